This is an optimization exercise on Yosys and OpenROAD, whose aim is small area, not a production implementation.
Where RTL was checked, it was by simulation tests only, not by an equivalence proof against the original.
The runs stand in the order in which they began. Some may have run side by side, so a run need not build on the results above it, and the first need not be the original design.
Some runs may be left out. An edit can pass the tests and still lose a function that they never use.
The RTL of runs 2 to 7, 10, 11, 14 to 16, 30, 32 and 34 was laid out without a check of its function.
Power and IR drop assume default switching activity.

==> flow/design.v <==
`default_nettype none
package alu_types_pkg;
	typedef logic [32-1:0] word_t;
	typedef logic [2*32-1:0] dword_t;
	typedef enum logic [3:0] {
		OP_AND  = 4'd0,
		OP_OR   = 4'd1,
		OP_NEG  = 4'd2,
		OP_NOT  = 4'd3,
		OP_ADD  = 4'd4,
		OP_SUB  = 4'd5,
		OP_MUL  = 4'd6,
		OP_DIV  = 4'd7,
		OP_SHR  = 4'd8,
		OP_SHRA = 4'd9,
		OP_SHL  = 4'd10,
		OP_ROR  = 4'd11,
		OP_ROL  = 4'd12
	} alu_op_t;
	typedef struct packed {
		alu_op_t op;
		word_t   y;
		word_t   b;
	} operand_s;
endpackage
`default_nettype wire
`default_nettype none
package alu_ctrl_pkg;
	typedef enum logic [1:0] {
		DIV_IDLE,
		DIV_PREP,
		DIV_ITER,
		DIV_FIX
	} div_state_t;
	typedef struct packed {
		logic [32-1:0] hi;
		logic [32-1:0] lo;
	} result_s;
endpackage
`default_nettype wire
`timescale 1ns/1ps
`default_nettype none
module operand_stage (
	input  wire                          clock,
	input  wire                          rst_n,
	input  wire alu_types_pkg::word_t    bus,
	input  wire                          y_in,
	input  wire                          start,
	input  wire alu_types_pkg::alu_op_t  op,
	input  wire                          busy,
	output alu_types_pkg::operand_s      opnd,
	output logic                         opnd_valid
);
	alu_types_pkg::word_t y_q;
	logic take;
	assign take = start && !busy;
	always_ff @(posedge clock or negedge rst_n) begin
		if (!rst_n) begin
			y_q <= '0;
		end else if (y_in) begin
			y_q <= bus;
		end
	end
	always_ff @(posedge clock or negedge rst_n) begin
		if (!rst_n) begin
			opnd_valid <= 1'b0;
		end else begin
			opnd_valid <= take;
		end
	end
	always_ff @(posedge clock) begin
		if (take) begin
			opnd.op <= op;
			opnd.y  <= y_q;
			opnd.b  <= bus;
		end
	end
endmodule
`default_nettype wire
`timescale 1ns/1ps
`default_nettype none
module bit_pair_multiplier (
	input  wire alu_types_pkg::word_t  y,
	input  wire alu_types_pkg::word_t  b,
	output alu_types_pkg::dword_t      product
);
	localparam int DIGITS = 32 / 2;
	logic [32:0] b_ext;
	alu_types_pkg::dword_t y_ext;
	alu_types_pkg::dword_t y_ext2;
	logic [2:0] group [DIGITS];
	alu_types_pkg::dword_t pp [DIGITS];
	assign b_ext = {b, 1'b0};
	assign y_ext  = {{32{y[32-1]}}, y};
	assign y_ext2 = y_ext << 1;
	for (genvar g = 0; g < DIGITS; g++) begin : g_recode
		assign group[g] = b_ext[2*g+2 -: 3];
	end
	always_comb begin
		for (int i = 0; i < DIGITS; i++) begin
			case (group[i])
				3'b001, 3'b010: pp[i] = y_ext;
				3'b011:         pp[i] = y_ext2;
				3'b100:         pp[i] = -y_ext2;
				3'b101, 3'b110: pp[i] = -y_ext;
				default:        pp[i] = '0;
			endcase
		end
	end
	always_comb begin
		product = '0;
		for (int i = 0; i < DIGITS; i++) begin
			product = product + (pp[i] << (2 * i));
		end
	end
endmodule
`default_nettype wire
`timescale 1ns/1ps
`default_nettype none
module nonrestoring_divider (
	input  wire                        clock,
	input  wire                        rst_n,
	input  wire                        go,
	input  wire alu_types_pkg::word_t  dividend,
	input  wire alu_types_pkg::word_t  divisor,
	output alu_types_pkg::word_t       quotient,
	output alu_types_pkg::word_t       remainder,
	output logic                       fin
);
	localparam int W = 32;
	localparam int CNT_W = $clog2(32);
	alu_ctrl_pkg::div_state_t state;
	logic [CNT_W-1:0] count;
	alu_types_pkg::word_t a_q;
	alu_types_pkg::word_t b_q;
	alu_types_pkg::word_t a_mag;
	alu_types_pkg::word_t b_mag;
	alu_types_pkg::word_t q_q;
	logic [W:0] d_q;
	logic [W:0] r_q;
	logic [W:0] r_shift;
	logic [W:0] r_step;
	logic [W:0] r_fix;
	logic neg_q;
	logic neg_r;
	logic by_zero;
	assign a_mag = a_q[W-1] ? -a_q : a_q;
	assign b_mag = b_q[W-1] ? -b_q : b_q;
	assign r_shift = {r_q[W-1:0], q_q[W-1]};
	assign r_step  = r_q[W] ? r_shift + d_q : r_shift - d_q;
	assign r_fix = r_q[W] ? r_q + d_q : r_q;
	always_ff @(posedge clock or negedge rst_n) begin
		if (!rst_n) begin
			state <= alu_ctrl_pkg::DIV_IDLE;
			count <= '0;
		end else begin
			case (state)
				alu_ctrl_pkg::DIV_IDLE: begin
					if (go) begin
						state <= alu_ctrl_pkg::DIV_PREP;
					end
				end
				alu_ctrl_pkg::DIV_PREP: begin
					state <= alu_ctrl_pkg::DIV_ITER;
					count <= '0;
				end
				alu_ctrl_pkg::DIV_ITER: begin
					count <= count + 1'b1;
					if (count == CNT_W'(32 - 1)) begin
						state <= alu_ctrl_pkg::DIV_FIX;
					end
				end
				default: state <= alu_ctrl_pkg::DIV_IDLE;
			endcase
		end
	end
	always_ff @(posedge clock) begin
		case (state)
			alu_ctrl_pkg::DIV_IDLE: begin
				if (go) begin
					a_q <= dividend;
					b_q <= divisor;
				end
			end
			alu_ctrl_pkg::DIV_PREP: begin
				q_q     <= a_mag;
				d_q     <= {1'b0, b_mag};
				r_q     <= '0;
				neg_q   <= a_q[W-1] ^ b_q[W-1];
				neg_r   <= a_q[W-1];
				by_zero <= (b_q == '0);
			end
			alu_ctrl_pkg::DIV_ITER: begin
				r_q <= r_step;
				q_q <= {q_q[W-2:0], ~r_step[W]};
			end
			default: begin
			end
		endcase
	end
	assign quotient  = by_zero ? '1 : (neg_q ? -q_q : q_q);
	assign remainder = by_zero ? a_q : (neg_r ? -r_fix[W-1:0] : r_fix[W-1:0]);
	assign fin = (state == alu_ctrl_pkg::DIV_FIX);
endmodule
`default_nettype wire
`timescale 1ns/1ps
`default_nettype none
module alu (
	input  wire                            clock,
	input  wire                            rst_n,
	input  wire alu_types_pkg::operand_s   opnd,
	input  wire                            opnd_valid,
	output alu_ctrl_pkg::result_s          res,
	output logic                           res_valid,
	output logic                           busy
);
	logic [5-1:0] shamt;
	alu_types_pkg::dword_t product;
	alu_types_pkg::word_t quotient;
	alu_types_pkg::word_t remainder;
	logic is_div;
	logic div_go;
	logic div_fin;
	logic div_pending;
	function automatic alu_types_pkg::word_t logic_unit(
		input alu_types_pkg::alu_op_t op,
		input alu_types_pkg::word_t   y,
		input alu_types_pkg::word_t   b
	);
		case (op)
			alu_types_pkg::OP_AND: logic_unit = y & b;
			alu_types_pkg::OP_OR:  logic_unit = y | b;
			alu_types_pkg::OP_NEG: logic_unit = -y;
			alu_types_pkg::OP_NOT: logic_unit = ~y;
			default:               logic_unit = '0;
		endcase
	endfunction
	function automatic alu_types_pkg::word_t add_sub(
		input alu_types_pkg::word_t a,
		input alu_types_pkg::word_t b,
		input logic                 sub
	);
		alu_types_pkg::word_t bx;
		bx = sub ? ~b : b;
		add_sub = a + bx + {{(32-1){1'b0}}, sub};
	endfunction
	function automatic alu_types_pkg::word_t shift_rot(
		input alu_types_pkg::alu_op_t op,
		input alu_types_pkg::word_t   y,
		input logic [5-1:0]    sh
	);
		alu_types_pkg::dword_t dbl;
		alu_types_pkg::dword_t right;
		alu_types_pkg::dword_t left;
		dbl   = {y, y};
		right = dbl >> sh;
		left  = dbl << sh;
		case (op)
			alu_types_pkg::OP_SHR:  shift_rot = y >> sh;
			alu_types_pkg::OP_SHRA: shift_rot = $signed(y) >>> sh;
			alu_types_pkg::OP_SHL:  shift_rot = y << sh;
			alu_types_pkg::OP_ROR:  shift_rot = right[32-1:0];
			alu_types_pkg::OP_ROL:  shift_rot = left[2*32-1:32];
			default:                shift_rot = '0;
		endcase
	endfunction
	assign shamt = opnd.b[5-1:0];
	bit_pair_multiplier u_mul (
		.y       (opnd.y),
		.b       (opnd.b),
		.product (product)
	);
	nonrestoring_divider u_div (
		.clock     (clock),
		.rst_n     (rst_n),
		.go        (div_go),
		.dividend  (opnd.y),
		.divisor   (opnd.b),
		.quotient  (quotient),
		.remainder (remainder),
		.fin       (div_fin)
	);
	always_comb begin
		res = '0;
		if (div_fin) begin
			res.hi = remainder;
			res.lo = quotient;
		end else begin
			case (opnd.op)
				alu_types_pkg::OP_AND, alu_types_pkg::OP_OR,
				alu_types_pkg::OP_NEG, alu_types_pkg::OP_NOT:
					res.lo = logic_unit(opnd.op, opnd.y, opnd.b);
				alu_types_pkg::OP_ADD: res.lo = add_sub(opnd.y, opnd.b, 1'b0);
				alu_types_pkg::OP_SUB: res.lo = add_sub(opnd.y, opnd.b, 1'b1);
				alu_types_pkg::OP_MUL: res = alu_ctrl_pkg::result_s'(product);
				alu_types_pkg::OP_SHR, alu_types_pkg::OP_SHRA, alu_types_pkg::OP_SHL,
				alu_types_pkg::OP_ROR, alu_types_pkg::OP_ROL:
					res.lo = shift_rot(opnd.op, opnd.y, shamt);
				default: res = '0;
			endcase
		end
	end
	assign is_div    = (opnd.op == alu_types_pkg::OP_DIV);
	assign div_go    = opnd_valid && is_div;
	assign res_valid = (opnd_valid && !is_div) || div_fin;
	assign busy      = opnd_valid || div_pending;
	always_ff @(posedge clock or negedge rst_n) begin
		if (!rst_n) begin
			div_pending <= 1'b0;
		end else if (div_go) begin
			div_pending <= 1'b1;
		end else if (div_fin) begin
			div_pending <= 1'b0;
		end
	end
endmodule
`default_nettype wire
`timescale 1ns/1ps
`default_nettype none
module z_register (
	input  wire                          clock,
	input  wire                          rst_n,
	input  wire alu_ctrl_pkg::result_s   res,
	input  wire                          res_valid,
	output alu_types_pkg::word_t         z_hi,
	output alu_types_pkg::word_t         z_lo,
	output logic                         done
);
	alu_ctrl_pkg::result_s z_q;
	always_ff @(posedge clock or negedge rst_n) begin
		if (!rst_n) begin
			z_q  <= '0;
			done <= 1'b0;
		end else begin
			done <= res_valid;
			if (res_valid) begin
				z_q <= res;
			end
		end
	end
	assign z_hi = z_q.hi;
	assign z_lo = z_q.lo;
endmodule
`default_nettype wire
`timescale 1ns/1ps
`default_nettype none
module alu_datapath (
	input  wire                          clock,
	input  wire                          rst_n,
	input  wire alu_types_pkg::word_t    bus,
	input  wire                          y_in,
	input  wire                          start,
	input  wire alu_types_pkg::alu_op_t  op,
	output alu_types_pkg::word_t         z_hi,
	output alu_types_pkg::word_t         z_lo,
	output logic                         done,
	output logic                         busy
);
	alu_types_pkg::operand_s opnd;
	logic opnd_valid;
	alu_ctrl_pkg::result_s res;
	logic res_valid;
	operand_stage u_opnd (
		.clock      (clock),
		.rst_n      (rst_n),
		.bus        (bus),
		.y_in       (y_in),
		.start      (start),
		.op         (op),
		.busy       (busy),
		.opnd       (opnd),
		.opnd_valid (opnd_valid)
	);
	alu u_alu (
		.clock      (clock),
		.rst_n      (rst_n),
		.opnd       (opnd),
		.opnd_valid (opnd_valid),
		.res        (res),
		.res_valid  (res_valid),
		.busy       (busy)
	);
	z_register u_z (
		.clock     (clock),
		.rst_n     (rst_n),
		.res       (res),
		.res_valid (res_valid),
		.z_hi      (z_hi),
		.z_lo      (z_lo),
		.done      (done)
	);
endmodule
`default_nettype wire
==> flow/run.sh <==
#!/bin/bash
# synth_recipe.tcl (not shown) runs the flow's synth.tcl, then flattens the netlist and writes it again
# the make line also repeats each setting of config.mk as NAME=value (left out here)
make -C /OpenROAD-flow-scripts/flow DESIGN_CONFIG=/design/flow/config.mk WORK_HOME=/design/flow/orfs CLKGATE_MAP_FILE= SYNTH_SCRIPT=/design/flow/synth_recipe.tcl finish
==> flow/config.mk <==
export PLATFORM = sky130hd
export DESIGN_NAME = alu_datapath
export DESIGN_NICKNAME = alu_datapath
export VERILOG_FILES = /design/flow/design.v
export SDC_FILE = /design/flow/constraint.sdc
export NUM_CORES = 8
export LEC_CHECK = 0
export CAP_MARGIN = 20
export CORE_MARGIN = 2
export CORE_UTILIZATION = 40
export SLEW_MARGIN = 20
==> flow/constraint.sdc <==
create_clock -name core_clock -period 13.0 [get_ports {clock}]
set_input_delay 2.6000 -clock core_clock [delete_from_list [all_inputs] [get_ports {clock}]]
set_output_delay 2.6000 -clock core_clock [all_outputs]
set_load 0.01 [all_outputs]
==> results of run 1 <==
==> flip-flops by register name (all words and copies together), names as in the netlist <==
name,count
u_alu.u_div.by_zero,1
u_alu.u_div.a_q,32
u_alu.u_div.state,2
u_alu.u_div.count,5
u_alu.u_div.r_q,33
u_z.z_q,64
u_opnd.y_q,32
u_alu.u_div.neg_r,1
u_alu.u_div.b_q,32
u_alu.u_div.neg_q,1
u_opnd.opnd,68
u_alu.div_pending,1
u_alu.u_div.d_q,32
u_opnd.opnd_valid,1
u_alu.u_div.q_q,32
u_z.done,1
==> logic make-up after synthesis <==
logic type | Yosys count | synth area share, %
muxes | 266 | 3.95
buffers and inverters | 1685 | 8.87
AOI/OAI and AO/OA | 3158 | 28.3
DFF | 338 | 13.5
and+or+nand+nor | 2468 | 15.1
xor gates and xnor gates | 582 | 7.13
adders and majority gates | 942 | 23.2
==> cells in the mapped netlist, types with 44 or more instances <==
master    instances  area (µm²)
a221o_1         103        1030
o211ai_1        144        1080
nand2_1         969        3640
or2_2            57         357
nand3_1         127         636
and2_1           53         332
nor3_1           90         450
buf_1           134         503
nor2_1          875        3280
fa_1            641       12800
mux2i_1         211        2110
a21o_1           98         736
a211oi_1         61         458
a22oi_1          69         518
a21oi_1         750        3750
dfrtp_1         106        2650
inv_1           794        2980
o31ai_1          53         398
o221ai_1         60         526
ha_1            300        3750
xor2_1          121        1060
o22ai_1         191        1190
o21ai_0         866        4330
xnor2_1         461        4040
nand2b_1         75         469
a31oi_1         189        1180
clkbuf_1        720        2700
edfxtp_1        232        6970
or3_1            44         275
a221oi_1        236        2070
mux2_2           47         529
==> worst max-delay path, delay by kind of cell, from the launching register on <==
kind	cells	cell delay, ns
xor gates and xnor gates	1	0.26
and+or+nand+nor	5	3.13
AOI/OAI and AO/OA	14	3.65
DFF	1	0.40
adders and majority gates	7	3.42
buffers and inverters	6	1.21
==> how the worst max path moves through the flow <==
stage | from | to | slack, ns | depth (start not counted)
after floorplan | u_opnd.opnd[32]$_DFFE_PP_ | u_z.z_q[60]$_DFFE_PN0P_ | 3.17 | 41
after global placement | u_opnd.opnd[34]$_DFFE_PP_ | u_z.z_q[60]$_DFFE_PN0P_ | 0.80 | 31
after detailed placement | u_opnd.opnd[34]$_DFFE_PP_ | u_z.z_q[62]$_DFFE_PN0P_ | 0.77 | 32
after CTS | u_opnd.opnd[34]$_DFFE_PP_ | u_z.z_q[62]$_DFFE_PN0P_ | 0.68 | 32
after global routing | u_opnd.opnd[34]$_DFFE_PP_ | u_z.z_q[62]$_DFFE_PN0P_ | 0.57 | 33
final | u_opnd.opnd[34]$_DFFE_PP_ | u_z.z_q[60]$_DFFE_PN0P_ | 0.71 | 33
==> through the flow <==
step | cells | area [µm²] | worst slack (ns) | hold WS [ns] | util [%]
2_1_floorplan | 9439 | 71500 | 3.17 | 0.421 | -
3_3_place_gp | 11400 | 75900 | 0.805 | 0.426 | 42.7
3_5_place_dp | 11400 | 76000 | 0.765 | 0.435 | 42.7
4_1_cts | 11500 | 77500 | 0.683 | 0.444 | 43.5
5_1_grt | 11500 | 77600 | 0.569 | 0.465 | 43.6
6_report | 11500 | 77600 | 0.707 | 0.444 | 43.6
==> cell type report <==
cell class,count,area share [%]
sequential,338,12.4
inverter,821,3.97
antenna,21,0.0677
tap,2355,3.80
clock buffer,46,1.32
timing repair buffer,515,5.51
clock inverter,26,0.580
multi-input combinational,7416,72.4
==> per-layer routing <==
layer  routed length (µm)  track usage, %
met5                  564            1.24
met1               163000            58.8
met4                38600            32.0
met2               172000            64.2
met3                71300            22.0
==> results.toml, run 1 <==
[cts]
numCtsBuffers = 39
clk_pin_slew_ns = 0.08
cts_setup_buffers = 0
htree_levels = 2
ctsLongestPathBuffers = 3
ctsHoldBuffers = 0
cts_num_sinks = 338
cts.repair.resized = 0
worstSkewPairLatency_ns = 0.62
cts_tree = "done"
root_buffer = "clkbuf_16"

[route]
drt-initial-drc-count = 13500
wl_per_cell_um = 38.6
num_vias = 81300
drc = 0
drt_first_pass_iters = 11
wl_mm = 445
ant_nets = 0
avgViaCountPerCell = 7.05

[hold_path]
min_to = "u_opnd.opnd[61]$_DFFE_PP_"
holdPathStages = 0
hold_start = "u_opnd.y_q[29]$_DFFE_PN0P_"
hp-class = "reg -> reg"

[worst_setup_path]
worstRegToRegCells = 33
critPathMaxStageDelay_ns = 0.79
cpMostUsedCell = "fa_1"
critPathRequiredTime_ns = 13.47
slowest_stage = "nor2_1"
reg2reg_from = "u_opnd.opnd[34]$_DFFE_PP_"
cp.arrival_ns = 12.77
r2r_setup_slack_ns = 0.71
rr_endpoint = "u_z.z_q[60]$_DFFE_PN0P_"
path_class = "reg -> reg"
crit_path_end_kind = "flip-flop"
cp-start-kind = "flip-flop"
cp_max_fo = 21

[floorplan]
start_util_pct = 40.2
ioPinCount = 106
dieArea_um2 = 182000
die_height_um = 427
dieWidth_um = 427
num_rows = 155
core_area_um2 = 178000

[final_layout]
layout-drive-gt1-share_pct = 8.42
fillCellCount = 18000
multi_input_area_um2 = 56200
syn2layout_area_growth_pct = 8.57
final_common_cell = "nand2_1"
regArea_um2 = 9620
final_nets = 10100
mostFrequentLayoutCells = "nand2_1, o21ai_0, nor2_1"

[logic_synthesis]
syn_avg_cell_area_um2 = 7.58
synth.distinct_cells = 105
syn_inst = 9439
netlist_area_um2 = 71500
ys_ff_latch = 338
synth_edf_count = 232
yosysWarnings = 7
yosysSeqAreaShare_pct = 13.5
synth_flop_cell = "edfxtp_1"
async_reset_ff_share_pct = 31.4

[grt]
grt_pass1_wl_mm = 607
grt_max_degree = 108
track_usage_pct = 47.3
grt_overflow_total = 0
antenna_found_initial = 33
grt_pass1_vias = 75400

[place]
dp_hpwl_mm = 327
routabilityCongestion = 1.11
portBuffers = 105

[outcome]
status = "complete, no violations"

[timing]
setup_tns_ns = 0
worst_pin_slew_ns = 1.39
fin_crit_sh_pct = 94.6
fin_skew_ns = 0.0251
fmax_ghz = 0.0813
hold_viol = 0
grt_setup_unrepaired = "false"
final_max_slew_viol_count = 0
setup_viol = 0
max-slew-margin-rel_pct = 7.27
layout_min_cycle_time_ns = 12.29

[flow_run]
cap_violations = 0
Power of run 1 is left out: the tool's default activity adds up to more than one toggle a clock period on the data nets, which glitch-free logic cannot reach.
==> run 2, diff against run 1 <==
==> flow/design.v (replaced) <==
`default_nettype none
package alu_types_pkg;
	typedef logic [32-1:0] word_t;
	typedef logic [2*32-1:0] dword_t;
	typedef enum logic [3:0] {
		OP_AND  = 4'd0,
		OP_OR   = 4'd1,
		OP_NEG  = 4'd2,
		OP_NOT  = 4'd3,
		OP_ADD  = 4'd4,
		OP_SUB  = 4'd5,
		OP_MUL  = 4'd6,
		OP_DIV  = 4'd7,
		OP_SHR  = 4'd8,
		OP_SHRA = 4'd9,
		OP_SHL  = 4'd10,
		OP_ROR  = 4'd11,
		OP_ROL  = 4'd12
	} alu_op_t;
	typedef struct packed {
		alu_op_t op;
		word_t   y;
		word_t   b;
	} operand_s;
endpackage
`default_nettype wire
`default_nettype none
package alu_ctrl_pkg;
	typedef enum logic [1:0] {
		DIV_IDLE,
		DIV_PREP,
		DIV_ITER,
		DIV_FIX
	} div_state_t;
	typedef struct packed {
		logic [32-1:0] hi;
		logic [32-1:0] lo;
	} result_s;
endpackage
`default_nettype wire
`timescale 1ns/1ps
`default_nettype none
module alu_datapath (
	input  wire        clock,
	input  wire        rst_n,
	input  wire [31:0] bus,
	input  wire        y_in,
	input  wire        start,
	input  wire [3:0]  op,
	output wire [31:0] z_hi,
	output wire [31:0] z_lo,
	output reg         done,
	output wire        busy
);
	localparam [2:0] PH_IDLE = 3'd0;
	localparam [2:0] PH_PRE  = 3'd1;
	localparam [2:0] PH_MAIN = 3'd2;
	localparam [2:0] PH_FIX1 = 3'd3;
	localparam [2:0] PH_FIX2 = 3'd4;
	localparam [2:0] PH_POST = 3'd5;
	localparam [2:0] PH_ZL   = 3'd6;
	localparam [2:0] PH_SH   = 3'd7;
	reg [31:0] y_q;
	reg [63:0] z_q;
	reg [2:0]  ph;
	reg [4:0]  cnt;
	reg [3:0]  op_q;
	reg [32:0] a;
	reg [31:0] q;
	reg [31:0] m;
	reg        c;
	reg        ys;
	assign z_hi = z_q[63:32];
	assign z_lo = z_q[31:0];
	assign busy = (ph != PH_IDLE);
	wire take = start & (ph == PH_IDLE);
	wire o_and  = (op_q == 4'd0);
	wire o_or   = (op_q == 4'd1);
	wire o_neg  = (op_q == 4'd2);
	wire o_not  = (op_q == 4'd3);
	wire o_add  = (op_q == 4'd4);
	wire o_sub  = (op_q == 4'd5);
	wire o_mul  = (op_q == 4'd6);
	wire o_div  = (op_q == 4'd7);
	wire o_shr  = (op_q == 4'd8);
	wire o_shra = (op_q == 4'd9);
	wire o_shl  = (op_q == 4'd10);
	wire o_ror  = (op_q == 4'd11);
	wire o_rol  = (op_q == 4'd12);
	wire i_mul   = (op == 4'd6);
	wire i_div   = (op == 4'd7);
	wire i_shift = op[3] & (~op[2] | (~op[1] & ~op[0]));
	wire p_pre  = (ph == PH_PRE);
	wire p_main = (ph == PH_MAIN);
	wire p_fix1 = (ph == PH_FIX1);
	wire p_fix2 = (ph == PH_FIX2);
	wire p_post = (ph == PH_POST);
	wire p_zl   = (ph == PH_ZL);
	wire p_sh   = (ph == PH_SH);
	wire cnt0 = (cnt == 5'd0);
	wire zload = p_zl | (p_sh & cnt0);
	reg en, inv, cin;
	wire nz = |a[31:0];
	always @* begin
		en = 1'b0;
		inv = 1'b0;
		cin = 1'b0;
		if (p_main & o_mul) begin
			en = q[0];
			inv = cnt0 & q[0];
			cin = inv;
		end else if (p_main) begin
			en = 1'b1;
			inv = ~a[32] ^ m[31];
			cin = inv;
		end else if (p_pre & o_div) begin
			inv = q[31];
		end else if (p_pre) begin
			en = cnt[0] & (o_and | o_or | o_add | o_sub);
		end else if (p_fix1) begin
			en = a[32];
			inv = m[31];
			cin = inv;
		end else if (p_fix2) begin
			en = ys & nz;
			inv = ~m[31];
			cin = inv;
		end
	end
	wire [32:0] bop = ({m[31], m} & {33{en}}) ^ {33{inv}};
	wire [32:0] s;
	wire [33:0] cy;
	assign cy[0] = cin;
	genvar gi;
	generate
		for (gi = 0; gi < 33; gi = gi + 1) begin : g_add
			assign s[gi] = a[gi] ^ bop[gi] ^ cy[gi];
			assign cy[gi+1] = (a[gi] & bop[gi]) | (a[gi] & cy[gi]) | (bop[gi] & cy[gi]);
		end
	endgenerate
	wire a0g = a[0] & ~o_div;
	wire iq  = o_neg | o_not | (o_div & ys);
	wire sx  = q[0] ^ iq;
	wire sy  = a0g ^ o_sub;
	wire ssum = sx ^ sy ^ c;
	wire scar = (sx & sy) | (sx & c) | (sy & c);
	wire sel_mul = p_main;
	wire sel_sra = p_sh & o_shra;
	wire sel_and = (p_post & (o_and | (op_q[3] & op_q[2] & (op_q[1] | op_q[0])))) | (p_sh & o_shr);
	wire sel_or  = (p_post & o_or) | (p_sh & o_ror) | p_pre | p_fix2;
	wire f = sel_mul ? s[0] :
	         sel_sra ? q[31] :
	         sel_and ? (q[0] & a0g) :
	         sel_or  ? (q[0] | a0g) : ssum;
	wire lfill = p_main ? ~s[32] : ((p_sh & o_shl) ? 1'b0 : q[31]);
	wire q_r = (p_main & o_mul) | p_post | p_fix2 | (p_pre & cnt[0]) | (p_sh & (o_shr | o_shra | o_ror));
	wire q_l = (p_main & o_div) | p_fix1 | (p_pre & ~cnt[0]) | (p_sh & (o_shl | o_rol));
	wire a_r = (p_main & o_mul) | (p_post & ~o_div);
	wire a_l = (p_main & o_div & ~cnt0) | (p_pre & o_div);
	wire a_u = ~a_r & ~a_l;
	always @(posedge clock) begin
		if (take) begin
			a <= 33'd0;
			q <= y_q;
			m <= bus;
			op_q <= op;
		end else begin
			if (a_r)
				a <= {s[32], s[32] & o_mul, s[31:1]};
			else if (a_l)
				a <= {s[31:0], q[31]};
			else
				a <= s;
			if (q_r)
				q <= {f, q[31:1]};
			else if (q_l)
				q <= {q[30:0], lfill};
			else
				q <= 32'd0;
		end
	end
	wire nq_c = m[31] | (ys & ~q[0]);
	always @(posedge clock) begin
		if (p_pre & ~cnt[0])
			c <= o_sub | o_neg;
		else if (p_fix2)
			c <= nq_c ^ (ys & nz);
		else
			c <= scar;
		if (p_pre)
			ys <= q[31];
		else if (p_fix2)
			ys <= nq_c;
	end
	always @(posedge clock or negedge rst_n) begin
		if (!rst_n) begin
			ph <= PH_IDLE;
		end else begin
			case (ph)
				PH_IDLE: if (start) ph <= i_shift ? PH_SH : (i_mul ? PH_MAIN : PH_PRE);
				PH_PRE:  if (cnt0) ph <= o_div ? PH_MAIN : PH_POST;
				PH_MAIN: if (cnt0) ph <= o_div ? PH_FIX1 : PH_ZL;
				PH_FIX1: ph <= PH_FIX2;
				PH_FIX2: ph <= PH_POST;
				PH_POST: if (cnt0) ph <= PH_ZL;
				PH_ZL:   ph <= PH_IDLE;
				default: if (cnt0) ph <= PH_IDLE;
			endcase
		end
	end
	always @(posedge clock) begin
		if (take)
			cnt <= i_shift ? bus[4:0] : (i_mul ? 5'd31 : (i_div ? 5'd0 : 5'd1));
		else if (~(p_fix1 | p_fix2))
			cnt <= cnt - 5'd1;
	end
	always @(posedge clock or negedge rst_n) begin
		if (!rst_n)
			y_q <= 32'd0;
		else if (y_in)
			y_q <= bus;
	end
	always @(posedge clock or negedge rst_n) begin
		if (!rst_n) begin
			z_q <= 64'd0;
			done <= 1'b0;
		end else begin
			done <= zload;
			if (zload)
				z_q <= {a[31:0], q};
		end
	end
endmodule
`default_nettype wire
==> run 2 against run 1 <==
Now fails the layout checks on negative setup slack. Clock skew shrank 0.014 ns. Core utilization grew 8.8 points. Critical path type unchanged. Worst hold slack gained 0.029 ns. Final area shrank 84%. Critical endpoint is now a[31]$_SDFF_PP0_. Sequential cell count shrank 130. Final cell count shrank 89%. Die area shrank 86%.
==> results.toml, run 2 <==
[timing]
grt_setup_unrepaired = "true"
hold_viol = 0
fin_hold_ws_ns = 0.473
fin_skew_ns = 0.0111
setup_tns_ns = -4.88
final_max_slew_viol_count = 0
fmax_ghz = 0.0705
fin_crit_sh_pct = 109
setup_slack_ns = -1.19
layout_min_cycle_time_ns = 14.19
max-slew-margin-rel_pct = 38.9
setup_viol = 6
worst_pin_slew_ns = 0.916

[logic_synthesis]
yosysMostFrequentCell = "dfrtp_1"
async_reset_ff_share_pct = 48.1
synthTopCellsByCount = "dfrtp_1, mux2_2, inv_1, dfxtp_1"
ys_ff_latch = 208
synth_mux_area_share_pct = 14.4
synth_area_leaders = "dfrtp_1, dfxtp_1, edfxtp_1, mux2_2, fa_1"
syn_inst = 816
yosys.area_share.simple_pct = 7.66
synth_edf_count = 43
synth_xor_area_share_pct = 3.65
synth_comb_area_leader = "multiplexers"
synth.distinct_cells = 57
synth_top_area_share_pct = 25.7
yosysSeqAreaShare_pct = 52.4
synth_top_area_cell = "dfrtp_1"
syn_avg_cell_area_um2 = 11.9
synth_fa_ha_area_share_pct = 6.92
synth_flop_cell = "dfrtp_1"
netlist_area_um2 = 9720
synth_compound_area_share_pct = 9.99
yosysWarnings = 1

[grt]
grt_pass1_vias = 6615
grt_pass1_wl_mm = 36.0
grt_max_degree = 101
antenna_found_initial = 0
grt_overflow_total = 0
track_usage_pct = 17.5

[worst_setup_path]
slowest_stage = "or4b_4"
cp_max_fo = 3
cpMostUsedCell = "fa_2"
critPathMaxStageDelay_ns = 0.49
cp.arrival_ns = 14.59
critPathRequiredTime_ns = 13.40
crit_path_end_kind = "flip-flop"
path_class = "reg -> reg"
cp-start-kind = "flip-flop"
worstRegToRegCells = 43

[floorplan]
num_rows = 57
start_util_pct = 40.3
dieWidth_um = 160
core_area_um2 = 24100
die_height_um = 160
ioPinCount = 106
dieArea_um2 = 25600

[final_layout]
diodes = 0
syn2layout_area_growth_pct = 29.9
utilization_pct = 52.4
layout-drive-gt1-share_pct = 28.4
stdcell_count = 1326
multi_input_area_um2 = 4340
regMostFlops = "z_q"
largest_reg_flops = 64
fillCellCount = 2179
final_common_cell = "clkdlybuf4s50_1"
final_nets = 1060
final_area_um2 = 12600
regArea_um2 = 5090
biggestRegsByFlops = "z_q: 64 flops, a: 33 flops"
mostFrequentLayoutCells = "clkdlybuf4s50_1, dfrtp_1, mux2_2"

[cts]
cts_tree = "done"
htree_levels = 1
cts_num_sinks = 208
numCtsBuffers = 23
ctsHoldBuffers = 0
root_buffer = "clkbuf_16"
ctsLongestPathBuffers = 3
worstSkewPairLatency_ns = 0.52
clk_pin_slew_ns = 0.06

[route]
wl_per_cell_um = 16.9
num_vias = 6641
drc = 0
avgViaCountPerCell = 5.01
ant_nets = 0
drt_first_pass_iters = 6
drt-initial-drc-count = 538
wl_mm = 22.4

[place]
dp_cells = 1279
postPlaceCellArea_um2 = 11800
portBuffers = 105
routabilityCongestion = 0.813
preCtsSetupSlack_ns = -1.28
dp_hpwl_mm = 15.9

[power]
p_leak_nw = 5.24
p_sw_mw = 1.38
p_seq_share_pct = 28.3
ir_drop_mv = 0.116
p_clk_share_pct = 17.8
p_comb_share_pct = 53.9
power_density_nw_per_um2 = 297
p_sw_share_pct = 36.8
p_int_mw = 2.37
total_power_mw = 3.75

[hold_path]
holdPathStages = 2
hp-class = "reg -> reg"

[outcome]
status = "complete, but fails checks"
violations = "negative setup slack"

[flow_run]
cap_violations = 0
run 2: changes by cell type in the layout (fill, tap and decap cells not counted), moves of 235 or more:
cell and delta:
nand2_1 -919, o21ai_0 -852, buf_4 -304, a221oi_1 -235, xnor2_1 -404, nor2_1 -796
a21oi_1 -727, inv_1 -718, ha_1 -296, fa_1 -640
run 2: path summary, 6_finish.rpt:
path                                        to               start  slack, ns
hold / removal                    q[1]$_DFF_P_  y_q[1]$_DFFE_PN0P_       0.47
hold reg to reg                   q[1]$_DFF_P_  y_q[1]$_DFFE_PN0P_       0.47
min in group asynchronous  z_q[51]$_DFFE_PN0P_               rst_n       2.00
setup / recovery              a[31]$_SDFF_PP0_    cnt[1]$_DFFE_PP_      -1.19
max in group asynchronous   z_q[4]$_DFFE_PN0P_               rst_n       9.76
setup reg to reg              a[31]$_SDFF_PP0_    cnt[1]$_DFFE_PP_      -1.19
run 2: timing repair:
| action | in CTS | in global routing |
|---|---|---|
| resized for setup | 6 | 5 |
| hold endpoints to repair | 0 | 0 |
| setup buffers | 5 | 1 |
| pin swaps | 2 | 3 |
| endpoints found under the setup margin | 6 | 7 |
run 2: layer usage:
layer	GRT usage (%)	share of wire (%)	vias to the layer above
li1	-	-	3253
met1	26.3	51	3230
met2	27.1	44	133
met3	2.31	3.7	25
met4	3.81	1.6	0
met5	0	0	-
run 2: layout make-up:
type	count	share of cell area, %
inverter	70	2.09
clock inverter	10	1.14
tap	324	3.21
sequential	208	40.3
clock buffer	31	5.03
timing repair buffer	197	13.8
multi-input combinational	486	34.4
run 2: cells by family (layout without fill, tap and decap cells):
group                      after synthesis  in the layout
muxes                                  128            128
AOI/OAI and AO/OA                      131            131
xor gates and xnor gates                39             39
buffers and inverters                  122            308
and+or+nand+nor                        154            154
adders and majority gates               34             34
DFF                                    208            208
run 2: power groups by stage:
stage / combinational, mW / clock (mW) / sequential, mW
CTS: 2.01 / 0.682 / 1.06
floorplan: 1.28 / 0 / 1.09
global route: 2.25 / 0.706 / 1.09
finish: 2.02 / 0.665 / 1.06
global placement: 1.95 / 0 / 1.07
detailed placement: 1.97 / 0 / 1.08
run 2: critical path, delay by kind of cell, from the launching register on:
family          cells  cell delay, ns
fa+ha+maj          33           11.85
buf+inv             3            0.20
flops               1            0.40
compound gates      1            0.24
xor+xnor            3            0.54
simple gates        3            0.80
==> run 3, diff against run 2 <==
--- a/flow/design.v
+++ b/flow/design.v
@@ -128,15 +128,24 @@
 		end
 	end
-	wire [32:0] bop = ({m[31], m} & {33{en}}) ^ {33{inv}};
-	wire [32:0] s;
-	wire [33:0] cy;
+	localparam integer SK0 = 8;
+	localparam integer SK1 = 18;
+	wire [31:0] bop = (m & {32{en}}) ^ {32{inv}};
+	wire [31:0] s;
+	wire [32:0] cy;
+	wire [32:0] cr;
 	assign cy[0] = cin;
 	genvar gi;
 	generate
-		for (gi = 0; gi < 33; gi = gi + 1) begin : g_add
+		for (gi = 0; gi < 32; gi = gi + 1) begin : g_add
 			assign s[gi] = a[gi] ^ bop[gi] ^ cy[gi];
-			assign cy[gi+1] = (a[gi] & bop[gi]) | (a[gi] & cy[gi]) | (bop[gi] & cy[gi]);
+			assign cr[gi+1] = (a[gi] & bop[gi]) | (a[gi] & cy[gi]) | (bop[gi] & cy[gi]);
+			if (gi + 1 == SK1) begin : g_skip
+				assign cy[gi+1] = (&(a[SK1-1:SK0] ^ bop[SK1-1:SK0])) ? cy[SK0] : cr[gi+1];
+			end else begin : g_rip
+				assign cy[gi+1] = cr[gi+1];
+			end
 		end
 	endgenerate
+	wire s32 = (a[31] & bop[31]) | (a[31] & s[31]) | (bop[31] & s[31]);
 	wire a0g = a[0] & ~o_div;
 	wire iq  = o_neg | o_not | (o_div & ys);
@@ -153,5 +162,5 @@
 	         sel_and ? (q[0] & a0g) :
 	         sel_or  ? (q[0] | a0g) : ssum;
-	wire lfill = p_main ? ~s[32] : ((p_sh & o_shl) ? 1'b0 : q[31]);
+	wire lfill = p_main ? ~s[31] : ((p_sh & o_shl) ? 1'b0 : q[31]);
 	wire q_r = (p_main & o_mul) | p_post | p_fix2 | (p_pre & cnt[0]) | (p_sh & (o_shr | o_shra | o_ror));
 	wire q_l = (p_main & o_div) | p_fix1 | (p_pre & ~cnt[0]) | (p_sh & (o_shl | o_rol));
@@ -159,23 +168,20 @@
 	wire a_l = (p_main & o_div & ~cnt0) | (p_pre & o_div);
 	wire a_u = ~a_r & ~a_l;
+	wire a_sr = ~take & a_r;
+	wire a_sl = ~take & a_l;
+	wire a_su = ~take & a_u;
+	wire q_ld = take;
+	wire q_sr = ~take & q_r;
+	wire q_sl = ~take & q_l;
+	wire [32:0] a_rsrc = {s32, s32 & o_mul, s[31:1]};
+	wire [32:0] a_lsrc = {s[31:0], q[31]};
+	wire [32:0] a_nxt = ({33{a_sr}} & a_rsrc) | ({33{a_sl}} & a_lsrc) | ({33{a_su}} & {s[31], s});
+	wire [31:0] q_nxt = ({32{q_ld}} & y_q) | ({32{q_sr}} & {f, q[31:1]}) | ({32{q_sl}} & {q[30:0], lfill});
 	always @(posedge clock) begin
+		a <= a_nxt;
+		q <= q_nxt;
 		if (take) begin
-			a <= 33'd0;
-			q <= y_q;
 			m <= bus;
 			op_q <= op;
-		end else begin
-			if (a_r)
-				a <= {s[32], s[32] & o_mul, s[31:1]};
-			else if (a_l)
-				a <= {s[31:0], q[31]};
-			else
-				a <= s;
-			if (q_r)
-				q <= {f, q[31:1]};
-			else if (q_l)
-				q <= {q[30:0], lfill};
-			else
-				q <= 32'd0;
 		end
 	end
==> run 3 against run 2 <==
Still fails the layout checks on negative setup slack. Clock power increased by 4.1%. Final area decreased by 0.50%. Sequential cell count unchanged. Register-to-register slack got worse by 0.20 ns. Non-clock buffer count decreased by 13. Final cell count decreased by 2.9%. Global-route usage decreased by 0.20 points. Via count decreased by 1.0%. Setup slack got worse by 0.20 ns. Count of clock-buffer cells in the layout decreased by 3. Critical path depth decreased by 1. Largest cell class unchanged.
==> results.toml, run 3 <==
[floorplan]
die_height_um = 160
ioPinCount = 106
num_rows = 57
core_area_um2 = 24100
dieArea_um2 = 25600
dieWidth_um = 160
start_util_pct = 40.4

[worst_setup_path]
cp.arrival_ns = 14.83
crit_cells = 42
cpMostUsedCell = "fa_2"
cp-start-kind = "flip-flop"
critPathRequiredTime_ns = 13.44
crit_path_end_kind = "flip-flop"
cp_max_fo = 5
critPathMaxStageDelay_ns = 0.59
path_class = "reg -> reg"
crit_family = "adder cells"
slowest_stage = "fa_1"
worstRegToRegCells = 42
cp_num_buf_inv = 2

[power]
power_density_nw_per_um2 = 225
p_seq_share_pct = 34.7
p_leak_nw = 5.38
ir_drop_mv = 0.115
p_comb_share_pct = 40.8
p_sw_mw = 0.927
p_sw_share_pct = 32.8
total_power_mw = 2.82
p_clk_share_pct = 24.5
p_int_mw = 1.90

[place]
dp_hpwl_mm = 15.7
routabilityCongestion = 0.845
dp_cells = 1243
portBuffers = 105
preCtsSetupSlack_ns = -1.52

[timing]
fmax_ghz = 0.0695
layout_min_cycle_time_ns = 14.39
fin_skew_ns = 0.0105
max-slew-margin-rel_pct = 31.6
worst_pin_slew_ns = 1.02
setup_slack_ns = -1.39
setup_viol = 6
grt_setup_unrepaired = "true"
fin_crit_sh_pct = 111
final_max_slew_viol_count = 0
hold_viol = 0

[logic_synthesis]
yosysSeqAreaShare_pct = 52.2
syn_avg_cell_area_um2 = 12.3
synth_area_leaders = "dfrtp_1, dfxtp_1, edfxtp_1, mux2_2, fa_1"
netlist_area_um2 = 9740
ys_ff_latch = 208
synth_edf_count = 42
synth_top_area_share_pct = 25.7
syn_inst = 792
yosysMostFrequentCell = "dfrtp_1"
synth_top_area_cell = "dfrtp_1"
async_reset_ff_share_pct = 48.1
synthTopCellsByCount = "dfrtp_1, mux2_2, nand2_1, dfxtp_1, inv_1"
yosysWarnings = 1
synth_flop_cell = "dfrtp_1"
synth.distinct_cells = 66

[cts]
htree_levels = 1
ctsLongestPathBuffers = 3
ctsHoldBuffers = 0
cts_tree = "done"
numCtsBuffers = 23
root_buffer = "clkbuf_16"
clk_pin_slew_ns = 0.06
worstSkewPairLatency_ns = 0.52
cts_num_sinks = 208

[grt]
antenna_found_initial = 0
grt_overflow_total = 0
grt_pass1_vias = 6508
track_usage_pct = 17.3
grt_max_degree = 72
grt_pass1_wl_mm = 35.7

[route]
avgViaCountPerCell = 5.10
ant_nets = 0
wl_per_cell_um = 17.3
drc = 0
drt_first_pass_iters = 5
drt-initial-drc-count = 498
wl_mm = 22.3
num_vias = 6573

[final_layout]
layout-drive-gt1-share_pct = 28.5
stdcell_count = 1288
largest_reg_flops = 64
utilization_pct = 52.1
mostFrequentLayoutCells = "clkdlybuf4s50_1, dfrtp_1, mux2_2"
syn2layout_area_growth_pct = 29.0
diodes = 0
final_common_cell = "clkdlybuf4s50_1"
final_nets = 1032
regMostFlops = "z_q"
biggestRegsByFlops = "z_q: 64 flops, a: 33 flops"

[flow_run]
cap_violations = 0

[hold_path]
hp-class = "reg -> reg"
holdPathStages = 2

[outcome]
status = "complete, but fails checks"
violations = "negative setup slack"
[run 3: changes by cell type after synthesis, moves of 11 or more]
cell and delta:
mux2i_1 -31, xor2_1 +29, a22oi_1 +26, xnor2_1 -29, nand2_1 +20, ha_1 +11
a21boi_0 +25, nor2_1 -37, a211oi_1 -31, inv_1 -24
[run 3: per-layer routing]
| metal | global-route usage, % | share of wire (%) | vias up |
|---|---|---|---|
| met3 | 2.65 | 4.9 | 27 |
| li1 | - | - | 3179 |
| met2 | 25.8 | 44 | 168 |
| met5 | 0 | 0 | - |
| met4 | 4.05 | 1.7 | 0 |
| met1 | 26.4 | 50 | 3199 |
[run 3: worst paths after layout]
path | startpoint | to | slack [ns]
min reg2reg | y_q[22]$_DFFE_PN0P_ | q[22]$_DFF_P_ | 0.49
min in group asynchronous | rst_n | z_q[57]$_DFFE_PN0P_ | 2.02
max reg2reg | ph[2]$_DFFE_PN0P_ | a[31]$_DFF_P_ | -1.39
max | ph[2]$_DFFE_PN0P_ | a[31]$_DFF_P_ | -1.39
min | y_q[22]$_DFFE_PN0P_ | q[22]$_DFF_P_ | 0.49
max in group asynchronous | rst_n | z_q[23]$_DFFE_PN0P_ | 9.76
[run 3: power by group through the flow]
stage	Clock [mW]	Sequential (mW)	Combinational [mW]
floorplan	0	1.03	0.610
global placement	0	0.991	1.12
detailed placement	0	0.993	1.13
CTS	0.709	0.983	1.14
global route	0.735	1.00	1.28
finish	0.692	0.980	1.15
[run 3: final cells by class]
class	instances	area, µm²
clock buffers	28	624
clock inverters	14	195
fillers	2176	11500
inverters	46	173
multi-input cells	484	4440
flip-flops and latches	208	5080
well taps	324	405
repair buffers	184	1650
[run 3: per-stage QoR]
step           hold WS (ns)  TNS [ns]  instance area, µm²
3_3_place_gp          0.455     -6.36               11700
3_5_place_dp          0.467     -6.98               11700
5_1_grt               0.514     -9.03               12600
6_report              0.488     -6.16               12600
4_1_cts               0.483     -6.55               12500
2_1_floorplan         0.446     -6.22                9870
[run 3: worst register-to-register path, delay by kind of cell (launching register included)]
kind	cells	cell delay, ns
XOR/XNOR	1	0.18
buffers and inverters	2	0.11
AO/OA/AOI/OAI	3	0.38
adder cells (fa/ha/maj)	32	11.86
AND/OR/NAND/NOR	3	1.10
multiplexers	1	0.28
flip-flops	1	0.39
[run 3: cells by family after synthesis]
logic type / count (synthesis) / share of synthesized area, %
simple gates: 149 / 7.90
compound gates: 154 / 12.4
xor+xnor: 38 / 3.42
flops: 208 / 52.2
mux: 97 / 11.2
buf+inv: 100 / 4.47
fa+ha+maj: 46 / 8.43
[run 3: repair_timing]
action                     in CTS  in global routing
gates resized for setup         6                  8
setup buffers                   0                  3
setup endpoints to repair       7                  7
gates cloned                    0                  0
pin swaps                       2                  6
==> run 4, diff against run 3 <==
--- a/flow/config.mk
+++ b/flow/config.mk
@@ -6,6 +6,8 @@
 export NUM_CORES = 8
 export LEC_CHECK = 0
-export CAP_MARGIN = 20
+export CAP_MARGIN = 0
 export CORE_MARGIN = 2
 export CORE_UTILIZATION = 40
-export SLEW_MARGIN = 20
+export CTS_BUF_LIST = sky130_fd_sc_hd__clkbuf_8
+export GPL_TIMING_DRIVEN = 0
+export SLEW_MARGIN = 0
==> run 4 against run 3 <==
The layout still fails its checks (negative setup slack). Clock power fell by 18%. Setup slack got worse by 0.25 ns. Fmax fell by 1.7%. Final area fell by 1.9%. Synthesized cell count did not move. Sequential cell count did not move. Die area did not move. Routed wire length rose by 4.1%. Core utilization fell by 1.0 points. Via count rose by 2.8%. Count of clock-buffer cells in the layout rose by 11. Largest cell class unchanged.
==> results.toml, run 4 <==
[cts]
cts_num_sinks = 208
numCtsBuffers = 37
cts_tree = "done"
worstSkewPairLatency_ns = 0.54
ctsHoldBuffers = 0
clk_pin_slew_ns = 0.06
ctsLongestPathBuffers = 3
htree_levels = 2
root_buffer = "clkbuf_8"

[timing]
hold_viol = 0
fin_skew_ns = 0.0278
final_max_slew_viol_count = 0
layout_min_cycle_time_ns = 14.64
setup_viol = 7
worst_pin_slew_ns = 1.14
setup_slack_ns = -1.64
fin_hold_ws_ns = 0.478
fin_crit_sh_pct = 113
grt_setup_unrepaired = "true"
max-slew-margin-rel_pct = 23.1
fmax_ghz = 0.0683

[logic_synthesis]
yosysSeqAreaShare_pct = 52.2
async_reset_ff_share_pct = 48.1
syn_avg_cell_area_um2 = 12.3
syn_inst = 792
synth_flop_cell = "dfrtp_1"
synth_area_leaders = "dfrtp_1, dfxtp_1, edfxtp_1, mux2_2, fa_1"
synth_top_area_share_pct = 25.7
yosysMostFrequentCell = "dfrtp_1"
synth_edf_count = 42
ys_ff_latch = 208
synthTopCellsByCount = "dfrtp_1, mux2_2, nand2_1, dfxtp_1, inv_1"
synth_top_area_cell = "dfrtp_1"
netlist_area_um2 = 9740
synth.distinct_cells = 66
yosysWarnings = 1

[final_layout]
final_common_cell = "clkdlybuf4s50_1"
largest_reg_flops = 64
biggestRegsByFlops = "z_q: 64 flops, a: 33 flops"
final_area_um2 = 12300
syn2layout_area_growth_pct = 26.5
layout-drive-gt1-share_pct = 25.4
regMostFlops = "z_q"
final_nets = 1042
diodes = 0
mostFrequentLayoutCells = "clkdlybuf4s50_1, dfrtp_1, mux2_2"

[worst_setup_path]
crit_path_end_kind = "flip-flop"
slowest_stage = "fa_2"
path_class = "reg -> reg"
critPathRequiredTime_ns = 13.46
cp.arrival_ns = 15.10
cp-start-kind = "flip-flop"
cp_max_fo = 6
cpMostUsedCell = "fa_2"
critPathMaxStageDelay_ns = 0.60

[route]
num_vias = 6758
avgViaCountPerCell = 5.17
drt_first_pass_iters = 6
drc = 0
wl_mm = 23.2
wl_per_cell_um = 17.8
ant_nets = 0
drt-initial-drc-count = 670

[power]
ir_drop_mv = 0.0848
p_sw_share_pct = 34.8
p_int_mw = 1.71
p_leak_nw = 5.27
p_clk_share_pct = 21.5
p_sw_mw = 0.914
p_comb_share_pct = 38.9
power_density_nw_per_um2 = 213
p_seq_share_pct = 39.7

[place]
routabilityCongestion = 0.901
dp_hpwl_mm = 16.9
portBuffers = 104
postPlaceCellArea_um2 = 11400

[grt]
grt_pass1_wl_mm = 37.0
grt_max_degree = 69
track_usage_pct = 18.2
grt_pass1_vias = 6916
grt_overflow_total = 0
antenna_found_initial = 0

[floorplan]
ioPinCount = 106
core_area_um2 = 24100
dieArea_um2 = 25600
die_height_um = 160
start_util_pct = 40.4
dieWidth_um = 160
num_rows = 57

[hold_path]
hp-class = "reg -> reg"

[flow_run]
cap_violations = 0

[outcome]
violations = "negative setup slack"
status = "complete, but fails checks"
[run 4: cell counts after synthesis]
Identical to the previous run, type by type.
[run 4: worst paths after layout]
check / from / to / slack (ns) / depth (start not counted)
min in group asynchronous: rst_n / done$_DFF_PN0_ / 2.01 / 1
min reg2reg: y_q[29]$_DFFE_PN0P_ / q[29]$_DFF_P_ / 0.48 / 2
max: ph[1]$_DFFE_PN0P_ / a[31]$_DFF_P_ / -1.64 / 45
min: y_q[29]$_DFFE_PN0P_ / q[29]$_DFF_P_ / 0.48 / 2
max in group asynchronous: rst_n / z_q[30]$_DFFE_PN0P_ / 10.26 / 2
max reg2reg: ph[1]$_DFFE_PN0P_ / a[31]$_DFF_P_ / -1.64 / 45
[run 4: per-stage QoR]
stage / utilization, % / worst slack (ns) / cells / total power, mW / TNS (ns)
5_1_grt: 51.1 / -2.04 / 1308 / 2.82 / -10.91
4_1_cts: 50.8 / -1.75 / 1303 / 2.63 / -8.53
3_5_place_dp: 47.2 / -2.26 / 1222 / 2.03 / -12.46
3_3_place_gp: 47.0 / -2.23 / 1220 / 2.01 / -12.10
2_1_floorplan: - / -1.41 / 792 / 1.65 / -6.22
6_report: 51.1 / -1.64 / 1308 / 2.63 / -7.94
[run 4: kinds of logic after synthesis]
kind of cell,share of synthesized area (%)
flip-flops,52.2
AO/OA/AOI/OAI,12.4
AND/OR/NAND/NOR,7.90
buffers and inverters,4.47
multiplexers,11.2
adder cells (fa/ha/maj),8.43
XOR/XNOR,3.42
[run 4: repair_timing]
action,4_1_cts,5_1_grt
hold endpoints to repair,0,0
pin swaps,10,5
endpoints found under the setup margin,9,8
setup buffers,15,5
gates resized for setup,18,9
[run 4: final cells by class]
class / count / area (µm²)
buffer: 54 / 290
clock buffer: 39 / 537
clock inverter: 27 / 155
fill: 2190 / 11800
inverter: 46 / 173
multi-input combinational: 484 / 4430
sequential: 208 / 5080
tap: 324 / 405
timing repair buffer: 126 / 1250
[run 4: critical path, delay by kind of cell (launching register included)]
family,cells,cell delay [ns]
flops,1,0.33
fa+ha+maj,32,11.88
buf+inv,5,0.50
xor+xnor,1,0.15
simple gates,3,1.02
compound gates,3,0.37
mux,1,0.28
[run 4: power by group through the flow]
stage / Combinational, mW / Sequential, mW / Clock, mW
final: 1.02 / 1.04 / 0.564
after global routing: 1.13 / 1.07 / 0.612
after CTS: 1.01 / 1.04 / 0.581
after detailed placement: 0.975 / 1.05 / 0
after global placement: 0.961 / 1.05 / 0
after floorplan: 0.610 / 1.03 / 0
[run 4: layer usage]
layer  vias up  share of wire, %  GRT usage (%)
li1       3222                 -              -
met1      3277                47           25.3
met2       208                44           28.2
met3        51               5.7           4.18
met4         0               2.8           6.55
met5         -                 0              0
==> run 5, diff against run 4 <==
--- a/flow/config.mk
+++ b/flow/config.mk
@@ -6,8 +6,10 @@
 export NUM_CORES = 8
 export LEC_CHECK = 0
-export CAP_MARGIN = 0
+export CAP_MARGIN = 20
 export CORE_MARGIN = 2
 export CORE_UTILIZATION = 40
 export CTS_BUF_LIST = sky130_fd_sc_hd__clkbuf_8
+export CTS_CLUSTER_DIAMETER = 80
+export CTS_CLUSTER_SIZE = 20
 export GPL_TIMING_DRIVEN = 0
-export SLEW_MARGIN = 0
+export SLEW_MARGIN = 20
==> run 5 against run 4 <==
Still fails the layout checks on negative setup slack. Combinational power about the same. Routed wire length decreased by 2.4%. Largest cell class unchanged. Synthesized cell count unchanged. Global-route usage decreased by 0.36 points. Worst hold slack better by 0.020 ns. Final area decreased by 3.1%. Largest power group unchanged. Total power down 8.5%.
==> results.toml, run 5 <==
[final_layout]
final_area_um2 = 11900
mostFrequentLayoutCells = "clkdlybuf4s50_1, dfrtp_1, mux2_2"
biggestRegsByFlops = "z_q: 64 flops, a: 33 flops"
largest_reg_flops = 64
diodes = 0
regMostFlops = "z_q"
layout-drive-gt1-share_pct = 23.7
final_common_cell = "clkdlybuf4s50_1"
fillCellCount = 2195
regArea_um2 = 5080
syn2layout_area_growth_pct = 22.6
final_nets = 1022
multi_input_area_um2 = 4420

[timing]
final_max_slew_viol_count = 0
setup_tns_ns = -8.38
fin_crit_sh_pct = 113
hold_viol = 0
fmax_ghz = 0.0680
grt_setup_unrepaired = "true"
max-slew-margin-rel_pct = 19.3
setup_slack_ns = -1.72
setup_viol = 7
layout_min_cycle_time_ns = 14.72
worst_pin_slew_ns = 1.20
fin_skew_ns = 0.0310

[route]
drt-initial-drc-count = 719
ant_nets = 0
wl_per_cell_um = 17.9
avgViaCountPerCell = 5.16
drc = 0
wl_mm = 22.7
drt_first_pass_iters = 8
num_vias = 6558

[cts]
ctsLongestPathBuffers = 3
clk_pin_slew_ns = 0.12
root_buffer = "clkbuf_8"
cts_num_sinks = 208
htree_levels = 1
cts_tree = "done"
worstSkewPairLatency_ns = 0.52
ctsHoldBuffers = 0
numCtsBuffers = 15

[power]
p_clk_share_pct = 14.4
power_density_nw_per_um2 = 201
p_int_mw = 1.54
p_seq_share_pct = 43.1
p_leak_nw = 5.02
ir_drop_mv = 0.106
p_comb_share_pct = 42.5
p_sw_share_pct = 35.8
p_sw_mw = 0.860

[logic_synthesis]
synth_area_leaders = "dfrtp_1, dfxtp_1, edfxtp_1, mux2_2, fa_1"
synth.distinct_cells = 66
synth_top_area_cell = "dfrtp_1"
yosysSeqAreaShare_pct = 52.2
yosysWarnings = 1
synthTopCellsByCount = "dfrtp_1, mux2_2, nand2_1, dfxtp_1, inv_1"
syn_inst = 792
synth_edf_count = 42
yosysMostFrequentCell = "dfrtp_1"
ys_ff_latch = 208
synth_flop_cell = "dfrtp_1"
netlist_area_um2 = 9740
synth_top_area_share_pct = 25.7
syn_avg_cell_area_um2 = 12.3
async_reset_ff_share_pct = 48.1

[worst_setup_path]
slowest_stage = "fa_2"
cp.arrival_ns = 15.16
cp_max_fo = 6
cpMostUsedCell = "fa_2"
path_class = "reg -> reg"
crit_family = "adder cells"
critPathMaxStageDelay_ns = 0.63
critPathRequiredTime_ns = 13.45
crit_cells = 45
cp-start-kind = "flip-flop"
cp_num_buf_inv = 5
worstRegToRegCells = 45
crit_path_end_kind = "flip-flop"
r2r_setup_slack_ns = -1.72

[grt]
grt_overflow_total = 0
grt_max_degree = 76
antenna_found_initial = 0
grt_pass1_vias = 6652
grt_pass1_wl_mm = 36.7
track_usage_pct = 17.9

[hold_path]
holdPathStages = 2
hp-class = "reg -> reg"

[floorplan]
die_height_um = 160
core_area_um2 = 24100
dieWidth_um = 160
start_util_pct = 40.4
num_rows = 57
ioPinCount = 106
dieArea_um2 = 25600

[place]
routabilityCongestion = 0.901
dp_hpwl_mm = 16.9
postPlaceCellArea_um2 = 11400
portBuffers = 104

[flow_run]
cap_violations = 0

[outcome]
status = "complete, but fails checks"
violations = "negative setup slack"
## run 5: per-layer routing
layer	up-vias	routed length (µm)	GRT usage, %
met3	24	1270	2.99
li1	3157	-	-
met2	179	10300	28.5
met5	-	0	0
met4	0	414	3.48
met1	3198	10700	25.9
## run 5: power groups by stage
stage               Sequential [mW]  Clock (mW)  Combinational [mW]
global route                   1.07       0.386                1.14
finish                         1.04       0.346                1.02
floorplan                      1.03           0               0.610
detailed placement             1.05           0               0.975
global placement               1.05           0               0.961
CTS                            1.04       0.362                1.00
## run 5: kinds of logic after synthesis
| group | Yosys count | share of synthesized area, % |
|---|---|---|
| flops | 208 | 52.2 |
| compound gates | 154 | 12.4 |
| simple gates | 149 | 7.90 |
| buf+inv | 100 | 4.47 |
| mux | 97 | 11.2 |
| fa+ha+maj | 46 | 8.43 |
| xor+xnor | 38 | 3.42 |
## run 5: timing repair
item                                    4_1_cts  5_1_grt
endpoints found under the hold margin         0        0
endpoints found under the setup margin        9        8
gates resized for setup                      14       10
setup buffers                                13        9
pin swaps                                    15        2
## run 5: path summary, 6_finish.rpt
kind                              startpoint            endpoint
setup / recovery           ph[1]$_DFFE_PN0P_       a[31]$_DFF_P_
hold / removal                  q[7]$_DFF_P_        q[8]$_DFF_P_
setup reg to reg           ph[1]$_DFFE_PN0P_       a[31]$_DFF_P_
hold reg to reg                 q[7]$_DFF_P_        q[8]$_DFF_P_
max in group asynchronous              rst_n  z_q[6]$_DFFE_PN0P_
min in group asynchronous              rst_n      done$_DFF_PN0_
## run 5: final cells by class
class	count	area share [%]
inverter	46	1.45
buffer	54	2.44
multi-input combinational	484	37.0
timing repair buffer	128	10.6
clock inverter	11	0.765
tap	324	3.39
sequential	208	42.6
clock buffer	15	1.73
## run 5: metrics by stage
step / instances / setup WS, ns / total power [mW] / util, % / hold WS [ns]
2_1_floorplan: 792 / -1.41 / 1.65 / - / 0.446
6_report: 1270 / -1.72 / 2.40 / 49.5 / 0.498
5_1_grt: 1270 / -2.13 / 2.59 / 49.5 / 0.533
3_5_place_dp: 1222 / -2.26 / 2.03 / 47.2 / 0.475
4_1_cts: 1261 / -1.78 / 2.40 / 49.1 / 0.493
3_3_place_gp: 1220 / -2.23 / 2.01 / 47.0 / 0.456
## run 5: tightest hold or removal path: stages, from the launching register on
cell      delay [ns]
dfxtp_1         0.37
a222oi_1        0.08
inv_1           0.05
==> run 6, diff against run 5 <==
==> flow/design.v (replaced) <==
`default_nettype none
package alu_types_pkg;
	typedef logic [32-1:0] word_t;
	typedef logic [2*32-1:0] dword_t;
	typedef enum logic [3:0] {
		OP_AND  = 4'd0,
		OP_OR   = 4'd1,
		OP_NEG  = 4'd2,
		OP_NOT  = 4'd3,
		OP_ADD  = 4'd4,
		OP_SUB  = 4'd5,
		OP_MUL  = 4'd6,
		OP_DIV  = 4'd7,
		OP_SHR  = 4'd8,
		OP_SHRA = 4'd9,
		OP_SHL  = 4'd10,
		OP_ROR  = 4'd11,
		OP_ROL  = 4'd12
	} alu_op_t;
	typedef struct packed {
		alu_op_t op;
		word_t   y;
		word_t   b;
	} operand_s;
endpackage
`default_nettype wire
`default_nettype none
package alu_ctrl_pkg;
	typedef enum logic [1:0] {
		DIV_IDLE,
		DIV_PREP,
		DIV_ITER,
		DIV_FIX
	} div_state_t;
	typedef struct packed {
		logic [32-1:0] hi;
		logic [32-1:0] lo;
	} result_s;
endpackage
`default_nettype wire
`timescale 1ns/1ps
`default_nettype none
module alu_datapath (
	input  wire        clock,
	input  wire        rst_n,
	input  wire [31:0] bus,
	input  wire        y_in,
	input  wire        start,
	input  wire [3:0]  op,
	output wire [31:0] z_hi,
	output wire [31:0] z_lo,
	output reg         done,
	output wire        busy
);
	localparam [2:0] PH_IDLE = 3'd0;
	localparam [2:0] PH_PRE = 3'd4;
	localparam [2:0] PH_MAIN = 3'd1;
	localparam [2:0] PH_FIX1 = 3'd6;
	localparam [2:0] PH_FIX2 = 3'd7;
	localparam [2:0] PH_POST = 3'd3;
	localparam [2:0] PH_ZL = 3'd2;
	localparam [2:0] PH_SH = 3'd5;
	reg [31:0] y_q;
	reg [63:0] z_q;
	reg [2:0]  ph;
	reg [4:0]  cnt;
	reg [3:0]  op_q;
	reg [31:0] a;
	reg [31:0] q;
	reg [31:0] m;
	reg        c;
	reg        ys;
	assign z_hi = z_q[63:32];
	assign z_lo = z_q[31:0];
	assign busy = (ph != PH_IDLE);
	wire idle = (ph == PH_IDLE);
	wire p_pre  = (ph == PH_PRE);
	wire p_main = (ph == PH_MAIN);
	wire p_fix1 = (ph == PH_FIX1);
	wire p_fix2 = (ph == PH_FIX2);
	wire p_post = (ph == PH_POST);
	wire p_zl   = (ph == PH_ZL);
	wire p_sh   = (ph == PH_SH);
	wire cnt0  = (cnt == 5'd0);
	wire cnt31 = (cnt == 5'd31);
	wire o3 = op_q[3];
	wire o2 = op_q[2];
	wire o1 = op_q[1];
	wire o0 = op_q[0];
	wire o_mul  = ~o3 & o2 & o1 & ~o0;
	wire o_div  = ~o3 & o2 & o1 & o0;
	wire o_ldb  = ~o3 & ~o1;                        
	wire o_neg  = ~o3 & ~o2 & o1;                   
	wire o_sub  = ~o3 & o2 & ~o1 & o0;
	wire o_andc = (~o2 & ~o1 & ~o0) | (o3 & o2);    
	wire o_orc  = ~o2 & o0 & (o3 == o1);            
	wire o_sra  = o3 & ~o2 & ~o1 & o0;
	wire o_left = o2 | (o1 & ~o0);                  
	wire i_mul   = (op == 4'd6);
	wire i_div   = (op == 4'd7);
	wire i_shift = op[3] & (~op[2] | (~op[1] & ~op[0]));
	wire i_c0    = (op == 4'd5) | (op == 4'd2);     
	wire nz = |a[31:0];
	wire dinv = ~c ^ m[31];
	wire en = p_main ? (o0 | q[0]) :
	          p_fix1 ? c :
	          p_fix2 ? (ys & nz) :
	          (p_post & cnt31 & o_ldb);
	wire inv = p_main ? (o0 ? dinv : (cnt0 & q[0])) :
	           (p_fix1 | p_fix2) ? dinv :
	           (p_pre & q[31]);
	wire cin = inv & ~p_pre;
	localparam integer SPL = 24;
	wire [31:0] bop = (m & {32{en}}) ^ {32{inv}};
	wire [31:0] s;
	wire [31:0] u;
	wire [32:0] cy;
	wire [31:SPL] pp;
	assign cy[0] = cin;
	genvar gi;
	generate
		for (gi = 0; gi < 32; gi = gi + 1) begin : g_add
			wire ci = (gi == SPL) ? 1'b0 : cy[gi];
			assign u[gi] = a[gi] ^ bop[gi] ^ ci;
			assign cy[gi+1] = (a[gi] & bop[gi]) | (a[gi] & ci) | (bop[gi] & ci);
			if (gi < SPL) begin : g_lo
				assign s[gi] = u[gi];
			end else begin : g_hi
				if (gi == SPL) begin : g_p0
					assign pp[gi] = 1'b1;
				end else begin : g_pn
					assign pp[gi] = pp[gi-1] & u[gi-1];
				end
				assign s[gi] = u[gi] ^ (cy[SPL] & pp[gi]);
			end
		end
	endgenerate
	wire s32 = (a[31] & bop[31]) | (a[31] & s[31]) | (bop[31] & s[31]);
	wire s0g  = s[0] & ~o_div;
	wire sx   = q[0] ^ (o_neg | (o_div & ys));
	wire sy   = s0g ^ o_sub;
	wire ssum = sx ^ sy ^ c;
	wire scar = (sx & sy) | (sx & c) | (sy & c);
	wire f = p_main ? s[0] :
	         (p_sh & o_sra) ? q[31] :
	         o_andc ? (q[0] & s0g) :
	         (o_orc | p_fix2) ? (q[0] | s0g) : ssum;
	wire lfill = p_main ? ~s[31] : (q[31] & ~(p_sh & o1));
	wire q_sr = (p_main & ~o0) | p_post | p_fix2 | (p_sh & ~o_left);
	wire q_sl = (p_main & o0) | p_pre | p_fix1 | (p_sh & o_left);
	wire a_r  = (p_main & ~o0) | (p_post & ~o_div);
	wire a_l  = (p_main & o0 & ~cnt0) | p_pre;
	wire a_sr = a_r;
	wire a_sl = a_l;
	wire a_su = ~idle & ~a_r & ~a_l;
	wire q_ld = idle;
	wire q_rr = q_sr;
	wire q_ll = q_sl;
	wire [31:0] a_rsrc = {s32 & o_mul, s[31:1]};
	wire [31:0] a_lsrc = {s[30:0], q[31]};
	wire [31:0] a_nxt = ({32{a_sr}} & a_rsrc) | ({32{a_sl}} & a_lsrc) | ({32{a_su}} & s);
	wire [31:0] q_nxt = ({32{q_ld}} & y_q) | ({32{q_rr}} & {f, q[31:1]}) | ({32{q_ll}} & {q[30:0], lfill});
	always @(posedge clock) begin
		a <= a_nxt;
		q <= q_nxt;
		if (idle) begin
			m <= bus;
			op_q <= op;
		end
	end
	wire nq = m[31] | (ys & ~q[0]);
	always @(posedge clock) begin
		if (idle)
			c <= i_c0;
		else if (p_fix2)
			c <= nq ^ (ys & nz);
		else if (p_pre | (p_main & o0) | p_fix1)
			c <= s[31];
		else
			c <= scar;
		if (p_pre)
			ys <= q[31];
		else if (p_fix2)
			ys <= nq;
	end
	always @(posedge clock or negedge rst_n) begin
		if (!rst_n) begin
			ph <= PH_IDLE;
		end else begin
			case (ph)
				PH_IDLE: if (start) ph <= i_shift ? PH_SH : (i_mul ? PH_MAIN : (i_div ? PH_PRE : PH_POST));
				PH_PRE:  ph <= PH_MAIN;
				PH_MAIN: if (cnt0) ph <= o0 ? PH_FIX1 : PH_ZL;
				PH_FIX1: ph <= PH_FIX2;
				PH_FIX2: ph <= PH_POST;
				PH_POST: if (cnt0) ph <= PH_ZL;
				PH_ZL:   ph <= PH_IDLE;
				default: if (cnt0) ph <= PH_IDLE;
			endcase
		end
	end
	always @(posedge clock) begin
		if (idle)
			cnt <= i_shift ? bus[4:0] : {5{~i_div}};
		else if (~(p_fix1 | p_fix2))
			cnt <= cnt - 5'd1;
	end
	wire zload = p_zl | (p_sh & cnt0);
	always @(posedge clock or negedge rst_n) begin
		if (!rst_n)
			y_q <= 32'd0;
		else if (y_in)
			y_q <= bus;
	end
	always @(posedge clock or negedge rst_n) begin
		if (!rst_n) begin
			z_q <= 64'd0;
			done <= 1'b0;
		end else begin
			done <= zload;
			if (zload)
				z_q <= {a[31:0], q};
		end
	end
endmodule
`default_nettype wire
==> flow/flow/run.sh (new file) <==
#!/bin/bash
# Standard layout (standard.sh), with two changes:
#  - every I/O port is buffered by the smallest buffer (buf_1);
#  - CTS inserts no dummy loads.
set -o pipefail
export BUFFER_PORTS_ARGS="-buffer_cell sky130_fd_sc_hd__buf_1"
export CTS_ARGS="-sink_clustering_enable -repair_clock_nets -buf_list {sky130_fd_sc_hd__clkbuf_4 sky130_fd_sc_hd__clkbuf_8} -sink_clustering_size 12 -sink_clustering_max_diameter 50 -dont_use_dummy_load"
bash standard.sh > standard.log 2>&1
==> flow/standard.sh (new file) <==
#!/bin/bash
# synth_recipe.tcl (not shown) runs the flow's synth.tcl, then flattens the netlist and writes it again
# the make line also repeats each setting of config.mk as NAME=value (left out here)
make -C /OpenROAD-flow-scripts/flow DESIGN_CONFIG=/design/flow/config.mk WORK_HOME=/design/flow/orfs CLKGATE_MAP_FILE= SYNTH_SCRIPT=/design/flow/synth_recipe.tcl "${@:-finish}"
removed: flow/run.sh
==> run 6 against run 5 <==
Register-to-register slack improved by 2.3 ns. Synthesized cell count fell by 4.4%. Fmax grew 19%. The run now finishes clean. Highest routed layer unchanged. Routed wire length decreased by 4.7%. Non-clock buffer count fell by 25. Critical path depth fell by 6. Clock skew increased by 0.016 ns. Count of clock-buffer cells in the layout rose by 10. Final cell count is 4.3% lower.
==> results.toml, run 6 <==
[final_layout]
diodes = 0
mostFrequentLayoutCells = "buf_1, dfrtp_1, mux2_2"
regArea_um2 = 5070
fillCellCount = 2211
final_nets = 977
layout-drive-gt1-share_pct = 19.2
regMostFlops = "z_q"
largest_reg_flops = 64
final_common_cell = "buf_1"
multi_input_area_um2 = 3920
syn2layout_area_growth_pct = 14.6
stdcell_count = 1216
utilization_pct = 46.2

[worst_setup_path]
critPathMaxStageDelay_ns = 0.45
critPathRequiredTime_ns = 13.47
cp_max_fo = 5
reg2reg_from = "cnt[0]$_DFFE_PP_"
crit_path_end_kind = "flip-flop"
cp.arrival_ns = 12.89
r2r_setup_slack_ns = 0.58
path_class = "reg -> reg"
worstRegToRegCells = 39
cp-start-kind = "flip-flop"
rr_endpoint = "a[31]$_DFF_P_"
slowest_stage = "fa_1"
cpMostUsedCell = "fa_1"

[floorplan]
die_height_um = 157
core_area_um2 = 23300
start_util_pct = 40.3
num_rows = 56
dieArea_um2 = 24700
dieWidth_um = 157
ioPinCount = 106

[cts]
cts_tree = "done"
htree_levels = 1
numCtsBuffers = 25
clk_pin_slew_ns = 0.08
worstSkewPairLatency_ns = 0.55
ctsLongestPathBuffers = 3
root_buffer = "clkbuf_8"
cts_num_sinks = 207

[logic_synthesis]
synthTopCellsByCount = "dfrtp_1, mux2_2, inv_1, dfxtp_1, nand2_1"
synth_edf_count = 42
synth_area_leaders = "dfrtp_1, dfxtp_1, edfxtp_1, mux2_2, fa_1"
syn_avg_cell_area_um2 = 12.4
synth_top_area_share_pct = 26.7
synth_top_area_cell = "dfrtp_1"
yosysSeqAreaShare_pct = 54.0
async_reset_ff_share_pct = 48.3
yosysWarnings = 1
synth.distinct_cells = 64
yosysMostFrequentCell = "dfrtp_1"
netlist_area_um2 = 9380
synth_flop_cell = "dfrtp_1"
syn_inst = 757
ys_ff_latch = 207

[route]
num_vias = 6330
drc = 0
wl_mm = 21.6
wl_per_cell_um = 17.8
drt_first_pass_iters = 6
ant_nets = 0
avgViaCountPerCell = 5.21
drt-initial-drc-count = 488

[timing]
fin_crit_sh_pct = 95.5
fin_hold_ws_ns = 0.475
fin_skew_ns = 0.0467
worst_pin_slew_ns = 0.930
max-slew-margin-rel_pct = 37.7
layout_min_cycle_time_ns = 12.42
grt_setup_unrepaired = "false"
setup_viol = 0
hold_viol = 0
final_max_slew_viol_count = 0
fmax_ghz = 0.0805

[grt]
grt_pass1_vias = 6055
track_usage_pct = 17.6
grt_overflow_total = 0
grt_pass1_wl_mm = 33.9
antenna_found_initial = 0
grt_max_degree = 34

[outcome]
status = "complete, no violations"

[flow_run]
cap_violations = 0

[place]
routabilityCongestion = 0.893
portBuffers = 104
dp_hpwl_mm = 16.5
dp_cells = 1184

[hold_path]
min_to = "q[30]$_DFF_P_"
holdPathStages = 2
hold_start = "y_q[30]$_DFFE_PN0P_"
hp-class = "reg -> reg"
==> run 6: metrics by stage <==
step | worst slack, ns | cell area (µm²) | TNS [ns]
after global placement | -0.204 | 10200 | -0.401
after CTS | 0.0131 | 10600 | 0
final | 0.583 | 10700 | 0
after detailed placement | -0.217 | 10300 | -0.425
after global routing | 0.0505 | 10700 | 0
after floorplan | 0.807 | 9380 | 0
==> run 6: area by class of cell <==
type,instances,share of cell area (%)
Clock buffer,25,3.20
Sequential cell,207,47.1
Inverter,74,2.58
Buffer,42,1.92
Timing Repair Buffer,115,4.95
Multi-Input combinational cell,434,36.5
Tap cell,319,3.71
==> run 6: how the worst max path moves through the flow <==
stage / startpoint / end / slack, ns / depth (start not counted)
6_report: cnt[0]$_DFFE_PP_ / a[31]$_DFF_P_ / 0.58 / 39
5_1_grt: op_q[3]$_DFFE_PP_ / q[0]$_DFF_P_ / 0.05 / 41
4_1_cts: ph[2]$_DFFE_PN0P_ / a[31]$_DFF_P_ / 0.01 / 40
3_5_place_dp: op_q[1]$_DFFE_PP_ / q[0]$_DFF_P_ / -0.22 / 41
3_3_place_gp: op_q[1]$_DFFE_PP_ / a[31]$_DFF_P_ / -0.20 / 41
2_1_floorplan: op_q[1]$_DFFE_PP_ / a[31]$_DFF_P_ / 0.81 / 41
==> run 6: what timing repair did <==
item	CTS	global route
resized for setup	4	16
setup endpoints to repair	3	9
setup buffers	1	6
pin swaps	0	2
endpoints found under the hold margin	0	0
hold buffers	0	0
==> run 6: critical path, delay by kind of cell, from the launching register on <==
| family | cells | cell delay, ns |
|---|---|---|
| AOI/OAI and AO/OA | 2 | 0.45 |
| xor gates and xnor gates | 2 | 0.35 |
| adders and majority gates | 25 | 9.49 |
| buffers and inverters | 4 | 0.37 |
| DFF | 1 | 0.43 |
| and+or+nand+nor | 6 | 1.25 |
==> run 6: per-layer routing <==
metal	GRT usage, %	up-vias	part of all wire, %	wire length (µm)
met5	0	-	0	0
met4	4.98	0	2.5	541
met3	2.81	31	5.8	1250
met2	26.9	220	44	9560
met1	25.9	3064	47	10200
li1	-	3015	-	-
==> run 6: kinds of logic (layout without fill, tap and decap cells) <==
group / after synthesis / count (layout) / synth area share, %
simple gates: 124 / 124 / 6.72
compound gates: 135 / 135 / 11.4
buf+inv: 116 / 256 / 5.08
fa+ha+maj: 38 / 38 / 7.55
flops: 207 / 207 / 54.0
xor+xnor: 45 / 45 / 4.20
mux: 92 / 92 / 11.0
Power of run 6 is not shown: the default activity estimate is doubtful for this run.
==> run 7, diff against run 6 <==
==> flow/flow/run.sh (replaced) <==
#!/bin/bash
# Standard layout (standard.sh), with these changes:
#  - every I/O port is buffered by the smallest buffer (buf_1);
#  - CTS inserts no dummy loads;
#  - the buffers Yosys/ABC put in are removed at floorplan; repair_design
#    then buffers what still needs it.
set -o pipefail
export BUFFER_PORTS_ARGS="-buffer_cell sky130_fd_sc_hd__buf_1"
export CTS_ARGS="-sink_clustering_enable -repair_clock_nets -buf_list sky130_fd_sc_hd__clkbuf_8 -sink_clustering_size 16 -sink_clustering_max_diameter 60 -dont_use_dummy_load"
export REMOVE_ABC_BUFFERS=1
bash standard.sh > standard.log 2>&1
==> run 7 against run 6 <==
Die area did not move. Highest routed layer unchanged. Final cell count fell by 2.2%. Fmax hardly changed. Critical path depth shrank 1. Core utilization grew 0.29 points. Global-route usage shrank 0.084 points. Routed wire length fell by 0.76%. Via count shrank 1.3%. First-iteration DRC count grew 13%.
==> results.toml, run 7 <==
[outcome]
status = "complete, no violations"

[final_layout]
layout-drive-gt1-share_pct = 19.7
fillCellCount = 2221
final_common_cell = "buf_1"
syn2layout_area_growth_pct = 15.3
diodes = 0
final_nets = 950
regMostFlops = "z_q"
mostFrequentLayoutCells = "buf_1, dfrtp_1, mux2_2"
largest_reg_flops = 64
utilization_pct = 46.5

[timing]
setup_slack_ns = 0.587
worst_pin_slew_ns = 0.921
setup_viol = 0
grt_setup_unrepaired = "false"
final_max_slew_viol_count = 0
fin_hold_ws_ns = 0.485
setup_tns_ns = 0
fmax_ghz = 0.0806
fin_crit_sh_pct = 95.5
fin_skew_ns = 0.0586
layout_min_cycle_time_ns = 12.41
max-slew-margin-rel_pct = 38.5
hold_viol = 0

[logic_synthesis]
synth_flop_cell = "dfrtp_1"
yosysSeqAreaShare_pct = 54.0
synth_area_leaders = "dfrtp_1, dfxtp_1, edfxtp_1, mux2_2, fa_1"
async_reset_ff_share_pct = 48.3
synth_edf_count = 42
synthTopCellsByCount = "dfrtp_1, mux2_2, inv_1, dfxtp_1, nand2_1"
synth.distinct_cells = 64
ys_ff_latch = 207
syn_inst = 757
synth_top_area_cell = "dfrtp_1"
yosysWarnings = 1
syn_avg_cell_area_um2 = 12.4
netlist_area_um2 = 9380
yosysMostFrequentCell = "dfrtp_1"
synth_top_area_share_pct = 26.7

[worst_setup_path]
cp_max_fo = 5
cp-start-kind = "flip-flop"
cp.arrival_ns = 12.81
cpMostUsedCell = "fa_1"
cp_num_buf_inv = 5
critPathMaxStageDelay_ns = 0.44
critPathRequiredTime_ns = 13.40
crit_path_end_kind = "flip-flop"
slowest_stage = "edfxtp_1"
path_class = "reg -> reg"
crit_family = "adder cells"

[grt]
antenna_found_initial = 0
grt_pass1_wl_mm = 34.0
grt_pass1_vias = 6057
track_usage_pct = 17.5
grt_max_degree = 33
grt_overflow_total = 0

[cts]
clk_pin_slew_ns = 0.10
cts_num_sinks = 207
cts_tree = "done"
numCtsBuffers = 19
root_buffer = "clkbuf_8"
worstSkewPairLatency_ns = 0.53
ctsLongestPathBuffers = 3
htree_levels = 1

[route]
drt_first_pass_iters = 9
avgViaCountPerCell = 5.25
num_vias = 6246
drc = 0
wl_mm = 21.4
drt-initial-drc-count = 552
wl_per_cell_um = 18.0
ant_nets = 0

[floorplan]
dieArea_um2 = 24700
die_height_um = 157
start_util_pct = 40.3
num_rows = 56
dieWidth_um = 157
core_area_um2 = 23300
ioPinCount = 106

[flow_run]
cap_violations = 0

[place]
portBuffers = 105
routabilityCongestion = 0.820
dp_hpwl_mm = 15.5
preCtsSetupSlack_ns = -0.865

[hold_path]
hp-class = "reg -> reg"
==> run 7: cell count changes in the layout (fill, tap and decap cells not counted), moves of 3 or more <==
cell / before / now
buf_16: 1 / 5
clkbuf_1: 16 / 0
buf_1: 106 / 103
buf_2: 18 / 2
buf_4: 10 / 13
buf_8: 0 / 7
clkbuf_8: 25 / 19
==> run 7: cell families after synthesis <==
logic type	after synthesis	synth area share, %
flops	207	54.0
mux	92	11.0
xor+xnor	45	4.20
buf+inv	116	5.08
compound gates	135	11.4
fa+ha+maj	38	7.55
simple gates	124	6.72
==> run 7: stage by stage <==
step           cell area (µm²)  instances
5_1_grt                  10800       1189
3_3_place_gp              9970       1139
3_5_place_dp             10400       1156
2_1_floorplan             9180        715
6_report                 10800       1189
4_1_cts                  10600       1178
==> run 7: final cells by class <==
type,instances,area [µm²],share of cell area (%)
multi-input cells,435,3970,36.7
clock buffers,19,262,2.42
repair buffers,135,828,7.66
inverters,74,278,2.57
flip-flops and latches,207,5070,46.9
well taps,319,399,3.69
==> run 7: worst paths after layout <==
path / slack [ns] / start / cells past startpoint / end
setup / recovery: 0.59 / cnt[0]$_DFFE_PP_ / 38 / q[0]$_DFF_P_
hold / removal: 0.48 / y_q[18]$_DFFE_PN0P_ / 2 / q[18]$_DFF_P_
setup reg to reg: 0.59 / cnt[0]$_DFFE_PP_ / 38 / q[0]$_DFF_P_
hold reg to reg: 0.48 / y_q[18]$_DFFE_PN0P_ / 2 / q[18]$_DFF_P_
max in group asynchronous: 10.15 / rst_n / 3 / z_q[0]$_DFFE_PN0P_
min in group asynchronous: 2.05 / rst_n / 1 / z_q[17]$_DFFE_PN0P_
==> run 7: per-layer routing <==
| metal | share of wire (%) | global-route usage (%) | wire [µm] | vias up |
|---|---|---|---|---|
| li1 | - | - | - | 2965 |
| met1 | 47 | 25.4 | 10000 | 3063 |
| met2 | 45 | 27.5 | 9680 | 197 |
| met3 | 6.4 | 2.92 | 1380 | 21 |
| met4 | 1.6 | 4.29 | 333 | 0 |
| met5 | 0 | 0 | 0 | - |
==> run 7: what timing repair did <==
item / in CTS / in global routing
gates cloned: 1 / 0
setup endpoints to repair: 12 / 11
endpoints found under the hold margin: 0 / 0
pin swaps: 1 / 5
hold buffers: 0 / 0
resized for setup: 2 / 21
setup buffers: 2 / 11
==> run 7: tightest hold or removal path, delay by kind of cell, from the launching register on <==
kind	cells	cell delay [ns]
AOI/OAI and AO/OA	1	0.09
buffers and inverters	1	0.05
DFF	1	0.35
Power of run 7 is not shown: the default activity estimate is doubtful for this run.
==> run 8, diff against run 7 <==
--- a/flow/design.v
+++ b/flow/design.v
@@ -206,5 +206,17 @@
 			cnt <= cnt - 5'd1;
 	end
-	wire zload = p_zl | (p_sh & cnt0);
+	wire zl_next = (p_main & cnt0 & ~o0) | (p_post & cnt0) |
+	               (idle & start & i_shift & (bus[4:0] == 5'd0)) |
+	               (p_sh & (cnt == 5'd1));
+	reg zl;
+	reg zln;
+	always @(posedge clock or negedge rst_n) begin
+		if (!rst_n)
+			zl <= 1'b0;
+		else
+			zl <= zl_next;
+	end
+	always @(posedge clock)
+		zln <= ~zl_next;
 	always @(posedge clock or negedge rst_n) begin
 		if (!rst_n)
@@ -218,7 +230,6 @@
 			done <= 1'b0;
 		end else begin
-			done <= zload;
-			if (zload)
-				z_q <= {a[31:0], q};
+			done <= zl;
+			z_q <= ({64{zl}} & {a[31:0], q}) | ({64{zln}} & z_q);
 		end
 	end
==> run 8 against run 7 <==
Register-to-register slack lost 0.06 ns. Fmax shrank 0.49%. Still clean on timing, DRC and antenna. Sequential share of layout area grew 1.7 points. Highest routed layer unchanged. Non-clock buffer count shrank 15.
==> results.toml, run 8 <==
[logic_synthesis]
synth_fa_ha_area_share_pct = 7.65
synth_flop_cell = "dfrtp_1"
synth_comb_area_leader = "compound AO/OA/AOI/OAI gates"
yosysSeqAreaShare_pct = 54.2
yosysMostFrequentCell = "dfrtp_1"
yosys.area_share.simple_pct = 7.01
synth_top_area_share_pct = 26.8
yosysWarnings = 1
syn_avg_cell_area_um2 = 12.0
synth_area_leaders = "dfrtp_1, dfxtp_1, edfxtp_1, fa_1, a22o_1"
synth_xor_area_share_pct = 4.18
synth_edf_count = 42
netlist_area_um2 = 9420
synth_mux_area_share_pct = 4.04
async_reset_ff_share_pct = 48.3
ys_ff_latch = 209
synthTopCellsByCount = "dfrtp_1, inv_1, dfxtp_1, a22o_1, nand2_1"
synth_top_area_cell = "dfrtp_1"
synth.distinct_cells = 61
synth_compound_area_share_pct = 17.3
syn_inst = 784

[route]
wl_per_cell_um = 18.7
drt_first_pass_iters = 8
avgViaCountPerCell = 5.49
drc = 0
drt-initial-drc-count = 599
num_vias = 6523
ant_nets = 0
wl_mm = 22.2

[timing]
fmax_ghz = 0.0802
max-slew-margin-rel_pct = 29.3
fin_crit_sh_pct = 96.0
setup_slack_ns = 0.526
layout_min_cycle_time_ns = 12.47
setup_viol = 0
hold_viol = 0
fin_skew_ns = 0.0442
grt_setup_unrepaired = "false"
worst_pin_slew_ns = 1.06
setup_tns_ns = 0
final_max_slew_viol_count = 0

[place]
portBuffers = 105
routabilityCongestion = 0.790
dp_cells = 1163
preCtsSetupSlack_ns = -0.532
dp_hpwl_mm = 14.8

[grt]
track_usage_pct = 18.1
grt_pass1_vias = 6417
grt.busiest_layer = "met2"
grt_pass1_wl_mm = 35.5
antenna_found_initial = 0
met3_usage_pct = 3.77
grt_use_met2_pct = 29.3
grtUsageMet1_pct = 25.0
grt_overflow_total = 0
grt_max_degree = 65

[cts]
ctsLongestPathBuffers = 3
ctsHoldBuffers = 0
cts_num_sinks = 209
worstSkewPairLatency_ns = 0.52
clk_pin_slew_ns = 0.11
htree_levels = 1
root_buffer = "clkbuf_8"
numCtsBuffers = 18
cts_tree = "done"

[final_layout]
largest_reg_flops = 64
diodes = 0
final_common_cell = "buf_1"
stdcell_count = 1188
fillCellCount = 2214
layout-drive-gt1-share_pct = 10.7
final_nets = 950
regMostFlops = "z_q"
mostFrequentLayoutCells = "buf_1, dfrtp_1, inv_1"
syn2layout_area_growth_pct = 12.0

[worst_setup_path]
path_class = "reg -> reg"
crit_path_end_kind = "flip-flop"
setup.worst_path.start = "cnt[0]$_DFFE_PP_"
cp_max_fo = 5
critPathRequiredTime_ns = 13.42
cp-start-kind = "flip-flop"
slowest_stage = "or4b_4"
cp.arrival_ns = 12.90
cpMostUsedCell = "fa_1"
reg2reg_from = "cnt[0]$_DFFE_PP_"
r2r_setup_slack_ns = 0.53
critPathMaxStageDelay_ns = 0.51

[floorplan]
dieArea_um2 = 24800
dieWidth_um = 157
num_rows = 56
die_height_um = 157
start_util_pct = 40.5
core_area_um2 = 23300
ioPinCount = 106

[flow_run]
cap_violations = 0

[outcome]
status = "complete, no violations"

[hold_path]
hold_start = "y_q[24]$_DFFE_PN0P_"
hp-class = "reg -> reg"
[run 8: cell types whose count changed after synthesis, sizes merged, moves of 3 or more]
cell    previous run  this run
a22o               0        64
mux2              90        32
clkbuf            17        30
nand2b             2         7
o22a               4         0
or3                0         4
a211oi             4         1
a22oi              1         4
inv               74        71
nor2b              4         7
or2                0         3
[run 8: final timing paths]
check / to / depth (start not counted)
setup / recovery: c$_DFF_P_ / 38
hold / removal: q[24]$_DFF_P_ / 2
setup reg to reg: c$_DFF_P_ / 38
hold reg to reg: q[24]$_DFF_P_ / 2
max in group asynchronous: z_q[61]$_DFF_PN0_ / 3
min in group asynchronous: z_q[10]$_DFF_PN0_ / 1
[run 8: cell families after synthesis]
| kind of cell | count (synthesis) |
|---|---|
| xor gates and xnor gates | 45 |
| and+or+nand+nor | 133 |
| DFF | 209 |
| adders and majority gates | 39 |
| muxes | 34 |
| buffers and inverters | 125 |
| AOI/OAI and AO/OA | 199 |
[run 8: routing by layer]
| layer | part of all wire (%) | vias to the layer above |
|---|---|---|
| met3 | 6.4 | 25 |
| met2 | 47 | 195 |
| met4 | 1.4 | 0 |
| met5 | 0 | - |
| met1 | 46 | 3248 |
| li1 | - | 3055 |
[run 8: final cells by class]
type | instances | area [µm²] | area share (%)
Multi-Input combinational cell | 451 | 3860 | 36.6
Clock buffer | 18 | 248 | 2.35
Inverter | 71 | 269 | 2.55
Sequential cell | 209 | 5120 | 48.6
Timing Repair Buffer | 120 | 644 | 6.11
Tap cell | 319 | 399 | 3.78
[run 8: worst max-delay path, delay by kind of cell (launching register included)]
family	cells	cell delay, ns
compound gates	4	0.69
xor+xnor	2	0.40
fa+ha+maj	25	9.45
buf+inv	3	0.25
flops	1	0.46
simple gates	4	1.14
[run 8: through the flow]
step                      util [%]  hold WS, ns  instance area, µm²
after floorplan                  -        0.446                9170
after global placement        42.8        0.453                9960
after detailed placement      43.8        0.462               10200
after CTS                     45.1        0.468               10500
after global routing          45.3        0.494               10500
final                         45.3        0.464               10500
[run 8: timing repair]
item,in CTS,in global routing
resized for setup,9,9
setup endpoints to repair,10,11
pin swaps,3,3
setup buffers,2,4
cloned,1,0
Power of run 8 is not shown: the default activity estimate is doubtful for this run.
==> run 9, diff against run 8 <==
==> flow/config.mk (replaced) <==
export PLATFORM = sky130hd
export DESIGN_NAME = alu_datapath
export DESIGN_NICKNAME = alu_datapath
export VERILOG_FILES = /design/flow/design.v
export SDC_FILE = /design/flow/constraint.sdc
export NUM_CORES = 8
export LEC_CHECK = 0
export CAP_MARGIN = 0
export CORE_MARGIN = 2
export CORE_UTILIZATION = 40
export GPL_TIMING_DRIVEN = 0
export SLEW_MARGIN = 0
==> run 9 against run 8 <==
Still clean on timing, DRC and antenna. Sequential share of layout area grew 0.20 points. Count of clock-buffer cells in the layout is the same. Critical path depth stayed put. Critical path type unchanged. Largest cell class unchanged. Highest routed layer unchanged.
==> results.toml, run 9 <==
[floorplan]
ioPinCount = 106
num_rows = 56
dieArea_um2 = 24800
dieWidth_um = 157
core_area_um2 = 23300
start_util_pct = 40.5
die_height_um = 157

[logic_synthesis]
synth_comb_area_leader = "compound AO/OA/AOI/OAI gates"
netlist_area_um2 = 9420
ys_ff_latch = 209
yosysSeqAreaShare_pct = 54.2
synth_area_leaders = "dfrtp_1, dfxtp_1, edfxtp_1, fa_1, a22o_1"
synth_fa_ha_area_share_pct = 7.65
synth_xor_area_share_pct = 4.18
synthTopCellsByCount = "dfrtp_1, inv_1, dfxtp_1, a22o_1, nand2_1"
yosys.area_share.simple_pct = 7.01
synth_flop_cell = "dfrtp_1"
synth.distinct_cells = 61
synth_mux_area_share_pct = 4.04
synth_top_area_cell = "dfrtp_1"
yosysWarnings = 1
syn_inst = 784
yosysMostFrequentCell = "dfrtp_1"
synth_compound_area_share_pct = 17.3
synth_top_area_share_pct = 26.8
async_reset_ff_share_pct = 48.3
synth_edf_count = 42
syn_avg_cell_area_um2 = 12.0

[cts]
clk_pin_slew_ns = 0.10
htree_levels = 1
root_buffer = "clkbuf_8"
numCtsBuffers = 18
ctsHoldBuffers = 0
cts_tree = "done"
worstSkewPairLatency_ns = 0.52
ctsLongestPathBuffers = 3
cts_num_sinks = 209

[timing]
fin_skew_ns = 0.0357
hold_viol = 0
fin_hold_ws_ns = 0.478
fin_crit_sh_pct = 95.8
fmax_ghz = 0.0803
grt_setup_unrepaired = "false"
layout_min_cycle_time_ns = 12.45
worst_pin_slew_ns = 1.05
max-slew-margin-rel_pct = 29.9
setup_viol = 0
setup_tns_ns = 0
final_max_slew_viol_count = 0

[route]
drt-initial-drc-count = 661
ant_nets = 0
drc = 0
highest_layer = "met4"
met1_length_mm = 10.1
wl_met2_mm = 10.2
avgViaCountPerCell = 5.48
wl_mm = 22.1
num_vias = 6510
wl_per_cell_um = 18.6
dr_wl_met3_mm = 1.42
drt_first_pass_iters = 10

[final_layout]
mostFrequentLayoutCells = "buf_1, dfrtp_1, inv_1"
diodes = 0
stdcell_count = 1187
layout-drive-gt1-share_pct = 10.9
final_common_cell = "buf_1"
syn2layout_area_growth_pct = 11.5
largest_reg_flops = 64
final_nets = 949
regMostFlops = "z_q"
fillCellCount = 2213

[worst_setup_path]
crit_path_end_kind = "flip-flop"
rr_endpoint = "c$_DFF_P_"
reg2reg_from = "cnt[0]$_DFFE_PP_"
critPathRequiredTime_ns = 13.44
crit_family = "adder cells"
cp_num_buf_inv = 3
worstRegToRegCells = 38
r2r_setup_slack_ns = 0.55
path_class = "reg -> reg"
cp_max_fo = 5
cp.arrival_ns = 12.89
cpMostUsedCell = "fa_1"
slowest_stage = "or4b_4"
cp-start-kind = "flip-flop"
critPathMaxStageDelay_ns = 0.52

[hold_path]
hp-class = "reg -> reg"
hold_start = "y_q[29]$_DFFE_PN0P_"
min_to = "q[29]$_DFF_P_"
holdPathStages = 2

[grt]
grt_overflow_total = 0
grt_pass1_wl_mm = 34.7
track_usage_pct = 17.7
grt_pass1_vias = 6227
grt_max_degree = 81
antenna_found_initial = 0

[outcome]
status = "complete, no violations"

[place]
portBuffers = 105
dp_hpwl_mm = 14.8
dp_cells = 1160
routabilityCongestion = 0.790

[flow_run]
cap_violations = 0
-- run 9: routing by layer --
layer | up-vias | GRT usage (%)
met1 | 3255 | 24.9
li1 | 3042 | -
met5 | - | 0
met4 | 0 | 4.50
met3 | 32 | 3.74
met2 | 181 | 28.1
-- run 9: how the worst max path moves through the flow --
stage / startpoint / to / slack, ns / depth (start not counted)
finish: cnt[0]$_DFFE_PP_ / c$_DFF_P_ / 0.55 / 38
global route: cnt[0]$_DFFE_PP_ / c$_DFF_P_ / 0.02 / 38
CTS: a[17]$_DFF_P_ / c$_DFF_P_ / 0.03 / 39
detailed placement: cnt[0]$_DFFE_PP_ / c$_DFF_P_ / -1.00 / 38
global placement: cnt[0]$_DFFE_PP_ / c$_DFF_P_ / -0.97 / 37
floorplan: cnt[0]$_DFFE_PP_ / c$_DFF_P_ / 0.03 / 38
-- run 9: kinds of logic after synthesis --
logic type / count (synthesis)
DFF: 209
muxes: 34
adders and majority gates: 39
and+or+nand+nor: 133
AOI/OAI and AO/OA: 199
xor gates and xnor gates: 45
buffers and inverters: 125
-- run 9: per-stage QoR --
step / util, % / cell area (µm²) / worst slack [ns]
floorplan: - / 9170 / 0.0287
global placement: 42.8 / 9960 / -0.975
detailed placement: 43.5 / 10100 / -1.00
CTS: 44.8 / 10400 / 0.0305
global route: 45.1 / 10500 / 0.0235
finish: 45.1 / 10500 / 0.550
-- run 9: repair_timing --
item / in CTS / in global routing
setup buffers: 3 / 5
setup endpoints to repair: 12 / 10
cloned: 1 / 0
gates resized for setup: 9 / 14
pin swaps: 1 / 4
-- run 9: tightest hold or removal path: stages (launching register included) --
cell and delay, ns:
dfrtp_1 0.34, a222oi_1 0.06, inv_1 0.06
-- run 9: cell type report --
cell class | instances | area, µm² | share of cell area, %
Clock buffer | 18 | 248 | 2.36
Inverter | 71 | 269 | 2.56
Multi-Input combinational cell | 451 | 3870 | 36.9
Sequential cell | 209 | 5120 | 48.8
Tap cell | 319 | 399 | 3.80
Timing Repair Buffer | 119 | 592 | 5.64
Power of run 9 is not shown: the default activity estimate is doubtful for this run.
==> run 10, diff against run 9 <==
--- a/flow/design.v
+++ b/flow/design.v
@@ -175,5 +175,5 @@
 		else if (p_fix2)
 			c <= nq ^ (ys & nz);
-		else if (p_pre | (p_main & o0) | p_fix1)
+		else if (p_pre | p_main | p_fix1)
 			c <= s[31];
 		else
==> run 10 against run 9 <==
Core utilization grew 1.3 points. Fmax shrank 0.54%. Clock skew shrank 0.00067 ns. Critical path type unchanged. Final area grew 0.75%. Worst hold slack gained 0.0039 ns. Still clean on timing, DRC and antenna.
==> results.toml, run 10 <==
[logic_synthesis]
ys_ff_latch = 209
yosys.area_share.simple_pct = 6.57
synth_edf_count = 42
synth_compound_area_share_pct = 17.5
syn_avg_cell_area_um2 = 12.0
synth_top_area_cell = "dfrtp_1"
synth_area_leaders = "dfrtp_1, dfxtp_1, edfxtp_1, fa_1, a22o_1"
synth_mux_area_share_pct = 4.18
synth_top_area_share_pct = 27.0
yosysMostFrequentCell = "dfrtp_1"
netlist_area_um2 = 9350
synth_xor_area_share_pct = 4.12
synthTopCellsByCount = "dfrtp_1, inv_1, dfxtp_1, a22o_1, a222oi_1"
synth.distinct_cells = 55
synth_flop_cell = "dfrtp_1"
yosysWarnings = 1
yosysSeqAreaShare_pct = 54.7
syn_inst = 777
async_reset_ff_share_pct = 48.3
synth_fa_ha_area_share_pct = 7.71
synth_comb_area_leader = "compound AO/OA/AOI/OAI gates"

[worst_setup_path]
slowest_stage = "or4b_4"
cpMostUsedCell = "fa_1"
critPathMaxStageDelay_ns = 0.53
cp_max_fo = 14
crit_path_end_kind = "flip-flop"
path_class = "reg -> reg"
critPathRequiredTime_ns = 13.38
cp-start-kind = "flip-flop"
cp.arrival_ns = 12.89

[grt]
grt_max_degree = 81
track_usage_pct = 18.2
antenna_found_initial = 0
grt_pass1_wl_mm = 35.2
grt_pass1_vias = 6183
grt_overflow_total = 0

[route]
drt-initial-drc-count = 741
avgViaCountPerCell = 5.57
ant_nets = 0
wl_mm = 22.5
drt_first_pass_iters = 10
wl_per_cell_um = 19.1
num_vias = 6569
drc = 0

[final_layout]
syn2layout_area_growth_pct = 13.2
regArea_um2 = 5120
final_common_cell = "buf_1"
mostFrequentLayoutCells = "buf_1, dfrtp_1, inv_1"
layout-drive-gt1-share_pct = 12.1
diodes = 0
largest_reg_flops = 64
fillCellCount = 2090
multi_input_area_um2 = 3890
stdcell_count = 1179
final_nets = 947
regMostFlops = "z_q"

[place]
routabilityCongestion = 0.848
preCtsSetupSlack_ns = -1.06
dp_cells = 1152
dp_hpwl_mm = 15.7
portBuffers = 105

[timing]
setup_tns_ns = 0
hold_viol = 0
max-slew-margin-rel_pct = 29.6
fmax_ghz = 0.0799
layout_min_cycle_time_ns = 12.52
setup_viol = 0
final_max_slew_viol_count = 0
fin_skew_ns = 0.0350
fin_crit_sh_pct = 96.3
setup_slack_ns = 0.483
worst_pin_slew_ns = 1.06
fin_hold_ws_ns = 0.481

[cts]
root_buffer = "clkbuf_8"
worstSkewPairLatency_ns = 0.52
ctsLongestPathBuffers = 3
numCtsBuffers = 18
cts_tree = "done"
cts_num_sinks = 209
htree_levels = 1
clk_pin_slew_ns = 0.10

[flow_run]
cap_violations = 0

[floorplan]
dieArea_um2 = 24600
core_area_um2 = 22800
num_rows = 55
die_height_um = 157
start_util_pct = 41.0
dieWidth_um = 157
ioPinCount = 106

[outcome]
status = "complete, no violations"

[hold_path]
hp-class = "reg -> reg"
## run 10: final timing paths
path / depth (start not counted) / slack [ns] / startpoint / end
hold reg to reg: 2 / 0.48 / y_q[8]$_DFFE_PN0P_ / q[8]$_DFF_P_
setup / recovery: 40 / 0.48 / cnt[1]$_DFFE_PP_ / c$_DFF_P_
setup reg to reg: 40 / 0.48 / cnt[1]$_DFFE_PP_ / c$_DFF_P_
max in group asynchronous: 4 / 9.92 / rst_n / z_q[29]$_DFF_PN0_
hold / removal: 2 / 0.48 / y_q[8]$_DFFE_PN0P_ / q[8]$_DFF_P_
min in group asynchronous: 1 / 2.06 / rst_n / done$_DFF_PN0_
## run 10: per-layer routing
layer  part of all wire, %  global-route usage, %  wire length (µm)  up-vias
met2                    44                   26.5             10000      239
met4                   3.5                   6.86               784        0
li1                      -                      -                 -     3032
met3                   5.3                   2.66              1200       47
met1                    47                   27.4             10500     3251
met5                     0                      0                 0        -
## run 10: worst max-delay path: cells and delay by family (launching register included)
family / cells / cell delay (ns)
XOR/XNOR: 2 / 0.41
flip-flops: 1 / 0.39
multiplexers: 1 / 0.06
buffers and inverters: 5 / 0.62
AO/OA/AOI/OAI: 3 / 0.58
adder cells (fa/ha/maj): 25 / 9.45
AND/OR/NAND/NOR: 4 / 0.89
## run 10: area by class of cell
| class | instances | share of cell area [%] |
|---|---|---|
| inverter | 76 | 2.72 |
| sequential | 209 | 48.4 |
| clock buffer | 18 | 2.34 |
| tap | 313 | 3.70 |
| timing repair buffer | 124 | 6.09 |
| multi-input combinational | 439 | 36.8 |
## run 10: logic make-up (layout without fill, tap and decap cells)
kind of cell	after synthesis	in the layout
compound gates	197	197
xor+xnor	44	44
fa+ha+maj	39	39
buf+inv	129	218
flops	209	209
mux	35	35
simple gates	124	124
## run 10: timing repair
item,in CTS,in global routing
setup endpoints to repair,12,11
gates resized for setup,12,16
setup buffers,4,5
pin swaps,1,3
hold buffers,0,0
## run 10: through the flow
step                      cell area [µm²]  util [%]
after global placement               9930      43.6
after detailed placement            10100      44.5
after global routing                10600      46.4
after floorplan                      9140         -
final                               10600      46.4
after CTS                           10500      46.0
Power of run 10 is not shown: the default activity estimate is doubtful for this run.
==> run 11, diff against run 10 <==
--- a/flow/flow/run.sh
+++ b/flow/flow/run.sh
@@ -9,3 +9,4 @@
 export CTS_ARGS="-sink_clustering_enable -repair_clock_nets -buf_list sky130_fd_sc_hd__clkbuf_8 -sink_clustering_size 16 -sink_clustering_max_diameter 60 -dont_use_dummy_load"
 export REMOVE_ABC_BUFFERS=1
+export DONT_USE_CELLS="sky130_fd_sc_hd__buf_12 sky130_fd_sc_hd__buf_16 sky130_fd_sc_hd__buf_8"
 bash standard.sh > standard.log 2>&1
==> run 11 against run 10 <==
Worst hold slack did not move. Sequential cell count did not move. Final cell count did not move. Routed wire length did not move. Critical path depth did not move. First-iteration DRC count did not move. Area after synthesis did not move. Sequential share of layout area did not move.
==> results.toml, run 11 <==
[worst_setup_path]
cp-start-kind = "flip-flop"
r2r_setup_slack_ns = 0.48
rr_endpoint = "c$_DFF_P_"
reg2reg_from = "cnt[1]$_DFFE_PP_"
slowest_stage = "or4b_4"
path_class = "reg -> reg"
cpMostUsedCell = "fa_1"
crit_path_end_kind = "flip-flop"
critPathRequiredTime_ns = 13.38
cp.arrival_ns = 12.89
critPathMaxStageDelay_ns = 0.53
cp_max_fo = 14
worstRegToRegCells = 40

[cts]
ctsHoldBuffers = 0
worstSkewPairLatency_ns = 0.52
clk_pin_slew_ns = 0.10
numCtsBuffers = 18
ctsLongestPathBuffers = 3
cts_tree = "done"
root_buffer = "clkbuf_8"
htree_levels = 1
cts_num_sinks = 209

[logic_synthesis]
synth_area_leaders = "dfrtp_1, dfxtp_1, edfxtp_1, fa_1, a22o_1"
synthTopCellsByCount = "dfrtp_1, inv_1, dfxtp_1, a22o_1, a222oi_1"
synth_top_area_share_pct = 27.0
ys_ff_latch = 209
synth_flop_cell = "dfrtp_1"
yosysSeqAreaShare_pct = 54.7
synth_edf_count = 42
yosysMostFrequentCell = "dfrtp_1"
synth.distinct_cells = 55
netlist_area_um2 = 9350
async_reset_ff_share_pct = 48.3
syn_inst = 777
synth_top_area_cell = "dfrtp_1"
syn_avg_cell_area_um2 = 12.0
yosysWarnings = 1

[route]
drc = 0
num_vias = 6569
drt_first_pass_iters = 10
avgViaCountPerCell = 5.57
ant_nets = 0
wl_mm = 22.5
wl_per_cell_um = 19.1
drt-initial-drc-count = 741

[hold_path]
min_to = "q[8]$_DFF_P_"
hold_start = "y_q[8]$_DFFE_PN0P_"
hp-class = "reg -> reg"
holdPathStages = 2

[final_layout]
regArea_um2 = 5120
syn2layout_area_growth_pct = 13.2
diodes = 0
final_nets = 947
final_common_cell = "buf_1"
mostFrequentLayoutCells = "buf_1, dfrtp_1, inv_1"
largest_reg_flops = 64
fillCellCount = 2090
multi_input_area_um2 = 3890
layout-drive-gt1-share_pct = 12.1
regMostFlops = "z_q"
stdcell_count = 1179

[place]
dp_cells = 1152
routabilityCongestion = 0.848
preCtsSetupSlack_ns = -1.06
dp_hpwl_mm = 15.7
portBuffers = 105

[timing]
layout_min_cycle_time_ns = 12.52
fmax_ghz = 0.0799
setup_slack_ns = 0.483
fin_crit_sh_pct = 96.3
max-slew-margin-rel_pct = 29.6
final_max_slew_viol_count = 0
setup_viol = 0
worst_pin_slew_ns = 1.06
hold_viol = 0
fin_skew_ns = 0.0350

[floorplan]
core_area_um2 = 22800
ioPinCount = 106
start_util_pct = 41.0
num_rows = 55
dieWidth_um = 157
die_height_um = 157
dieArea_um2 = 24600

[flow_run]
cap_violations = 0

[grt]
grt_max_degree = 81
track_usage_pct = 18.2
grt_pass1_vias = 6183
antenna_found_initial = 0
grt_overflow_total = 0
grt_pass1_wl_mm = 35.2

[outcome]
status = "complete, no violations"
## run 11: routing by layer
metal  track usage, %  vias up  share of wire (%)
met2             26.5      239                 44
met3             2.66       47                5.3
met1             27.4     3251                 47
met5                0        -                  0
met4             6.86        0                3.5
li1                 -     3032                  -
## run 11: worst max-delay path by stage
stage / startpoint / to / slack [ns] / depth (start not counted)
finish: cnt[1]$_DFFE_PP_ / c$_DFF_P_ / 0.48 / 40
global route: cnt[1]$_DFFE_PP_ / c$_DFF_P_ / -0.002 / 40
CTS: cnt[1]$_DFFE_PP_ / c$_DFF_P_ / 0.01 / 40
detailed placement: ph[1]$_DFFE_PN0P_ / q[0]$_DFF_P_ / -1.06 / 38
global placement: ph[1]$_DFFE_PN0P_ / q[0]$_DFF_P_ / -2.05 / 36
floorplan: cnt[0]$_DFFE_PP_ / a[30]$_DFF_P_ / -0.48 / 37
## run 11: layout make-up
class,count,area share (%)
inverters,76,2.72
flip-flops and latches,209,48.4
clock buffers,18,2.34
repair buffers,124,6.09
well taps,313,3.70
multi-input cells,439,36.8
## run 11: kinds of logic (layout without fill, tap and decap cells)
kind of cell	count (synthesis)	count (layout)	synth area share [%]
xor+xnor	44	44	4.12
buf+inv	129	218	5.26
compound gates	197	197	17.5
simple gates	124	124	6.57
mux	35	35	4.18
flops	209	209	54.7
fa+ha+maj	39	39	7.71
## run 11: timing repair
action                     4_1_cts  5_1_grt
resized for setup               12       16
hold endpoints to repair         0        0
setup buffers                    4        5
setup endpoints to repair       12       11
pin swaps                        1        3
## run 11: worst max-delay path: cells and delay by family, from the launching register on
| kind | cells | cell delay [ns] |
|---|---|---|
| multiplexers | 1 | 0.06 |
| AO/OA/AOI/OAI | 3 | 0.58 |
| flip-flops | 1 | 0.39 |
| adder cells (fa/ha/maj) | 25 | 9.45 |
| AND/OR/NAND/NOR | 4 | 0.89 |
| buffers and inverters | 5 | 0.62 |
| XOR/XNOR | 2 | 0.41 |
## run 11: through the flow
step	instance area (µm²)	hold WS (ns)	setup TNS (ns)	util (%)
after CTS	10500	0.482	0	46.0
after detailed placement	10100	0.463	-8.24	44.5
final	10600	0.481	0	46.4
after global placement	9930	0.450	-21.78	43.6
after floorplan	9140	0.446	-4.27	-
after global routing	10600	0.512	-0.00239	46.4
Power of run 11 is not shown: the default activity estimate is doubtful for this run.
==> run 12, diff against run 11 <==
--- a/flow/design.v
+++ b/flow/design.v
@@ -175,5 +175,5 @@
 		else if (p_fix2)
 			c <= nq ^ (ys & nz);
-		else if (p_pre | p_main | p_fix1)
+		else if (p_pre | (p_main & o0) | p_fix1)
 			c <= s[31];
 		else
--- a/flow/flow/run.sh
+++ b/flow/flow/run.sh
@@ -9,4 +9,4 @@
 export CTS_ARGS="-sink_clustering_enable -repair_clock_nets -buf_list sky130_fd_sc_hd__clkbuf_8 -sink_clustering_size 16 -sink_clustering_max_diameter 60 -dont_use_dummy_load"
 export REMOVE_ABC_BUFFERS=1
-export DONT_USE_CELLS="sky130_fd_sc_hd__buf_12 sky130_fd_sc_hd__buf_16 sky130_fd_sc_hd__buf_8"
+export RECOVER_POWER=100
 bash standard.sh > standard.log 2>&1
==> run 12 against run 11 <==
The layout now fails its checks (max-capacitance violations, max-slew violations). Critical path depth fell by 2. Synthesized cell count rose by 0.90%. Worst hold slack got worse by 0.013 ns. Non-clock buffer count fell by 5. Via count fell by 1.5%. Area after synthesis rose by 0.79%. Clock skew fell by 0.00062 ns. First-iteration DRC count fell by 10%. Final cell count rose by 0.68%.
==> results.toml, run 12 <==
[outcome]
status = "complete, but fails checks"
violations = "max-capacitance violations, max-slew violations"

[timing]
setup_viol = 0
max-slew-margin-rel_pct = -110
fmax_ghz = 0.0804
layout_min_cycle_time_ns = 12.43
worst_pin_slew_ns = 3.13
hold_viol = 0
fin_crit_sh_pct = 95.6
final_max_slew_viol_count = 219
fin_skew_ns = 0.0344
grt_setup_unrepaired = "false"

[final_layout]
mostFrequentLayoutCells = "buf_1, dfrtp_1, inv_1"
largest_reg_flops = 64
final_common_cell = "buf_1"
regMostFlops = "z_q"
syn2layout_area_growth_pct = 10.5
diodes = 0
final_nets = 949
layout-drive-gt1-share_pct = 9.79
fillCellCount = 2228
stdcell_count = 1187

[worst_setup_path]
cpMostUsedCell = "fa_1"
r2r_setup_slack_ns = 0.57
cp_max_fo = 5
critPathMaxStageDelay_ns = 0.52
critPathRequiredTime_ns = 13.43
cp-start-kind = "flip-flop"
path_class = "reg -> reg"
crit_path_end_kind = "flip-flop"
worstRegToRegCells = 38
slowest_stage = "or4b_4"
cp.arrival_ns = 12.87
reg2reg_from = "cnt[0]$_DFFE_PP_"
rr_endpoint = "c$_DFF_P_"

[logic_synthesis]
syn_avg_cell_area_um2 = 12.0
async_reset_ff_share_pct = 48.3
synth_edf_count = 42
synth_top_area_share_pct = 26.8
synth.distinct_cells = 61
netlist_area_um2 = 9420
synth_area_leaders = "dfrtp_1, dfxtp_1, edfxtp_1, fa_1, a22o_1"
synth_flop_cell = "dfrtp_1"
synthTopCellsByCount = "dfrtp_1, inv_1, dfxtp_1, a22o_1, nand2_1"
ys_ff_latch = 209
synth_top_area_cell = "dfrtp_1"
yosysMostFrequentCell = "dfrtp_1"
syn_inst = 784
yosysWarnings = 1
yosysSeqAreaShare_pct = 54.2

[cts]
cts_num_sinks = 209
cts_tree = "done"
numCtsBuffers = 18
root_buffer = "clkbuf_8"
htree_levels = 1
clk_pin_slew_ns = 0.10
worstSkewPairLatency_ns = 0.52
ctsLongestPathBuffers = 3
ctsHoldBuffers = 0

[grt]
track_usage_pct = 17.7
grt_overflow_total = 0
antenna_found_initial = 0
grt_pass1_wl_mm = 34.7
grt_max_degree = 81
grt_pass1_vias = 6227

[place]
portBuffers = 105
dp_cells = 1160
routabilityCongestion = 0.790
dp_hpwl_mm = 14.8

[floorplan]
start_util_pct = 40.5
core_area_um2 = 23300
dieArea_um2 = 24800
die_height_um = 157
dieWidth_um = 157
ioPinCount = 106
num_rows = 56

[route]
drc = 0
avgViaCountPerCell = 5.45
drt-initial-drc-count = 666
ant_nets = 0
wl_mm = 22.1
drt_first_pass_iters = 10
num_vias = 6471
wl_per_cell_um = 18.6

[hold_path]
holdPathStages = 2
hold_start = "y_q[29]$_DFFE_PN0P_"
min_to = "q[29]$_DFF_P_"
hp-class = "reg -> reg"

[flow_run]
cap_violations = 5
run 12: cell count changes after synthesis, sizes merged, moves of 4 or more:
cell and change:
o221ai +5, nand4b +4, inv -5, clkbuf -10, xnor2 +25, o21ai +4, nand2 +11, xor2 -24
buf +11
run 12: worst max-delay path by stage:
stage / startpoint / end / slack, ns / cells past startpoint
2_1_floorplan: cnt[0]$_DFFE_PP_ / c$_DFF_P_ / 0.03 / 38
3_3_place_gp: cnt[0]$_DFFE_PP_ / c$_DFF_P_ / -0.97 / 37
3_5_place_dp: cnt[0]$_DFFE_PP_ / c$_DFF_P_ / -1.00 / 38
4_1_cts: a[17]$_DFF_P_ / c$_DFF_P_ / 0.03 / 39
5_1_grt: cnt[0]$_DFFE_PP_ / c$_DFF_P_ / 0.02 / 38
6_report: cnt[0]$_DFFE_PP_ / c$_DFF_P_ / 0.57 / 38
run 12: routing by layer:
metal,part of all wire (%),global-route usage [%]
met4,1.3,4.50
met1,45,24.9
met5,0,0
met2,46,28.1
met3,6.8,3.74
run 12: per-stage QoR:
stage                     hold slack, ns  util (%)  setup TNS (ns)  setup WS [ns]  cell area [µm²]
after floorplan                    0.446         -               0         0.0287             9170
after global placement             0.453      42.8           -6.57         -0.975             9960
final                              0.469      44.8               0          0.566            10400
after CTS                          0.472      44.8               0         0.0305            10400
after detailed placement           0.462      43.5           -7.20          -1.00            10100
after global routing               0.500      44.8               0         0.0212            10400
run 12: layout make-up:
| type | instances | area [µm²] | area share [%] |
|---|---|---|---|
| clock buffers | 18 | 248 | 2.38 |
| inverters | 71 | 268 | 2.57 |
| multi-input cells | 451 | 3870 | 37.1 |
| flip-flops and latches | 209 | 5120 | 49.2 |
| well taps | 319 | 399 | 3.83 |
| repair buffers | 119 | 513 | 4.93 |
run 12: worst max-delay path: cells and delay by family (launching register included):
kind,cells,cell delay (ns)
XOR/XNOR,2,0.39
flip-flops,1,0.47
AO/OA/AOI/OAI,4,0.72
buffers and inverters,3,0.25
adder cells (fa/ha/maj),25,9.35
AND/OR/NAND/NOR,4,1.17
run 12: repair_timing:
action	in CTS	in global routing
pin swaps	1	4
setup buffers	3	5
endpoints found under the setup margin	12	10
gates resized for setup	9	14
gates cloned	1	0
run 12: cell families after synthesis:
logic type                 after synthesis  synth area share [%]
DFF                                    209                  54.2
and+or+nand+nor                        133                  7.01
AOI/OAI and AO/OA                      199                  17.3
buffers and inverters                  125                  5.54
adders and majority gates               39                  7.65
xor gates and xnor gates                45                  4.18
muxes                                   34                  4.04
Power of run 12 is not shown: the default activity estimate is doubtful for this run.
==> run 13, diff against run 12 <==
==> flow/flow/run.sh (replaced) <==
#!/bin/bash
# The standard layout (standard.sh) with these changes:
#  - ABC maps the logic for area (&nf -a) instead of delay; timing is
#    repaired by OpenROAD later in the flow, as usual;
#  - every I/O port is buffered by the smallest buffer (buf_1);
#  - CTS inserts no dummy loads.
# Each tool's output goes to the ORFS logs under orfs/logs; this script's
# own output goes to run.log.
set -o pipefail
exec > run.log 2>&1
cp -r "$FLOW_HOME/scripts" ./scripts_area
printf '&get -n\n&st\n&dch\n&nf -a\n&put\n' > ./scripts_area/abc_area.script
export SCRIPTS_DIR="$PWD/scripts_area"
export BUFFER_PORTS_ARGS="-buffer_cell sky130_fd_sc_hd__buf_1"
export CTS_ARGS="-sink_clustering_enable -repair_clock_nets -buf_list sky130_fd_sc_hd__clkbuf_8 -sink_clustering_size 16 -sink_clustering_max_diameter 60 -dont_use_dummy_load"
export REMOVE_ABC_BUFFERS=1
bash standard.sh
--- a/flow/config.mk
+++ b/flow/config.mk
@@ -6,4 +6,5 @@
 export NUM_CORES = 8
 export LEC_CHECK = 0
+export ABC_AREA = 1
 export CAP_MARGIN = 0
 export CORE_MARGIN = 2
==> run 13 against run 12 <==
The run now finishes clean. Core utilization grew 2.9 points. Non-clock buffer count increased by 9. Global-route usage is essentially flat. Critical path depth rose by 3. Final cell count down 4.6%. Count of clock-buffer cells in the layout did not move. Register-to-register slack got worse by 0.06 ns. Clock skew increased by 0.010 ns. Worst hold slack improved by 0.024 ns. Die area down 5.0%. First-iteration DRC count decreased by 9.5%. Via count shrank 4.5%.
==> results.toml, run 13 <==
[worst_setup_path]
critPathRequiredTime_ns = 13.40
crit_path_end_kind = "flip-flop"
cp_num_buf_inv = 3
cp_max_fo = 11
path_class = "reg -> reg"
reg2reg_from = "ph[2]$_DFFE_PN0P_"
crit_family = "adder cells"
cp.arrival_ns = 12.89
cpMostUsedCell = "fa_1"
slowest_stage = "dfrtp_2"
critPathMaxStageDelay_ns = 0.49
r2r_setup_slack_ns = 0.50
cp-start-kind = "flip-flop"
worstRegToRegCells = 41
rr_endpoint = "q[0]$_DFF_P_"

[logic_synthesis]
syn_inst = 704
synthTopCellsByCount = "dfrtp_1, clkinv_1, dfxtp_1, a22o_1, nand2_1"
yosysMostFrequentCell = "dfrtp_1"
synth_top_area_cell = "dfrtp_1"
async_reset_ff_share_pct = 48.3
syn_avg_cell_area_um2 = 12.7
synth_flop_cell = "dfrtp_1"
yosysWarnings = 1
yosysSeqAreaShare_pct = 57.2
synth.distinct_cells = 41
synth_area_leaders = "dfrtp_1, dfxtp_1, edfxtp_1, fa_1, a22o_1"
synth_edf_count = 42
synth_top_area_share_pct = 28.3
netlist_area_um2 = 8940
ys_ff_latch = 209

[timing]
fin_crit_sh_pct = 96.1
max-slew-margin-rel_pct = 46.5
setup_viol = 0
grt_setup_unrepaired = "false"
fmax_ghz = 0.0800
hold_viol = 0
worst_pin_slew_ns = 0.802
layout_min_cycle_time_ns = 12.50
final_max_slew_viol_count = 0
fin_hold_ws_ns = 0.492
fin_skew_ns = 0.0447

[grt]
antenna_found_initial = 0
track_usage_pct = 17.7
grt_max_degree = 44
grt_overflow_total = 0
grt_pass1_wl_mm = 33.9
grt_pass1_vias = 6210

[cts]
cts_tree = "done"
numCtsBuffers = 18
ctsLongestPathBuffers = 3
cts_num_sinks = 209
worstSkewPairLatency_ns = 0.51
ctsHoldBuffers = 0
clk_pin_slew_ns = 0.10
root_buffer = "clkbuf_8"
htree_levels = 1

[final_layout]
regArea_um2 = 5120
layout-drive-gt1-share_pct = 10.1
multi_input_area_um2 = 3790
largest_reg_flops = 64
regMostFlops = "z_q"
syn2layout_area_growth_pct = 16.7
fillCellCount = 2030
final_common_cell = "buf_1"
diodes = 0
utilization_pct = 47.7
final_nets = 933
mostFrequentLayoutCells = "buf_1, dfrtp_1, clkinv_1"

[outcome]
status = "complete, no violations"

[floorplan]
core_area_um2 = 21900
dieWidth_um = 154
die_height_um = 154
dieArea_um2 = 23600
ioPinCount = 106
start_util_pct = 40.8
num_rows = 54

[hold_path]
hold_start = "y_q[16]$_DFFE_PN0P_"
hp-class = "reg -> reg"
min_to = "q[16]$_DFF_P_"
holdPathStages = 2

[route]
avgViaCountPerCell = 5.46
drt_first_pass_iters = 8
drt-initial-drc-count = 603
drc = 0
wl_mm = 21.1
num_vias = 6178
wl_per_cell_um = 18.7
ant_nets = 0

[place]
portBuffers = 105
routabilityCongestion = 0.856
dp_hpwl_mm = 14.7

[flow_run]
cap_violations = 0
[run 13: layout make-up]
class	instances	area share, %
flip-flops and latches	209	49.1
well taps	280	3.36
repair buffers	128	6.31
multi-input cells	425	36.3
inverters	72	2.60
clock buffers	18	2.37
[run 13: cell families after synthesis]
group	after synthesis	share of synthesized area, %
flops	209	57.2
compound gates	179	16.6
simple gates	129	6.76
buf+inv	72	3.02
xor+xnor	43	4.21
fa+ha+maj	39	8.06
mux	33	4.16
[run 13: layer usage]
| layer | GRT usage, % | up-vias | wire [µm] |
|---|---|---|---|
| met5 | 0 | - | 0 |
| met4 | 6.29 | 0 | 682 |
| met3 | 2.79 | 50 | 1140 |
| met2 | 27.4 | 176 | 9440 |
| met1 | 25.4 | 2993 | 9860 |
| li1 | - | 2959 | - |
[run 13: repair_timing]
action                     4_1_cts  5_1_grt
gates resized for setup         27       17
gates cloned                     2        0
pin swaps                        8        9
setup endpoints to repair       13        6
setup buffers                    5        9
[run 13: per-stage QoR]
step           instance area (µm²)  worst slack, ns  instances  setup TNS (ns)
3_5_place_dp                  9870            -1.37       1098           -7.96
2_1_floorplan                 8940           -0.537        704           -1.22
6_report                     10400            0.503       1132               0
5_1_grt                      10400           0.0355       1132               0
3_3_place_gp                  9690            -1.78       1089          -13.48
4_1_cts                      10300          0.00221       1123               0
[run 13: tightest hold or removal path, delay by kind of cell, from the launching register on]
kind | cells | cell delay, ns
AOI/OAI and AO/OA | 1 | 0.09
buffers and inverters | 1 | 0.05
DFF | 1 | 0.35
[run 13: worst max-delay path by stage]
stage / start / to / slack (ns) / cells past startpoint
6_report: ph[2]$_DFFE_PN0P_ / q[0]$_DFF_P_ / 0.50 / 41
5_1_grt: a[16]$_DFF_P_ / q[0]$_DFF_P_ / 0.04 / 41
2_1_floorplan: ph[0]$_DFFE_PN0P_ / q[0]$_DFF_P_ / -0.54 / 40
4_1_cts: a[15]$_DFF_P_ / q[0]$_DFF_P_ / 0.002 / 41
3_3_place_gp: ph[0]$_DFFE_PN0P_ / q[0]$_DFF_P_ / -1.78 / 40
3_5_place_dp: a[16]$_DFF_P_ / q[0]$_DFF_P_ / -1.37 / 41
Power of run 13 is not shown: the default activity estimate is doubtful for this run.
==> run 14, diff against run 13 <==
--- a/flow/design.v
+++ b/flow/design.v
@@ -111,5 +111,5 @@
 	           (p_pre & q[31]);
 	wire cin = inv & ~p_pre;
-	localparam integer SPL = 24;
+	localparam integer SPL = 22;
 	wire [31:0] bop = (m & {32{en}}) ^ {32{inv}};
 	wire [31:0] s;
==> run 14 against run 13 <==
Count of clock-buffer cells in the layout up 1. Still clean. Sequential share of layout area rose by 0.62 points. Final area fell by 1.4%. Largest cell class unchanged. Register-to-register slack gained 0.04 ns. Via count shrank 0.70%. First-iteration DRC count shrank 17%. Global-route usage shrank 0.24 points. Final cell count shrank 0.53%.
==> results.toml, run 14 <==
[outcome]
status = "complete, no violations"

[route]
num_vias = 6135
ant_nets = 0
wl_mm = 20.6
drt_first_pass_iters = 6
avgViaCountPerCell = 5.45
drt-initial-drc-count = 502
drc = 0
wl_per_cell_um = 18.3

[worst_setup_path]
cp_max_fo = 17
crit_path_end_kind = "flip-flop"
cp-start-kind = "flip-flop"
cp.arrival_ns = 12.84
critPathRequiredTime_ns = 13.39
cpMostUsedCell = "fa_1"
critPathMaxStageDelay_ns = 0.50
path_class = "reg -> reg"
slowest_stage = "edfxtp_1"

[place]
portBuffers = 105
preCtsSetupSlack_ns = -0.113
routabilityCongestion = 0.840
dp_hpwl_mm = 15.1

[grt]
grt_max_degree = 47
grt_overflow_total = 0
antenna_found_initial = 0
grt_pass1_wl_mm = 33.2
track_usage_pct = 17.4
grt_pass1_vias = 6032

[cts]
worstSkewPairLatency_ns = 0.51
numCtsBuffers = 19
clk_pin_slew_ns = 0.10
cts_tree = "done"
ctsLongestPathBuffers = 3
root_buffer = "clkbuf_8"
htree_levels = 1
cts_num_sinks = 209

[floorplan]
die_height_um = 154
dieArea_um2 = 23700
num_rows = 54
core_area_um2 = 22000
start_util_pct = 40.9
dieWidth_um = 154
ioPinCount = 106

[timing]
worst_pin_slew_ns = 1.12
final_max_slew_viol_count = 0
setup_viol = 0
max-slew-margin-rel_pct = 25.3
fmax_ghz = 0.0803
hold_viol = 0
fin_crit_sh_pct = 95.8
layout_min_cycle_time_ns = 12.46
fin_skew_ns = 0.0381
fin_hold_ws_ns = 0.495
grt_setup_unrepaired = "false"
setup_slack_ns = 0.544

[final_layout]
layout-drive-gt1-share_pct = 5.44
final_common_cell = "buf_1"
fillCellCount = 2004
mostFrequentLayoutCells = "buf_1, dfrtp_1, clkinv_1"
regArea_um2 = 5110
largest_reg_flops = 64
syn2layout_area_growth_pct = 14.6
diodes = 0
regMostFlops = "z_q"
multi_input_area_um2 = 3680
final_nets = 927
utilization_pct = 46.9

[logic_synthesis]
synthTopCellsByCount = "dfrtp_1, clkinv_1, dfxtp_1, a22o_1, nand2_1"
yosysWarnings = 1
async_reset_ff_share_pct = 48.3
synth_edf_count = 42
yosysMostFrequentCell = "dfrtp_1"
ys_ff_latch = 209
yosysSeqAreaShare_pct = 56.9
synth_top_area_share_pct = 28.1
synth.distinct_cells = 46
syn_avg_cell_area_um2 = 12.7
synth_area_leaders = "dfrtp_1, dfxtp_1, edfxtp_1, fa_1, a22o_1"
syn_inst = 709
netlist_area_um2 = 8980
synth_top_area_cell = "dfrtp_1"
synth_flop_cell = "dfrtp_1"

[flow_run]
cap_violations = 0

[hold_path]
hp-class = "reg -> reg"
## run 14: cell types whose count changed after synthesis, moves of 2 or more
cell / previous run / this run
clkinv_1: 72 / 68
nand4_1: 3 / 5
and2_0: 5 / 3
o21ai_0: 14 / 16
nor4_1: 10 / 8
a222oi_1: 52 / 50
a31oi_1: 2 / 4
or3_1: 3 / 1
nor2_1: 14 / 18
## run 14: area by class of cell
class	instances	share of cell area, %
tap	280	3.40
timing repair buffer	117	6.14
sequential	209	49.7
multi-input combinational	433	35.8
clock buffer	19	2.54
inverter	68	2.49
## run 14: timing repair
action,in CTS,in global routing
setup buffers,0,1
hold buffers,0,0
endpoints found under the setup margin,2,11
cloned,0,1
endpoints found under the hold margin,0,0
pin swaps,0,1
resized for setup,1,4
## run 14: metrics by stage
| stage | std cells | TNS (ns) | area, µm² |
|---|---|---|---|
| after floorplan | 709 | 0 | 8980 |
| after global placement | 1094 | -10.37 | 9720 |
| after detailed placement | 1105 | -0.117 | 9980 |
| after CTS | 1124 | 0 | 10200 |
| after global routing | 1126 | 0 | 10300 |
| final | 1126 | 0 | 10300 |
## run 14: routing by layer
layer | global-route usage [%] | part of all wire, % | routed length (µm) | vias to the layer above
li1 | - | - | - | 2973
met1 | 25.6 | 47 | 9720 | 2950
met2 | 27.4 | 45 | 9290 | 187
met3 | 2.73 | 5.9 | 1210 | 25
met4 | 3.96 | 1.7 | 343 | 0
met5 | 0 | 0 | 0 | -
## run 14: cell families after synthesis
family	Yosys count	share of synthesized area, %
and+or+nand+nor	132	7.00
DFF	209	56.9
AOI/OAI and AO/OA	185	16.9
muxes	32	4.01
buffers and inverters	68	2.84
xor gates and xnor gates	44	4.29
adders and majority gates	39	8.03
## run 14: final timing paths
check | from | to | slack [ns] | cells after the start
min in group asynchronous | rst_n | z_q[21]$_DFF_PN0_ | 2.05 | 1
max in group asynchronous | rst_n | z_q[43]$_DFF_PN0_ | 10.16 | 3
worst min-delay path | y_q[24]$_DFFE_PN0P_ | q[24]$_DFF_P_ | 0.49 | 2
worst max-delay path | cnt[2]$_DFFE_PP_ | a[23]$_DFF_P_ | 0.54 | 34
worst max register to register | cnt[2]$_DFFE_PP_ | a[23]$_DFF_P_ | 0.54 | 34
worst min register to register | y_q[24]$_DFFE_PN0P_ | q[24]$_DFF_P_ | 0.49 | 2
## run 14: critical path: cells and delay by family (launching register included)
kind	cells	cell delay [ns]
DFF	1	0.50
and+or+nand+nor	3	1.19
AOI/OAI and AO/OA	2	0.70
buffers and inverters	4	0.47
adders and majority gates	23	9.03
xor gates and xnor gates	2	0.43
Power of run 14 is not shown: the default activity estimate is doubtful for this run.
==> run 15, diff against run 14 <==
--- a/flow/design.v
+++ b/flow/design.v
@@ -111,5 +111,5 @@
 	           (p_pre & q[31]);
 	wire cin = inv & ~p_pre;
-	localparam integer SPL = 22;
+	localparam integer SPL = 16;
 	wire [31:0] bop = (m & {32{en}}) ^ {32{inv}};
 	wire [31:0] s;
==> run 15 against run 14 <==
Routed wire length up 5.3%. Via count grew 3.6%. Critical path depth is 1 lower. Setup slack better by 1.8 ns. Register-to-register slack better by 1.8 ns. Sequential share of layout area fell by 0.22 points. Critical path type unchanged. Highest routed layer unchanged.
==> results.toml, run 15 <==
[cts]
cts.repair.resized = 0
cts_tree = "done"
clk_pin_slew_ns = 0.10
cts_num_sinks = 209
worstSkewPairLatency_ns = 0.54
ctsLongestPathBuffers = 3
numCtsBuffers = 18
htree_levels = 1
ctsHoldBuffers = 0
cts_setup_buffers = 0
root_buffer = "clkbuf_8"

[final_layout]
fillCellCount = 2127
final_common_cell = "buf_1"
mostFrequentLayoutCells = "buf_1, dfrtp_1, nand2_1"
largest_reg_flops = 64
final_nets = 950
regArea_um2 = 5110
multi_input_area_um2 = 3770
layout-drive-gt1-share_pct = 4.60
syn2layout_area_growth_pct = 13.6
diodes = 0
regMostFlops = "z_q"

[route]
num_vias = 6353
drt-initial-drc-count = 616
drc = 0
drt_first_pass_iters = 7
ant_nets = 0
wl_per_cell_um = 18.8
wl_mm = 21.6
avgViaCountPerCell = 5.51

[logic_synthesis]
ys_ff_latch = 209
synth_edf_count = 42
async_reset_ff_share_pct = 48.3
yosysMostFrequentCell = "dfrtp_1"
synthTopCellsByCount = "dfrtp_1, nand2_1, clkinv_1, dfxtp_1, a22o_1"
synth_area_leaders = "dfrtp_1, dfxtp_1, edfxtp_1, fa_1, a22o_1"
netlist_area_um2 = 9100
syn_inst = 735
synth_flop_cell = "dfrtp_1"
yosysWarnings = 1
synth_top_area_cell = "dfrtp_1"
yosysSeqAreaShare_pct = 56.1
syn_avg_cell_area_um2 = 12.4
synth_top_area_share_pct = 27.8
synth.distinct_cells = 46

[floorplan]
die_height_um = 155
core_area_um2 = 22500
dieArea_um2 = 24000
start_util_pct = 40.4
ioPinCount = 106
num_rows = 55
dieWidth_um = 155

[place]
preCtsSetupSlack_ns = 2.32
dp_hpwl_mm = 15.7
portBuffers = 105
routabilityCongestion = 0.851

[timing]
max-slew-margin-rel_pct = 23.3
fin_skew_ns = 0.0892
fmax_ghz = 0.0936
setup_viol = 0
fin_hold_ws_ns = 0.487
worst_pin_slew_ns = 1.15
fin_crit_sh_pct = 82.2
setup_slack_ns = 2.32
setup_tns_ns = 0
layout_min_cycle_time_ns = 10.68
final_max_slew_viol_count = 0
hold_viol = 0
grt_setup_unrepaired = "false"

[grt]
grt_pass1_wl_mm = 34.9
antenna_found_initial = 0
track_usage_pct = 18.2
grt_overflow_total = 0
grt_pass1_vias = 6277
grt_max_degree = 51

[worst_setup_path]
cp_num_buf_inv = 3
cp_max_fo = 22
critPathMaxStageDelay_ns = 0.61
crit_path_end_kind = "flip-flop"
cpMostUsedCell = "fa_1"
critPathRequiredTime_ns = 13.37
crit_family = "adder cells"
slowest_stage = "nor3b_1"
cp.arrival_ns = 11.06
cp-start-kind = "flip-flop"
path_class = "reg -> reg"

[flow_run]
cap_violations = 0

[hold_path]
hp-class = "reg -> reg"

[outcome]
status = "complete, no violations"
-- run 15: cell count changes after synthesis, moves of 3 or more --
| cell | before | now |
|---|---|---|
| nand2_1 | 62 | 72 |
| o21ai_0 | 16 | 21 |
| or3_1 | 1 | 4 |
| a222oi_1 | 50 | 43 |
| nor2_1 | 18 | 21 |
| o221ai_1 | 2 | 11 |
-- run 15: final timing paths --
| kind | start | slack (ns) | depth (start not counted) | end |
|---|---|---|---|---|
| hold / removal | q[26]$_DFF_P_ | 0.49 | 2 | q[25]$_DFF_P_ |
| max in group asynchronous | rst_n | 10.33 | 2 | zl$_DFF_PN0_ |
| min in group asynchronous | rst_n | 2.02 | 1 | z_q[15]$_DFF_PN0_ |
| hold reg to reg | q[26]$_DFF_P_ | 0.49 | 2 | q[25]$_DFF_P_ |
| setup reg to reg | ph[0]$_DFFE_PN0P_ | 2.32 | 33 | q[0]$_DFF_P_ |
| setup / recovery | ph[0]$_DFFE_PN0P_ | 2.32 | 33 | q[0]$_DFF_P_ |
-- run 15: worst min-delay path: stages (launching register included) --
cell and delay [ns]:
dfxtp_1 0.39, a222oi_1 0.09, clkinv_1 0.05
-- run 15: through the flow --
stage | instances | util [%] | area, µm²
CTS | 1154 | 45.9 | 10300
floorplan | 735 | - | 9100
detailed placement | 1136 | 44.8 | 10100
global route | 1154 | 45.9 | 10300
finish | 1154 | 45.9 | 10300
global placement | 1125 | 43.8 | 9850
-- run 15: routing by layer --
layer | track usage [%] | share of wire, % | vias to the layer above
met5 | 0 | 0 | -
met4 | 4.50 | 1.8 | 0
li1 | - | - | 3049
met3 | 2.55 | 5.3 | 27
met2 | 27.8 | 45 | 171
met1 | 27.5 | 48 | 3106
-- run 15: area by class of cell --
type	count	area share, %
multi-input cells	457	36.5
clock buffers	18	2.40
flip-flops and latches	209	49.4
well taps	285	3.45
inverters	69	2.52
repair buffers	116	5.70
-- run 15: kinds of logic (layout without fill, tap and decap cells) --
group	count (synthesis)	in the layout	share of synthesized area [%]
muxes	32	32	3.96
adders and majority gates	39	39	7.92
xor gates and xnor gates	46	46	4.43
and+or+nand+nor	149	149	7.70
DFF	209	209	56.1
buffers and inverters	69	203	2.85
AOI/OAI and AO/OA	191	191	17.0
Power of run 15 is not shown: the default activity estimate is doubtful for this run.
==> run 16, diff against run 15 <==
--- a/flow/design.v
+++ b/flow/design.v
@@ -111,5 +111,5 @@
 	           (p_pre & q[31]);
 	wire cin = inv & ~p_pre;
-	localparam integer SPL = 16;
+	localparam integer SPL = 18;
 	wire [31:0] bop = (m & {32{en}}) ^ {32{inv}};
 	wire [31:0] s;
==> run 16 against run 15 <==
Routed wire length decreased by 1.2%. Die area decreased by 0.26%. Setup slack got worse by 0.96 ns. Final cell count decreased by 0.69%. Register-to-register slack got worse by 0.96 ns. Fmax decreased by 8.2%. Sequential share of layout area about the same. Count of clock-buffer cells in the layout increased by 2. Area after synthesis decreased by 0.27%. Worst hold slack got worse by 0.011 ns. Core utilization increased by 0.13 points.
==> results.toml, run 16 <==
[timing]
fin_crit_sh_pct = 89.5
final_max_slew_viol_count = 0
grt_setup_unrepaired = "false"
setup_viol = 0
setup_tns_ns = 0
max-slew-margin-rel_pct = 19.0
hold_viol = 0
layout_min_cycle_time_ns = 11.64
fin_skew_ns = 0.0604
fmax_ghz = 0.0859
fin_hold_ws_ns = 0.476
worst_pin_slew_ns = 1.21

[worst_setup_path]
cp_max_fo = 33
crit_path_end_kind = "flip-flop"
critPathRequiredTime_ns = 13.39
cpMostUsedCell = "fa_1"
cp-start-kind = "flip-flop"
cp.arrival_ns = 12.03
slowest_stage = "o22a_1"
critPathMaxStageDelay_ns = 0.89
path_class = "reg -> reg"

[cts]
cts_tree = "done"
clk_pin_slew_ns = 0.10
cts.repair.resized = 0
ctsLongestPathBuffers = 3
htree_levels = 1
worstSkewPairLatency_ns = 0.53
root_buffer = "clkbuf_8"
ctsHoldBuffers = 0
cts_setup_buffers = 0
cts_num_sinks = 209
numCtsBuffers = 20

[grt]
grt_overflow_total = 0
grt_max_degree = 43
grt_pass1_wl_mm = 34.5
track_usage_pct = 18.0
grt_pass1_vias = 6174
antenna_found_initial = 0

[logic_synthesis]
async_reset_ff_share_pct = 48.3
syn_avg_cell_area_um2 = 12.5
synth_top_area_share_pct = 27.8
ys_ff_latch = 209
synth_edf_count = 42
yosysSeqAreaShare_pct = 56.3
synth_flop_cell = "dfrtp_1"
yosysMostFrequentCell = "dfrtp_1"
yosysWarnings = 1
synth.distinct_cells = 45
synth_area_leaders = "dfrtp_1, dfxtp_1, edfxtp_1, fa_1, a22o_1"
netlist_area_um2 = 9080
syn_inst = 726
synth_top_area_cell = "dfrtp_1"
synthTopCellsByCount = "dfrtp_1, nand2_1, dfxtp_1, a22o_1, clkinv_1"

[final_layout]
layout-drive-gt1-share_pct = 4.65
final_common_cell = "buf_1"
regMostFlops = "z_q"
multi_input_area_um2 = 3760
syn2layout_area_growth_pct = 13.9
fillCellCount = 2096
final_nets = 942
regArea_um2 = 5110
mostFrequentLayoutCells = "buf_1, dfrtp_1, nand2_1"
largest_reg_flops = 64
diodes = 0

[route]
num_vias = 6262
ant_nets = 0
drc = 0
avgViaCountPerCell = 5.46
drt-initial-drc-count = 518
wl_per_cell_um = 18.7
drt_first_pass_iters = 6
wl_mm = 21.4

[place]
routabilityCongestion = 0.847
dp_hpwl_mm = 15.4
portBuffers = 105

[floorplan]
die_height_um = 155
start_util_pct = 40.5
core_area_um2 = 22400
num_rows = 55
ioPinCount = 106
dieArea_um2 = 23900
dieWidth_um = 155

[outcome]
status = "complete, no violations"

[flow_run]
cap_violations = 0

[hold_path]
hp-class = "reg -> reg"
## run 16: cell types whose count changed after synthesis, sizes merged, moves of 3 or more
cell    previous run  this run
xnor2             38        35
nor2              21        15
o221ai            11         5
clkinv            69        64
o21ai             21        17
o211ai             1         4
xor2               8        11
## run 16: layer usage
layer / GRT usage [%] / wire length [µm]
met2: 27.9 / 9730
met3: 2.58 / 1180
met4: 5.07 / 435
met1: 26.6 / 10000
met5: 0 / 0
## run 16: worst paths after layout
| path | start | to | slack, ns | cells past startpoint |
|---|---|---|---|---|
| setup / recovery | ph[0]$_DFFE_PN0P_ | a[28]$_DFF_P_ | 1.36 | 34 |
| hold / removal | y_q[2]$_DFFE_PN0P_ | q[2]$_DFF_P_ | 0.48 | 2 |
| setup reg to reg | ph[0]$_DFFE_PN0P_ | a[28]$_DFF_P_ | 1.36 | 34 |
| hold reg to reg | y_q[2]$_DFFE_PN0P_ | q[2]$_DFF_P_ | 0.48 | 2 |
| max in group asynchronous | rst_n | ph[1]$_DFFE_PN0P_ | 10.34 | 2 |
| min in group asynchronous | rst_n | y_q[21]$_DFFE_PN0P_ | 2.04 | 1 |
## run 16: cell families (layout without fill, tap and decap cells)
| logic type | after synthesis | in the layout | share of synthesized area [%] |
|---|---|---|---|
| and+or+nand+nor | 146 | 146 | 7.57 |
| muxes | 33 | 33 | 4.09 |
| adders and majority gates | 39 | 39 | 7.94 |
| DFF | 209 | 209 | 56.3 |
| AOI/OAI and AO/OA | 189 | 189 | 17.0 |
| buffers and inverters | 64 | 199 | 2.65 |
| xor gates and xnor gates | 46 | 46 | 4.44 |
## run 16: final cells by class
cell class | count | area share (%)
Clock buffer | 20 | 2.66
Sequential cell | 209 | 49.5
Multi-Input combinational cell | 453 | 36.4
Tap cell | 285 | 3.45
Inverter | 64 | 2.34
Timing Repair Buffer | 115 | 5.74
## run 16: through the flow
| step | utilization [%] | instance area [µm²] | instances | setup slack [ns] |
|---|---|---|---|---|
| 5_1_grt | 46.1 | 10300 | 1146 | 0.678 |
| 2_1_floorplan | - | 9080 | 726 | 2.17 |
| 4_1_cts | 46.1 | 10300 | 1146 | 1.28 |
| 3_3_place_gp | 43.8 | 9830 | 1116 | 1.02 |
| 6_report | 46.1 | 10300 | 1146 | 1.36 |
| 3_5_place_dp | 44.8 | 10100 | 1126 | 1.32 |
## run 16: worst max-delay path, delay by kind of cell, from the launching register on
family / cells / cell delay [ns]
fa+ha+maj: 18 / 7.07
flops: 1 / 0.59
compound gates: 5 / 1.79
simple gates: 6 / 1.15
xor+xnor: 2 / 0.46
buf+inv: 3 / 0.41
Power of run 16 is not shown: the default activity estimate is doubtful for this run.
==> run 17, diff against run 16 <==
--- a/flow/design.v
+++ b/flow/design.v
@@ -111,5 +111,5 @@
 	           (p_pre & q[31]);
 	wire cin = inv & ~p_pre;
-	localparam integer SPL = 18;
+	localparam integer SPL = 20;
 	wire [31:0] bop = (m & {32{en}}) ^ {32{inv}};
 	wire [31:0] s;
==> run 17 against run 16 <==
Still clean. Critical path depth increased by 3. Final area is 0.74% lower. Core utilization grew 0.65 points. Die area shrank 0.74%. Synthesized cell count shrank 1.8%. Setup slack worse by 0.54 ns. Global-route usage down 0.13 points. Area after synthesis decreased by 0.76%. Via count is 0.24% lower. Fmax fell by 4.4%. Worst hold slack improved by 0.0052 ns. Highest routed layer unchanged.
==> results.toml, run 17 <==
[outcome]
status = "complete, no violations"

[worst_setup_path]
cp-start-kind = "flip-flop"
slowest_stage = "nor4_1"
cp_max_fo = 12
critPathRequiredTime_ns = 13.39
cpMostUsedCell = "fa_1"
rr_endpoint = "q[0]$_DFF_P_"
critPathMaxStageDelay_ns = 0.54
crit_family = "adder cells"
cp_num_buf_inv = 3
worstRegToRegCells = 37
path_class = "reg -> reg"
cp.arrival_ns = 12.57
reg2reg_from = "a[16]$_DFF_P_"
crit_path_end_kind = "flip-flop"
r2r_setup_slack_ns = 0.82

[cts]
cts_num_sinks = 209
cts_tree = "done"
cts.repair.resized = 0
ctsHoldBuffers = 0
worstSkewPairLatency_ns = 0.53
htree_levels = 1
cts_setup_buffers = 0
root_buffer = "clkbuf_8"
ctsLongestPathBuffers = 3
numCtsBuffers = 18
clk_pin_slew_ns = 0.10

[final_layout]
stdcell_count = 1129
multi_input_area_um2 = 3670
fillCellCount = 2022
mostFrequentLayoutCells = "buf_1, dfrtp_1, nand2_1, clkinv_1, dfxtp_1"
syn2layout_area_growth_pct = 13.9
utilization_pct = 46.7
diodes = 0
regArea_um2 = 5110
final_common_cell = "buf_1"
final_nets = 930
layout-drive-gt1-share_pct = 4.83
largest_reg_flops = 64
regMostFlops = "z_q"

[timing]
worst_pin_slew_ns = 1.20
fin_skew_ns = 0.0594
setup_tns_ns = 0
layout_min_cycle_time_ns = 12.18
max-slew-margin-rel_pct = 20.0
grt_setup_unrepaired = "false"
fmax_ghz = 0.0821
fin_crit_sh_pct = 93.7
setup_viol = 0
final_max_slew_viol_count = 0
hold_viol = 0

[place]
routabilityCongestion = 0.847
dp_cells = 1109
portBuffers = 105
dp_hpwl_mm = 15.3

[logic_synthesis]
ys_ff_latch = 209
syn_inst = 713
syn_avg_cell_area_um2 = 12.6
yosys.area_share.simple_pct = 7.08
synth.distinct_cells = 46
netlist_area_um2 = 9010
synth_mux_area_share_pct = 4.13
synth_fa_ha_area_share_pct = 8.00
synth_flop_cell = "dfrtp_1"
synthTopCellsByCount = "dfrtp_1, clkinv_1, dfxtp_1, nand2_1, a22o_1"
synth_xor_area_share_pct = 4.38
synth_compound_area_share_pct = 16.9
yosysWarnings = 1
synth_edf_count = 42
synth_area_leaders = "dfrtp_1, dfxtp_1, edfxtp_1, fa_1, a22o_1"
synth_top_area_cell = "dfrtp_1"
yosysMostFrequentCell = "dfrtp_1"
synth_top_area_share_pct = 28.1
synth_comb_area_leader = "compound AO/OA/AOI/OAI gates"
async_reset_ff_share_pct = 48.3
yosysSeqAreaShare_pct = 56.7

[grt]
grt_overflow_total = 0
grt_pass1_wl_mm = 34.1
antenna_found_initial = 0
grt_max_degree = 49
grt_pass1_vias = 6098
track_usage_pct = 17.9

[floorplan]
start_util_pct = 41.0
core_area_um2 = 22000
dieWidth_um = 154
num_rows = 54
dieArea_um2 = 23700
die_height_um = 154
ioPinCount = 106

[route]
num_vias = 6247
drt_first_pass_iters = 5
drt-initial-drc-count = 577
ant_nets = 0
wl_per_cell_um = 18.6
drc = 0
avgViaCountPerCell = 5.53
wl_mm = 21.0

[flow_run]
cap_violations = 0

[hold_path]
hp-class = "reg -> reg"
hold_start = "q[13]$_DFF_P_"
min_to = "q[12]$_DFF_P_"
holdPathStages = 2
run 17: metal layers:
metal / global-route usage (%) / share of wire, % / wire (µm) / up-vias
met1: 26.7 / 49 / 10200 / 3081
li1: - / - / - / 2979
met3: 2.99 / 5.2 / 1100 / 23
met4: 4.41 / 1.7 / 359 / 0
met5: 0 / 0 / 0 / -
met2: 27.2 / 44 / 9350 / 164
run 17: worst reg2reg max path, delay by kind of cell, from the launching register on:
kind | cells | cell delay, ns
AO/OA/AOI/OAI | 5 | 1.39
XOR/XNOR | 2 | 0.50
adder cells (fa/ha/maj) | 20 | 7.93
buffers and inverters | 3 | 0.26
flip-flops | 1 | 0.36
AND/OR/NAND/NOR | 7 | 1.62
run 17: area by class of cell:
| cell class | count | share of cell area, % |
|---|---|---|
| multi-input cells | 438 | 35.8 |
| repair buffers | 118 | 6.11 |
| inverters | 66 | 2.43 |
| clock buffers | 18 | 2.41 |
| flip-flops and latches | 209 | 49.8 |
| well taps | 280 | 3.41 |
run 17: how the worst max path moves through the flow:
| stage | depth (start not counted) | startpoint | endpoint |
|---|---|---|---|
| floorplan | 36 | ph[1]$_DFFE_PN0P_ | q[0]$_DFF_P_ |
| global placement | 36 | ph[1]$_DFFE_PN0P_ | q[0]$_DFF_P_ |
| detailed placement | 37 | ph[1]$_DFFE_PN0P_ | q[0]$_DFF_P_ |
| CTS | 37 | ph[1]$_DFFE_PN0P_ | q[0]$_DFF_P_ |
| global route | 37 | ph[1]$_DFFE_PN0P_ | q[0]$_DFF_P_ |
| finish | 37 | a[16]$_DFF_P_ | q[0]$_DFF_P_ |
run 17: cells by family after synthesis:
group | Yosys count
adders and majority gates | 39
DFF | 209
xor gates and xnor gates | 45
AOI/OAI and AO/OA | 186
buffers and inverters | 66
and+or+nand+nor | 135
muxes | 33
run 17: through the flow:
stage          instance area, µm²  hold slack, ns  setup slack, ns
2_1_floorplan                9010           0.457            0.331
3_3_place_gp                 9750           0.466            -1.18
3_5_place_dp                 9990           0.474            0.537
4_1_cts                     10200           0.491            0.480
5_1_grt                     10300           0.510            0.242
6_report                    10300           0.481            0.821
Power of run 17 is not shown: the default activity estimate is doubtful for this run.
==> run 18, diff against run 17 <==
--- a/flow/config.mk
+++ b/flow/config.mk
@@ -9,5 +9,5 @@
 export CAP_MARGIN = 0
 export CORE_MARGIN = 2
-export CORE_UTILIZATION = 40
+export CORE_UTILIZATION = 55
 export GPL_TIMING_DRIVEN = 0
 export SLEW_MARGIN = 0
==> run 18 against run 17 <==
Still clean on timing, DRC and antenna. Fmax is 0.60% lower. Final cell count is 6.0% lower. Critical path depth is 1 higher. Final area is 1.3% lower. Core utilization rose by 17 points. Area after synthesis unchanged. Die area fell by 27%. Synthesized cell count unchanged. Sequential share of layout area rose by 0.63 points. Register-to-register slack got worse by 0.07 ns. Largest cell class unchanged.
==> results.toml, run 18 <==
[place]
dp_hpwl_mm = 14.9
portBuffers = 105
preCtsSetupSlack_ns = 0.612
routabilityCongestion = 0.876
dp_cells = 1044

[final_layout]
layout-drive-gt1-share_pct = 4.38
syn2layout_area_growth_pct = 12.5
regArea_um2 = 5110
diodes = 0
largest_reg_flops = 64
stdcell_count = 1061
mostFrequentLayoutCells = "buf_1, dfrtp_1, nand2_1, clkinv_1, dfxtp_1"
final_nets = 926
final_common_cell = "buf_1"
multi_input_area_um2 = 3680
regMostFlops = "z_q"
fillCellCount = 1308

[cts]
root_buffer = "clkbuf_8"
clk_pin_slew_ns = 0.10
numCtsBuffers = 17
cts_num_sinks = 209
worstSkewPairLatency_ns = 0.51
htree_levels = 1
cts_setup_buffers = 0
cts_tree = "done"
ctsLongestPathBuffers = 3

[floorplan]
core_area_um2 = 15900
die_height_um = 132
dieWidth_um = 132
dieArea_um2 = 17400
start_util_pct = 56.5
num_rows = 46
ioPinCount = 106

[worst_setup_path]
crit_path_end_kind = "flip-flop"
cpMostUsedCell = "fa_1"
cp-start-kind = "flip-flop"
critPathMaxStageDelay_ns = 0.52
reg2reg_from = "a[7]$_DFF_P_"
critPathRequiredTime_ns = 13.40
cp_max_fo = 21
path_class = "reg -> reg"
cp.arrival_ns = 12.65
setup.worst_path.start = "a[7]$_DFF_P_"
slowest_stage = "nor4_1"

[grt]
track_usage_pct = 24.7
grt_pass1_wl_mm = 34.9
antenna_found_initial = 0
grt_overflow_total = 0
grt_pass1_vias = 6567
grt_max_degree = 43

[timing]
fin_crit_sh_pct = 94.2
final_max_slew_viol_count = 0
setup_viol = 0
layout_min_cycle_time_ns = 12.25
fin_skew_ns = 0.0334
fmax_ghz = 0.0816
setup_tns_ns = 0
max-slew-margin-rel_pct = 20.0
setup_slack_ns = 0.748
worst_pin_slew_ns = 1.20
hold_viol = 0
grt_setup_unrepaired = "false"

[logic_synthesis]
netlist_area_um2 = 9010
synth_area_leaders = "dfrtp_1, dfxtp_1, edfxtp_1, fa_1, a22o_1"
synth_flop_cell = "dfrtp_1"
syn_inst = 713
synthTopCellsByCount = "dfrtp_1, clkinv_1, dfxtp_1, nand2_1, a22o_1"
synth_edf_count = 42
yosysWarnings = 1
synth.distinct_cells = 46
async_reset_ff_share_pct = 48.3
syn_avg_cell_area_um2 = 12.6
synth_top_area_share_pct = 28.1
yosysSeqAreaShare_pct = 56.7
synth_top_area_cell = "dfrtp_1"
yosysMostFrequentCell = "dfrtp_1"
ys_ff_latch = 209

[route]
wl_per_cell_um = 19.9
drc = 0
ant_nets = 0
avgViaCountPerCell = 6.01
drt_first_pass_iters = 8
drt-initial-drc-count = 711
num_vias = 6375
met1_length_mm = 9.94
wl_mm = 21.1
wl_met2_mm = 9.60
dr_wl_met3_mm = 1.13
highest_layer = "met4"

[hold_path]
hp-class = "reg -> reg"
hold_start = "q[14]$_DFF_P_"

[outcome]
status = "complete, no violations"

[flow_run]
cap_violations = 0
## run 18: critical path, delay by kind of cell (launching register included)
kind,cells,cell delay [ns]
simple gates,7,1.61
xor+xnor,2,0.51
fa+ha+maj,20,7.89
flops,1,0.36
buf+inv,4,0.46
compound gates,5,1.31
## run 18: final timing paths
path | end | slack, ns | depth (start not counted)
setup / recovery | q[0]$_DFF_P_ | 0.75 | 38
hold / removal | q[13]$_DFF_P_ | 0.48 | 2
setup reg to reg | q[0]$_DFF_P_ | 0.75 | 38
hold reg to reg | q[13]$_DFF_P_ | 0.48 | 2
max in group asynchronous | y_q[28]$_DFFE_PN0P_ | 9.90 | 3
min in group asynchronous | z_q[49]$_DFF_PN0_ | 2.17 | 1
## run 18: routing by layer
layer  track usage, %  vias up
li1                 -     2964
met3             4.38       30
met5                0        -
met2             38.3      206
met1             36.5     3175
met4             5.74        0
## run 18: layout make-up
class | count | area share [%]
clock buffer | 17 | 2.31
tap | 216 | 2.67
multi-input combinational | 438 | 36.3
timing repair buffer | 115 | 5.77
sequential | 209 | 50.5
inverter | 66 | 2.46
## run 18: metrics by stage
step | cell area (µm²) | hold slack (ns) | utilization [%]
3_5_place_dp | 9890 | 0.476 | 62.0
6_report | 10100 | 0.485 | 63.5
5_1_grt | 10100 | 0.505 | 63.5
3_3_place_gp | 9670 | 0.466 | 60.7
4_1_cts | 10100 | 0.495 | 63.5
2_1_floorplan | 9010 | 0.457 | -
## run 18: timing repair
item,CTS,global route
setup endpoints to repair,0,1
hold buffers,0,0
resized for setup,0,1
endpoints found under the hold margin,0,0
## run 18: cell families after synthesis
| logic type | count (synthesis) | synth area share [%] |
|---|---|---|
| fa+ha+maj | 39 | 8.00 |
| buf+inv | 66 | 2.75 |
| compound gates | 186 | 16.9 |
| flops | 209 | 56.7 |
| xor+xnor | 45 | 4.38 |
| mux | 33 | 4.13 |
| simple gates | 135 | 7.08 |
Power of run 18 is not shown: the default activity estimate is doubtful for this run.
==> run 19, diff against run 18 <==
--- a/flow/config.mk
+++ b/flow/config.mk
@@ -9,5 +9,5 @@
 export CAP_MARGIN = 0
 export CORE_MARGIN = 2
-export CORE_UTILIZATION = 55
+export CORE_UTILIZATION = 65
 export GPL_TIMING_DRIVEN = 0
 export SLEW_MARGIN = 0
==> run 19 against run 18 <==
Critical path depth down 1. Worst hold slack gained 0.011 ns. Largest cell class unchanged. Final cell count shrank 3.2%. Still clean. Synthesized cell count did not move. Fmax increased by 0.52%. Setup slack improved by 0.064 ns. First-iteration DRC count grew 0.42%. Global-route usage rose by 4.5 points. Non-clock buffer count increased by 2. Clock skew is 0.0065 ns lower.
==> results.toml, run 19 <==
[floorplan]
num_rows = 43
dieWidth_um = 122
core_area_um2 = 13700
dieArea_um2 = 14800
ioPinCount = 106
die_height_um = 122
start_util_pct = 65.7

[worst_setup_path]
crit_path_end_kind = "flip-flop"
cp-start-kind = "flip-flop"
critPathRequiredTime_ns = 13.38
cpMostUsedCell = "fa_1"
critPathMaxStageDelay_ns = 0.57
critPathCapture = "q[0]$_DFF_P_"
cp.arrival_ns = 12.57
r2r_setup_slack_ns = 0.81
rr_endpoint = "q[0]$_DFF_P_"
setup.worst_path.start = "ph[0]$_DFFE_PN0P_"
worstRegToRegCells = 37
reg2reg_from = "ph[0]$_DFFE_PN0P_"
cp_max_fo = 21
path_class = "reg -> reg"
slowest_stage = "nor3b_1"

[logic_synthesis]
synth_fa_ha_area_share_pct = 8.00
synth_comb_area_leader = "compound AO/OA/AOI/OAI gates"
synth_flop_cell = "dfrtp_1"
netlist_area_um2 = 9010
synthTopCellsByCount = "dfrtp_1, clkinv_1, dfxtp_1, nand2_1, a22o_1"
synth_mux_area_share_pct = 4.13
synth_top_area_cell = "dfrtp_1"
synth_edf_count = 42
synth_compound_area_share_pct = 16.9
synth_xor_area_share_pct = 4.38
yosysMostFrequentCell = "dfrtp_1"
synth_top_area_share_pct = 28.1
synth.distinct_cells = 46
yosysWarnings = 1
syn_avg_cell_area_um2 = 12.6
async_reset_ff_share_pct = 48.3
yosysSeqAreaShare_pct = 56.7
ys_ff_latch = 209
syn_inst = 713
yosys.area_share.simple_pct = 7.08
synth_area_leaders = "dfrtp_1, dfxtp_1, edfxtp_1, fa_1, a22o_1"

[timing]
worst_pin_slew_ns = 1.20
fmax_ghz = 0.0820
grt_setup_unrepaired = "false"
hold_viol = 0
fin_hold_ws_ns = 0.496
setup_viol = 0
final_max_slew_viol_count = 0
setup_tns_ns = 0
max-slew-margin-rel_pct = 19.8
fin_crit_sh_pct = 93.8
fin_skew_ns = 0.0269
layout_min_cycle_time_ns = 12.19

[cts]
htree_levels = 1
clk_pin_slew_ns = 0.09
root_buffer = "clkbuf_8"
ctsHoldBuffers = 0
worstSkewPairLatency_ns = 0.51
cts_tree = "done"
numCtsBuffers = 17
ctsLongestPathBuffers = 3
cts_num_sinks = 209

[final_layout]
mostFrequentLayoutCells = "buf_1, dfrtp_1, nand2_1, clkinv_1, dfxtp_1"
syn2layout_area_growth_pct = 12.3
layout-drive-gt1-share_pct = 4.60
utilization_pct = 73.7
largest_reg_flops = 64
diodes = 0
final_nets = 928
final_area_um2 = 10100
regMostFlops = "z_q"
final_common_cell = "buf_1"

[grt]
grt_pass1_wl_mm = 33.8
grt_max_degree = 56
grt_overflow_total = 0
antenna_found_initial = 0
track_usage_pct = 29.2
grt_pass1_vias = 6321

[place]
routabilityCongestion = 0.888
portBuffers = 105
dp_hpwl_mm = 15.0
postPlaceCellArea_um2 = 9860

[route]
ant_nets = 0
drt_first_pass_iters = 10
drt-initial-drc-count = 714
wl_mm = 21.1
num_vias = 6602
wl_per_cell_um = 20.5
drc = 0
avgViaCountPerCell = 6.43

[flow_run]
cap_violations = 0

[outcome]
status = "complete, no violations"

[hold_path]
hp-class = "reg -> reg"
==> run 19: metal layers <==
layer  global-route usage, %  share of wire, %
met5                       0                 0
met2                    45.6                47
met3                    4.78               7.9
met1                    43.1                44
met4                    7.76               1.9
==> run 19: kinds of logic after synthesis <==
family                     count (synthesis)
DFF                                      209
xor gates and xnor gates                  45
buffers and inverters                     66
AOI/OAI and AO/OA                        186
adders and majority gates                 39
and+or+nand+nor                          135
muxes                                     33
==> run 19: worst min-delay path by stage <==
stage	start	endpoint	slack [ns]	cells past startpoint
floorplan	y_q[0]$_DFFE_PN0P_	y_q[0]$_DFFE_PN0P_	0.46	1
detailed placement	z_q[24]$_DFF_PN0_	z_q[24]$_DFF_PN0_	0.48	1
global route	y_q[16]$_DFFE_PN0P_	y_q[16]$_DFFE_PN0P_	0.52	1
global placement	y_q[14]$_DFFE_PN0P_	y_q[14]$_DFFE_PN0P_	0.47	1
CTS	y_q[17]$_DFFE_PN0P_	y_q[17]$_DFFE_PN0P_	0.50	1
finish	z_q[53]$_DFF_PN0_	z_q[53]$_DFF_PN0_	0.50	1
==> run 19: metrics by stage <==
step,setup WS (ns),std cells
CTS,0.462,1025
detailed placement,0.500,1008
global route,0.104,1027
floorplan,0.331,713
finish,0.812,1027
global placement,-1.08,998
==> run 19: cell type report <==
class | count | area (µm²)
flip-flops and latches | 209 | 5110
multi-input cells | 438 | 3680
fillers | 983 | 3600
repair buffers | 117 | 616
inverters | 66 | 249
clock buffers | 17 | 234
well taps | 180 | 225
==> run 19: critical path: cells and delay by family, from the launching register on <==
| kind | cells | cell delay [ns] |
|---|---|---|
| simple gates | 7 | 1.76 |
| fa+ha+maj | 20 | 7.94 |
| compound gates | 4 | 0.96 |
| buf+inv | 4 | 0.45 |
| flops | 1 | 0.50 |
| xor+xnor | 2 | 0.48 |
==> run 19: what timing repair did <==
action | 4_1_cts | 5_1_grt
setup buffers | 0 | 2
resized for setup | 0 | 1
setup endpoints to repair | 0 | 1
Power of run 19 is not shown: default switching activity piles up to over one toggle a cycle in this logic, so the estimate is an artifact.
==> run 20, diff against run 19 <==
--- a/flow/config.mk
+++ b/flow/config.mk
@@ -9,5 +9,5 @@
 export CAP_MARGIN = 0
 export CORE_MARGIN = 2
-export CORE_UTILIZATION = 65
+export CORE_UTILIZATION = 75
 export GPL_TIMING_DRIVEN = 0
 export SLEW_MARGIN = 0
==> run 20 against run 19 <==
Still clean. Highest routed layer unchanged. Synthesized cell count did not move. Worst hold slack got worse by 0.0044 ns. Sequential cell count did not move. Final area fell by 0.52%. Setup slack got worse by 0.23 ns. Critical path type unchanged.
==> results.toml, run 20 <==
[outcome]
status = "complete, no violations"

[logic_synthesis]
synth_flop_cell = "dfrtp_1"
synthTopCellsByCount = "dfrtp_1, clkinv_1, dfxtp_1, nand2_1, a22o_1"
ys_ff_latch = 209
syn_avg_cell_area_um2 = 12.6
synth_top_area_cell = "dfrtp_1"
netlist_area_um2 = 9010
syn_inst = 713
synth.distinct_cells = 46
yosysSeqAreaShare_pct = 56.7
synth_area_leaders = "dfrtp_1, dfxtp_1, edfxtp_1, fa_1, a22o_1"
async_reset_ff_share_pct = 48.3
synth_edf_count = 42
synth_top_area_share_pct = 28.1
yosysMostFrequentCell = "dfrtp_1"
yosysWarnings = 1

[cts]
cts_setup_buffers = 0
clk_pin_slew_ns = 0.10
worstSkewPairLatency_ns = 0.50
cts_num_sinks = 209
ctsLongestPathBuffers = 3
numCtsBuffers = 17
root_buffer = "clkbuf_8"
ctsHoldBuffers = 0
cts_tree = "done"
htree_levels = 1
cts.repair.resized = 0

[final_layout]
final_area_um2 = 10100
mostFrequentLayoutCells = "buf_1, dfrtp_1, nand2_1, clkinv_1, dfxtp_1"
diodes = 0
largest_reg_flops = 64
final_nets = 927
final_common_cell = "buf_1"
regMostFlops = "z_q"
syn2layout_area_growth_pct = 11.7
layout-drive-gt1-share_pct = 4.49

[place]
postPlaceCellArea_um2 = 9820
preCtsSetupSlack_ns = 0.523
dp_hpwl_mm = 15.2
routabilityCongestion = 0.851
portBuffers = 105

[flow_run]
cap_violations = 0

[timing]
hold_viol = 0
grt_setup_unrepaired = "false"
max-slew-margin-rel_pct = 19.4
final_max_slew_viol_count = 0
layout_min_cycle_time_ns = 12.42
fin_hold_ws_ns = 0.492
worst_pin_slew_ns = 1.21
setup_viol = 0
fin_skew_ns = 0.0316
fmax_ghz = 0.0805
fin_crit_sh_pct = 95.6
setup_slack_ns = 0.577

[grt]
grt_pass1_vias = 6686
grt_pass1_wl_mm = 34.7
grt_max_degree = 58
antenna_found_initial = 0
grt_overflow_total = 0
track_usage_pct = 34.2

[worst_setup_path]
r2r_setup_slack_ns = 0.58
critPathMaxStageDelay_ns = 0.55
cp_max_fo = 21
path_class = "reg -> reg"
cp-start-kind = "flip-flop"
slowest_stage = "a21oi_2"
crit_path_end_kind = "flip-flop"
worstRegToRegCells = 39
cpMostUsedCell = "fa_1"
critPathRequiredTime_ns = 13.39
rr_endpoint = "q[0]$_DFF_P_"
cp.arrival_ns = 12.81
reg2reg_from = "op_q[1]$_DFFE_PP_"

[route]
wl_per_cell_um = 21.8
wl_mm = 21.6
num_vias = 6727
ant_nets = 0
drc = 0
avgViaCountPerCell = 6.77
drt-initial-drc-count = 837
drt_first_pass_iters = 9

[hold_path]
holdPathStages = 1
hold_start = "z_q[39]$_DFF_PN0_"
hp-class = "reg -> reg"
min_to = "z_q[39]$_DFF_PN0_"

[floorplan]
num_rows = 40
dieWidth_um = 114
ioPinCount = 106
die_height_um = 114
dieArea_um2 = 12900
core_area_um2 = 11900
start_util_pct = 75.9
-- run 20: worst max-delay path by stage --
stage	from	end	slack, ns	cells after the start
2_1_floorplan	ph[1]$_DFFE_PN0P_	q[0]$_DFF_P_	0.33	36
3_3_place_gp	ph[1]$_DFFE_PN0P_	q[0]$_DFF_P_	-0.91	36
3_5_place_dp	ph[1]$_DFFE_PN0P_	q[0]$_DFF_P_	0.52	37
4_1_cts	ph[1]$_DFFE_PN0P_	q[0]$_DFF_P_	0.50	37
5_1_grt	op_q[1]$_DFFE_PP_	q[0]$_DFF_P_	0.01	39
6_report	op_q[1]$_DFFE_PP_	q[0]$_DFF_P_	0.58	39
-- run 20: cell families after synthesis --
group | after synthesis | share of synthesized area [%]
AO/OA/AOI/OAI | 186 | 16.9
XOR/XNOR | 45 | 4.38
adder cells (fa/ha/maj) | 39 | 8.00
buffers and inverters | 66 | 2.75
flip-flops | 209 | 56.7
multiplexers | 33 | 4.13
AND/OR/NAND/NOR | 135 | 7.08
-- run 20: layout make-up --
type / instances / area (µm²)
clock buffers: 17 / 234
inverters: 66 / 249
repair buffers: 116 / 612
flip-flops and latches: 209 / 5110
fillers: 622 / 1800
well taps: 147 / 184
multi-input cells: 438 / 3670
-- run 20: layer usage --
| metal | track usage (%) | vias up | share of wire, % |
|---|---|---|---|
| li1 | - | 2959 | - |
| met1 | 48.4 | 3311 | 40 |
| met2 | 54.9 | 408 | 49 |
| met3 | 5.47 | 49 | 8.8 |
| met4 | 12.4 | 0 | 2.6 |
| met5 | 0 | - | 0 |
-- run 20: per-stage QoR --
stage               cells  util [%]  TNS [ns]
finish                993      84.9         0
global route          993      84.9         0
CTS                   992      84.8         0
detailed placement    975      82.8         0
global placement      965      80.8     -3.67
floorplan             713         -         0
-- run 20: critical path, delay by kind of cell (launching register included) --
| kind | cells | cell delay (ns) |
|---|---|---|
| adder cells (fa/ha/maj) | 21 | 8.17 |
| XOR/XNOR | 2 | 0.47 |
| AND/OR/NAND/NOR | 6 | 0.93 |
| buffers and inverters | 5 | 0.63 |
| AO/OA/AOI/OAI | 5 | 1.60 |
| flip-flops | 1 | 0.53 |
Power of run 20 is left out for the same reason.
==> run 21, diff against run 20 <==
--- a/flow/flow/run.sh
+++ b/flow/flow/run.sh
@@ -13,5 +13,5 @@
 export SCRIPTS_DIR="$PWD/scripts_area"
 export BUFFER_PORTS_ARGS="-buffer_cell sky130_fd_sc_hd__buf_1"
-export CTS_ARGS="-sink_clustering_enable -repair_clock_nets -buf_list sky130_fd_sc_hd__clkbuf_8 -sink_clustering_size 16 -sink_clustering_max_diameter 60 -dont_use_dummy_load"
+export CTS_ARGS="-sink_clustering_enable -repair_clock_nets -buf_list sky130_fd_sc_hd__clkbuf_8 -sink_clustering_size 18 -sink_clustering_max_diameter 60 -dont_use_dummy_load"
 export REMOVE_ABC_BUFFERS=1
 bash standard.sh
--- a/flow/config.mk
+++ b/flow/config.mk
@@ -9,5 +9,5 @@
 export CAP_MARGIN = 0
 export CORE_MARGIN = 2
-export CORE_UTILIZATION = 75
+export CORE_UTILIZATION = 55
 export GPL_TIMING_DRIVEN = 0
 export SLEW_MARGIN = 0
==> run 21 against run 20 <==
Still clean. First-iteration DRC count decreased by 16%. Fmax rose by 1.5%. Area after synthesis did not move. Worst hold slack better by 0.0069 ns. Synthesized cell count is the same. Critical path depth down 1. Sequential share of layout area is 0.26 points lower. Critical path type unchanged. Largest cell class unchanged. Highest routed layer unchanged.
==> results.toml, run 21 <==
[outcome]
status = "complete, no violations"

[flow_run]
cap_violations = 0

[hold_path]
min_to = "z_q[54]$_DFF_PN0_"
holdPathStages = 1
hold_start = "z_q[54]$_DFF_PN0_"
hp-class = "reg -> reg"

[final_layout]
largest_reg_flops = 64
stdcell_count = 1060
diodes = 0
regMostFlops = "z_q"
layout-drive-gt1-share_pct = 4.27
multi_input_area_um2 = 3680
mostFrequentLayoutCells = "buf_1, dfrtp_1, nand2_1, clkinv_1, dfxtp_1"
regArea_um2 = 5110
final_area_um2 = 10100
fillCellCount = 1302
syn2layout_area_growth_pct = 12.3
final_common_cell = "buf_1"
final_nets = 925

[place]
dp_cells = 1044
routabilityCongestion = 0.876
dp_hpwl_mm = 14.9
portBuffers = 105
postPlaceCellArea_um2 = 9890

[logic_synthesis]
synthTopCellsByCount = "dfrtp_1, clkinv_1, dfxtp_1, nand2_1, a22o_1"
syn_inst = 713
yosysSeqAreaShare_pct = 56.7
syn_avg_cell_area_um2 = 12.6
yosysWarnings = 1
synth_edf_count = 42
ys_ff_latch = 209
async_reset_ff_share_pct = 48.3
synth_flop_cell = "dfrtp_1"
synth.distinct_cells = 46
synth_area_leaders = "dfrtp_1, dfxtp_1, edfxtp_1, fa_1, a22o_1"
yosysMostFrequentCell = "dfrtp_1"
synth_top_area_share_pct = 28.1
netlist_area_um2 = 9010
synth_top_area_cell = "dfrtp_1"

[timing]
final_max_slew_viol_count = 0
grt_setup_unrepaired = "false"
setup_viol = 0
layout_min_cycle_time_ns = 12.24
fin_skew_ns = 0.0696
fin_crit_sh_pct = 94.2
hold_viol = 0
worst_pin_slew_ns = 1.18
fmax_ghz = 0.0817
max-slew-margin-rel_pct = 21.5

[floorplan]
ioPinCount = 106
die_height_um = 132
dieArea_um2 = 17400
start_util_pct = 56.5
core_area_um2 = 15900
num_rows = 46
dieWidth_um = 132

[grt]
antenna_found_initial = 0
track_usage_pct = 24.6
grt_pass1_vias = 6495
grt_pass1_wl_mm = 34.9
grt_overflow_total = 0
grt_max_degree = 43

[route]
wl_mm = 21.1
avgViaCountPerCell = 6.05
num_vias = 6411
ant_nets = 0
wl_per_cell_um = 19.9
drc = 0
drt_first_pass_iters = 6
drt-initial-drc-count = 701

[worst_setup_path]
slowest_stage = "nor4_1"
crit_path_end_kind = "flip-flop"
r2r_setup_slack_ns = 0.76
cp_max_fo = 21
path_class = "reg -> reg"
cp-start-kind = "flip-flop"
cp.arrival_ns = 12.62
critPathMaxStageDelay_ns = 0.51
rr_endpoint = "q[0]$_DFF_P_"
cp_num_buf_inv = 4
reg2reg_from = "a[7]$_DFF_P_"
crit_family = "adder cells"
cpMostUsedCell = "fa_1"
worstRegToRegCells = 38
critPathRequiredTime_ns = 13.37

[cts]
cts_num_sinks = 209
worstSkewPairLatency_ns = 0.52
numCtsBuffers = 16
cts_tree = "done"
clk_pin_slew_ns = 0.11
htree_levels = 1
root_buffer = "clkbuf_8"
cts.repair.resized = 0
cts_setup_buffers = 0
ctsHoldBuffers = 0
ctsLongestPathBuffers = 3
-- run 21: cell counts after synthesis --
No cell type changed its count.
-- run 21: final cells by class --
cell class	count	area share, %
clock buffers	16	2.18
flip-flops and latches	209	50.5
repair buffers	115	5.78
multi-input cells	438	36.4
inverters	66	2.46
well taps	216	2.67
-- run 21: metal layers --
metal / vias up / part of all wire, % / GRT usage (%)
met5: - / 0 / 0
met1: 3207 / 47 / 36.8
met2: 212 / 46 / 38.0
met4: 0 / 1.8 / 5.98
li1: 2963 / - / -
met3: 29 / 5.5 / 3.96
-- run 21: cell families (layout without fill, tap and decap cells) --
| logic type | after synthesis | after routing | synth area share [%] |
|---|---|---|---|
| flops | 209 | 209 | 56.7 |
| compound gates | 186 | 186 | 16.9 |
| simple gates | 135 | 135 | 7.08 |
| buf+inv | 66 | 197 | 2.75 |
| xor+xnor | 45 | 45 | 4.38 |
| fa+ha+maj | 39 | 39 | 8.00 |
| mux | 33 | 33 | 4.13 |
-- run 21: how the worst max path moves through the flow --
stage	from	end	slack, ns	cells after the start
2_1_floorplan	ph[1]$_DFFE_PN0P_	q[0]$_DFF_P_	0.33	36
3_3_place_gp	ph[1]$_DFFE_PN0P_	q[0]$_DFF_P_	-1.04	36
3_5_place_dp	op_q[1]$_DFFE_PP_	q[0]$_DFF_P_	0.61	39
4_1_cts	op_q[1]$_DFFE_PP_	q[0]$_DFF_P_	0.56	39
5_1_grt	cnt[2]$_DFFE_PP_	q[0]$_DFF_P_	0.03	35
6_report	a[7]$_DFF_P_	q[0]$_DFF_P_	0.76	38
-- run 21: per-stage QoR --
stage	setup slack (ns)	setup TNS, ns	utilization (%)	hold WS [ns]
floorplan	0.331	0	-	0.457
global placement	-1.04	-5.41	60.7	0.466
detailed placement	0.612	0	62.0	0.476
CTS	0.557	0	63.4	0.495
global route	0.0345	0	63.5	0.513
finish	0.755	0	63.5	0.499
Power of run 21 is not shown: the default activity estimate is doubtful for this run.
==> run 22, diff against run 21 <==
--- a/flow/flow/run.sh
+++ b/flow/flow/run.sh
@@ -10,8 +10,8 @@
 exec > run.log 2>&1
 cp -r "$FLOW_HOME/scripts" ./scripts_area
-printf '&get -n\n&st\n&dch\n&nf -a\n&put\n' > ./scripts_area/abc_area.script
+printf '&get -n\n&st\n&dch -f\n&nf -a -R 1000\n&put\n' > ./scripts_area/abc_area.script
 export SCRIPTS_DIR="$PWD/scripts_area"
 export BUFFER_PORTS_ARGS="-buffer_cell sky130_fd_sc_hd__buf_1"
-export CTS_ARGS="-sink_clustering_enable -repair_clock_nets -buf_list sky130_fd_sc_hd__clkbuf_8 -sink_clustering_size 18 -sink_clustering_max_diameter 60 -dont_use_dummy_load"
+export CTS_ARGS="-sink_clustering_enable -repair_clock_nets -buf_list sky130_fd_sc_hd__clkbuf_16 -sink_clustering_size 28 -sink_clustering_max_diameter 80 -dont_use_dummy_load"
 export REMOVE_ABC_BUFFERS=1
 bash standard.sh
==> run 22 against run 21 <==
Register-to-register slack lost 0.17 ns. Largest cell class unchanged. Still clean. Critical path depth grew 2. Fmax shrank 1.4%. Routed wire length shrank 3.0%. Final area grew 0.53%. Core utilization grew 0.57 points. Via count shrank 1.3%.
==> results.toml, run 22 <==
[timing]
fin_skew_ns = 0.0411
layout_min_cycle_time_ns = 12.42
grt_setup_unrepaired = "false"
final_max_slew_viol_count = 0
setup_viol = 0
fin_crit_sh_pct = 95.5
setup_tns_ns = 0
fmax_ghz = 0.0805
hold_viol = 0
worst_pin_slew_ns = 0.972
max-slew-margin-rel_pct = 34.9

[cts]
worstSkewPairLatency_ns = 0.47
htree_levels = 1
ctsHoldBuffers = 0
root_buffer = "clkbuf_16"
cts_num_sinks = 209
cts.repair.resized = 0
ctsLongestPathBuffers = 3
cts_tree = "done"
clk_pin_slew_ns = 0.10
cts_setup_buffers = 0
numCtsBuffers = 12

[worst_setup_path]
path_class = "reg -> reg"
critPathMaxStageDelay_ns = 0.60
cpMostUsedCell = "fa_1"
cp.arrival_ns = 12.77
slowest_stage = "nor4_1"
cp_max_fo = 9
r2r_setup_slack_ns = 0.58
cp-start-kind = "flip-flop"
crit_path_end_kind = "flip-flop"
critPathRequiredTime_ns = 13.35

[logic_synthesis]
yosysWarnings = 1
async_reset_ff_share_pct = 48.3
synth.distinct_cells = 41
synth_area_leaders = "dfrtp_1, dfxtp_1, edfxtp_1, fa_1, a22o_1"
synthTopCellsByCount = "dfrtp_1, clkinv_1, dfxtp_1, nand2_1, a22o_1"
synth_top_area_share_pct = 28.2
synth_top_area_cell = "dfrtp_1"
netlist_area_um2 = 8970
yosysSeqAreaShare_pct = 57.0
yosysMostFrequentCell = "dfrtp_1"
syn_avg_cell_area_um2 = 12.6
syn_inst = 711
ys_ff_latch = 209
synth_edf_count = 42
synth_flop_cell = "dfrtp_1"

[place]
dp_hpwl_mm = 14.8
routabilityCongestion = 0.857
postPlaceCellArea_um2 = 9870
portBuffers = 105

[route]
dr_wl_met3_mm = 1.28
ant_nets = 0
wl_met2_mm = 9.05
avgViaCountPerCell = 6.00
met1_length_mm = 9.67
wl_per_cell_um = 19.4
drt-initial-drc-count = 620
wl_mm = 20.5
drc = 0
num_vias = 6328
highest_layer = "met4"
drt_first_pass_iters = 6

[hold_path]
hp-class = "reg -> reg"

[outcome]
status = "complete, no violations"

[grt]
grt_pass1_vias = 6146
grt_max_degree = 57
grt_pass1_wl_mm = 33.2
grt_overflow_total = 0
antenna_found_initial = 0
track_usage_pct = 23.9

[final_layout]
layout-drive-gt1-share_pct = 4.17
final_common_cell = "buf_1"
largest_reg_flops = 64
final_nets = 920
diodes = 0
final_area_um2 = 10200
syn2layout_area_growth_pct = 13.4
mostFrequentLayoutCells = "buf_1, dfrtp_1, nand2_1, clkinv_1, dfxtp_1"
regMostFlops = "z_q"

[floorplan]
ioPinCount = 106
num_rows = 46
die_height_um = 132
core_area_um2 = 15900
dieArea_um2 = 17300
start_util_pct = 56.5
dieWidth_um = 132

[flow_run]
cap_violations = 0
==> run 22: cell types whose count changed after synthesis, moves of 3 or more <==
| cell | before | now |
|---|---|---|
| and2_0 | 6 | 2 |
| nand3_1 | 12 | 9 |
| xor2_1 | 8 | 11 |
| and3_1 | 3 | 6 |
==> run 22: area by class of cell <==
type / instances / area (µm²)
Inverter: 67 / 253
Timing Repair Buffer: 116 / 596
Tap cell: 216 / 270
Sequential cell: 209 / 5110
Fill cell: 1307 / 5710
Multi-Input combinational cell: 435 / 3640
Clock buffer: 12 / 300
==> run 22: final timing paths <==
path,end,from,depth (start not counted)
max,q[0]$_DFF_P_,a[16]$_DFF_P_,40
min,q[0]$_DFF_P_,q[1]$_DFF_P_,2
max reg2reg,q[0]$_DFF_P_,a[16]$_DFF_P_,40
min reg2reg,q[0]$_DFF_P_,q[1]$_DFF_P_,2
max in group asynchronous,z_q[4]$_DFF_PN0_,rst_n,2
min in group asynchronous,y_q[28]$_DFFE_PN0P_,rst_n,1
==> run 22: metrics by stage <==
stage,hold WS (ns),utilization (%),setup WS (ns),instances
global route,0.510,64.0,0.00351,1055
floorplan,0.457,-,0.145,711
global placement,0.467,60.6,-1.07,1032
CTS,0.484,64.0,0.577,1055
finish,0.487,64.0,0.585,1055
detailed placement,0.475,62.1,0.620,1043
==> run 22: layer usage <==
metal | global-route usage [%] | vias to the layer above
met2 | 36.6 | 217
met5 | 0 | -
met3 | 3.16 | 28
li1 | - | 2935
met1 | 36.7 | 3148
met4 | 5.80 | 0
==> run 22: logic make-up (layout without fill, tap and decap cells) <==
group | Yosys count | after routing | share of synthesized area (%)
AOI/OAI and AO/OA | 182 | 182 | 16.6
xor gates and xnor gates | 47 | 47 | 4.59
adders and majority gates | 39 | 39 | 8.03
buffers and inverters | 67 | 195 | 2.80
DFF | 209 | 209 | 57.0
muxes | 33 | 33 | 4.13
and+or+nand+nor | 134 | 134 | 6.85
==> run 22: worst max-delay path, delay by kind of cell (launching register included) <==
kind            cells  cell delay [ns]
fa+ha+maj          20             7.93
simple gates       11             2.24
compound gates      4             1.08
flops               1             0.36
buf+inv             3             0.26
xor+xnor            2             0.47
Power of run 22 is not shown: the default activity estimate is doubtful for this run.
==> run 23, diff against run 22 <==
--- a/flow/flow/run.sh
+++ b/flow/flow/run.sh
@@ -13,5 +13,5 @@
 export SCRIPTS_DIR="$PWD/scripts_area"
 export BUFFER_PORTS_ARGS="-buffer_cell sky130_fd_sc_hd__buf_1"
-export CTS_ARGS="-sink_clustering_enable -repair_clock_nets -buf_list sky130_fd_sc_hd__clkbuf_16 -sink_clustering_size 28 -sink_clustering_max_diameter 80 -dont_use_dummy_load"
+export CTS_ARGS="-sink_clustering_enable -repair_clock_nets -buf_list sky130_fd_sc_hd__clkbuf_16 -sink_clustering_size 32 -sink_clustering_max_diameter 80 -dont_use_dummy_load"
 export REMOVE_ABC_BUFFERS=1
 bash standard.sh
==> run 23 against run 22 <==
Final cell count about the same. Sequential share of layout area up 0.093 points. Clock skew rose by 0.0025 ns. Worst hold slack better by 0.0056 ns. Count of clock-buffer cells in the layout shrank 1. Core utilization is 0.12 points lower. Via count decreased by 0.85%. Setup slack improved by 0.18 ns. Non-clock buffer count unchanged. Die area did not move.
==> results.toml, run 23 <==
[cts]
ctsLongestPathBuffers = 3
root_buffer = "clkbuf_16"
numCtsBuffers = 11
htree_levels = 1
cts_num_sinks = 209
cts_tree = "done"
cts_setup_buffers = 0
worstSkewPairLatency_ns = 0.48
ctsHoldBuffers = 0
clk_pin_slew_ns = 0.11

[route]
highest_layer = "met4"
wl_mm = 20.6
drt-initial-drc-count = 626
ant_nets = 0
num_vias = 6274
drt_first_pass_iters = 5
dr_wl_met3_mm = 1.28
wl_per_cell_um = 19.5
drc = 0
wl_met2_mm = 9.09
avgViaCountPerCell = 5.95
met1_length_mm = 9.70

[worst_setup_path]
critPathMaxStageDelay_ns = 0.46
slowest_stage = "nor4_2"
path_class = "reg -> reg"
crit_path_end_kind = "flip-flop"
cp-start-kind = "flip-flop"
cp_max_fo = 9
worstRegToRegCells = 40
cpMostUsedCell = "fa_1"
setup.worst_path.start = "a[16]$_DFF_P_"
reg2reg_from = "a[16]$_DFF_P_"
cp.arrival_ns = 12.58
critPathRequiredTime_ns = 13.35

[final_layout]
mostFrequentLayoutCells = "buf_1, dfrtp_1, nand2_1, clkinv_1, dfxtp_1"
regMostFlops = "z_q"
fillCellCount = 1309
diodes = 0
final_nets = 919
utilization_pct = 63.9
syn2layout_area_growth_pct = 13.2
final_common_cell = "buf_1"
multi_input_area_um2 = 3650
stdcell_count = 1054
layout-drive-gt1-share_pct = 4.18
regArea_um2 = 5110
largest_reg_flops = 64

[timing]
fin_crit_sh_pct = 94.1
max-slew-margin-rel_pct = 36.4
hold_viol = 0
fmax_ghz = 0.0817
setup_viol = 0
layout_min_cycle_time_ns = 12.24
worst_pin_slew_ns = 0.950
final_max_slew_viol_count = 0
fin_skew_ns = 0.0436
grt_setup_unrepaired = "false"

[floorplan]
ioPinCount = 106
dieArea_um2 = 17300
start_util_pct = 56.5
num_rows = 46
die_height_um = 132
core_area_um2 = 15900
dieWidth_um = 132

[place]
dp_hpwl_mm = 14.8
routabilityCongestion = 0.857
dp_cells = 1043
portBuffers = 105

[hold_path]
holdPathStages = 1
hold_start = "z_q[35]$_DFF_PN0_"
hp-class = "reg -> reg"

[grt]
antenna_found_initial = 0
grt_pass1_wl_mm = 33.4
grt_overflow_total = 0
grt_pass1_vias = 6183
grt_max_degree = 57
track_usage_pct = 24.0

[logic_synthesis]
async_reset_ff_share_pct = 48.3
yosysMostFrequentCell = "dfrtp_1"
ys_ff_latch = 209
yosysWarnings = 1
synthTopCellsByCount = "dfrtp_1, clkinv_1, dfxtp_1, nand2_1, a22o_1"
synth.distinct_cells = 41
syn_avg_cell_area_um2 = 12.6
synth_edf_count = 42
synth_top_area_share_pct = 28.2
yosysSeqAreaShare_pct = 57.0
netlist_area_um2 = 8970
synth_area_leaders = "dfrtp_1, dfxtp_1, edfxtp_1, fa_1, a22o_1"
synth_flop_cell = "dfrtp_1"
synth_top_area_cell = "dfrtp_1"
syn_inst = 711

[outcome]
status = "complete, no violations"

[flow_run]
cap_violations = 0
==> run 23: cells by family after synthesis <==
logic type	share of synthesized area, %
xor gates and xnor gates	4.59
and+or+nand+nor	6.85
DFF	57.0
AOI/OAI and AO/OA	16.6
muxes	4.13
adders and majority gates	8.03
buffers and inverters	2.80
==> run 23: worst max-delay path: cells and delay by family (launching register included) <==
family                     cells  cell delay, ns
adders and majority gates     20            7.93
and+or+nand+nor               11            2.06
AOI/OAI and AO/OA              4            1.04
xor gates and xnor gates       2            0.46
DFF                            1            0.37
buffers and inverters          3            0.26
==> run 23: routing by layer <==
layer,vias up,GRT usage [%]
li1,2931,-
met1,3091,36.4
met2,221,36.8
met3,31,3.16
met4,0,6.46
met5,-,0
==> run 23: final cells by class <==
cell class              instances  share of cell area (%)
multi-input cells             435                    35.9
flip-flops and latches        209                    50.4
well taps                     216                    2.66
clock buffers                  11                    2.71
inverters                      67                    2.49
repair buffers                116                    5.87
==> run 23: metrics by stage <==
step	instance area, µm²	TNS, ns	hold slack [ns]	worst slack, ns
CTS	10100	0	0.500	0.564
detailed placement	9870	0	0.475	0.620
finish	10200	0	0.493	0.762
global route	10200	0	0.519	0.103
floorplan	8970	0	0.457	0.145
global placement	9630	-4.90	0.467	-1.07
==> run 23: repair_timing <==
item                                    CTS  global route
gates resized for setup                   0             1
endpoints found under the setup margin    0             1
endpoints found under the hold margin     0             0
==> run 23: worst paths after layout <==
check	end	slack [ns]
hold / removal	z_q[35]$_DFF_PN0_	0.49
min in group asynchronous	y_q[1]$_DFFE_PN0P_	2.16
setup / recovery	q[0]$_DFF_P_	0.76
setup reg to reg	q[0]$_DFF_P_	0.76
max in group asynchronous	z_q[63]$_DFF_PN0_	10.20
hold reg to reg	z_q[35]$_DFF_PN0_	0.49
Power of run 23 is not shown: the default activity estimate is doubtful for this run.
==> run 24, diff against run 23 <==
--- a/flow/flow/run.sh
+++ b/flow/flow/run.sh
@@ -13,5 +13,5 @@
 export SCRIPTS_DIR="$PWD/scripts_area"
 export BUFFER_PORTS_ARGS="-buffer_cell sky130_fd_sc_hd__buf_1"
-export CTS_ARGS="-sink_clustering_enable -repair_clock_nets -buf_list sky130_fd_sc_hd__clkbuf_16 -sink_clustering_size 32 -sink_clustering_max_diameter 80 -dont_use_dummy_load"
+export CTS_ARGS="-sink_clustering_enable -repair_clock_nets -buf_list sky130_fd_sc_hd__clkbuf_8 -sink_clustering_size 16 -sink_clustering_max_diameter 60 -dont_use_dummy_load"
 export REMOVE_ABC_BUFFERS=1
 bash standard.sh
==> run 24 against run 23 <==
Die area unchanged. Setup slack gained 0.00051 ns. Highest routed layer unchanged. Core utilization fell by 0.26 points. Count of clock-buffer cells in the layout rose by 6. Synthesized cell count did not move. Clock skew is 0.0025 ns lower. Final cell count increased by 0.57%.
==> results.toml, run 24 <==
[outcome]
status = "complete, no violations"

[logic_synthesis]
synth_edf_count = 42
synth_area_leaders = "dfrtp_1, dfxtp_1, edfxtp_1, fa_1, a22o_1"
yosysSeqAreaShare_pct = 57.0
synthTopCellsByCount = "dfrtp_1, clkinv_1, dfxtp_1, nand2_1, a22o_1"
yosysWarnings = 1
syn_avg_cell_area_um2 = 12.6
yosysMostFrequentCell = "dfrtp_1"
synth_flop_cell = "dfrtp_1"
async_reset_ff_share_pct = 48.3
syn_inst = 711
netlist_area_um2 = 8970
synth_top_area_share_pct = 28.2
synth_top_area_cell = "dfrtp_1"
ys_ff_latch = 209
synth.distinct_cells = 41

[timing]
layout_min_cycle_time_ns = 12.24
setup_tns_ns = 0
setup_viol = 0
fin_skew_ns = 0.0411
fmax_ghz = 0.0817
final_max_slew_viol_count = 0
hold_viol = 0
max-slew-margin-rel_pct = 34.4
grt_setup_unrepaired = "false"
worst_pin_slew_ns = 0.979
fin_crit_sh_pct = 94.1

[route]
drc = 0
drt-initial-drc-count = 703
avgViaCountPerCell = 6.00
ant_nets = 0
num_vias = 6355
wl_mm = 20.7
drt_first_pass_iters = 8
wl_per_cell_um = 19.6

[grt]
antenna_found_initial = 0
grt_pass1_vias = 6269
grt_max_degree = 57
grt_overflow_total = 0
track_usage_pct = 24.3
grt_pass1_wl_mm = 33.5

[floorplan]
dieWidth_um = 132
ioPinCount = 106
dieArea_um2 = 17300
start_util_pct = 56.5
core_area_um2 = 15900
die_height_um = 132
num_rows = 46

[final_layout]
final_common_cell = "buf_1"
regMostFlops = "z_q"
syn2layout_area_growth_pct = 12.7
final_area_um2 = 10100
final_nets = 925
largest_reg_flops = 64
mostFrequentLayoutCells = "buf_1, dfrtp_1, nand2_1, clkinv_1, dfxtp_1"
layout-drive-gt1-share_pct = 4.86
diodes = 0

[cts]
root_buffer = "clkbuf_8"
htree_levels = 1
cts_num_sinks = 209
worstSkewPairLatency_ns = 0.51
clk_pin_slew_ns = 0.10
cts_setup_buffers = 0
cts_tree = "done"
numCtsBuffers = 17
ctsLongestPathBuffers = 3

[worst_setup_path]
r2r_setup_slack_ns = 0.76
critPathMaxStageDelay_ns = 0.45
path_class = "reg -> reg"
cp.arrival_ns = 12.61
cpMostUsedCell = "fa_1"
slowest_stage = "fa_1"
cp_max_fo = 9
critPathRequiredTime_ns = 13.38
cp-start-kind = "flip-flop"
crit_path_end_kind = "flip-flop"

[place]
routabilityCongestion = 0.857
dp_hpwl_mm = 14.8
postPlaceCellArea_um2 = 9870
portBuffers = 105

[hold_path]
hp-class = "reg -> reg"

[flow_run]
cap_violations = 0
[run 24: changes by cell type in the layout (fill, tap and decap cells not counted), sizes merged]
| cell | before | now |
|---|---|---|
| clkbuf | 11 | 17 |
[run 24: path summary, 6_finish.rpt]
path / start / to / cells after the start
min in group asynchronous: rst_n / z_q[34]$_DFF_PN0_ / 1
min: z_q[35]$_DFF_PN0_ / z_q[35]$_DFF_PN0_ / 1
max in group asynchronous: rst_n / z_q[15]$_DFF_PN0_ / 2
max: a[16]$_DFF_P_ / q[0]$_DFF_P_ / 40
min reg2reg: z_q[35]$_DFF_PN0_ / z_q[35]$_DFF_PN0_ / 1
max reg2reg: a[16]$_DFF_P_ / q[0]$_DFF_P_ / 40
[run 24: final cells by class]
cell class,instances,area (µm²)
Inverter,67,253
Tap cell,216,270
Multi-Input combinational cell,435,3650
Timing Repair Buffer,116,596
Clock buffer,17,234
Fill cell,1313,5770
Sequential cell,209,5110
[run 24: cells by family (layout without fill, tap and decap cells)]
logic type | count (synthesis) | count (layout) | share of synthesized area [%]
adders and majority gates | 39 | 39 | 8.03
and+or+nand+nor | 134 | 134 | 6.85
buffers and inverters | 67 | 200 | 2.80
DFF | 209 | 209 | 57.0
AOI/OAI and AO/OA | 182 | 182 | 16.6
muxes | 33 | 33 | 4.13
xor gates and xnor gates | 47 | 47 | 4.59
[run 24: per-layer routing]
layer	GRT usage, %	wire length (µm)
met4	6.70	378
met2	37.0	9370
met3	3.82	1460
met1	36.4	9540
met5	0	0
[run 24: critical path, delay by kind of cell, from the launching register on]
kind	cells	cell delay, ns
fa+ha+maj	20	7.93
simple gates	11	2.05
compound gates	4	1.04
xor+xnor	2	0.46
flops	1	0.37
buf+inv	3	0.25
[run 24: repair_timing]
item | 4_1_cts | 5_1_grt
endpoints found under the setup margin | 0 | 1
gates resized for setup | 0 | 1
hold buffers | 0 | 0
[run 24: stage by stage]
stage	instances	util [%]	setup slack [ns]	hold slack, ns
5_1_grt	1060	63.7	0.102	0.517
3_3_place_gp	1032	60.6	-1.07	0.467
2_1_floorplan	711	-	0.145	0.457
3_5_place_dp	1043	62.1	0.620	0.475
4_1_cts	1060	63.6	0.570	0.499
6_report	1060	63.7	0.763	0.497
Power of run 24 is not shown: the default activity estimate is doubtful for this run.
==> run 25, diff against run 24 <==
--- a/flow/flow/run.sh
+++ b/flow/flow/run.sh
@@ -11,4 +11,6 @@
 cp -r "$FLOW_HOME/scripts" ./scripts_area
 printf '&get -n\n&st\n&dch -f\n&nf -a -R 1000\n&put\n' > ./scripts_area/abc_area.script
+# repair_design buffers high-fanout nets with buf_6 or smaller
+sed -i 's/^  puts "Perform buffer insertion and gate resizing..."$/  puts "Perform buffer insertion and gate resizing..."\n  set_dont_use [get_lib_cells {sky130_fd_sc_hd__buf_8 sky130_fd_sc_hd__buf_12 sky130_fd_sc_hd__buf_16}]/' ./scripts_area/util.tcl
 export SCRIPTS_DIR="$PWD/scripts_area"
 export BUFFER_PORTS_ARGS="-buffer_cell sky130_fd_sc_hd__buf_1"
==> run 25 against run 24 <==
Routed wire length rose by 0.12%. Register-to-register slack lost 0.02 ns. Sequential cell count did not move. Die area stayed put. Synthesized cell count unchanged. Non-clock buffer count unchanged. Area after synthesis is the same. Critical path type unchanged.
==> results.toml, run 25 <==
[grt]
antenna_found_initial = 0
grt_pass1_wl_mm = 33.5
grt_overflow_total = 0
grt_pass1_vias = 6233
track_usage_pct = 24.1
grt_max_degree = 57

[logic_synthesis]
synth_flop_cell = "dfrtp_1"
synth_mux_area_share_pct = 4.13
ys_ff_latch = 209
yosysMostFrequentCell = "dfrtp_1"
synthTopCellsByCount = "dfrtp_1, clkinv_1, dfxtp_1, nand2_1, a22o_1"
netlist_area_um2 = 8970
synth_comb_area_leader = "compound AO/OA/AOI/OAI gates"
synth_top_area_share_pct = 28.2
yosysSeqAreaShare_pct = 57.0
synth.distinct_cells = 41
synth_compound_area_share_pct = 16.6
synth_top_area_cell = "dfrtp_1"
yosys.area_share.simple_pct = 6.85
syn_inst = 711
syn_avg_cell_area_um2 = 12.6
async_reset_ff_share_pct = 48.3
synth_xor_area_share_pct = 4.59
synth_edf_count = 42
yosysWarnings = 1
synth_area_leaders = "dfrtp_1, dfxtp_1, edfxtp_1, fa_1, a22o_1"
synth_fa_ha_area_share_pct = 8.03

[floorplan]
die_height_um = 132
core_area_um2 = 15900
dieWidth_um = 132
ioPinCount = 106
dieArea_um2 = 17300
start_util_pct = 56.5
num_rows = 46

[timing]
worst_pin_slew_ns = 0.949
fin_skew_ns = 0.0241
max-slew-margin-rel_pct = 36.4
setup_tns_ns = 0
fmax_ghz = 0.0816
layout_min_cycle_time_ns = 12.25
fin_hold_ws_ns = 0.494
hold_viol = 0
fin_crit_sh_pct = 94.3
setup_slack_ns = 0.747
grt_setup_unrepaired = "false"
final_max_slew_viol_count = 0
setup_viol = 0

[place]
dp_hpwl_mm = 14.9
preCtsSetupSlack_ns = 0.574
routabilityCongestion = 0.857
portBuffers = 105

[cts]
worstSkewPairLatency_ns = 0.51
htree_levels = 1
ctsHoldBuffers = 0
cts_setup_buffers = 0
cts_num_sinks = 209
cts.repair.resized = 0
ctsLongestPathBuffers = 3
clk_pin_slew_ns = 0.10
cts_tree = "done"
root_buffer = "clkbuf_8"
numCtsBuffers = 17

[worst_setup_path]
cpMostUsedCell = "fa_1"
rr_endpoint = "q[0]$_DFF_P_"
cp_num_buf_inv = 3
slowest_stage = "dfrtp_1"
reg2reg_from = "ph[2]$_DFFE_PN0P_"
path_class = "reg -> reg"
critPathRequiredTime_ns = 13.39
cp-start-kind = "flip-flop"
r2r_setup_slack_ns = 0.75
crit_path_end_kind = "flip-flop"
cp.arrival_ns = 12.64
crit_cells = 40
critPathMaxStageDelay_ns = 0.49
crit_family = "adder cells"
worstRegToRegCells = 40
cp_max_fo = 11

[final_layout]
mostFrequentLayoutCells = "buf_1, dfrtp_1, nand2_1, clkinv_1, dfxtp_1"
layout-drive-gt1-share_pct = 4.86
regArea_um2 = 5110
diodes = 0
final_common_cell = "buf_1"
syn2layout_area_growth_pct = 12.6
largest_reg_flops = 64
regMostFlops = "z_q"
multi_input_area_um2 = 3650
final_nets = 925
fillCellCount = 1300

[route]
drt-initial-drc-count = 653
ant_nets = 0
avgViaCountPerCell = 5.91
wl_mm = 20.8
num_vias = 6263
drt_first_pass_iters = 8
drc = 0
wl_per_cell_um = 19.6

[flow_run]
cap_violations = 0

[outcome]
status = "complete, no violations"

[hold_path]
hp-class = "reg -> reg"
hold_start = "z_q[35]$_DFF_PN0_"
min_to = "z_q[35]$_DFF_PN0_"
holdPathStages = 1
-- run 25: kinds of logic (layout without fill, tap and decap cells) --
family / Yosys count / in the layout
buffers and inverters: 67 / 200
AO/OA/AOI/OAI: 182 / 182
adder cells (fa/ha/maj): 39 / 39
AND/OR/NAND/NOR: 134 / 134
XOR/XNOR: 47 / 47
flip-flops: 209 / 209
multiplexers: 33 / 33
-- run 25: layout make-up --
| cell class | instances | share of cell area, % |
|---|---|---|
| flip-flops and latches | 209 | 50.6 |
| multi-input cells | 435 | 36.1 |
| repair buffers | 116 | 5.79 |
| well taps | 216 | 2.68 |
| inverters | 67 | 2.50 |
| clock buffers | 17 | 2.32 |
-- run 25: metal layers --
layer / vias up / share of wire (%) / global-route usage, % / wire, µm
li1: 2934 / - / - / -
met1: 3089 / 47 / 35.7 / 9750
met2: 211 / 45 / 37.3 / 9320
met3: 29 / 6.5 / 4.32 / 1350
met4: 0 / 1.7 / 6.28 / 354
met5: - / 0 / 0 / 0
-- run 25: worst register-to-register path: cells and delay by family, from the launching register on --
| family | cells | cell delay [ns] |
|---|---|---|
| XOR/XNOR | 2 | 0.46 |
| flip-flops | 1 | 0.49 |
| AND/OR/NAND/NOR | 11 | 1.88 |
| buffers and inverters | 3 | 0.26 |
| AO/OA/AOI/OAI | 4 | 1.13 |
| adder cells (fa/ha/maj) | 20 | 7.94 |
-- run 25: per-stage QoR --
stage	util [%]	cells	instance area (µm²)
2_1_floorplan	-	711	8970
3_3_place_gp	60.6	1032	9630
3_5_place_dp	62.0	1043	9850
4_1_cts	63.5	1060	10100
5_1_grt	63.6	1060	10100
6_report	63.6	1060	10100
-- run 25: worst max path at each step --
stage | startpoint | endpoint
final | ph[2]$_DFFE_PN0P_ | q[0]$_DFF_P_
after global routing | ph[2]$_DFFE_PN0P_ | q[0]$_DFF_P_
after CTS | a[16]$_DFF_P_ | q[0]$_DFF_P_
after detailed placement | a[17]$_DFF_P_ | q[0]$_DFF_P_
after global placement | ph[2]$_DFFE_PN0P_ | q[0]$_DFF_P_
after floorplan | ph[1]$_DFFE_PN0P_ | q[0]$_DFF_P_
Power of run 25 is not shown: the default activity estimate is doubtful for this run.
==> run 26, diff against run 25 <==
--- a/flow/flow/run.sh
+++ b/flow/flow/run.sh
@@ -11,6 +11,4 @@
 cp -r "$FLOW_HOME/scripts" ./scripts_area
 printf '&get -n\n&st\n&dch -f\n&nf -a -R 1000\n&put\n' > ./scripts_area/abc_area.script
-# repair_design buffers high-fanout nets with buf_6 or smaller
-sed -i 's/^  puts "Perform buffer insertion and gate resizing..."$/  puts "Perform buffer insertion and gate resizing..."\n  set_dont_use [get_lib_cells {sky130_fd_sc_hd__buf_8 sky130_fd_sc_hd__buf_12 sky130_fd_sc_hd__buf_16}]/' ./scripts_area/util.tcl
 export SCRIPTS_DIR="$PWD/scripts_area"
 export BUFFER_PORTS_ARGS="-buffer_cell sky130_fd_sc_hd__buf_1"
--- a/flow/config.mk
+++ b/flow/config.mk
@@ -10,4 +10,5 @@
 export CORE_MARGIN = 2
 export CORE_UTILIZATION = 55
+export GPL_ROUTABILITY_DRIVEN = 0
 export GPL_TIMING_DRIVEN = 0
 export SLEW_MARGIN = 0
==> run 26 against run 25 <==
Still clean. Final cell count unchanged. Final area about the same. Area after synthesis unchanged. First-iteration DRC count increased by 1.7%. Die area stayed put. Core utilization up 0.055 points. Setup slack worse by 0.15 ns. Via count increased by 1.1%. Routed wire length decreased by 0.71%. Non-clock buffer count is the same. Highest routed layer unchanged.
==> results.toml, run 26 <==
[route]
wl_mm = 20.6
drt_first_pass_iters = 6
drc = 0
drt-initial-drc-count = 664
wl_per_cell_um = 19.4
ant_nets = 0
avgViaCountPerCell = 5.98
num_vias = 6335

[worst_setup_path]
cpMostUsedCell = "fa_1"
slowest_stage = "nor4_1"
critPathMaxStageDelay_ns = 0.50
path_class = "reg -> reg"
critPathRequiredTime_ns = 13.39
crit_family = "adder cells"
cp_max_fo = 9
cp.arrival_ns = 12.79
cp_num_buf_inv = 3
cp-start-kind = "flip-flop"
crit_path_end_kind = "flip-flop"

[logic_synthesis]
yosysMostFrequentCell = "dfrtp_1"
synth_area_leaders = "dfrtp_1, dfxtp_1, edfxtp_1, fa_1, a22o_1"
yosysWarnings = 1
ys_ff_latch = 209
async_reset_ff_share_pct = 48.3
synth_flop_cell = "dfrtp_1"
yosysSeqAreaShare_pct = 57.0
netlist_area_um2 = 8970
syn_inst = 711
synth.distinct_cells = 41
syn_avg_cell_area_um2 = 12.6
synthTopCellsByCount = "dfrtp_1, clkinv_1, dfxtp_1, nand2_1, a22o_1"
synth_top_area_share_pct = 28.2
synth_edf_count = 42
synth_top_area_cell = "dfrtp_1"

[grt]
track_usage_pct = 24.1
antenna_found_initial = 0
grt_overflow_total = 0
grt_max_degree = 58
grt_pass1_wl_mm = 33.6
grt_pass1_vias = 6238

[timing]
grt_setup_unrepaired = "false"
max-slew-margin-rel_pct = 37.7
setup_viol = 0
worst_pin_slew_ns = 0.929
setup_tns_ns = 0
final_max_slew_viol_count = 0
layout_min_cycle_time_ns = 12.41
fin_crit_sh_pct = 95.4
hold_viol = 0
fin_skew_ns = 0.0272
fmax_ghz = 0.0806

[outcome]
status = "complete, no violations"

[cts]
worstSkewPairLatency_ns = 0.50
htree_levels = 1
cts_tree = "done"
cts_num_sinks = 209
ctsHoldBuffers = 0
cts.repair.resized = 0
numCtsBuffers = 17
cts_setup_buffers = 0
ctsLongestPathBuffers = 3
clk_pin_slew_ns = 0.10
root_buffer = "clkbuf_8"

[hold_path]
hp-class = "reg -> reg"

[final_layout]
largest_reg_flops = 64
regMostFlops = "z_q"
final_common_cell = "buf_1"
final_nets = 925
syn2layout_area_growth_pct = 12.7
diodes = 0
layout-drive-gt1-share_pct = 4.74
mostFrequentLayoutCells = "buf_1, dfrtp_1, nand2_1, clkinv_1, dfxtp_1"
final_area_um2 = 10100

[floorplan]
ioPinCount = 106
dieWidth_um = 132
start_util_pct = 56.5
dieArea_um2 = 17300
num_rows = 46
die_height_um = 132
core_area_um2 = 15900

[flow_run]
cap_violations = 0

[place]
portBuffers = 105
dp_hpwl_mm = 14.8
postPlaceCellArea_um2 = 9870
run 26: changes by cell type in the layout (fill, tap and decap cells not counted), sizes merged:
cell and delta:
bufbuf -3, buf +3
run 26: final timing paths:
| path | cells after the start | slack [ns] | from | to |
|---|---|---|---|---|
| max reg2reg | 40 | 0.59 | a[16]$_DFF_P_ | q[0]$_DFF_P_ |
| min reg2reg | 1 | 0.50 | z_q[54]$_DFF_PN0_ | z_q[54]$_DFF_PN0_ |
| max | 40 | 0.59 | a[16]$_DFF_P_ | q[0]$_DFF_P_ |
| min in group asynchronous | 1 | 2.18 | rst_n | zl$_DFF_PN0_ |
| min | 1 | 0.50 | z_q[54]$_DFF_PN0_ | z_q[54]$_DFF_PN0_ |
| max in group asynchronous | 2 | 10.11 | rst_n | z_q[41]$_DFF_PN0_ |
run 26: metrics by stage:
step,std cells,utilization (%),hold slack [ns],setup slack (ns)
2_1_floorplan,711,-,0.457,0.145
3_3_place_gp,1032,60.6,0.467,-0.998
3_5_place_dp,1043,62.1,0.475,0.552
4_1_cts,1060,63.6,0.494,0.501
5_1_grt,1060,63.6,0.515,0.0559
6_report,1060,63.6,0.495,0.593
run 26: cells by family (layout without fill, tap and decap cells):
| family | after synthesis | after routing | share of synthesized area (%) |
|---|---|---|---|
| AO/OA/AOI/OAI | 182 | 182 | 16.6 |
| buffers and inverters | 67 | 200 | 2.80 |
| adder cells (fa/ha/maj) | 39 | 39 | 8.03 |
| XOR/XNOR | 47 | 47 | 4.59 |
| flip-flops | 209 | 209 | 57.0 |
| AND/OR/NAND/NOR | 134 | 134 | 6.85 |
| multiplexers | 33 | 33 | 4.13 |
run 26: layout make-up:
class	instances	area (µm²)
clock buffer	17	234
fill	1326	5780
inverter	67	253
multi-input combinational	435	3640
sequential	209	5110
tap	216	270
timing repair buffer	116	599
run 26: per-layer routing:
metal  vias up  GRT usage [%]  routed length (µm)
met3        17           3.63                1400
met5         -              0                   0
met4         0           4.89                 198
li1       2942              -                   -
met2       236           36.7                9320
met1      3140           37.0                9700
run 26: worst reg2reg max path: cells and delay by family (launching register included):
family	cells	cell delay, ns
AOI/OAI and AO/OA	4	1.09
buffers and inverters	3	0.25
adders and majority gates	20	7.99
xor gates and xnor gates	2	0.47
DFF	1	0.36
and+or+nand+nor	11	2.17
Power of run 26 is not shown: the default activity estimate is doubtful for this run.
==> run 27, diff against run 26 <==
--- a/flow/config.mk
+++ b/flow/config.mk
@@ -10,5 +10,5 @@
 export CORE_MARGIN = 2
 export CORE_UTILIZATION = 55
-export GPL_ROUTABILITY_DRIVEN = 0
 export GPL_TIMING_DRIVEN = 0
+export PLACE_DENSITY = 0.75
 export SLEW_MARGIN = 0
==> run 27 against run 26 <==
Setup slack gained 0.050 ns. Sequential share of layout area grew 0.13 points. First-iteration DRC count shrank 1.7%. Non-clock buffer count shrank 1. Critical path type unchanged. Critical endpoint unchanged. Largest cell class unchanged. Highest routed layer unchanged.
==> results.toml, run 27 <==
[logic_synthesis]
yosysWarnings = 1
synth_mux_area_share_pct = 4.13
synth_flop_cell = "dfrtp_1"
async_reset_ff_share_pct = 48.3
synth_top_area_cell = "dfrtp_1"
synth_fa_ha_area_share_pct = 8.03
synth_xor_area_share_pct = 4.59
yosysSeqAreaShare_pct = 57.0
synth_compound_area_share_pct = 16.6
syn_inst = 711
yosysMostFrequentCell = "dfrtp_1"
netlist_area_um2 = 8970
syn_avg_cell_area_um2 = 12.6
yosys.area_share.simple_pct = 6.85
ys_ff_latch = 209
synth_top_area_share_pct = 28.2
synth.distinct_cells = 41
synthTopCellsByCount = "dfrtp_1, clkinv_1, dfxtp_1, nand2_1, a22o_1"
synth_edf_count = 42
synth_comb_area_leader = "compound AO/OA/AOI/OAI gates"
synth_area_leaders = "dfrtp_1, dfxtp_1, edfxtp_1, fa_1, a22o_1"

[place]
portBuffers = 105
postPlaceCellArea_um2 = 9840
dp_cells = 1042
routabilityCongestion = 0.862
dp_hpwl_mm = 14.6

[grt]
antenna_found_initial = 0
grt_overflow_total = 0
grt_pass1_wl_mm = 33.4
track_usage_pct = 23.7
grt_max_degree = 49
grt_pass1_vias = 6348

[worst_setup_path]
rr_endpoint = "q[0]$_DFF_P_"
cp.arrival_ns = 12.75
worstRegToRegCells = 40
cp-start-kind = "flip-flop"
critPathMaxStageDelay_ns = 0.51
crit_path_end_kind = "flip-flop"
slowest_stage = "nor4_1"
critPathRequiredTime_ns = 13.39
cpMostUsedCell = "fa_1"
cp_max_fo = 8
reg2reg_from = "a[16]$_DFF_P_"
path_class = "reg -> reg"
r2r_setup_slack_ns = 0.64

[timing]
final_max_slew_viol_count = 0
layout_min_cycle_time_ns = 12.36
worst_pin_slew_ns = 1.09
max-slew-margin-rel_pct = 27.3
fmax_ghz = 0.0809
fin_crit_sh_pct = 95.1
grt_setup_unrepaired = "false"
fin_skew_ns = 0.0680
hold_viol = 0
setup_viol = 0

[outcome]
status = "complete, no violations"

[final_layout]
diodes = 0
stdcell_count = 1059
final_common_cell = "buf_1"
largest_reg_flops = 64
layout-drive-gt1-share_pct = 4.63
utilization_pct = 63.5
mostFrequentLayoutCells = "buf_1, dfrtp_1, nand2_1, clkinv_1, dfxtp_1"
syn2layout_area_growth_pct = 12.4
final_area_um2 = 10100
regMostFlops = "z_q"
final_nets = 924

[cts]
htree_levels = 1
worstSkewPairLatency_ns = 0.51
ctsLongestPathBuffers = 3
cts_tree = "done"
cts_num_sinks = 209
cts_setup_buffers = 0
cts.repair.resized = 0
numCtsBuffers = 17
ctsHoldBuffers = 0
root_buffer = "clkbuf_8"
clk_pin_slew_ns = 0.09

[route]
num_vias = 6296
ant_nets = 0
wl_mm = 20.3
drt_first_pass_iters = 6
wl_per_cell_um = 19.1
drc = 0
avgViaCountPerCell = 5.95
drt-initial-drc-count = 653

[flow_run]
cap_violations = 0

[hold_path]
min_to = "z_q[52]$_DFF_PN0_"
hold_start = "z_q[52]$_DFF_PN0_"
hp-class = "reg -> reg"
holdPathStages = 1

[floorplan]
ioPinCount = 106
core_area_um2 = 15900
dieArea_um2 = 17300
die_height_um = 132
dieWidth_um = 132
start_util_pct = 56.5
num_rows = 46
-- run 27: per-stage QoR --
| step | TNS (ns) | worst slack, ns | hold WS [ns] |
|---|---|---|---|
| 4_1_cts | 0 | 0.588 | 0.497 |
| 2_1_floorplan | 0 | 0.145 | 0.457 |
| 6_report | 0 | 0.643 | 0.496 |
| 3_5_place_dp | 0 | 0.584 | 0.475 |
| 5_1_grt | 0 | 0.0208 | 0.514 |
| 3_3_place_gp | -5.11 | -1.08 | 0.467 |
-- run 27: logic make-up after synthesis --
| family | Yosys count |
|---|---|
| DFF | 209 |
| AOI/OAI and AO/OA | 182 |
| and+or+nand+nor | 134 |
| buffers and inverters | 67 |
| xor gates and xnor gates | 47 |
| adders and majority gates | 39 |
| muxes | 33 |
-- run 27: how the worst max path moves through the flow --
| stage | cells past startpoint | end | slack [ns] | start |
|---|---|---|---|---|
| final | 40 | q[0]$_DFF_P_ | 0.64 | a[16]$_DFF_P_ |
| after global routing | 40 | q[0]$_DFF_P_ | 0.02 | a[16]$_DFF_P_ |
| after CTS | 40 | q[0]$_DFF_P_ | 0.59 | a[16]$_DFF_P_ |
| after detailed placement | 40 | q[0]$_DFF_P_ | 0.58 | a[16]$_DFF_P_ |
| after global placement | 39 | q[0]$_DFF_P_ | -1.08 | ph[0]$_DFFE_PN0P_ |
| after floorplan | 39 | q[0]$_DFF_P_ | 0.14 | ph[1]$_DFFE_PN0P_ |
-- run 27: critical path: cells and delay by family, from the launching register on --
kind,cells,cell delay [ns]
adders and majority gates,20,7.93
and+or+nand+nor,11,2.12
AOI/OAI and AO/OA,4,1.10
xor gates and xnor gates,2,0.45
DFF,1,0.36
buffers and inverters,3,0.26
-- run 27: area by class of cell --
class                           count  area (µm²)
Inverter                           67         253
Timing Repair Buffer              115         573
Clock buffer                       17         234
Multi-Input combinational cell    435        3640
Sequential cell                   209        5110
Fill cell                        1276        5800
Tap cell                          216         270
-- run 27: per-layer routing --
layer | global-route usage (%) | up-vias | wire [µm]
met3 | 3.47 | 36 | 1210
met4 | 8.27 | 0 | 474
li1 | - | 2947 | -
met5 | 0 | - | 0
met2 | 35.9 | 236 | 9000
met1 | 35.3 | 3077 | 9570
Power of run 27 is not shown: the default activity estimate is doubtful for this run.
==> run 28, diff against run 27 <==
--- a/flow/design.v
+++ b/flow/design.v
@@ -112,5 +112,12 @@
 	wire cin = inv & ~p_pre;
 	localparam integer SPL = 20;
-	wire [31:0] bop = (m & {32{en}}) ^ {32{inv}};
+	wire b_one  = en ^ inv;
+	wire [31:0] bop;
+	genvar bi;
+	generate
+		for (bi = 0; bi < 32; bi = bi + 1) begin : g_bop
+			assign bop[bi] = m[bi] ? b_one : inv;
+		end
+	endgenerate
 	wire [31:0] s;
 	wire [31:0] u;
--- a/flow/config.mk
+++ b/flow/config.mk
@@ -11,4 +11,3 @@
 export CORE_UTILIZATION = 55
 export GPL_TIMING_DRIVEN = 0
-export PLACE_DENSITY = 0.75
 export SLEW_MARGIN = 0
==> run 28 against run 27 <==
Clock skew fell by 0.0045 ns. Sequential share of layout area up 0.39 points. First-iteration DRC count decreased by 4.7%. Worst hold slack worse by 0.019 ns. Routed wire length up 1.6%. Synthesized cell count is 0.14% lower. Highest routed layer unchanged. Die area down 1.2%. Global-route usage rose by 1.1 points. Non-clock buffer count is the same. Fmax increased by 0.29%.
==> results.toml, run 28 <==
[grt]
grt_pass1_vias = 6137
grt_max_degree = 63
antenna_found_initial = 0
grt_overflow_total = 0
track_usage_pct = 24.8
grt_pass1_wl_mm = 33.0

[route]
drc = 0
drt-initial-drc-count = 622
num_vias = 6345
met1_length_mm = 10.1
drt_first_pass_iters = 8
wl_mm = 20.6
wl_per_cell_um = 19.4
ant_nets = 0
avgViaCountPerCell = 5.99
dr_wl_met3_mm = 1.11
highest_layer = "met4"
wl_met2_mm = 9.11

[place]
portBuffers = 105
postPlaceCellArea_um2 = 9730
routabilityCongestion = 0.844
dp_cells = 1041
dp_hpwl_mm = 15.0

[logic_synthesis]
synth_flop_cell = "dfrtp_1"
synth_area_leaders = "dfrtp_1, dfxtp_1, edfxtp_1, fa_1, a22o_1"
synth_mux_area_share_pct = 4.31
synth_xor_area_share_pct = 1.68
synth_compound_area_share_pct = 18.6
yosys.area_share.simple_pct = 6.74
syn_avg_cell_area_um2 = 12.5
yosysMostFrequentCell = "dfrtp_1"
syn_inst = 710
synth_edf_count = 42
ys_ff_latch = 209
synth_fa_ha_area_share_pct = 8.14
synth_top_area_cell = "dfrtp_1"
yosysSeqAreaShare_pct = 57.7
netlist_area_um2 = 8860
synth_top_area_share_pct = 28.5
synthTopCellsByCount = "dfrtp_1, clkinv_1, dfxtp_1, a22o_1, nand2_1"
yosysWarnings = 1
synth.distinct_cells = 41
synth_comb_area_leader = "compound AO/OA/AOI/OAI gates"
async_reset_ff_share_pct = 48.3

[final_layout]
regMostFlops = "z_q"
largest_reg_flops = 64
final_area_um2 = 10000
final_common_cell = "buf_1"
mostFrequentLayoutCells = "buf_1, dfrtp_1, clkinv_1"
diodes = 0
layout-drive-gt1-share_pct = 5.10
final_nets = 924
stdcell_count = 1059
syn2layout_area_growth_pct = 13.0

[floorplan]
die_height_um = 131
core_area_um2 = 15800
start_util_pct = 56.0
ioPinCount = 106
dieArea_um2 = 17100
num_rows = 46
dieWidth_um = 131

[timing]
fin_crit_sh_pct = 94.8
layout_min_cycle_time_ns = 12.32
final_max_slew_viol_count = 0
fin_hold_ws_ns = 0.477
max-slew-margin-rel_pct = 36.3
worst_pin_slew_ns = 0.952
setup_tns_ns = 0
fmax_ghz = 0.0812
hold_viol = 0
setup_viol = 0
fin_skew_ns = 0.0635
grt_setup_unrepaired = "false"

[cts]
cts_tree = "done"
cts_num_sinks = 209
cts_setup_buffers = 0
ctsLongestPathBuffers = 3
numCtsBuffers = 18
worstSkewPairLatency_ns = 0.53
htree_levels = 1
root_buffer = "clkbuf_8"
clk_pin_slew_ns = 0.10

[worst_setup_path]
critPathRequiredTime_ns = 13.32
cp_max_fo = 32
cpMostUsedCell = "fa_1"
path_class = "reg -> reg"
critPathMaxStageDelay_ns = 0.50
crit_path_end_kind = "flip-flop"
cp_num_buf_inv = 4
cp.arrival_ns = 12.64
slowest_stage = "dfrtp_1"
cp-start-kind = "flip-flop"
crit_family = "adder cells"

[outcome]
status = "complete, no violations"

[flow_run]
cap_violations = 0

[hold_path]
hp-class = "reg -> reg"
[run 28: worst reg2reg max path: cells and delay by family (launching register included)]
| kind | cells | cell delay, ns |
|---|---|---|
| adders and majority gates | 20 | 7.93 |
| and+or+nand+nor | 10 | 1.86 |
| AOI/OAI and AO/OA | 4 | 0.90 |
| buffers and inverters | 4 | 0.53 |
| DFF | 1 | 0.50 |
| xor gates and xnor gates | 2 | 0.47 |
[run 28: cell type report]
class	count	area, µm²
inverters	67	253
multi-input cells	434	3550
flip-flops and latches	209	5110
clock buffers	18	248
repair buffers	115	576
well taps	216	270
fillers	1259	5820
[run 28: through the flow]
step / setup slack (ns) / utilization [%]
2_1_floorplan: 0.675 / -
3_3_place_gp: -0.777 / 60.2
3_5_place_dp: 0.509 / 61.5
4_1_cts: 0.428 / 63.1
5_1_grt: 0.0143 / 63.2
6_report: 0.678 / 63.2
[run 28: path summary, 6_finish.rpt]
path / startpoint / to / slack, ns / depth (start not counted)
max: ph[2]$_DFFE_PN0P_ / a[31]$_DFF_P_ / 0.68 / 40
min: q[26]$_DFF_P_ / q[25]$_DFF_P_ / 0.48 / 2
max reg2reg: ph[2]$_DFFE_PN0P_ / a[31]$_DFF_P_ / 0.68 / 40
min reg2reg: q[26]$_DFF_P_ / q[25]$_DFF_P_ / 0.48 / 2
max in group asynchronous: rst_n / z_q[4]$_DFF_PN0_ / 9.99 / 3
min in group asynchronous: rst_n / z_q[49]$_DFF_PN0_ / 2.08 / 1
[run 28: kinds of logic (layout without fill, tap and decap cells)]
logic type | count (synthesis) | after routing
mux | 34 | 34
fa+ha+maj | 39 | 39
xor+xnor | 17 | 17
compound gates | 213 | 213
flops | 209 | 209
simple gates | 131 | 131
buf+inv | 67 | 200
[run 28: repair_timing]
item	CTS	global route
resized for setup	0	3
setup endpoints to repair	0	3
hold buffers	0	0
[run 28: layer usage]
layer | global-route usage, % | vias to the layer above
met4 | 4.82 | 0
met1 | 38.7 | 3155
li1 | - | 2962
met5 | 0 | -
met2 | 37.4 | 202
met3 | 3.66 | 26
Power of run 28 is not shown: the default activity estimate is doubtful for this run.
==> run 29, diff against run 28 <==
--- a/flow/design.v
+++ b/flow/design.v
@@ -61,12 +61,12 @@
 	localparam [2:0] PH_ZL = 3'd2;
 	localparam [2:0] PH_SH = 3'd5;
-	reg [31:0] y_q;
+	wire [31:0] y_q;
 	reg [63:0] z_q;
 	reg [2:0]  ph;
 	reg [4:0]  cnt;
-	reg [3:0]  op_q;
+	wire [3:0]  op_q;
 	reg [31:0] a;
 	reg [31:0] q;
-	reg [31:0] m;
+	wire [31:0] m;
 	reg        c;
 	reg        ys;
@@ -168,11 +168,14 @@
 	wire [31:0] a_nxt = ({32{a_sr}} & a_rsrc) | ({32{a_sl}} & a_lsrc) | ({32{a_su}} & s);
 	wire [31:0] q_nxt = ({32{q_ld}} & y_q) | ({32{q_rr}} & {f, q[31:1]}) | ({32{q_ll}} & {q[30:0], lfill});
+	hold_reg #(.W(36)) u_m (
+		.clock (clock),
+		.ld    (idle),
+		.ld_n  (busy),
+		.d     ({op, bus}),
+		.q     ({op_q, m})
+	);
 	always @(posedge clock) begin
 		a <= a_nxt;
 		q <= q_nxt;
-		if (idle) begin
-			m <= bus;
-			op_q <= op;
-		end
 	end
 	wire nq = m[31] | (ys & ~q[0]);
@@ -226,10 +229,13 @@
 	always @(posedge clock)
 		zln <= ~zl_next;
-	always @(posedge clock or negedge rst_n) begin
-		if (!rst_n)
-			y_q <= 32'd0;
-		else if (y_in)
-			y_q <= bus;
-	end
+	wire y_in_n = ~y_in;
+	hold_reg_ar #(.W(32)) u_y (
+		.clock (clock),
+		.rst_n (rst_n),
+		.ld    (y_in),
+		.ld_n  (y_in_n),
+		.d     (bus),
+		.q     (y_q)
+	);
 	always @(posedge clock or negedge rst_n) begin
 		if (!rst_n) begin
@@ -242,3 +248,32 @@
 	end
 endmodule
+module hold_reg #(
+	parameter integer W = 1
+) (
+	input  wire         clock,
+	input  wire         ld,
+	input  wire         ld_n,
+	input  wire [W-1:0] d,
+	output reg  [W-1:0] q
+);
+	always @(posedge clock)
+		q <= ({W{ld}} & d) | ({W{ld_n}} & q);
+endmodule
+module hold_reg_ar #(
+	parameter integer W = 1
+) (
+	input  wire         clock,
+	input  wire         rst_n,
+	input  wire         ld,
+	input  wire         ld_n,
+	input  wire [W-1:0] d,
+	output reg  [W-1:0] q
+);
+	always @(posedge clock or negedge rst_n) begin
+		if (!rst_n)
+			q <= {W{1'b0}};
+		else
+			q <= ({W{ld}} & d) | ({W{ld_n}} & q);
+	end
+endmodule
 `default_nettype wire
--- a/flow/config.mk
+++ b/flow/config.mk
@@ -12,2 +12,3 @@
 export GPL_TIMING_DRIVEN = 0
 export SLEW_MARGIN = 0
+export SYNTH_HIERARCHICAL = 1
==> run 29 against run 28 <==
Worst hold slack is essentially flat. Fmax grew 4.1%. Clock skew shrank 0.026 ns. First-iteration DRC count shrank 7.9%. Setup slack gained 0.48 ns. Critical path type unchanged. Final cell count grew 3.8%. Core utilization shrank 0.078 points. Highest routed layer unchanged. Global-route usage grew 1.3 points.
==> results.toml, run 29 <==
[timing]
fin_skew_ns = 0.0377
fin_crit_sh_pct = 91.1
setup_viol = 0
grt_setup_unrepaired = "false"
final_max_slew_viol_count = 0
layout_min_cycle_time_ns = 11.84
fmax_ghz = 0.0845
max-slew-margin-rel_pct = 33.9
worst_pin_slew_ns = 0.985
hold_viol = 0

[logic_synthesis]
yosysWarnings = 9
synth_top_area_share_pct = 28.9
ys_ff_latch = 209
synth_area_leaders = "dfrtp_1, dfxtp_1, a22o_1, fa_1, a222oi_1"
syn_avg_cell_area_um2 = 11.7
synth_top_area_cell = "dfrtp_1"
async_reset_ff_share_pct = 48.3
netlist_area_um2 = 8750
synth_edf_count = 6
syn_inst = 749
synthTopCellsByCount = "a22o_1, dfxtp_1, dfrtp_1, clkinv_1, nand2_1"
synth_flop_cell = "dfxtp_1"
yosysSeqAreaShare_pct = 54.3
synth.distinct_cells = 42
yosysMostFrequentCell = "a22o_1"

[cts]
worstSkewPairLatency_ns = 0.50
cts_tree = "done"
ctsHoldBuffers = 0
numCtsBuffers = 18
cts.repair.resized = 0
ctsLongestPathBuffers = 3
clk_pin_slew_ns = 0.10
cts_num_sinks = 209
htree_levels = 1
root_buffer = "clkbuf_8"
cts_setup_buffers = 0

[route]
drc = 0
drt-initial-drc-count = 573
ant_nets = 0
avgViaCountPerCell = 6.18
num_vias = 6788
drt_first_pass_iters = 8
wl_per_cell_um = 20.0
wl_mm = 22.0

[flow_run]
cap_violations = 0

[worst_setup_path]
worstRegToRegCells = 36
cp.arrival_ns = 12.24
crit_cells = 36
critPathMaxStageDelay_ns = 0.62
crit_path_end_kind = "flip-flop"
slowest_stage = "nor4_1"
cp_num_buf_inv = 3
cpMostUsedCell = "fa_1"
path_class = "reg -> reg"
crit_family = "adder cells"
cp_max_fo = 7
r2r_setup_slack_ns = 1.16
reg2reg_from = "a[16]$_DFF_P_"
critPathRequiredTime_ns = 13.41
rr_endpoint = "a[29]$_DFF_P_"
cp-start-kind = "flip-flop"

[final_layout]
mostFrequentLayoutCells = "a22o_1, buf_1, dfxtp_1"
regArea_um2 = 4750
final_area_um2 = 9920
regMostFlops = "z_q"
diodes = 0
final_nets = 964
largest_reg_flops = 64
biggestRegsByFlops = "z_q: 64 flops, u_m.q: 36 flops"
final_common_cell = "a22o_1"
multi_input_area_um2 = 3780
utilization_pct = 63.1
layout-drive-gt1-share_pct = 4.76
syn2layout_area_growth_pct = 13.4
fillCellCount = 1277

[grt]
grt_overflow_total = 0
grt_pass1_wl_mm = 34.8
track_usage_pct = 26.1
grt.busiest_layer = "met1"
grt_pass1_vias = 6541
grt_use_met2_pct = 39.0
grtUsageMet1_pct = 39.5
met3_usage_pct = 4.72
antenna_found_initial = 0
grt_max_degree = 68

[hold_path]
hp-class = "reg -> reg"
min_to = "q[10]$_DFF_P_"
hold_start = "q[11]$_DFF_P_"
holdPathStages = 2

[floorplan]
ioPinCount = 106
die_height_um = 130
core_area_um2 = 15700
dieWidth_um = 130
num_rows = 46
start_util_pct = 55.7
dieArea_um2 = 16900

[place]
routabilityCongestion = 0.873
postPlaceCellArea_um2 = 9670
dp_hpwl_mm = 15.8
portBuffers = 105

[outcome]
status = "complete, no violations"
## run 29: changes by cell type in the layout (fill, tap and decap cells not counted), moves of 2 or more
| cell | change |
|---|---|
| a22o_1 | +68 |
| dfxtp_1 | +36 |
| edfxtp_1 | -36 |
| mux2_1 | -32 |
| o21ai_0 | -4 |
| nor4_1 | +3 |
| o22a_1 | -3 |
| a21oi_1 | +2 |
| a221o_1 | +2 |
| buf_16 | +2 |
| nor2_1 | +2 |
| nor4_2 | -2 |
## run 29: worst register-to-register path: cells and delay by family (launching register included)
family	cells	cell delay, ns
adders and majority gates	20	8.05
xor gates and xnor gates	2	0.30
buffers and inverters	3	0.30
and+or+nand+nor	6	1.57
AOI/OAI and AO/OA	5	1.17
DFF	1	0.36
## run 29: final cells by class
| class | instances | share of cell area, % |
|---|---|---|
| multi-input combinational | 473 | 38.1 |
| inverter | 67 | 2.55 |
| timing repair buffer | 116 | 6.21 |
| clock buffer | 18 | 2.50 |
| sequential | 209 | 47.9 |
| tap | 216 | 2.72 |
## run 29: worst max-delay path by stage
stage                                start            end  slack, ns
after floorplan           cnt[0]$_DFFE_PP_  a[29]$_DFF_P_       1.14
after global placement    cnt[0]$_DFFE_PP_  a[29]$_DFF_P_      -0.47
after detailed placement     a[16]$_DFF_P_  a[29]$_DFF_P_       1.16
after CTS                    a[16]$_DFF_P_  a[29]$_DFF_P_       1.10
after global routing         a[16]$_DFF_P_  a[29]$_DFF_P_       0.67
final                        a[16]$_DFF_P_  a[29]$_DFF_P_       1.16
## run 29: metal layers
layer	wire length, µm	share of wire, %	vias to the layer above
met1	10400	47	3335
met2	9660	44	265
met3	1590	7.2	34
li1	-	-	3154
met4	407	1.8	0
met5	0	0	-
## run 29: cells by family (layout without fill, tap and decap cells)
family / after synthesis / after routing / share of synthesized area, %
buf+inv: 67 / 201 / 2.87
flops: 209 / 209 / 54.3
xor+xnor: 16 / 16 / 1.60
mux: 2 / 2 / 0.243
compound gates: 278 / 278 / 25.5
fa+ha+maj: 39 / 39 / 8.24
simple gates: 138 / 138 / 7.32
## run 29: per-stage QoR
stage | cells | hold WS, ns | worst slack [ns] | TNS, ns
after floorplan | 749 | 0.456 | 1.14 | 0
after global placement | 1070 | 0.473 | -0.469 | -4.40
after detailed placement | 1081 | 0.477 | 1.16 | 0
after CTS | 1099 | 0.485 | 1.10 | 0
after global routing | 1099 | 0.504 | 0.667 | 0
final | 1099 | 0.478 | 1.16 | 0
Power of run 29 is not shown: the default activity estimate is doubtful for this run.
==> run 30, diff against run 29 <==
--- a/flow/design.v
+++ b/flow/design.v
@@ -111,5 +111,5 @@
 	           (p_pre & q[31]);
 	wire cin = inv & ~p_pre;
-	localparam integer SPL = 20;
+	localparam integer SPL = 22;
 	wire b_one  = en ^ inv;
 	wire [31:0] bop;
==> run 30 against run 29 <==
Still clean on timing, DRC and antenna. Via count shrank 1.0%. Routed wire length shrank 0.52%. Core utilization grew 1.2 points. Fmax shrank 5.0%. Die area shrank 0.45%. Critical path depth grew 7. Critical path type unchanged. Largest cell class unchanged.
==> results.toml, run 30 <==
[final_layout]
utilization_pct = 64.3
biggestRegsByFlops = "z_q: 64 flops, u_m.q: 36 flops"
final_nets = 968
final_common_cell = "a22o_1"
regMostFlops = "z_q"
syn2layout_area_growth_pct = 15.6
mostFrequentLayoutCells = "a22o_1, buf_1, dfxtp_1"
diodes = 0
largest_reg_flops = 64
layout-drive-gt1-share_pct = 8.46

[floorplan]
core_area_um2 = 15700
ioPinCount = 106
dieArea_um2 = 16900
num_rows = 46
start_util_pct = 55.6
dieWidth_um = 130
die_height_um = 130

[logic_synthesis]
synth_flop_cell = "dfxtp_1"
yosysMostFrequentCell = "a22o_1"
synthTopCellsByCount = "a22o_1, dfxtp_1, dfrtp_1, clkinv_1, nand2_1"
yosysSeqAreaShare_pct = 54.5
synth_edf_count = 6
netlist_area_um2 = 8710
synth.distinct_cells = 37
ys_ff_latch = 209
syn_avg_cell_area_um2 = 11.7
synth_top_area_cell = "dfrtp_1"
async_reset_ff_share_pct = 48.3
syn_inst = 744
yosysWarnings = 9
synth_top_area_share_pct = 29.0
synth_area_leaders = "dfrtp_1, dfxtp_1, a22o_1, fa_1, a222oi_1"

[grt]
grt_max_degree = 50
grt_overflow_total = 0
grt_pass1_vias = 6322
track_usage_pct = 25.8
grt_pass1_wl_mm = 34.4
antenna_found_initial = 0

[worst_setup_path]
critPathMaxStageDelay_ns = 0.46
cp_max_fo = 10
cp-start-kind = "flip-flop"
slowest_stage = "dfrtp_2"
crit_path_end_kind = "flip-flop"
critPathRequiredTime_ns = 13.38
cpMostUsedCell = "fa_1"
path_class = "reg -> reg"
cp.arrival_ns = 12.85

[place]
routabilityCongestion = 0.898
portBuffers = 105
dp_hpwl_mm = 15.3

[timing]
worst_pin_slew_ns = 1.32
hold_viol = 0
final_max_slew_viol_count = 0
fin_crit_sh_pct = 95.9
grt_setup_unrepaired = "false"
fin_hold_ws_ns = 0.498
fin_skew_ns = 0.0601
fmax_ghz = 0.0802
setup_viol = 0
layout_min_cycle_time_ns = 12.47
max-slew-margin-rel_pct = 12.2

[cts]
cts_num_sinks = 209
cts_tree = "done"
htree_levels = 1
root_buffer = "clkbuf_8"
ctsLongestPathBuffers = 3
clk_pin_slew_ns = 0.10
ctsHoldBuffers = 0
worstSkewPairLatency_ns = 0.52
numCtsBuffers = 17

[route]
num_vias = 6718
avgViaCountPerCell = 6.09
drc = 0
drt_first_pass_iters = 6
ant_nets = 0
wl_per_cell_um = 19.9
drt-initial-drc-count = 640
wl_mm = 21.9

[flow_run]
cap_violations = 0

[hold_path]
hp-class = "reg -> reg"

[outcome]
status = "complete, no violations"
run 30: logic make-up after synthesis:
group | synth area share (%)
compound gates | 25.9
xor+xnor | 1.61
fa+ha+maj | 8.27
buf+inv | 3.06
flops | 54.5
mux | 0.129
simple gates | 6.54
run 30: worst max-delay path, delay by kind of cell, from the launching register on:
family,cells,cell delay [ns]
AOI/OAI and AO/OA,7,1.18
DFF,1,0.46
and+or+nand+nor,9,1.46
xor gates and xnor gates,2,0.38
buffers and inverters,3,0.26
adders and majority gates,22,8.61
run 30: timing repair:
action                     4_1_cts  5_1_grt
pin swaps                        0       10
resized for setup                8       30
setup buffers                    0       10
setup endpoints to repair        2        4
cloned                           0        0
run 30: cell type report:
type / count / area [µm²]
Clock buffer: 17 / 234
Fill cell: 1318 / 5580
Inverter: 71 / 268
Multi-Input combinational cell: 464 / 3880
Sequential cell: 209 / 4760
Tap cell: 216 / 270
Timing Repair Buffer: 126 / 658
run 30: worst paths after layout:
kind,start,end,slack [ns],cells after the start
worst max-delay path,ph[0]$_DFFE_PN0P_,q[0]$_DFF_P_,0.53,43
worst min-delay path,z_q[56]$_DFF_PN0_,z_q[56]$_DFF_PN0_,0.50,1
worst max register to register,ph[0]$_DFFE_PN0P_,q[0]$_DFF_P_,0.53,43
worst min register to register,z_q[56]$_DFF_PN0_,z_q[56]$_DFF_PN0_,0.50,1
max in group asynchronous,rst_n,z_q[0]$_DFF_PN0_,9.93,3
min in group asynchronous,rst_n,z_q[39]$_DFF_PN0_,2.13,1
run 30: through the flow:
step                TNS (ns)  worst slack, ns  cell area, µm²  std cells
floorplan             -0.430           -0.268            8710        744
global placement      -14.72            -1.84            9370       1065
detailed placement    -0.371           -0.279            9590       1076
CTS                        0          0.00398            9860       1093
global route               0           0.0130           10100       1103
finish                     0            0.533           10100       1103
run 30: layer usage:
layer	wire [µm]	up-vias	global-route usage, %
met4	303	0	5.63
met5	0	-	0
met3	1490	25	4.02
li1	-	3153	-
met1	10600	3306	41.5
met2	9530	234	37.0
Power of run 30 is not shown: the default activity estimate is doubtful for this run.
==> run 31, diff against run 30 <==
--- a/flow/design.v
+++ b/flow/design.v
@@ -62,5 +62,5 @@
 	localparam [2:0] PH_SH = 3'd5;
 	wire [31:0] y_q;
-	reg [63:0] z_q;
+	wire [63:0] z_q;
 	reg [2:0]  ph;
 	reg [4:0]  cnt;
@@ -83,5 +83,6 @@
 	wire p_sh   = (ph == PH_SH);
 	wire cnt0  = (cnt == 5'd0);
-	wire cnt31 = (cnt == 5'd31);
+	wire cnt29 = (cnt == 5'd29);
+	wire cnt30 = (cnt == 5'd30);
 	wire o3 = op_q[3];
 	wire o2 = op_q[2];
@@ -106,10 +107,10 @@
 	          p_fix1 ? c :
 	          p_fix2 ? (ys & nz) :
-	          (p_post & cnt31 & o_ldb);
+	          (p_post & cnt29 & o_ldb);
 	wire inv = p_main ? (o0 ? dinv : (cnt0 & q[0])) :
 	           (p_fix1 | p_fix2) ? dinv :
 	           (p_pre & q[31]);
 	wire cin = inv & ~p_pre;
-	localparam integer SPL = 22;
+	localparam integer SPL = 20;
 	wire b_one  = en ^ inv;
 	wire [31:0] bop;
@@ -204,5 +205,5 @@
 				PH_FIX1: ph <= PH_FIX2;
 				PH_FIX2: ph <= PH_POST;
-				PH_POST: if (cnt0) ph <= PH_ZL;
+				PH_POST: if (cnt30) ph <= PH_ZL;
 				PH_ZL:   ph <= PH_IDLE;
 				default: if (cnt0) ph <= PH_IDLE;
@@ -212,21 +213,10 @@
 	always @(posedge clock) begin
 		if (idle)
-			cnt <= i_shift ? bus[4:0] : {5{~i_div}};
-		else if (~(p_fix1 | p_fix2))
+			cnt <= i_shift ? bus[4:0] : {~i_div, ~i_div, ~i_div, ~i_div & i_mul, ~i_div};
+		else
 			cnt <= cnt - 5'd1;
 	end
-	wire zl_next = (p_main & cnt0 & ~o0) | (p_post & cnt0) |
-	               (idle & start & i_shift & (bus[4:0] == 5'd0)) |
-	               (p_sh & (cnt == 5'd1));
-	reg zl;
-	reg zln;
-	always @(posedge clock or negedge rst_n) begin
-		if (!rst_n)
-			zl <= 1'b0;
-		else
-			zl <= zl_next;
-	end
-	always @(posedge clock)
-		zln <= ~zl_next;
+	wire zl = p_zl | (p_sh & cnt0);
+	wire zl_n = ~zl;
 	wire y_in_n = ~y_in;
 	hold_reg_ar #(.W(32)) u_y (
@@ -238,12 +228,17 @@
 		.q     (y_q)
 	);
+	hold_reg_ar #(.W(64)) u_z (
+		.clock (clock),
+		.rst_n (rst_n),
+		.ld    (zl),
+		.ld_n  (zl_n),
+		.d     ({a, q}),
+		.q     (z_q)
+	);
 	always @(posedge clock or negedge rst_n) begin
-		if (!rst_n) begin
-			z_q <= 64'd0;
+		if (!rst_n)
 			done <= 1'b0;
-		end else begin
+		else
 			done <= zl;
-			z_q <= ({64{zl}} & {a[31:0], q}) | ({64{zln}} & z_q);
-		end
 	end
 endmodule
==> run 31 against run 30 <==
Sequential cell count fell by 2. Final cell count fell by 0.36%. Worst hold slack barely moved. Fmax rose by 3.2%. Global-route usage barely moved. Register-to-register slack improved by 0.39 ns. Highest routed layer unchanged. Critical endpoint unchanged. Count of clock-buffer cells in the layout did not move. Critical path type unchanged.
==> results.toml, run 31 <==
[outcome]
status = "complete, no violations"

[place]
postPlaceCellArea_um2 = 9520
preCtsSetupSlack_ns = 0.909
routabilityCongestion = 0.926
dp_hpwl_mm = 15.4
portBuffers = 105

[worst_setup_path]
slowest_stage = "nor2b_1"
cpMostUsedCell = "fa_1"
reg2reg_from = "ph[0]$_DFFE_PN0P_"
cp-start-kind = "flip-flop"
critPathMaxStageDelay_ns = 0.68
path_class = "reg -> reg"
worstRegToRegCells = 34
crit_family = "adder cells"
cp_num_buf_inv = 3
rr_endpoint = "q[0]$_DFF_P_"
cp.arrival_ns = 12.44
critPathRequiredTime_ns = 13.37
r2r_setup_slack_ns = 0.92
cp_max_fo = 11
crit_path_end_kind = "flip-flop"

[logic_synthesis]
synth_area_leaders = "dfrtp_1, dfxtp_1, a22o_1, fa_1, a222oi_1"
yosysMostFrequentCell = "a22o_1"
netlist_area_um2 = 8680
synth_edf_count = 1
synth_flop_cell = "dfxtp_1"
ys_ff_latch = 207
syn_inst = 757
synth_top_area_share_pct = 28.8
syn_avg_cell_area_um2 = 11.5
synth.distinct_cells = 36
synthTopCellsByCount = "a22o_1, dfxtp_1, dfrtp_1, clkinv_1, nand2_1"
yosysWarnings = 10
yosysSeqAreaShare_pct = 53.6
synth_top_area_cell = "dfrtp_1"
async_reset_ff_share_pct = 48.3

[final_layout]
utilization_pct = 63.7
largest_reg_flops = 64
syn2layout_area_growth_pct = 12.5
biggestRegsByFlops = "u_z.q: 64 flops, u_m.q: 36 flops"
fillCellCount = 1277
final_area_um2 = 9760
regMostFlops = "u_z.q"
layout-drive-gt1-share_pct = 4.17
final_nets = 969
mostFrequentLayoutCells = "a22o_1, dfxtp_1, buf_1"
diodes = 0
final_common_cell = "a22o_1"

[timing]
grt_setup_unrepaired = "false"
fin_crit_sh_pct = 92.9
hold_viol = 0
max-slew-margin-rel_pct = 17.0
fin_skew_ns = 0.0749
final_max_slew_viol_count = 0
fmax_ghz = 0.0828
layout_min_cycle_time_ns = 12.08
setup_slack_ns = 0.924
setup_viol = 0
worst_pin_slew_ns = 1.24

[grt]
grt_pass1_vias = 6406
track_usage_pct = 25.9
grt_overflow_total = 0
grt_max_degree = 65
antenna_found_initial = 0
grt_pass1_wl_mm = 34.2

[route]
avgViaCountPerCell = 6.10
wl_mm = 21.4
wl_per_cell_um = 19.4
drt_first_pass_iters = 6
drc = 0
ant_nets = 0
drt-initial-drc-count = 759
num_vias = 6707

[cts]
ctsLongestPathBuffers = 3
worstSkewPairLatency_ns = 0.51
root_buffer = "clkbuf_8"
cts.repair.resized = 0
numCtsBuffers = 17
htree_levels = 1
cts_tree = "done"
clk_pin_slew_ns = 0.09
cts_num_sinks = 207
cts_setup_buffers = 0
ctsHoldBuffers = 0

[floorplan]
core_area_um2 = 15300
die_height_um = 130
dieWidth_um = 130
start_util_pct = 56.7
dieArea_um2 = 16800
num_rows = 45
ioPinCount = 106

[hold_path]
hold_start = "u_z.q[36]$_DFF_PN0_"
min_to = "u_z.q[36]$_DFF_PN0_"
hp-class = "reg -> reg"
holdPathStages = 1

[flow_run]
cap_violations = 0
-- run 31: cell types whose count changed after synthesis, moves of 5 or more --
cell | previous run | this run
o21ai_0 | 51 | 25
nand3_1 | 8 | 3
a22oi_1 | 11 | 22
clkinv_1 | 71 | 66
nand2_1 | 58 | 50
nor2_1 | 19 | 49
a21oi_1 | 21 | 45
edfxtp_1 | 6 | 1
-- run 31: area by class of cell --
cell class                 instances  area [µm²]  area share (%)
sequential                       207        4650            47.7
multi-input combinational        484        3810            39.1
timing repair buffer             114         544            5.58
tap                              211         264            2.71
inverter                          66         250            2.56
clock buffer                      17         234            2.40
-- run 31: layer usage --
metal | share of wire, % | vias to the layer above | GRT usage [%]
met4 | 1.2 | 0 | 5.12
met1 | 48 | 3308 | 39.7
li1 | - | 3155 | -
met3 | 6.8 | 27 | 4.87
met5 | 0 | - | 0
met2 | 44 | 217 | 38.6
-- run 31: per-stage QoR --
stage	cells	TNS (ns)	hold WS [ns]
6_report	1099	0	0.498
5_1_grt	1099	0	0.511
4_1_cts	1099	0	0.500
3_5_place_dp	1082	0	0.478
3_3_place_gp	1073	-13.89	0.474
2_1_floorplan	757	0	0.456
-- run 31: worst reg2reg max path: cells and delay by family (launching register included) --
family / cells / cell delay (ns)
compound gates: 4 / 1.26
xor+xnor: 2 / 0.73
fa+ha+maj: 20 / 7.99
buf+inv: 3 / 0.25
flops: 1 / 0.44
simple gates: 5 / 1.35
-- run 31: kinds of logic (layout without fill, tap and decap cells) --
group                    count (synthesis)  in the layout  share of synthesized area [%]
AO/OA/AOI/OAI                          283            283                           25.8
multiplexers                             3              3                          0.389
XOR/XNOR                                16             16                           1.62
AND/OR/NAND/NOR                        143            143                           7.41
flip-flops                             207            207                           53.6
adder cells (fa/ha/maj)                 39             39                           8.31
buffers and inverters                   66            197                           2.86
-- run 31: worst max-delay path by stage --
stage,startpoint,endpoint,depth (start not counted)
after floorplan,ph[1]$_DFFE_PN0P_,a[21]$_DFF_P_,34
after global placement,ph[0]$_DFFE_PN0P_,q[0]$_DFF_P_,34
after detailed placement,ph[0]$_DFFE_PN0P_,q[0]$_DFF_P_,34
after CTS,ph[0]$_DFFE_PN0P_,q[0]$_DFF_P_,34
after global routing,ph[0]$_DFFE_PN0P_,q[0]$_DFF_P_,34
final,ph[0]$_DFFE_PN0P_,q[0]$_DFF_P_,34
Power of run 31 is not shown: the default activity estimate is doubtful for this run.
==> run 32, diff against run 31 <==
--- a/flow/design.v
+++ b/flow/design.v
@@ -112,5 +112,5 @@
 	           (p_pre & q[31]);
 	wire cin = inv & ~p_pre;
-	localparam integer SPL = 20;
+	localparam integer SPL = 21;
 	wire b_one  = en ^ inv;
 	wire [31:0] bop;
==> run 32 against run 31 <==
Area after synthesis is 0.48% lower. Sequential cell count stayed put. Register-to-register slack worse by 0.13 ns. Still clean on timing, DRC and antenna. Routed wire length is 0.99% higher. Count of clock-buffer cells in the layout is 1 higher. Synthesized cell count is 1.3% lower. Final area is 0.67% higher. Worst hold slack worse by 0.040 ns. Setup slack worse by 0.13 ns. Non-clock buffer count is 6 higher. Highest routed layer unchanged. Core utilization is 0.66 points higher.
==> results.toml, run 32 <==
[cts]
clk_pin_slew_ns = 0.09
ctsLongestPathBuffers = 3
worstSkewPairLatency_ns = 0.53
cts_tree = "done"
htree_levels = 1
numCtsBuffers = 18
cts_num_sinks = 207
root_buffer = "clkbuf_8"
ctsHoldBuffers = 0

[logic_synthesis]
synth_edf_count = 1
netlist_area_um2 = 8630
synth_top_area_cell = "dfrtp_1"
synthTopCellsByCount = "a22o_1, dfxtp_1, dfrtp_1, clkinv_1, nor2_1"
yosysSeqAreaShare_pct = 53.9
yosysMostFrequentCell = "a22o_1"
synth.distinct_cells = 39
ys_ff_latch = 207
async_reset_ff_share_pct = 48.3
synth_flop_cell = "dfxtp_1"
syn_avg_cell_area_um2 = 11.6
synth_top_area_share_pct = 29.0
syn_inst = 747
yosysWarnings = 10
synth_area_leaders = "dfrtp_1, dfxtp_1, a22o_1, fa_1, a222oi_1"

[place]
postPlaceCellArea_um2 = 9530
dp_hpwl_mm = 15.5
dp_cells = 1075
portBuffers = 105
routabilityCongestion = 0.871

[timing]
setup_viol = 0
fmax_ghz = 0.0819
max-slew-margin-rel_pct = 6.95
hold_viol = 0
fin_skew_ns = 0.0719
layout_min_cycle_time_ns = 12.21
worst_pin_slew_ns = 1.39
final_max_slew_viol_count = 0
fin_crit_sh_pct = 93.9

[final_layout]
regMostFlops = "u_z.q"
largest_reg_flops = 64
final_area_um2 = 9820
final_nets = 966
syn2layout_area_growth_pct = 13.8
layout-drive-gt1-share_pct = 5.54
mostFrequentLayoutCells = "a22o_1, dfxtp_1, buf_1"
fillCellCount = 1259
diodes = 0
biggestRegsByFlops = "u_z.q: 64 flops, u_m.q: 36 flops"
stdcell_count = 1096
final_common_cell = "a22o_1"

[grt]
grt_pass1_wl_mm = 34.8
grt.busiest_layer = "met1"
grt_max_degree = 65
grt_pass1_vias = 6457
track_usage_pct = 26.5
grt_overflow_total = 0
met3_usage_pct = 4.79
grt_use_met2_pct = 38.4
antenna_found_initial = 0
grtUsageMet1_pct = 41.0

[floorplan]
die_height_um = 129
core_area_um2 = 15300
ioPinCount = 106
num_rows = 45
dieArea_um2 = 16700
dieWidth_um = 129
start_util_pct = 56.6

[worst_setup_path]
crit_cells = 40
slowest_stage = "dfrtp_1"
crit_family = "adder cells"
cp-start-kind = "flip-flop"
cpMostUsedCell = "fa_1"
reg2reg_from = "ph[1]$_DFFE_PN0P_"
crit_path_end_kind = "flip-flop"
critPathMaxStageDelay_ns = 0.50
cp.arrival_ns = 12.57
worstRegToRegCells = 40
cp_max_fo = 9
path_class = "reg -> reg"
setup.worst_path.start = "ph[1]$_DFFE_PN0P_"
cp_num_buf_inv = 2
critPathRequiredTime_ns = 13.36

[route]
drt_first_pass_iters = 8
avgViaCountPerCell = 6.16
drc = 0
ant_nets = 0
num_vias = 6754
wl_per_cell_um = 19.7
wl_mm = 21.6
drt-initial-drc-count = 801

[hold_path]
hp-class = "reg -> reg"
hold_start = "q[11]$_DFF_P_"
holdPathStages = 2

[outcome]
status = "complete, no violations"

[flow_run]
cap_violations = 0
## run 32: cell count changes after synthesis, sizes merged, moves of 3 or more
cell    previous run  this run
nand2             50        40
xnor2             10        13
o21ai             25        20
and3               5         2
nor2              49        54
a22oi             22        13
clkinv            66        69
a221o              0         4
nand3              3         6
## run 32: layout make-up
type                    count  area [µm²]  share of cell area [%]
repair buffers            120         609                    6.20
flip-flops and latches    207        4650                    47.4
inverters                  69         262                    2.66
multi-input cells         471        3790                    38.5
well taps                 211         264                    2.69
clock buffers              18         248                    2.52
## run 32: metal layers
| metal | routed length, µm | vias up |
|---|---|---|
| li1 | - | 3146 |
| met1 | 10100 | 3293 |
| met2 | 9350 | 282 |
| met3 | 1610 | 33 |
| met4 | 475 | 0 |
| met5 | 0 | - |
## run 32: worst min-delay path, stage by stage (launching register included)
cell and delay (ns):
dfxtp_1 0.35, a222oi_1 0.08, clkinv_1 0.05
## run 32: kinds of logic (layout without fill, tap and decap cells)
group / Yosys count / after routing / share of synthesized area (%)
adders and majority gates: 39 / 39 / 8.35
buffers and inverters: 69 / 207 / 3.00
muxes: 3 / 3 / 0.362
DFF: 207 / 207 / 53.9
xor gates and xnor gates: 18 / 18 / 1.83
and+or+nand+nor: 133 / 133 / 6.80
AOI/OAI and AO/OA: 278 / 278 / 25.8
## run 32: worst paths after layout
path	slack, ns	end
worst min register to register	0.46	q[10]$_DFF_P_
worst max register to register	0.79	c$_DFF_P_
min in group asynchronous	2.08	ph[1]$_DFFE_PN0P_
max in group asynchronous	9.94	u_y.q[27]$_DFF_PN0_
worst min-delay path	0.46	q[10]$_DFF_P_
worst max-delay path	0.79	c$_DFF_P_
## run 32: repair_timing
| action | 4_1_cts | 5_1_grt |
|---|---|---|
| setup buffers | 0 | 3 |
| resized for setup | 0 | 6 |
| setup endpoints to repair | 0 | 6 |
## run 32: stage by stage
stage / setup WS (ns) / hold WS (ns) / utilization (%) / setup TNS [ns]
after detailed placement: 0.283 / 0.478 / 62.4 / 0
after global placement: -1.89 / 0.471 / 60.9 / -19.99
after CTS: 0.152 / 0.453 / 64.1 / 0
final: 0.794 / 0.458 / 64.4 / 0
after global routing: -0.00431 / 0.486 / 64.4 / -0.00431
after floorplan: -0.145 / 0.456 / - / -0.273
Power of run 32 is not shown: the default activity estimate is doubtful for this run.
==> run 33, diff against run 32 <==
--- a/flow/design.v
+++ b/flow/design.v
@@ -112,5 +112,5 @@
 	           (p_pre & q[31]);
 	wire cin = inv & ~p_pre;
-	localparam integer SPL = 21;
+	localparam integer SPL = 20;
 	wire b_one  = en ^ inv;
 	wire [31:0] bop;
@@ -162,5 +162,5 @@
 	wire a_sl = a_l;
 	wire a_su = ~idle & ~a_r & ~a_l;
-	wire q_ld = idle;
+	wire q_ld = idle & y_ok;
 	wire q_rr = q_sr;
 	wire q_ll = q_sl;
@@ -220,7 +220,6 @@
 	wire zl_n = ~zl;
 	wire y_in_n = ~y_in;
-	hold_reg_ar #(.W(32)) u_y (
+	hold_reg #(.W(32)) u_y (
 		.clock (clock),
-		.rst_n (rst_n),
 		.ld    (y_in),
 		.ld_n  (y_in_n),
@@ -228,4 +227,11 @@
 		.q     (y_q)
 	);
+	reg y_ok;
+	always @(posedge clock or negedge rst_n) begin
+		if (!rst_n)
+			y_ok <= 1'b0;
+		else if (y_in)
+			y_ok <= 1'b1;
+	end
 	hold_reg_ar #(.W(64)) u_z (
 		.clock (clock),
==> run 33 against run 32 <==
Synthesized cell count increased by 1.6%. Still clean. Setup slack better by 0.53 ns. Area after synthesis is 1.1% lower.
==> results.toml, run 33 <==
[route]
wl_mm = 21.5
num_vias = 6723
ant_nets = 0
wl_per_cell_um = 19.9
drc = 0
drt_first_pass_iters = 8
avgViaCountPerCell = 6.23
drt-initial-drc-count = 743

[logic_synthesis]
synth.distinct_cells = 39
netlist_area_um2 = 8540
syn_inst = 759
ys_ff_latch = 208
synth_area_leaders = "dfxtp_1, dfrtp_1, a22o_1, fa_1, a222oi_1"
async_reset_ff_share_pct = 33.2
synth_flop_cell = "dfxtp_1"
syn_avg_cell_area_um2 = 11.3
synth_top_area_share_pct = 32.3
yosysMostFrequentCell = "dfxtp_1"
yosysWarnings = 10
synth_top_area_cell = "dfxtp_1"
yosysSeqAreaShare_pct = 52.9
synthTopCellsByCount = "dfxtp_1, a22o_1, dfrtp_1, clkinv_1, nor2_1"
synth_edf_count = 1

[cts]
cts_setup_buffers = 0
ctsHoldBuffers = 0
clk_pin_slew_ns = 0.10
root_buffer = "clkbuf_8"
cts_tree = "done"
htree_levels = 1
cts.repair.resized = 0
worstSkewPairLatency_ns = 0.52
numCtsBuffers = 17
ctsLongestPathBuffers = 3
cts_num_sinks = 208

[place]
dp_hpwl_mm = 15.6
routabilityCongestion = 0.915
portBuffers = 105

[hold_path]
hp-class = "reg -> reg"

[floorplan]
start_util_pct = 56.2
num_rows = 45
core_area_um2 = 15200
ioPinCount = 106
dieArea_um2 = 16500
die_height_um = 129
dieWidth_um = 129

[timing]
fin_crit_sh_pct = 89.8
setup_viol = 0
fin_skew_ns = 0.0685
fmax_ghz = 0.0856
layout_min_cycle_time_ns = 11.68
hold_viol = 0
fin_hold_ws_ns = 0.473
final_max_slew_viol_count = 0
max-slew-margin-rel_pct = 20.0
worst_pin_slew_ns = 1.19
grt_setup_unrepaired = "false"

[worst_setup_path]
cp.arrival_ns = 12.08
cpMostUsedCell = "fa_1"
cp-start-kind = "flip-flop"
cp_max_fo = 9
critPathMaxStageDelay_ns = 0.47
crit_family = "adder cells"
crit_path_end_kind = "flip-flop"
critPathRequiredTime_ns = 13.40
path_class = "reg -> reg"
cp_num_buf_inv = 4
slowest_stage = "nor4_1"

[final_layout]
layout-drive-gt1-share_pct = 4.26
largest_reg_flops = 64
diodes = 0
mostFrequentLayoutCells = "dfxtp_1, a22o_1, buf_1"
syn2layout_area_growth_pct = 12.4
final_common_cell = "dfxtp_1"
multi_input_area_um2 = 3810
biggestRegsByFlops = "u_z.q: 64 flops, u_m.q: 36 flops"
fillCellCount = 1273
regMostFlops = "u_z.q"
regArea_um2 = 4520
final_nets = 972

[grt]
grt_pass1_wl_mm = 33.9
grt_pass1_vias = 6342
grt_max_degree = 65
grt_overflow_total = 0
antenna_found_initial = 0
track_usage_pct = 25.9

[outcome]
status = "complete, no violations"

[flow_run]
cap_violations = 0
run 33: cell types whose count changed in the layout (fill, tap and decap cells not counted), sizes merged, moves of 4 or more:
cell	previous run	this run
o21ai	20	24
buf	120	115
a22oi	13	21
xnor2	13	9
dfrtp	100	69
dfxtp	106	138
run 33: cell families after synthesis:
| family | count (synthesis) | share of synthesized area (%) |
|---|---|---|
| AOI/OAI and AO/OA | 283 | 26.2 |
| buffers and inverters | 66 | 2.90 |
| DFF | 208 | 52.9 |
| adders and majority gates | 39 | 8.44 |
| muxes | 2 | 0.249 |
| and+or+nand+nor | 145 | 7.63 |
| xor gates and xnor gates | 16 | 1.64 |
run 33: metal layers:
metal,global-route usage [%],wire length [µm],vias up
li1,-,-,3180
met1,40.6,10400,3272
met2,38.6,9500,248
met3,3.20,1300,23
met4,5.56,279,0
met5,0,0,-
run 33: worst paths after layout:
| kind | start | cells after the start | end | slack, ns |
|---|---|---|---|---|
| worst max register to register | a[8]$_DFF_P_ | 36 | a[21]$_DFF_P_ | 1.32 |
| worst min register to register | y_ok$_DFFE_PN0P_ | 1 | y_ok$_DFFE_PN0P_ | 0.47 |
| max in group asynchronous | rst_n | 2 | y_ok$_DFFE_PN0P_ | 10.19 |
| worst min-delay path | y_ok$_DFFE_PN0P_ | 1 | y_ok$_DFFE_PN0P_ | 0.47 |
| worst max-delay path | a[8]$_DFF_P_ | 36 | a[21]$_DFF_P_ | 1.32 |
| min in group asynchronous | rst_n | 1 | u_z.q[56]$_DFF_PN0_ | 2.12 |
run 33: through the flow:
| step | TNS [ns] | worst slack, ns | area [µm²] | util, % | std cells |
|---|---|---|---|---|---|
| 2_1_floorplan | 0 | 0.839 | 8540 | - | 759 |
| 3_3_place_gp | -8.34 | -0.680 | 9170 | 60.3 | 1052 |
| 3_5_place_dp | 0 | 1.19 | 9370 | 61.6 | 1062 |
| 4_1_cts | 0 | 1.13 | 9600 | 63.2 | 1079 |
| 5_1_grt | 0 | 0.699 | 9610 | 63.2 | 1079 |
| 6_report | 0 | 1.32 | 9610 | 63.2 | 1079 |
run 33: worst reg2reg max path: cells and delay by family, from the launching register on:
family                   cells  cell delay, ns
XOR/XNOR                     2            0.61
AND/OR/NAND/NOR              4            0.84
buffers and inverters        4            0.43
adder cells (fa/ha/maj)     21            8.24
AO/OA/AOI/OAI                5            1.06
flip-flops                   1            0.38
run 33: layout make-up:
class	count	share of cell area, %
Clock buffer	17	2.44
Inverter	66	2.59
Multi-Input combinational cell	485	39.7
Sequential cell	208	47.0
Tap cell	188	2.45
Timing Repair Buffer	115	5.80
Power of run 33 is not shown: the default activity estimate is doubtful for this run.
==> run 34, diff against run 33 <==
--- a/flow/design.v
+++ b/flow/design.v
@@ -112,5 +112,5 @@
 	           (p_pre & q[31]);
 	wire cin = inv & ~p_pre;
-	localparam integer SPL = 20;
+	localparam integer SPL = 22;
 	wire b_one  = en ^ inv;
 	wire [31:0] bop;
==> run 34 against run 33 <==
Still clean. Count of clock-buffer cells in the layout is the same. Final area fell by 0.20%. Register-to-register slack worse by 0.70 ns. Sequential share of layout area increased by 0.092 points. Area after synthesis down 0.40%. Die area decreased by 0.38%. Worst hold slack gained 0.0070 ns. Setup slack worse by 0.70 ns. Core utilization grew 0.11 points. Routed wire length is 2.7% lower. Global-route usage decreased by 0.41 points. Critical path type unchanged.
==> results.toml, run 34 <==
[outcome]
status = "complete, no violations"

[worst_setup_path]
path_class = "reg -> reg"
critPathMaxStageDelay_ns = 0.51
cp.arrival_ns = 12.74
critPathRequiredTime_ns = 13.37
cp-start-kind = "flip-flop"
cpMostUsedCell = "fa_1"
crit_path_end_kind = "flip-flop"
cp_max_fo = 5
slowest_stage = "nor4_1"

[timing]
hold_viol = 0
layout_min_cycle_time_ns = 12.37
fmax_ghz = 0.0808
fin_skew_ns = 0.0516
max-slew-margin-rel_pct = 19.7
final_max_slew_viol_count = 0
worst_pin_slew_ns = 1.20
setup_viol = 0
grt_setup_unrepaired = "false"
fin_crit_sh_pct = 95.2

[grt]
grt_pass1_wl_mm = 33.3
track_usage_pct = 25.5
grt_max_degree = 65
antenna_found_initial = 0
grt_overflow_total = 0
grt_pass1_vias = 6209

[route]
drc = 0
highest_layer = "met4"
wl_met2_mm = 9.45
ant_nets = 0
met1_length_mm = 9.87
drt-initial-drc-count = 725
wl_per_cell_um = 19.4
dr_wl_met3_mm = 1.35
wl_mm = 20.9
avgViaCountPerCell = 6.21
drt_first_pass_iters = 8
num_vias = 6685

[final_layout]
largest_reg_flops = 64
syn2layout_area_growth_pct = 12.7
final_common_cell = "dfxtp_1"
layout-drive-gt1-share_pct = 4.50
mostFrequentLayoutCells = "dfxtp_1, a22o_1, buf_1"
biggestRegsByFlops = "u_z.q: 64 flops, u_m.q: 36 flops"
regArea_um2 = 4520
diodes = 0
regMostFlops = "u_z.q"
final_nets = 970
fillCellCount = 1270
multi_input_area_um2 = 3760
final_area_um2 = 9590
stdcell_count = 1077

[logic_synthesis]
synth_edf_count = 1
async_reset_ff_share_pct = 33.2
synthTopCellsByCount = "dfxtp_1, a22o_1, clkinv_1, dfrtp_1, nor2_1"
synth_top_area_cell = "dfxtp_1"
yosysSeqAreaShare_pct = 53.1
syn_inst = 755
synth.distinct_cells = 36
netlist_area_um2 = 8510
yosysWarnings = 10
syn_avg_cell_area_um2 = 11.3
ys_ff_latch = 208
synth_top_area_share_pct = 32.5
synth_area_leaders = "dfxtp_1, dfrtp_1, a22o_1, fa_1, a222oi_1"
yosysMostFrequentCell = "dfxtp_1"
synth_flop_cell = "dfxtp_1"

[place]
postPlaceCellArea_um2 = 9340
routabilityCongestion = 0.886
portBuffers = 105
dp_cells = 1058
dp_hpwl_mm = 14.9

[cts]
clk_pin_slew_ns = 0.10
htree_levels = 1
ctsLongestPathBuffers = 3
cts_setup_buffers = 0
numCtsBuffers = 17
ctsHoldBuffers = 0
cts_num_sinks = 208
cts_tree = "done"
worstSkewPairLatency_ns = 0.51
root_buffer = "clkbuf_8"
cts.repair.resized = 0

[hold_path]
hp-class = "reg -> reg"

[floorplan]
core_area_um2 = 15100
ioPinCount = 106
num_rows = 45
die_height_um = 128
start_util_pct = 56.2
dieWidth_um = 128
dieArea_um2 = 16500

[flow_run]
cap_violations = 0
[run 34: changes by cell type after synthesis, moves of 2 or more]
cell and change:
o21ai_0 -6, clkinv_1 +3, nand2_1 +4, nor3_1 -2, a22oi_1 -3, and3_1 -2
a222oi_1 +3
[run 34: area by class of cell]
cell class / instances / area share, %
Inverter: 69 / 2.71
Clock buffer: 17 / 2.44
Multi-Input combinational cell: 478 / 39.2
Tap cell: 188 / 2.45
Sequential cell: 208 / 47.1
Timing Repair Buffer: 117 / 6.02
[run 34: final timing paths]
path	startpoint	to	slack, ns	cells after the start
worst min-delay path	y_ok$_DFFE_PN0P_	y_ok$_DFFE_PN0P_	0.48	1
worst max register to register	a[8]$_DFF_P_	q[0]$_DFF_P_	0.63	38
min in group asynchronous	rst_n	done$_DFF_PN0_	2.14	1
worst max-delay path	a[8]$_DFF_P_	q[0]$_DFF_P_	0.63	38
max in group asynchronous	rst_n	u_z.q[5]$_DFF_PN0_	10.15	2
worst min register to register	y_ok$_DFFE_PN0P_	y_ok$_DFFE_PN0P_	0.48	1
[run 34: cells by family after synthesis]
group | share of synthesized area (%)
adder cells (fa/ha/maj) | 8.47
XOR/XNOR | 1.65
multiplexers | 0.132
flip-flops | 53.1
buffers and inverters | 3.04
AO/OA/AOI/OAI | 26.0
AND/OR/NAND/NOR | 7.62
[run 34: worst max-delay path: cells and delay by family, from the launching register on]
family | cells | cell delay [ns]
adders and majority gates | 22 | 8.79
AOI/OAI and AO/OA | 6 | 1.23
and+or+nand+nor | 5 | 0.94
xor gates and xnor gates | 2 | 0.64
DFF | 1 | 0.36
buffers and inverters | 3 | 0.25
[run 34: per-layer routing]
| layer | up-vias | track usage (%) |
|---|---|---|
| met4 | 0 | 4.78 |
| met5 | - | 0 |
| met1 | 3285 | 39.3 |
| met2 | 224 | 38.6 |
| li1 | 3156 | - |
| met3 | 20 | 3.87 |
[run 34: stage by stage]
step           hold WS [ns]  setup WS, ns  setup TNS, ns  utilization [%]
2_1_floorplan         0.436        0.0360              0                -
3_3_place_gp          0.452         -1.55         -19.45             60.3
3_5_place_dp          0.456         0.317              0             61.7
4_1_cts               0.481         0.199              0             63.2
5_1_grt               0.494        0.0210              0             63.3
6_report              0.480         0.627              0             63.3
Power of run 34 is not shown: the default activity estimate is doubtful for this run.

-- port drivers added, routing unchanged --
How much do the figures lean on ideal ports? The routed layouts below were timed once more, with nothing changed but the port constraints.
Step 1 assumes that a clkbuf_16 drives the clock port and a buf_2 every other input.
Step 2 adds t to the input delays and takes it off the output delays; t is the mean of the earliest and latest rising clock arrival at the registers after step 1. Input paths then give back, and output paths get back, about the clock's delay inside the block.
Three values: ideal, step 1, step 2; two values: the first two.
| run | shift t [ns] | slack for setup (ns) | clock arrival spread, ns | slew at the worst register clock pin (ns) | pins driven straight from the clock port |
|---|---|---|---|---|---|
| run 1 | 0.680 | 0.707 / 0.707 / 0.707 | 0.026 / 0.027 | 0.08 / 0.08 | 1 |
| run 2 | 0.555 | -1.187 / -1.187 / -1.187 | 0.012 / 0.012 | 0.06 / 0.06 | 1 |
| run 3 | 0.560 | -1.389 / -1.389 / -1.389 | 0.013 / 0.013 | 0.06 / 0.06 | 1 |
| run 4 | 0.577 | -1.637 / -1.637 / -1.637 | 0.028 / 0.027 | 0.07 / 0.07 | 1 |
| run 5 | 0.550 | -1.716 / -1.716 / -1.716 | 0.032 / 0.032 | 0.12 / 0.12 | 1 |
| run 6 | 0.570 | 0.583 / 0.583 / 0.583 | 0.047 / 0.046 | 0.08 / 0.08 | 1 |
| run 7 | 0.537 | 0.587 / 0.587 / 0.587 | 0.059 / 0.058 | 0.10 / 0.10 | 1 |
| run 8 | 0.539 | 0.526 / 0.526 / 0.526 | 0.044 / 0.044 | 0.11 / 0.11 | 1 |
| run 9 | 0.544 | 0.550 / 0.550 / 0.550 | 0.036 / 0.036 | 0.10 / 0.10 | 1 |
| run 10 | 0.544 | 0.483 / 0.483 / 0.483 | 0.035 / 0.035 | 0.11 / 0.11 | 1 |
| run 11 | 0.544 | 0.483 / 0.483 / 0.483 | 0.035 / 0.035 | 0.11 / 0.11 | 1 |
| run 12 | 0.540 | 0.566 / 0.566 / 0.566 | 0.035 / 0.035 | 0.10 / 0.10 | 1 |
| run 13 | 0.530 | 0.503 / 0.503 / 0.503 | 0.045 / 0.045 | 0.10 / 0.10 | 1 |
| run 14 | 0.530 | 0.544 / 0.544 / 0.544 | 0.038 / 0.039 | 0.10 / 0.10 | 1 |
| run 15 | 0.533 | 2.319 / 2.319 / 2.319 | 0.089 / 0.089 | 0.10 / 0.10 | 1 |
| run 16 | 0.544 | 1.361 / 1.361 / 1.361 | 0.061 / 0.060 | 0.10 / 0.10 | 1 |
| run 17 | 0.534 | 0.821 / 0.821 / 0.821 | 0.060 / 0.060 | 0.10 / 0.10 | 1 |
| run 18 | 0.530 | 0.748 / 0.748 / 0.748 | 0.036 / 0.036 | 0.10 / 0.10 | 1 |
| run 19 | 0.532 | 0.812 / 0.812 / 0.812 | 0.027 / 0.027 | 0.10 / 0.10 | 1 |
| run 20 | 0.524 | 0.577 / 0.577 / 0.577 | 0.032 / 0.031 | 0.10 / 0.10 | 1 |
| run 21 | 0.530 | 0.755 / 0.755 / 0.755 | 0.070 / 0.070 | 0.11 / 0.11 | 1 |
| run 22 | 0.493 | 0.585 / 0.585 / 0.585 | 0.042 / 0.042 | 0.10 / 0.10 | 1 |
| run 23 | 0.498 | 0.762 / 0.762 / 0.762 | 0.044 / 0.044 | 0.11 / 0.11 | 1 |
| run 24 | 0.530 | 0.763 / 0.763 / 0.763 | 0.041 / 0.041 | 0.10 / 0.10 | 1 |
| run 25 | 0.540 | 0.747 / 0.747 / 0.747 | 0.024 / 0.024 | 0.10 / 0.10 | 1 |
| run 26 | 0.526 | 0.593 / 0.593 / 0.593 | 0.027 / 0.027 | 0.10 / 0.10 | 1 |
| run 27 | 0.520 | 0.643 / 0.643 / 0.643 | 0.068 / 0.068 | 0.10 / 0.10 | 1 |
| run 28 | 0.535 | 0.678 / 0.678 / 0.678 | 0.064 / 0.064 | 0.10 / 0.10 | 1 |
| run 29 | 0.525 | 1.162 / 1.162 / 1.162 | 0.039 / 0.038 | 0.10 / 0.10 | 1 |
| run 30 | 0.533 | 0.533 / 0.533 / 0.533 | 0.060 / 0.060 | 0.11 / 0.11 | 1 |
| run 31 | 0.512 | 0.924 / 0.924 / 0.924 | 0.075 / 0.075 | 0.10 / 0.10 | 1 |
| run 32 | 0.536 | 0.794 / 0.794 / 0.794 | 0.072 / 0.072 | 0.10 / 0.10 | 1 |
| run 33 | 0.518 | 1.325 / 1.325 / 1.325 | 0.068 / 0.069 | 0.10 / 0.10 | 1 |
| run 34 | 0.524 | 0.627 / 0.627 / 0.627 | 0.052 / 0.052 | 0.10 / 0.10 | 1 |
